Source: an optimization exercise on an open RTL-to-GDS flow (aim: small area). Production flows keep margins and buffers that such runs may drop. Where RTL was checked, it was by simulation tests only, not by an equivalence proof against the original. Runs are listed by start time; runs that overlapped did not see each other's results, and the first one shown may already differ from the original design. Not every run is shown, and edits may drop behaviour that the tests do not exercise. Function not checked in runs 3 and 13: the RTL went through the layout flow alone. Power is estimated from default activity; no workload was simulated.

==> flow/design.v <==
module awgn_clt_gen #(
    parameter int          NUM_CH       = 2,
    parameter int          OUT_W        = 16,
    parameter int          U_W          = 12,
    parameter int          SUM_LEN      = 12,
    parameter int          GAIN_W       = 16,
    parameter int          GAIN_FRAC    = 12,
    parameter logic [31:0] SEED_DEFAULT = 32'h1
) (
    input  logic                                         clock,
    input  logic                                         rst_n,
    input  logic                                         init,
    input  logic                                         ce,
    input  logic [31:0]                                  seed,
    input  logic                                         gain_we,
    input  logic [((NUM_CH > 1) ? $clog2(NUM_CH) : 1)-1:0] gain_sel,
    input  logic [GAIN_W-1:0]                            gain_val,
    output logic                                         x_en,
    output logic [NUM_CH*OUT_W-1:0]                      awgn
);
    localparam int SEL_W  = (NUM_CH > 1) ? $clog2(NUM_CH) : 1;
    localparam int CNT_W  = $clog2(SUM_LEN);
    localparam int ACC_W  = U_W + $clog2(SUM_LEN) + 1;
    localparam int PROD_W = ACC_W + GAIN_W + 1;
    localparam logic [CNT_W-1:0]         CNT_LAST = CNT_W'(SUM_LEN - 1);
    localparam logic [ACC_W-1:0]         OFFSET   = ACC_W'(SUM_LEN * (2 ** (U_W - 1)));
    localparam logic [GAIN_W-1:0]        GAIN_ONE = GAIN_W'(1 << GAIN_FRAC);
    localparam logic signed [PROD_W-1:0] P_MAX    = PROD_W'((64'sd1 <<< (OUT_W - 1)) - 64'sd1);
    localparam logic signed [PROD_W-1:0] P_MIN    = -P_MAX;
    function automatic logic [31:0] chan_seed(input logic [31:0] base, input int k);
        logic [31:0] mix;
        logic [31:0] s;
        mix = 32'h9E3779B9 * 32'(k + 1);
        s   = base ^ mix;
        if (s == 32'h0) begin
            s = 32'h1;
        end else begin
            s = s;
        end
        chan_seed = s;
    endfunction
    function automatic logic [31:0] xorshift32(input logic [31:0] s_in);
        logic [31:0] s;
        s = s_in ^ (s_in << 13);
        s = s ^ (s >> 17);
        s = s ^ (s << 5);
        xorshift32 = s;
    endfunction
    function automatic logic [OUT_W-1:0] scale_sat(input logic signed [ACC_W-1:0] c,
                                                   input logic [GAIN_W-1:0]       g);
        logic signed [PROD_W-1:0] cx;
        logic signed [PROD_W-1:0] gx;
        logic signed [PROD_W-1:0] p;
        logic [OUT_W-1:0]         r;
        cx = PROD_W'(c);
        gx = $signed(PROD_W'(g));
        p  = (cx * gx) >>> GAIN_FRAC;
        if (p > P_MAX) begin
            r = P_MAX[OUT_W-1:0];
        end else if (p < P_MIN) begin
            r = P_MIN[OUT_W-1:0];
        end else begin
            r = p[OUT_W-1:0];
        end
        scale_sat = r;
    endfunction
    logic [31:0]              state_r [NUM_CH];
    logic [ACC_W-1:0]         acc_r   [NUM_CH];
    logic signed [ACC_W-1:0]  c_r     [NUM_CH];
    logic [GAIN_W-1:0]        gain_r  [NUM_CH];
    logic [CNT_W-1:0]         cnt_r;
    logic                     v1_r;
    logic                     x_en_r;
    logic [NUM_CH*OUT_W-1:0]  awgn_r;
    logic [31:0]              draw_s   [NUM_CH];
    logic [ACC_W-1:0]         sum_s    [NUM_CH];
    logic [OUT_W-1:0]         shaped_s [NUM_CH];
    always_comb begin
        for (int k = 0; k < NUM_CH; k++) begin
            draw_s[k]   = xorshift32(state_r[k]);
            sum_s[k]    = acc_r[k] + ACC_W'(draw_s[k][31 -: U_W]);
            shaped_s[k] = scale_sat(c_r[k], gain_r[k]);
        end
    end
    always_ff @(posedge clock or negedge rst_n) begin
        if (!rst_n) begin
            for (int k = 0; k < NUM_CH; k++) begin
                state_r[k] <= chan_seed(SEED_DEFAULT, k);
                acc_r[k]   <= '0;
                c_r[k]     <= '0;
            end
            cnt_r <= '0;
            v1_r  <= 1'b0;
        end else if (init) begin
            for (int k = 0; k < NUM_CH; k++) begin
                state_r[k] <= chan_seed(seed, k);
                acc_r[k]   <= '0;
            end
            cnt_r <= '0;
            v1_r  <= 1'b0;
        end else if (ce) begin
            for (int k = 0; k < NUM_CH; k++) begin
                state_r[k] <= draw_s[k];
            end
            if (cnt_r == CNT_LAST) begin
                for (int k = 0; k < NUM_CH; k++) begin
                    c_r[k]   <= $signed(sum_s[k] - OFFSET);
                    acc_r[k] <= '0;
                end
                cnt_r <= '0;
                v1_r  <= 1'b1;
            end else begin
                for (int k = 0; k < NUM_CH; k++) begin
                    acc_r[k] <= sum_s[k];
                end
                cnt_r <= cnt_r + CNT_W'(1);
                v1_r  <= 1'b0;
            end
        end else begin
            v1_r <= 1'b0;
        end
    end
    always_ff @(posedge clock or negedge rst_n) begin
        if (!rst_n) begin
            for (int k = 0; k < NUM_CH; k++) begin
                gain_r[k] <= GAIN_ONE;
            end
        end else begin
            for (int k = 0; k < NUM_CH; k++) begin
                if (gain_we && (gain_sel == SEL_W'(k))) begin
                    gain_r[k] <= gain_val;
                end else begin
                    gain_r[k] <= gain_r[k];
                end
            end
        end
    end
    always_ff @(posedge clock or negedge rst_n) begin
        if (!rst_n) begin
            awgn_r <= '0;
            x_en_r <= 1'b0;
        end else begin
            x_en_r <= v1_r;
            if (v1_r) begin
                for (int k = 0; k < NUM_CH; k++) begin
                    awgn_r[k*OUT_W +: OUT_W] <= shaped_s[k];
                end
            end else begin
                awgn_r <= awgn_r;
            end
        end
    end
    assign x_en = x_en_r;
    assign awgn = awgn_r;
endmodule
==> flow/run.sh <==
#!/bin/bash
# synth_recipe.tcl (not shown) runs the flow's synth.tcl, then flattens the netlist and writes it again
# the make line also repeats each setting of config.mk as NAME=value (left out here)
make -C /OpenROAD-flow-scripts/flow DESIGN_CONFIG=/design/flow/config.mk WORK_HOME=/design/flow/orfs CLKGATE_MAP_FILE= SYNTH_SCRIPT=/design/flow/synth_recipe.tcl finish
==> flow/config.mk <==
export PLATFORM = sky130hd
export DESIGN_NAME = awgn_clt_gen
export DESIGN_NICKNAME = awgn_clt_gen
export VERILOG_FILES = /design/flow/design.v
export SDC_FILE = /design/flow/constraint.sdc
export NUM_CORES = 4
export LEC_CHECK = 0
export CAP_MARGIN = 20
export CORE_MARGIN = 2
export CORE_UTILIZATION = 40
export SLEW_MARGIN = 20
==> flow/constraint.sdc <==
create_clock -name core_clock -period 10.0 [get_ports {clock}]
set_input_delay 2.0000 -clock core_clock [delete_from_list [all_inputs] [get_ports {clock}]]
set_output_delay 2.0000 -clock core_clock [all_outputs]
set_load 0.01 [all_outputs]
==> metrics.md, run 1 <==
| Metric | Value |
|---|---|
| Fraction of layout cells with a size suffix above 1 | `5.16%` |
| Unrepaired setup endpoints after global routing | `false` |
| Antenna Violating Nets Remaining | `0` |
| Worst Clk Skew | `0.0225 ns` |
| Switch share | `44.3%` |
| Fill cells | `7680` |
| Maximum buffer depth of the clock tree | `3` |
| Util after Layout | `43.6%` |
| Final nets | `4257` |
| Critical Path, Cell by Cell | `nand2_1 > fa_1 > inv_1 > fa_1 > fa_1 > fa_1 > fa_1 > inv_1 > fa_1 > inv_1 > ha_1 > nand3_1 > nor4_1 > o211ai_1 > nand4_1 > a21oi_2 > o31a_1 > a21oi_1 > xnor2_1 > a41oi_1 > nor2b_1 > o22ai_1` |
| Critical-path maximum fanout | `18` |
| CTS buffer count | `26` |
| Largest net degree at the start of global routing | `147` |
| Reg2reg start | `gain_r[1][8]` |
| Max stage delay on crit path | `0.92 ns` |
| Die width | `286 µm` |
| Sequential power share | `26.7%` |
| HP Class | `reg -> reg` |
| Main flop type after synthesis | `dfrtp_1` |
| Number of hold buffers added after CTS | `0` |
| Final setup viols | `0` |
| Synth unique cells | `92` |
| # DRC | `0` |
| Post-synth ARST share | `100%` |
| Critical path startpoint category | `register` |
| Vias/cell | `4.96` |
| Yosys Warn Count | `8` |
| Clock Sinks | `202` |
| Clock latency (worst-skew pair) | `0.58 ns` |
| Sequential element share of the synthesized area | `16.1%` |
| Final worst path period need | `7.96 ns` |
| #FFs+latches synth | `202` |
| Critical Path Source | `gain_r[1][8]` |
| Worst hold path startpoint | `acc_r[1][2]` |
| Most frequent cells in the layout | `inv_1 (729), fa_1 (556), nand2_1 (524)` |
| Core Area | `78700 µm²` |
| Worst slew pin tran | `1.07 ns` |
| Final wirelength | `74.3 mm` |
| Synth-to-layout area growth | `8.15%` |
| Clk pin slew, worst setup/hold paths | `0.06 ns` |
| Tot GR Track Use | `19.0%` |
| Cell Rows | `103` |
| Initial Util | `40.3%` |
| CTS tree | `built` |
| Leak Pwr | `17.2 nW` |
| DR pass1 iterations | `5` |
| Worst path bufs/invs | `3` |
| Setup TNS | `0 ns` |
| Initial DRC count | `1171` |
| Post-CTS setup buffer count | `0` |
| Buffers added on ports | `86` |
| Synth Instances | `3471` |
| Critical path's slowest cell | `dfrtp_1` |
| Setup Crit Path Kind | `reg -> reg` |
| Syn_area_per_cell | `9.14 µm²` |
| WL/cell | `16.4 µm` |
| Run status | `complete, no violations` |
| Period utilization | `79.6%` |
| Worst path top cell family by delay | `adder cells` |
| Arrival time at the worst endpoint | `8.36 ns` |
| Vias in the first global route | `23800` |
| Pwr dens | `145 nW/µm²` |
| GR Overflow Total | `0` |
| Syn Nets | `4278` |
| Comb pwr share | `53.3%` |
| Worst vdd ir | `0.184 mV` |
| Required time of the critical path | `10.41 ns` |
| Clk network pwr share | `20.0%` |
| Final-report hold violation count | `0` |
| Die area | `81600 µm²` |
| Fmax | `0.126 GHz` |
| Slew Limit Fails | `0` |
| Most common cell after layout, fill and taps aside | `inv_1` |
| Synth Cell Area | `31700 µm²` |
| Post-cts resize count | `0` |
| CP Capture Type | `register` |
| CTS root buf | `clkbuf_16` |
| Int Power | `2.78 mW` |
| Die height | `286 µm` |
| Gpl congestion | `0.876` |
| Vias | `22400` |
| H-tree depth | `1` |
| Switching power | `2.21 mW` |
| Post-synth EDFFs | `0` |
| Maxcap violations | `0` |
| Top cell by count, worst path | `fa_1` |
| IO Pins | `87` |
| Post-DP HPWL | `58.8 mm` |
| Initial antenna violation count | `5` |
| Slew margin rel. | `28.2%` |
| First-pass GRT wire length | `126 mm` |
logic make-up after synthesis:
| logic type | Yosys count | synth area share, % |
|---|---|---|
| buffers and inverters | 878 | 10.6 |
| AOI/OAI and AO/OA | 371 | 7.63 |
| adders and majority gates | 753 | 42.8 |
| and+or+nand+nor | 982 | 14.6 |
| DFF | 202 | 16.1 |
| muxes | 60 | 2.03 |
| xor gates and xnor gates | 225 | 6.21 |
stage by stage:
stage | instance area (µm²) | instances | total power [mW] | worst slack, ns | hold slack (ns)
3_5_place_dp | 33400 | 4471 | 3.96 | 2.17 | 0.488
3_3_place_gp | 33400 | 4471 | 3.95 | 2.30 | 0.477
2_1_floorplan | 31700 | 3471 | 3.33 | 2.99 | 0.369
5_1_grt | 34300 | 4520 | 5.40 | 1.53 | 0.526
6_report | 34300 | 4521 | 4.98 | 2.04 | 0.496
4_1_cts | 34300 | 4519 | 5.00 | 2.11 | 0.501
synthesized netlist by cell type, types with 41 or more instances:
library cell	instances	share of area [%]
inv_1	729	8.6
fa_1	556	35
nand2_1	524	6.2
and2_1	210	4.1
ha_1	197	7.8
dfrtp_1	161	13
xnor2_1	145	4.0
clkbuf_1	127	1.5
o21ai_0	106	1.7
nor2_1	96	1.1
a21oi_1	89	1.4
xor2_1	80	2.2
dfstp_2	41	3.4
metal layers:
layer  up-vias  routed length (µm)  track usage, %
met2       443               35000            31.3
li1      10500                   -               -
met1     11400               34300            26.9
met4         8                1280            3.77
met5         -                  52               0
met3        91                3670            2.54
tightest hold or removal path: stages (launching register included):
cell and delay [ns]:
dfrtp_1 0.35, nand2_1 0.05, o21ai_0 0.06
flip-flops by register name (all words and copies together), names as in the netlist:
register,count
acc_r,34
gain_r,32
state_r,64
x_en_r,1
awgn_r,32
c_r,34
cnt_r,4
v1_r,1
layout make-up:
| class | instances | area, µm² | share of cell area (%) |
|---|---|---|---|
| tap | 1050 | 1310 | 3.83 |
| clock buffer | 33 | 739 | 2.15 |
| multi-input combinational | 2391 | 23300 | 67.8 |
| sequential | 202 | 5110 | 14.9 |
| timing repair buffer | 100 | 973 | 2.84 |
| inverter | 729 | 2740 | 7.97 |
| antenna | 1 | 2.50 | 0.00729 |
| clock inverter | 15 | 164 | 0.478 |
power groups by stage:
stage	Sequential (mW)	Clock [mW]	Combinational (mW)
floorplan	1.21	0	2.12
global placement	1.34	0	2.62
detailed placement	1.34	0	2.62
CTS	1.33	1.03	2.65
global route	1.36	1.06	2.98
finish	1.33	0.997	2.65
worst paths after layout:
check                           slack [ns]  cells past startpoint              to
worst min register to register        0.50                      2     acc_r[1][2]
min in group asynchronous             1.37                      1      awgn_r[15]
worst max register to register        2.04                     22      awgn_r[25]
worst min-delay path                  0.50                      2     acc_r[1][2]
max in group asynchronous             7.42                      2  state_r[1][30]
worst max-delay path                  2.04                     22      awgn_r[25]
==> inputs of run 2 (changes only) <==
==> flow/design.v (replaced) <==
module awgn_clt_gen (
    input  logic        clock,
    input  logic        rst_n,
    input  logic        init,
    input  logic        ce,
    input  logic [31:0] seed,
    input  logic        gain_we,
    input  logic [0:0]  gain_sel,
    input  logic [15:0] gain_val,
    output logic        x_en,
    output logic [31:0] awgn
);
    localparam logic [31:0] MIX0 = 32'h9E3779B9;
    localparam logic [31:0] MIX1 = 32'h3C6EF372;
    localparam logic [15:0] ACC0 = 16'hA000;   
    function automatic logic [31:0] xs(input logic [31:0] s_in);
        logic [31:0] s;
        s = s_in ^ (s_in << 13);
        s = s ^ (s >> 17);
        s = s ^ (s << 5);
        xs = s;
    endfunction
    function automatic logic [31:0] cseed(input logic [31:0] b, input logic [31:0] m);
        logic [31:0] s;
        s = b ^ m;
        cseed = (s == 32'h0) ? 32'h1 : s;
    endfunction
    logic [31:0] s0_r, s1_r;
    logic [15:0] acc0_r, acc1_r;
    logic [15:0] g0_r, g1_r;
    logic [3:0]  cnt_r;
    logic        v1_r, x_en_r;
    logic [31:0] awgn_r;
    logic [31:0] d0, d1;
    logic [15:0] ae0, ae1, sum0, sum1, gn0, gn1, ma, mb;
    logic signed [31:0] p;
    logic signed [19:0] q;
    logic [15:0] sat;
    logic        c0, last;
    assign c0   = (cnt_r == 4'd0);
    assign last = (cnt_r == 4'd11);
    assign d0   = xs(s0_r);
    assign d1   = xs(s1_r);
    assign ae0  = c0 ? ACC0 : acc0_r;
    assign ae1  = c0 ? ACC0 : acc1_r;
    assign sum0 = ae0 + {4'd0, d0[31:20]};
    assign sum1 = ae1 + {4'd0, d1[31:20]};
    assign gn0  = (gain_we && gain_sel == 1'b0) ? gain_val : g0_r;
    assign gn1  = (gain_we && gain_sel == 1'b1) ? gain_val : g1_r;
    assign ma   = v1_r ? acc1_r : sum0;
    assign mb   = v1_r ? g1_r : gn0;
    assign p    = $signed(ma) * $signed({1'b0, mb});
    assign q    = p[31:12];
    assign sat  = (q > 20'sd32767) ? 16'h7FFF : (q < -20'sd32767) ? 16'h8001 : q[15:0];
    always_ff @(posedge clock or negedge rst_n) begin
        if (!rst_n) begin
            s0_r   <= MIX0 ^ 32'h1;
            s1_r   <= MIX1 ^ 32'h1;
            cnt_r  <= 4'd0;
            v1_r   <= 1'b0;
            x_en_r <= 1'b0;
            g0_r   <= 16'h1000;
            g1_r   <= 16'h1000;
            awgn_r <= 32'h0;
        end else begin
            if (init) begin
                s0_r  <= cseed(seed, MIX0);
                s1_r  <= cseed(seed, MIX1);
                cnt_r <= 4'd0;
            end else if (ce) begin
                s0_r  <= d0;
                s1_r  <= d1;
                cnt_r <= last ? 4'd0 : cnt_r + 4'd1;
            end
            v1_r   <= ce && !init && last;
            x_en_r <= v1_r;
            g0_r   <= gn0;
            g1_r   <= gn1;
            if (v1_r) awgn_r <= {sat, acc0_r};
        end
    end
    always_ff @(posedge clock) begin
        if (ce) begin
            acc0_r <= last ? sat : sum0;
            acc1_r <= sum1;
        end
    end
    assign x_en = x_en_r;
    assign awgn = awgn_r;
endmodule
==> metrics.md, run 2 <==
| Metric | Value |
|---|---|
| Synth unique cells | `77` |
| Reg2reg start | `s0_r[7]` |
| Setup TNS | `0 ns` |
| Area leader, netlist | `fa_1` |
| Fill cells | `4443` |
| Die width | `220 µm` |
| HP Class | `reg -> reg` |
| Top cells by count, synth | `nand2_1 (294), inv_1 (261), fa_1 (195)` |
| Worst path bufs/invs | `7` |
| Worst slew pin tran | `1.01 ns` |
| Tot GR Track Use | `24.8%` |
| Hold EP | `g0_r[0]` |
| Syn_area_per_cell | `9.11 µm²` |
| Final-report hold violation count | `0` |
| Synth area leaders | `fa_1 (21%), dfrtp_1 (12%), ha_1 (9.4%)` |
| Main flop type after synthesis | `dfrtp_1` |
| Final nets | `2622` |
| Vias/cell | `5.34` |
| Post-synth ARST share | `80.7%` |
| Slew margin rel. | `32.3%` |
| Run status | `complete, no violations` |
| Final wirelength | `58.4 mm` |
| Initial DRC count | `1150` |
| Final worst path period need | `9.55 ns` |
| WL/cell | `20.5 µm` |
| Hold depth | `2` |
| Critical Path Source | `s0_r[7]` |
| Critical path startpoint category | `register` |
| Clock Sinks | `166` |
| Most frequent cell after synthesis | `nand2_1` |
| # DRC | `0` |
| Sequential element share of the synthesized area | `23.4%` |
| CTS root buf | `clkbuf_16` |
| Diodes inserted | `0` |
| CP Capture Type | `register` |
| Number of hold buffers added after CTS | `0` |
| Period utilization | `95.5%` |
| Post-synth top area share | `20.9%` |
| Area of the multi-input gates | `13200 µm²` |
| Initial Util | `40.3%` |
| Vias in the first global route | `15600` |
| Biggest regs | `awgn_r (32), s0_r (32), s1_r (32)` |
| Fmax | `0.105 GHz` |
| Antenna Violating Nets Remaining | `0` |
| Maxcap violations | `0` |
| Slew Limit Fails | `0` |
| R2R Setup Slk | `0.45 ns` |
| Worst reg2reg endpoint | `awgn_r[19]` |
| Cell Rows | `79` |
| Most common cell after layout, fill and taps aside | `nand2_1` |
| H-tree depth | `4` |
| GR Overflow Total | `0` |
| #FFs+latches synth | `166` |
| Final setup viols | `0` |
| Setup Crit Path Kind | `reg -> reg` |
| Arrival time at the worst endpoint | `9.86 ns` |
| Largest net degree at the start of global routing | `89` |
| Seq. cell area | `4370 µm²` |
| CTS buffer count | `17` |
| Required time of the critical path | `10.31 ns` |
| Clk pin slew, worst setup/hold paths | `0.07 ns` |
| Worst Clk Skew | `0.0159 ns` |
| Die height | `220 µm` |
| Buffers added on ports | `86` |
| First-pass GRT wire length | `89.9 mm` |
| Yosys Warn Count | `1` |
| Critical path's slowest cell | `dfstp_2` |
| Most frequent cells in the layout | `nand2_1 (291), inv_1 (261), fa_1 (195)` |
| Maximum buffer depth of the clock tree | `2` |
| CTS tree | `built` |
| Reg2Reg Depth | `38` |
| Top cell by count, worst path | `fa_1` |
| Initial antenna violation count | `0` |
| Die area | `48300 µm²` |
| Vias | `15200` |
| Max stage delay on crit path | `0.58 ns` |
| Post-synth EDFFs | `32` |
| Synth Cell Area | `18600 µm²` |
| Syn Nets | `2434` |
| Clock latency (worst-skew pair) | `0.46 ns` |
| Post-DP HPWL | `47.5 mm` |
| Gpl congestion | `0.962` |
| Fraction of layout cells with a size suffix above 1 | `14.4%` |
| Core Area | `46300 µm²` |
| Synth-to-layout area growth | `17.9%` |
| Worst path top cell family by delay | `adder cells` |
| Critical-path maximum fanout | `6` |
| Worst hold path startpoint | `g0_r[0]` |
| IO Pins | `87` |
| Synth Instances | `2045` |
| DR pass1 iterations | `6` |
[run 2: worst max path at each step]
stage | end | cells past startpoint | slack, ns
final | awgn_r[19] | 38 | 0.45
after global routing | awgn_r[19] | 40 | -0.02
after CTS | awgn_r[19] | 38 | 0.02
after detailed placement | acc0_r[3] | 29 | -0.02
after global placement | acc0_r[1] | 29 | 0.02
after floorplan | acc0_r[1] | 41 | 0.38
[run 2: per-layer routing]
metal  track usage [%]  wire [µm]
met1              34.5      26000
met2              39.5      27000
met3              4.03       3610
met5                 0          0
met4              8.17       1730
[run 2: per-stage QoR]
stage / hold WS [ns] / setup slack (ns) / instance area (µm²) / cells / utilization [%]
2_1_floorplan: 0.374 / 0.383 / 18600 / 2045 / -
5_1_grt: 0.516 / -0.0189 / 22000 / 2853 / 47.5
6_report: 0.464 / 0.447 / 22000 / 2853 / 47.5
4_1_cts: 0.471 / 0.0151 / 21800 / 2850 / 47.1
3_3_place_gp: 0.457 / 0.0203 / 21100 / 2818 / 45.7
3_5_place_dp: 0.456 / -0.0220 / 21100 / 2818 / 45.7
[run 2: area by class of cell]
class	count	area share, %
timing repair buffer	236	9.26
inverter	262	4.48
sequential	166	19.9
clock inverter	14	0.968
tap	607	3.46
multi-input combinational	1550	60.0
clock buffer	18	1.95
[run 2: logic make-up (layout without fill, tap and decap cells)]
| group | count (synthesis) | after routing | share of synthesized area [%] |
|---|---|---|---|
| XOR/XNOR | 185 | 185 | 8.70 |
| adder cells (fa/ha/maj) | 335 | 335 | 30.3 |
| flip-flops | 166 | 166 | 23.4 |
| multiplexers | 107 | 107 | 6.14 |
| AO/OA/AOI/OAI | 272 | 272 | 9.19 |
| buffers and inverters | 329 | 530 | 6.70 |
| AND/OR/NAND/NOR | 651 | 651 | 15.5 |
[run 2: timing repair]
action	CTS	global route
setup buffers	0	3
setup endpoints to repair	0	31
endpoints found under the hold margin	0	0
resized for setup	0	37
[run 2: worst min-delay path, delay by kind of cell, from the launching register on]
family	cells	cell delay, ns
DFF	1	0.33
and+or+nand+nor	2	0.10
Power of run 2 is left out: the tool's default activity adds up to more than one toggle a clock period on the data nets, which glitch-free logic cannot reach.
==> inputs of run 3 (changes only) <==
--- a/flow/design.v
+++ b/flow/design.v
@@ -34,6 +34,6 @@
     logic [31:0] d0, d1;
     logic [15:0] ae0, ae1, sum0, sum1, gn0, gn1, ma, mb;
-    logic signed [31:0] p;
-    logic signed [19:0] q;
+    logic [19:0] q;
+    logic        povf, novf;
     logic [15:0] sat;
     logic        c0, last;
@@ -49,8 +49,9 @@
     assign gn1  = (gain_we && gain_sel == 1'b1) ? gain_val : g1_r;
     assign ma   = v1_r ? acc1_r : sum0;
-    assign mb   = v1_r ? g1_r : gn0;
-    assign p    = $signed(ma) * $signed({1'b0, mb});
-    assign q    = p[31:12];
-    assign sat  = (q > 20'sd32767) ? 16'h7FFF : (q < -20'sd32767) ? 16'h8001 : q[15:0];
+    assign mb   = (gain_we && gain_sel == 1'b0 && !v1_r) ? gain_val : (v1_r ? g1_r : g0_r);
+    awgn_mul u_mul (.a(ma), .b(mb), .q(q));
+    assign povf = !q[19] && (q[18:15] != 4'b0000);
+    assign novf =  q[19] && ((q[18:15] != 4'b1111) || (q[14:0] == 15'd0));
+    assign sat  = povf ? 16'h7FFF : novf ? 16'h8001 : q[15:0];
     always_ff @(posedge clock or negedge rst_n) begin
         if (!rst_n) begin
@@ -89,2 +90,903 @@
     assign awgn = awgn_r;
 endmodule
+module awgn_mul (
+    input  logic [15:0] a,
+    input  logic [15:0] b,
+    output logic [19:0] q
+);
+    logic bn0;
+    logic bo0;
+    logic bt0;
+    logic x1;
+    logic x2;
+    logic x3;
+    logic x4;
+    logic x5;
+    logic x6;
+    logic x7;
+    logic x8;
+    logic x9;
+    logic x10;
+    logic x11;
+    logic x12;
+    logic x13;
+    logic x14;
+    logic x15;
+    logic x16;
+    logic x17;
+    logic nn18;
+    logic bn1;
+    logic bo1;
+    logic bt1;
+    logic x19;
+    logic x20;
+    logic x21;
+    logic x22;
+    logic x23;
+    logic x24;
+    logic x25;
+    logic x26;
+    logic x27;
+    logic x28;
+    logic x29;
+    logic x30;
+    logic x31;
+    logic x32;
+    logic x33;
+    logic x34;
+    logic x35;
+    logic nn36;
+    logic bn2;
+    logic bo2;
+    logic bt2;
+    logic x37;
+    logic x38;
+    logic x39;
+    logic x40;
+    logic x41;
+    logic x42;
+    logic x43;
+    logic x44;
+    logic x45;
+    logic x46;
+    logic x47;
+    logic x48;
+    logic x49;
+    logic x50;
+    logic x51;
+    logic x52;
+    logic x53;
+    logic nn54;
+    logic bn3;
+    logic bo3;
+    logic bt3;
+    logic x55;
+    logic x56;
+    logic x57;
+    logic x58;
+    logic x59;
+    logic x60;
+    logic x61;
+    logic x62;
+    logic x63;
+    logic x64;
+    logic x65;
+    logic x66;
+    logic x67;
+    logic x68;
+    logic x69;
+    logic x70;
+    logic x71;
+    logic nn72;
+    logic bn4;
+    logic bo4;
+    logic bt4;
+    logic x73;
+    logic x74;
+    logic x75;
+    logic x76;
+    logic x77;
+    logic x78;
+    logic x79;
+    logic x80;
+    logic x81;
+    logic x82;
+    logic x83;
+    logic x84;
+    logic x85;
+    logic x86;
+    logic x87;
+    logic x88;
+    logic x89;
+    logic nn90;
+    logic bn5;
+    logic bo5;
+    logic bt5;
+    logic x91;
+    logic x92;
+    logic x93;
+    logic x94;
+    logic x95;
+    logic x96;
+    logic x97;
+    logic x98;
+    logic x99;
+    logic x100;
+    logic x101;
+    logic x102;
+    logic x103;
+    logic x104;
+    logic x105;
+    logic x106;
+    logic x107;
+    logic nn108;
+    logic bn6;
+    logic bo6;
+    logic bt6;
+    logic x109;
+    logic x110;
+    logic x111;
+    logic x112;
+    logic x113;
+    logic x114;
+    logic x115;
+    logic x116;
+    logic x117;
+    logic x118;
+    logic x119;
+    logic x120;
+    logic x121;
+    logic x122;
+    logic x123;
+    logic x124;
+    logic x125;
+    logic nn126;
+    logic bn7;
+    logic bo7;
+    logic bt7;
+    logic x127;
+    logic x128;
+    logic x129;
+    logic x130;
+    logic x131;
+    logic x132;
+    logic x133;
+    logic x134;
+    logic x135;
+    logic x136;
+    logic x137;
+    logic x138;
+    logic x139;
+    logic x140;
+    logic x141;
+    logic x142;
+    logic x143;
+    logic nn144;
+    logic s145;
+    logic c146;
+    logic s147;
+    logic c148;
+    logic s149;
+    logic c150;
+    logic s151;
+    logic c152;
+    logic s153;
+    logic c154;
+    logic s155;
+    logic c156;
+    logic s157;
+    logic c158;
+    logic s159;
+    logic c160;
+    logic s161;
+    logic c162;
+    logic s163;
+    logic c164;
+    logic s165;
+    logic c166;
+    logic s167;
+    logic c168;
+    logic s169;
+    logic c170;
+    logic s171;
+    logic c172;
+    logic s173;
+    logic c174;
+    logic s175;
+    logic c176;
+    logic s177;
+    logic c178;
+    logic s179;
+    logic c180;
+    logic s181;
+    logic c182;
+    logic s183;
+    logic c184;
+    logic s185;
+    logic c186;
+    logic s187;
+    logic c188;
+    logic s189;
+    logic c190;
+    logic s191;
+    logic c192;
+    logic s193;
+    logic c194;
+    logic s195;
+    logic c196;
+    logic s197;
+    logic c198;
+    logic s199;
+    logic c200;
+    logic s201;
+    logic c202;
+    logic s203;
+    logic c204;
+    logic s205;
+    logic c206;
+    logic s207;
+    logic c208;
+    logic s209;
+    logic c210;
+    logic s211;
+    logic c212;
+    logic s213;
+    logic c214;
+    logic s215;
+    logic c216;
+    logic s217;
+    logic c218;
+    logic s219;
+    logic c220;
+    logic s221;
+    logic c222;
+    logic s223;
+    logic c224;
+    logic s225;
+    logic c226;
+    logic s227;
+    logic c228;
+    logic s229;
+    logic c230;
+    logic s231;
+    logic c232;
+    logic s233;
+    logic c234;
+    logic s235;
+    logic c236;
+    logic s237;
+    logic c238;
+    logic s239;
+    logic c240;
+    logic s241;
+    logic c242;
+    logic s243;
+    logic c244;
+    logic s245;
+    logic c246;
+    logic s247;
+    logic c248;
+    logic s249;
+    logic c250;
+    logic s251;
+    logic c252;
+    logic s253;
+    logic c254;
+    logic s255;
+    logic c256;
+    logic s257;
+    logic c258;
+    logic s259;
+    logic c260;
+    logic s261;
+    logic c262;
+    logic s263;
+    logic c264;
+    logic s265;
+    logic c266;
+    logic s267;
+    logic c268;
+    logic s269;
+    logic c270;
+    logic s271;
+    logic c272;
+    logic s273;
+    logic c274;
+    logic s275;
+    logic c276;
+    logic s277;
+    logic c278;
+    logic s279;
+    logic c280;
+    logic s281;
+    logic c282;
+    logic s283;
+    logic c284;
+    logic s285;
+    logic c286;
+    logic s287;
+    logic c288;
+    logic s289;
+    logic c290;
+    logic s291;
+    logic c292;
+    logic s293;
+    logic c294;
+    logic s295;
+    logic c296;
+    logic s297;
+    logic c298;
+    logic s299;
+    logic c300;
+    logic s301;
+    logic c302;
+    logic s303;
+    logic c304;
+    logic s305;
+    logic c306;
+    logic s307;
+    logic c308;
+    logic s309;
+    logic c310;
+    logic s311;
+    logic c312;
+    logic s313;
+    logic c314;
+    logic s315;
+    logic c316;
+    logic s317;
+    logic c318;
+    logic s319;
+    logic c320;
+    logic s321;
+    logic c322;
+    logic s323;
+    logic c324;
+    logic s325;
+    logic c326;
+    logic s327;
+    logic c328;
+    logic s329;
+    logic c330;
+    logic s331;
+    logic c332;
+    logic s333;
+    logic c334;
+    logic s335;
+    logic c336;
+    logic s337;
+    logic c338;
+    logic s339;
+    logic c340;
+    logic s341;
+    logic c342;
+    logic s343;
+    logic c344;
+    logic s345;
+    logic c346;
+    logic s347;
+    logic c348;
+    logic s349;
+    logic c350;
+    logic s351;
+    logic c352;
+    logic s353;
+    logic c354;
+    logic s355;
+    logic c356;
+    logic s357;
+    logic c358;
+    logic s359;
+    logic c360;
+    logic s361;
+    logic c362;
+    logic s363;
+    logic c364;
+    logic s365;
+    logic c366;
+    logic s367;
+    logic c368;
+    logic s369;
+    logic c370;
+    logic s371;
+    logic c372;
+    logic s373;
+    logic c374;
+    logic s375;
+    logic c376;
+    logic s377;
+    logic c378;
+    logic s379;
+    logic c380;
+    logic s381;
+    logic c382;
+    logic s383;
+    logic c384;
+    logic s385;
+    logic c386;
+    logic s387;
+    logic c388;
+    logic s389;
+    logic c390;
+    logic s391;
+    logic c392;
+    logic s393;
+    logic c394;
+    logic s395;
+    logic c396;
+    logic s397;
+    logic c398;
+    logic s399;
+    logic c400;
+    logic s401;
+    logic c402;
+    logic s403;
+    logic c404;
+    logic s405;
+    logic c406;
+    logic s407;
+    logic c408;
+    logic s409;
+    logic c410;
+    logic s411;
+    logic c412;
+    logic s413;
+    logic c414;
+    logic s415;
+    logic c416;
+    logic s417;
+    logic c418;
+    logic s419;
+    logic c420;
+    logic s421;
+    logic c422;
+    logic [11:0] hs423;
+    assign bn0 = a[1];
+    assign bo0 = a[0] ^ 1'b0;
+    assign bt0 = (a[1] & ~a[0] & ~1'b0) | (~a[1] & a[0] & 1'b0);
+    assign x1 = ((bo0 & b[0])) ^ bn0;
+    assign x2 = ((bo0 & b[1]) | (bt0 & b[0])) ^ bn0;
+    assign x3 = ((bo0 & b[2]) | (bt0 & b[1])) ^ bn0;
+    assign x4 = ((bo0 & b[3]) | (bt0 & b[2])) ^ bn0;
+    assign x5 = ((bo0 & b[4]) | (bt0 & b[3])) ^ bn0;
+    assign x6 = ((bo0 & b[5]) | (bt0 & b[4])) ^ bn0;
+    assign x7 = ((bo0 & b[6]) | (bt0 & b[5])) ^ bn0;
+    assign x8 = ((bo0 & b[7]) | (bt0 & b[6])) ^ bn0;
+    assign x9 = ((bo0 & b[8]) | (bt0 & b[7])) ^ bn0;
+    assign x10 = ((bo0 & b[9]) | (bt0 & b[8])) ^ bn0;
+    assign x11 = ((bo0 & b[10]) | (bt0 & b[9])) ^ bn0;
+    assign x12 = ((bo0 & b[11]) | (bt0 & b[10])) ^ bn0;
+    assign x13 = ((bo0 & b[12]) | (bt0 & b[11])) ^ bn0;
+    assign x14 = ((bo0 & b[13]) | (bt0 & b[12])) ^ bn0;
+    assign x15 = ((bo0 & b[14]) | (bt0 & b[13])) ^ bn0;
+    assign x16 = ((bo0 & b[15]) | (bt0 & b[14])) ^ bn0;
+    assign x17 = ((bt0 & b[15])) ^ bn0;
+    assign nn18 = ~bn0;
+    assign bn1 = a[3];
+    assign bo1 = a[2] ^ a[1];
+    assign bt1 = (a[3] & ~a[2] & ~a[1]) | (~a[3] & a[2] & a[1]);
+    assign x19 = ((bo1 & b[0])) ^ bn1;
+    assign x20 = ((bo1 & b[1]) | (bt1 & b[0])) ^ bn1;
+    assign x21 = ((bo1 & b[2]) | (bt1 & b[1])) ^ bn1;
+    assign x22 = ((bo1 & b[3]) | (bt1 & b[2])) ^ bn1;
+    assign x23 = ((bo1 & b[4]) | (bt1 & b[3])) ^ bn1;
+    assign x24 = ((bo1 & b[5]) | (bt1 & b[4])) ^ bn1;
+    assign x25 = ((bo1 & b[6]) | (bt1 & b[5])) ^ bn1;
+    assign x26 = ((bo1 & b[7]) | (bt1 & b[6])) ^ bn1;
+    assign x27 = ((bo1 & b[8]) | (bt1 & b[7])) ^ bn1;
+    assign x28 = ((bo1 & b[9]) | (bt1 & b[8])) ^ bn1;
+    assign x29 = ((bo1 & b[10]) | (bt1 & b[9])) ^ bn1;
+    assign x30 = ((bo1 & b[11]) | (bt1 & b[10])) ^ bn1;
+    assign x31 = ((bo1 & b[12]) | (bt1 & b[11])) ^ bn1;
+    assign x32 = ((bo1 & b[13]) | (bt1 & b[12])) ^ bn1;
+    assign x33 = ((bo1 & b[14]) | (bt1 & b[13])) ^ bn1;
+    assign x34 = ((bo1 & b[15]) | (bt1 & b[14])) ^ bn1;
+    assign x35 = ((bt1 & b[15])) ^ bn1;
+    assign nn36 = ~bn1;
+    assign bn2 = a[5];
+    assign bo2 = a[4] ^ a[3];
+    assign bt2 = (a[5] & ~a[4] & ~a[3]) | (~a[5] & a[4] & a[3]);
+    assign x37 = ((bo2 & b[0])) ^ bn2;
+    assign x38 = ((bo2 & b[1]) | (bt2 & b[0])) ^ bn2;
+    assign x39 = ((bo2 & b[2]) | (bt2 & b[1])) ^ bn2;
+    assign x40 = ((bo2 & b[3]) | (bt2 & b[2])) ^ bn2;
+    assign x41 = ((bo2 & b[4]) | (bt2 & b[3])) ^ bn2;
+    assign x42 = ((bo2 & b[5]) | (bt2 & b[4])) ^ bn2;
+    assign x43 = ((bo2 & b[6]) | (bt2 & b[5])) ^ bn2;
+    assign x44 = ((bo2 & b[7]) | (bt2 & b[6])) ^ bn2;
+    assign x45 = ((bo2 & b[8]) | (bt2 & b[7])) ^ bn2;
+    assign x46 = ((bo2 & b[9]) | (bt2 & b[8])) ^ bn2;
+    assign x47 = ((bo2 & b[10]) | (bt2 & b[9])) ^ bn2;
+    assign x48 = ((bo2 & b[11]) | (bt2 & b[10])) ^ bn2;
+    assign x49 = ((bo2 & b[12]) | (bt2 & b[11])) ^ bn2;
+    assign x50 = ((bo2 & b[13]) | (bt2 & b[12])) ^ bn2;
+    assign x51 = ((bo2 & b[14]) | (bt2 & b[13])) ^ bn2;
+    assign x52 = ((bo2 & b[15]) | (bt2 & b[14])) ^ bn2;
+    assign x53 = ((bt2 & b[15])) ^ bn2;
+    assign nn54 = ~bn2;
+    assign bn3 = a[7];
+    assign bo3 = a[6] ^ a[5];
+    assign bt3 = (a[7] & ~a[6] & ~a[5]) | (~a[7] & a[6] & a[5]);
+    assign x55 = ((bo3 & b[0])) ^ bn3;
+    assign x56 = ((bo3 & b[1]) | (bt3 & b[0])) ^ bn3;
+    assign x57 = ((bo3 & b[2]) | (bt3 & b[1])) ^ bn3;
+    assign x58 = ((bo3 & b[3]) | (bt3 & b[2])) ^ bn3;
+    assign x59 = ((bo3 & b[4]) | (bt3 & b[3])) ^ bn3;
+    assign x60 = ((bo3 & b[5]) | (bt3 & b[4])) ^ bn3;
+    assign x61 = ((bo3 & b[6]) | (bt3 & b[5])) ^ bn3;
+    assign x62 = ((bo3 & b[7]) | (bt3 & b[6])) ^ bn3;
+    assign x63 = ((bo3 & b[8]) | (bt3 & b[7])) ^ bn3;
+    assign x64 = ((bo3 & b[9]) | (bt3 & b[8])) ^ bn3;
+    assign x65 = ((bo3 & b[10]) | (bt3 & b[9])) ^ bn3;
+    assign x66 = ((bo3 & b[11]) | (bt3 & b[10])) ^ bn3;
+    assign x67 = ((bo3 & b[12]) | (bt3 & b[11])) ^ bn3;
+    assign x68 = ((bo3 & b[13]) | (bt3 & b[12])) ^ bn3;
+    assign x69 = ((bo3 & b[14]) | (bt3 & b[13])) ^ bn3;
+    assign x70 = ((bo3 & b[15]) | (bt3 & b[14])) ^ bn3;
+    assign x71 = ((bt3 & b[15])) ^ bn3;
+    assign nn72 = ~bn3;
+    assign bn4 = a[9];
+    assign bo4 = a[8] ^ a[7];
+    assign bt4 = (a[9] & ~a[8] & ~a[7]) | (~a[9] & a[8] & a[7]);
+    assign x73 = ((bo4 & b[0])) ^ bn4;
+    assign x74 = ((bo4 & b[1]) | (bt4 & b[0])) ^ bn4;
+    assign x75 = ((bo4 & b[2]) | (bt4 & b[1])) ^ bn4;
+    assign x76 = ((bo4 & b[3]) | (bt4 & b[2])) ^ bn4;
+    assign x77 = ((bo4 & b[4]) | (bt4 & b[3])) ^ bn4;
+    assign x78 = ((bo4 & b[5]) | (bt4 & b[4])) ^ bn4;
+    assign x79 = ((bo4 & b[6]) | (bt4 & b[5])) ^ bn4;
+    assign x80 = ((bo4 & b[7]) | (bt4 & b[6])) ^ bn4;
+    assign x81 = ((bo4 & b[8]) | (bt4 & b[7])) ^ bn4;
+    assign x82 = ((bo4 & b[9]) | (bt4 & b[8])) ^ bn4;
+    assign x83 = ((bo4 & b[10]) | (bt4 & b[9])) ^ bn4;
+    assign x84 = ((bo4 & b[11]) | (bt4 & b[10])) ^ bn4;
+    assign x85 = ((bo4 & b[12]) | (bt4 & b[11])) ^ bn4;
+    assign x86 = ((bo4 & b[13]) | (bt4 & b[12])) ^ bn4;
+    assign x87 = ((bo4 & b[14]) | (bt4 & b[13])) ^ bn4;
+    assign x88 = ((bo4 & b[15]) | (bt4 & b[14])) ^ bn4;
+    assign x89 = ((bt4 & b[15])) ^ bn4;
+    assign nn90 = ~bn4;
+    assign bn5 = a[11];
+    assign bo5 = a[10] ^ a[9];
+    assign bt5 = (a[11] & ~a[10] & ~a[9]) | (~a[11] & a[10] & a[9]);
+    assign x91 = ((bo5 & b[0])) ^ bn5;
+    assign x92 = ((bo5 & b[1]) | (bt5 & b[0])) ^ bn5;
+    assign x93 = ((bo5 & b[2]) | (bt5 & b[1])) ^ bn5;
+    assign x94 = ((bo5 & b[3]) | (bt5 & b[2])) ^ bn5;
+    assign x95 = ((bo5 & b[4]) | (bt5 & b[3])) ^ bn5;
+    assign x96 = ((bo5 & b[5]) | (bt5 & b[4])) ^ bn5;
+    assign x97 = ((bo5 & b[6]) | (bt5 & b[5])) ^ bn5;
+    assign x98 = ((bo5 & b[7]) | (bt5 & b[6])) ^ bn5;
+    assign x99 = ((bo5 & b[8]) | (bt5 & b[7])) ^ bn5;
+    assign x100 = ((bo5 & b[9]) | (bt5 & b[8])) ^ bn5;
+    assign x101 = ((bo5 & b[10]) | (bt5 & b[9])) ^ bn5;
+    assign x102 = ((bo5 & b[11]) | (bt5 & b[10])) ^ bn5;
+    assign x103 = ((bo5 & b[12]) | (bt5 & b[11])) ^ bn5;
+    assign x104 = ((bo5 & b[13]) | (bt5 & b[12])) ^ bn5;
+    assign x105 = ((bo5 & b[14]) | (bt5 & b[13])) ^ bn5;
+    assign x106 = ((bo5 & b[15]) | (bt5 & b[14])) ^ bn5;
+    assign x107 = ((bt5 & b[15])) ^ bn5;
+    assign nn108 = ~bn5;
+    assign bn6 = a[13];
+    assign bo6 = a[12] ^ a[11];
+    assign bt6 = (a[13] & ~a[12] & ~a[11]) | (~a[13] & a[12] & a[11]);
+    assign x109 = ((bo6 & b[0])) ^ bn6;
+    assign x110 = ((bo6 & b[1]) | (bt6 & b[0])) ^ bn6;
+    assign x111 = ((bo6 & b[2]) | (bt6 & b[1])) ^ bn6;
+    assign x112 = ((bo6 & b[3]) | (bt6 & b[2])) ^ bn6;
+    assign x113 = ((bo6 & b[4]) | (bt6 & b[3])) ^ bn6;
+    assign x114 = ((bo6 & b[5]) | (bt6 & b[4])) ^ bn6;
+    assign x115 = ((bo6 & b[6]) | (bt6 & b[5])) ^ bn6;
+    assign x116 = ((bo6 & b[7]) | (bt6 & b[6])) ^ bn6;
+    assign x117 = ((bo6 & b[8]) | (bt6 & b[7])) ^ bn6;
+    assign x118 = ((bo6 & b[9]) | (bt6 & b[8])) ^ bn6;
+    assign x119 = ((bo6 & b[10]) | (bt6 & b[9])) ^ bn6;
+    assign x120 = ((bo6 & b[11]) | (bt6 & b[10])) ^ bn6;
+    assign x121 = ((bo6 & b[12]) | (bt6 & b[11])) ^ bn6;
+    assign x122 = ((bo6 & b[13]) | (bt6 & b[12])) ^ bn6;
+    assign x123 = ((bo6 & b[14]) | (bt6 & b[13])) ^ bn6;
+    assign x124 = ((bo6 & b[15]) | (bt6 & b[14])) ^ bn6;
+    assign x125 = ((bt6 & b[15])) ^ bn6;
+    assign nn126 = ~bn6;
+    assign bn7 = a[15];
+    assign bo7 = a[14] ^ a[13];
+    assign bt7 = (a[15] & ~a[14] & ~a[13]) | (~a[15] & a[14] & a[13]);
+    assign x127 = ((bo7 & b[0])) ^ bn7;
+    assign x128 = ((bo7 & b[1]) | (bt7 & b[0])) ^ bn7;
+    assign x129 = ((bo7 & b[2]) | (bt7 & b[1])) ^ bn7;
+    assign x130 = ((bo7 & b[3]) | (bt7 & b[2])) ^ bn7;
+    assign x131 = ((bo7 & b[4]) | (bt7 & b[3])) ^ bn7;
+    assign x132 = ((bo7 & b[5]) | (bt7 & b[4])) ^ bn7;
+    assign x133 = ((bo7 & b[6]) | (bt7 & b[5])) ^ bn7;
+    assign x134 = ((bo7 & b[7]) | (bt7 & b[6])) ^ bn7;
+    assign x135 = ((bo7 & b[8]) | (bt7 & b[7])) ^ bn7;
+    assign x136 = ((bo7 & b[9]) | (bt7 & b[8])) ^ bn7;
+    assign x137 = ((bo7 & b[10]) | (bt7 & b[9])) ^ bn7;
+    assign x138 = ((bo7 & b[11]) | (bt7 & b[10])) ^ bn7;
+    assign x139 = ((bo7 & b[12]) | (bt7 & b[11])) ^ bn7;
+    assign x140 = ((bo7 & b[13]) | (bt7 & b[12])) ^ bn7;
+    assign x141 = ((bo7 & b[14]) | (bt7 & b[13])) ^ bn7;
+    assign x142 = ((bo7 & b[15]) | (bt7 & b[14])) ^ bn7;
+    assign x143 = ((bt7 & b[15])) ^ bn7;
+    assign nn144 = ~bn7;
+    assign s145 = x11 ^ x27;
+    assign c146 = x11 & x27;
+    assign s147 = x12 ^ x28;
+    assign c148 = x12 & x28;
+    assign s149 = x13 ^ x29 ^ x45;
+    assign c150 = (x13 & x29) | (x13 & x45) | (x29 & x45);
+    assign s151 = x61 ^ x77;
+    assign c152 = x61 & x77;
+    assign s153 = x14 ^ x30 ^ x46;
+    assign c154 = (x14 & x30) | (x14 & x46) | (x30 & x46);
+    assign s155 = x62 ^ x78;
+    assign c156 = x62 & x78;
+    assign s157 = x15 ^ x31 ^ x47;
+    assign c158 = (x15 & x31) | (x15 & x47) | (x31 & x47);
+    assign s159 = x63 ^ x79 ^ x95;
+    assign c160 = (x63 & x79) | (x63 & x95) | (x79 & x95);
+    assign s161 = x111 ^ x127;
+    assign c162 = x111 & x127;
+    assign s163 = x16 ^ x32 ^ x48;
+    assign c164 = (x16 & x32) | (x16 & x48) | (x32 & x48);
+    assign s165 = x64 ^ x80 ^ x96;
+    assign c166 = (x64 & x80) | (x64 & x96) | (x80 & x96);
+    assign s167 = x112 ^ x128;
+    assign c168 = x112 & x128;
+    assign s169 = x17 ^ x33 ^ x49;
+    assign c170 = (x17 & x33) | (x17 & x49) | (x33 & x49);
+    assign s171 = x65 ^ x81 ^ x97;
+    assign c172 = (x65 & x81) | (x65 & x97) | (x81 & x97);
+    assign s173 = x113 ^ x129;
+    assign c174 = x113 & x129;
+    assign s175 = nn18 ^ x34 ^ x50;
+    assign c176 = (nn18 & x34) | (nn18 & x50) | (x34 & x50);
+    assign s177 = x66 ^ x82 ^ x98;
+    assign c178 = (x66 & x82) | (x66 & x98) | (x82 & x98);
+    assign s179 = x114 ^ x130 ^ 1'b1;
+    assign c180 = (x114 & x130) | (x114 & 1'b1) | (x130 & 1'b1);
+    assign s181 = x35 ^ x51 ^ x67;
+    assign c182 = (x35 & x51) | (x35 & x67) | (x51 & x67);
+    assign s183 = x83 ^ x99 ^ x115;
+    assign c184 = (x83 & x99) | (x83 & x115) | (x99 & x115);
+    assign s185 = x131 ^ 1'b1;
+    assign c186 = x131 & 1'b1;
+    assign s187 = nn36 ^ x52 ^ x68;
+    assign c188 = (nn36 & x52) | (nn36 & x68) | (x52 & x68);
+    assign s189 = x84 ^ x100 ^ x116;
+    assign c190 = (x84 & x100) | (x84 & x116) | (x100 & x116);
+    assign s191 = x53 ^ x69 ^ x85;
+    assign c192 = (x53 & x69) | (x53 & x85) | (x69 & x85);
+    assign s193 = x101 ^ x117;
+    assign c194 = x101 & x117;
+    assign s195 = nn54 ^ x70 ^ x86;
+    assign c196 = (nn54 & x70) | (nn54 & x86) | (x70 & x86);
+    assign s197 = x71 ^ x87;
+    assign c198 = x71 & x87;
+    assign s199 = x7 ^ x23;
+    assign c200 = x7 & x23;
+    assign s201 = x8 ^ x24;
+    assign c202 = x8 & x24;
+    assign s203 = x9 ^ x25 ^ x41;
+    assign c204 = (x9 & x25) | (x9 & x41) | (x25 & x41);
+    assign s205 = x57 ^ x73;
+    assign c206 = x57 & x73;
+    assign s207 = x10 ^ x26 ^ x42;
+    assign c208 = (x10 & x26) | (x10 & x42) | (x26 & x42);
+    assign s209 = x58 ^ x74;
+    assign c210 = x58 & x74;
+    assign s211 = x43 ^ x59 ^ x75;
+    assign c212 = (x43 & x59) | (x43 & x75) | (x59 & x75);
+    assign s213 = x91 ^ bn5 ^ s145;
+    assign c214 = (x91 & bn5) | (x91 & s145) | (bn5 & s145);
+    assign s215 = x44 ^ x60 ^ x76;
+    assign c216 = (x44 & x60) | (x44 & x76) | (x60 & x76);
+    assign s217 = x92 ^ c146 ^ s147;
+    assign c218 = (x92 & c146) | (x92 & s147) | (c146 & s147);
+    assign s219 = x93 ^ x109 ^ bn6;
+    assign c220 = (x93 & x109) | (x93 & bn6) | (x109 & bn6);
+    assign s221 = c148 ^ s149 ^ s151;
+    assign c222 = (c148 & s149) | (c148 & s151) | (s149 & s151);
+    assign s223 = x94 ^ x110 ^ c150;
+    assign c224 = (x94 & x110) | (x94 & c150) | (x110 & c150);
+    assign s225 = c152 ^ s153 ^ s155;
+    assign c226 = (c152 & s153) | (c152 & s155) | (s153 & s155);
+    assign s227 = bn7 ^ c154 ^ c156;
+    assign c228 = (bn7 & c154) | (bn7 & c156) | (c154 & c156);
+    assign s229 = s157 ^ s159 ^ s161;
+    assign c230 = (s157 & s159) | (s157 & s161) | (s159 & s161);
+    assign s231 = c158 ^ c160 ^ c162;
+    assign c232 = (c158 & c160) | (c158 & c162) | (c160 & c162);
+    assign s233 = s163 ^ s165 ^ s167;
+    assign c234 = (s163 & s165) | (s163 & s167) | (s165 & s167);
+    assign s235 = c164 ^ c166 ^ c168;
+    assign c236 = (c164 & c166) | (c164 & c168) | (c166 & c168);
+    assign s237 = s169 ^ s171 ^ s173;
+    assign c238 = (s169 & s171) | (s169 & s173) | (s171 & s173);
+    assign s239 = c170 ^ c172 ^ c174;
+    assign c240 = (c170 & c172) | (c170 & c174) | (c172 & c174);
+    assign s241 = s175 ^ s177 ^ s179;
+    assign c242 = (s175 & s177) | (s175 & s179) | (s177 & s179);
+    assign s243 = c176 ^ c178 ^ c180;
+    assign c244 = (c176 & c178) | (c176 & c180) | (c178 & c180);
+    assign s245 = s181 ^ s183 ^ s185;
+    assign c246 = (s181 & s183) | (s181 & s185) | (s183 & s185);
+    assign s247 = x132 ^ c182 ^ c184;
+    assign c248 = (x132 & c182) | (x132 & c184) | (c182 & c184);
+    assign s249 = c186 ^ s187 ^ s189;
+    assign c250 = (c186 & s187) | (c186 & s189) | (s187 & s189);
+    assign s251 = x133 ^ 1'b1 ^ c188;
+    assign c252 = (x133 & 1'b1) | (x133 & c188) | (1'b1 & c188);
+    assign s253 = c190 ^ s191 ^ s193;
+    assign c254 = (c190 & s191) | (c190 & s193) | (s191 & s193);
+    assign s255 = x102 ^ x118 ^ x134;
+    assign c256 = (x102 & x118) | (x102 & x134) | (x118 & x134);
+    assign s257 = c192 ^ c194 ^ s195;
+    assign c258 = (c192 & c194) | (c192 & s195) | (c194 & s195);
+    assign s259 = x103 ^ x119 ^ x135;
+    assign c260 = (x103 & x119) | (x103 & x135) | (x119 & x135);
+    assign s261 = 1'b1 ^ c196 ^ s197;
+    assign c262 = (1'b1 & c196) | (1'b1 & s197) | (c196 & s197);
+    assign s263 = nn72 ^ x88 ^ x104;
+    assign c264 = (nn72 & x88) | (nn72 & x104) | (x88 & x104);
+    assign s265 = x120 ^ x136 ^ c198;
+    assign c266 = (x120 & x136) | (x120 & c198) | (x136 & c198);
+    assign s267 = x89 ^ x105 ^ x121;
+    assign c268 = (x89 & x105) | (x89 & x121) | (x105 & x121);
+    assign s269 = x137 ^ 1'b1;
+    assign c270 = x137 & 1'b1;
+    assign s271 = nn90 ^ x106 ^ x122;
+    assign c272 = (nn90 & x106) | (nn90 & x122) | (x106 & x122);
+    assign s273 = x107 ^ x123;
+    assign c274 = x107 & x123;
+    assign s275 = x5 ^ x21;
+    assign c276 = x5 & x21;
+    assign s277 = x6 ^ x22;
+    assign c278 = x6 & x22;
+    assign s279 = x39 ^ x55 ^ bn3;
+    assign c280 = (x39 & x55) | (x39 & bn3) | (x55 & bn3);
+    assign s281 = x40 ^ x56 ^ c200;
+    assign c282 = (x40 & x56) | (x40 & c200) | (x56 & c200);
+    assign s283 = bn4 ^ c202 ^ s203;
+    assign c284 = (bn4 & c202) | (bn4 & s203) | (c202 & s203);
+    assign s285 = c204 ^ c206 ^ s207;
+    assign c286 = (c204 & c206) | (c204 & s207) | (c206 & s207);
+    assign s287 = c208 ^ c210 ^ s211;
+    assign c288 = (c208 & c210) | (c208 & s211) | (c210 & s211);
+    assign s289 = c212 ^ c214 ^ s215;
+    assign c290 = (c212 & c214) | (c212 & s215) | (c214 & s215);
+    assign s291 = c216 ^ c218 ^ s219;
+    assign c292 = (c216 & c218) | (c216 & s219) | (c218 & s219);
+    assign s293 = c220 ^ c222 ^ s223;
+    assign c294 = (c220 & c222) | (c220 & s223) | (c222 & s223);
+    assign s295 = c224 ^ c226 ^ s227;
+    assign c296 = (c224 & c226) | (c224 & s227) | (c226 & s227);
+    assign s297 = c228 ^ c230 ^ s231;
+    assign c298 = (c228 & c230) | (c228 & s231) | (c230 & s231);
+    assign s299 = c232 ^ c234 ^ s235;
+    assign c300 = (c232 & c234) | (c232 & s235) | (c234 & s235);
+    assign s301 = c236 ^ c238 ^ s239;
+    assign c302 = (c236 & c238) | (c236 & s239) | (c238 & s239);
+    assign s303 = c240 ^ c242 ^ s243;
+    assign c304 = (c240 & c242) | (c240 & s243) | (c242 & s243);
+    assign s305 = c244 ^ c246 ^ s247;
+    assign c306 = (c244 & c246) | (c244 & s247) | (c246 & s247);
+    assign s307 = c248 ^ c250 ^ s251;
+    assign c308 = (c248 & c250) | (c248 & s251) | (c250 & s251);
+    assign s309 = c252 ^ c254 ^ s255;
+    assign c310 = (c252 & c254) | (c252 & s255) | (c254 & s255);
+    assign s311 = c256 ^ c258 ^ s259;
+    assign c312 = (c256 & c258) | (c256 & s259) | (c258 & s259);
+    assign s313 = c260 ^ c262 ^ s263;
+    assign c314 = (c260 & c262) | (c260 & s263) | (c262 & s263);
+    assign s315 = c264 ^ c266 ^ s267;
+    assign c316 = (c264 & c266) | (c264 & s267) | (c266 & s267);
+    assign s317 = x138 ^ c268 ^ c270;
+    assign c318 = (x138 & c268) | (x138 & c270) | (c268 & c270);
+    assign s319 = x139 ^ 1'b1 ^ c272;
+    assign c320 = (x139 & 1'b1) | (x139 & c272) | (1'b1 & c272);
+    assign s321 = nn108 ^ x124 ^ x140;
+    assign c322 = (nn108 & x124) | (nn108 & x140) | (x124 & x140);
+    assign s323 = x125 ^ x141;
+    assign c324 = x125 & x141;
+    assign s325 = x3 ^ x19;
+    assign c326 = x3 & x19;
+    assign s327 = x4 ^ x20;
+    assign c328 = x4 & x20;
+    assign s329 = x37 ^ bn2 ^ s275;
+    assign c330 = (x37 & bn2) | (x37 & s275) | (bn2 & s275);
+    assign s331 = x38 ^ c276 ^ s277;
+    assign c332 = (x38 & c276) | (x38 & s277) | (c276 & s277);
+    assign s333 = s199 ^ c278 ^ s279;
+    assign c334 = (s199 & c278) | (s199 & s279) | (c278 & s279);
+    assign s335 = s201 ^ c280 ^ s281;
+    assign c336 = (s201 & c280) | (s201 & s281) | (c280 & s281);
+    assign s337 = s205 ^ c282 ^ s283;
+    assign c338 = (s205 & c282) | (s205 & s283) | (c282 & s283);
+    assign s339 = s209 ^ c284 ^ s285;
+    assign c340 = (s209 & c284) | (s209 & s285) | (c284 & s285);
+    assign s341 = s213 ^ c286 ^ s287;
+    assign c342 = (s213 & c286) | (s213 & s287) | (c286 & s287);
+    assign s343 = s217 ^ c288 ^ s289;
+    assign c344 = (s217 & c288) | (s217 & s289) | (c288 & s289);
+    assign s345 = s221 ^ c290 ^ s291;
+    assign c346 = (s221 & c290) | (s221 & s291) | (c290 & s291);
+    assign s347 = s225 ^ c292 ^ s293;
+    assign c348 = (s225 & c292) | (s225 & s293) | (c292 & s293);
+    assign s349 = s229 ^ c294 ^ s295;
+    assign c350 = (s229 & c294) | (s229 & s295) | (c294 & s295);
+    assign s351 = s233 ^ c296 ^ s297;
+    assign c352 = (s233 & c296) | (s233 & s297) | (c296 & s297);
+    assign s353 = s237 ^ c298 ^ s299;
+    assign c354 = (s237 & c298) | (s237 & s299) | (c298 & s299);
+    assign s355 = s241 ^ c300 ^ s301;
+    assign c356 = (s241 & c300) | (s241 & s301) | (c300 & s301);
+    assign s357 = s245 ^ c302 ^ s303;
+    assign c358 = (s245 & c302) | (s245 & s303) | (c302 & s303);
+    assign s359 = s249 ^ c304 ^ s305;
+    assign c360 = (s249 & c304) | (s249 & s305) | (c304 & s305);
+    assign s361 = s253 ^ c306 ^ s307;
+    assign c362 = (s253 & c306) | (s253 & s307) | (c306 & s307);
+    assign s363 = s257 ^ c308 ^ s309;
+    assign c364 = (s257 & c308) | (s257 & s309) | (c308 & s309);
+    assign s365 = s261 ^ c310 ^ s311;
+    assign c366 = (s261 & c310) | (s261 & s311) | (c310 & s311);
+    assign s367 = s265 ^ c312 ^ s313;
+    assign c368 = (s265 & c312) | (s265 & s313) | (c312 & s313);
+    assign s369 = s269 ^ c314 ^ s315;
+    assign c370 = (s269 & c314) | (s269 & s315) | (c314 & s315);
+    assign s371 = s271 ^ c316 ^ s317;
+    assign c372 = (s271 & c316) | (s271 & s317) | (c316 & s317);
+    assign s373 = s273 ^ c318 ^ s319;
+    assign c374 = (s273 & c318) | (s273 & s319) | (c318 & s319);
+    assign s375 = c274 ^ c320 ^ s321;
+    assign c376 = (c274 & c320) | (c274 & s321) | (c320 & s321);
+    assign s377 = 1'b1 ^ c322 ^ s323;
+    assign c378 = (1'b1 & c322) | (1'b1 & s323) | (c322 & s323);
+    assign s379 = nn126 ^ x142 ^ c324;
+    assign c380 = (nn126 & x142) | (nn126 & c324) | (x142 & c324);
+    assign s381 = x143 ^ 1'b1;
+    assign c382 = x143 & 1'b1;
+    assign s383 = x1 ^ bn0;
+    assign c384 = x1 & bn0;
+    assign s385 = x2 ^ c384;
+    assign c386 = x2 & c384;
+    assign s387 = bn1 ^ s325 ^ c386;
+    assign c388 = (bn1 & s325) | (bn1 & c386) | (s325 & c386);
+    assign s389 = c326 ^ s327 ^ c388;
+    assign c390 = (c326 & s327) | (c326 & c388) | (s327 & c388);
+    assign s391 = c328 ^ s329 ^ c390;
+    assign c392 = (c328 & s329) | (c328 & c390) | (s329 & c390);
+    assign s393 = c330 ^ s331 ^ c392;
+    assign c394 = (c330 & s331) | (c330 & c392) | (s331 & c392);
+    assign s395 = c332 ^ s333 ^ c394;
+    assign c396 = (c332 & s333) | (c332 & c394) | (s333 & c394);
+    assign s397 = c334 ^ s335 ^ c396;
+    assign c398 = (c334 & s335) | (c334 & c396) | (s335 & c396);
+    assign s399 = c336 ^ s337 ^ c398;
+    assign c400 = (c336 & s337) | (c336 & c398) | (s337 & c398);
+    assign s401 = c338 ^ s339 ^ c400;
+    assign c402 = (c338 & s339) | (c338 & c400) | (s339 & c400);
+    assign s403 = c340 ^ s341 ^ c402;
+    assign c404 = (c340 & s341) | (c340 & c402) | (s341 & c402);
+    assign s405 = c342 ^ s343 ^ c404;
+    assign c406 = (c342 & s343) | (c342 & c404) | (s343 & c404);
+    assign s407 = c344 ^ s345 ^ c406;
+    assign c408 = (c344 & s345) | (c344 & c406) | (s345 & c406);
+    assign s409 = c346 ^ s347 ^ c408;
+    assign c410 = (c346 & s347) | (c346 & c408) | (s347 & c408);
+    assign s411 = c348 ^ s349 ^ c410;
+    assign c412 = (c348 & s349) | (c348 & c410) | (s349 & c410);
+    assign s413 = c350 ^ s351 ^ c412;
+    assign c414 = (c350 & s351) | (c350 & c412) | (s351 & c412);
+    assign s415 = c352 ^ s353 ^ c414;
+    assign c416 = (c352 & s353) | (c352 & c414) | (s353 & c414);
+    assign s417 = c354 ^ s355 ^ c416;
+    assign c418 = (c354 & s355) | (c354 & c416) | (s355 & c416);
+    assign s419 = c356 ^ s357 ^ c418;
+    assign c420 = (c356 & s357) | (c356 & c418) | (s357 & c418);
+    assign s421 = c358 ^ s359 ^ c420;
+    assign c422 = (c358 & s359) | (c358 & c420) | (s359 & c420);
+    assign hs423 = {nn144, c380, c378, c376, c374, c372, c370, c368, c366, c364, c362, c360} + {c382, s381, s379, s377, s375, s373, s371, s369, s367, s365, s363, s361} + 12'(c422);
+    assign q = {hs423[11], hs423[10], hs423[9], hs423[8], hs423[7], hs423[6], hs423[5], hs423[4], hs423[3], hs423[2], hs423[1], hs423[0], s421, s419, s417, s415, s413, s411, s409, s407};
+endmodule
--- a/flow/config.mk
+++ b/flow/config.mk
@@ -6,4 +6,5 @@
 export NUM_CORES = 4
 export LEC_CHECK = 0
+export ABC_AREA = 1
 export CAP_MARGIN = 20
 export CORE_MARGIN = 2
==> metrics.md, run 3 <==
| Metric | Value |
|---|---|
| Synth unique cells | `55` |
| Synth Cell Area | `16700 µm²` |
| Synth area leaders | `dfrtp_1 (14%), fa_1 (12%), nand2_1 (11%)` |
| Main flop type after synthesis | `dfrtp_1` |
| Maximum buffer depth of the clock tree | `2` |
| Arrival time at the worst endpoint | `10.07 ns` |
| Final-report hold violation count | `0` |
| Vias/cell | `5.19` |
| Critical path's slowest cell | `dfstp_2` |
| DR pass1 iterations | `5` |
| Reg2reg start | `s0_r[20]` |
| Fraction of layout cells with a size suffix above 1 | `23.4%` |
| Syn_area_per_cell | `7.58 µm²` |
| Clk pin slew, worst setup/hold paths | `0.07 ns` |
| First-pass GRT wire length | `87.1 mm` |
| Tot GR Track Use | `25.6%` |
| Worst slew pin tran | `0.947 ns` |
| Syn Nets | `2417` |
| #FFs+latches synth | `166` |
| CTS buffer count | `17` |
| Period utilization | `98.5%` |
| Yosys Warn Count | `1` |
| Critical Path Source | `s0_r[20]` |
| Final setup viols | `0` |
| GR Overflow Total | `0` |
| Place WS | `-0.927 ns` |
| Sequential element share of the synthesized area | `26.1%` |
| H-tree depth | `4` |
| Post-synth top area share | `13.9%` |
| Run status | `complete, no violations` |
| Most common cell after layout, fill and taps aside | `nand2_1` |
| Core Area | `41000 µm²` |
| Maxcap violations | `0` |
| IO Pins | `87` |
| Initial antenna violation count | `0` |
| Required time of the critical path | `10.22 ns` |
| Cell Rows | `74` |
| Post-DP HPWL | `42.0 mm` |
| WL/cell | `17.9 µm` |
| Gpl congestion | `0.961` |
| Critical-path maximum fanout | `8` |
| Post-synth EDFFs | `32` |
| Critical path startpoint category | `register` |
| Post-synth ARST share | `80.7%` |
| Area leader, netlist | `dfrtp_1` |
| CTS tree | `built` |
| CTS root buf | `clkbuf_16` |
| Biggest regs | `awgn_r (32), s0_r (32), s1_r (32)` |
| Number of hold buffers added after CTS | `0` |
| Final worst path period need | `9.85 ns` |
| Clock latency (worst-skew pair) | `0.47 ns` |
| Setup Crit Path Kind | `reg -> reg` |
| Die area | `43400 µm²` |
| Final non-filler cell area | `21300 µm²` |
| Worst Clk Skew | `0.0213 ns` |
| Fmax | `0.102 GHz` |
| HP Class | `reg -> reg` |
| Initial DRC count | `1072` |
| Die height | `208 µm` |
| Crit path to | `acc0_r[4]` |
| Largest net degree at the start of global routing | `70` |
| Top cells by count, synth | `nand2_1 (489), inv_1 (327), xor2_1 (182)` |
| Initial Util | `40.7%` |
| Most frequent cell after synthesis | `nand2_1` |
| Placed Area | `19700 µm²` |
| Most frequent cells in the layout | `nand2_1 (447), inv_1 (310), buf_4 (267)` |
| Top cell by count, worst path | `fa_2` |
| Slew margin rel. | `36.7%` |
| Vias | `15700` |
| Buffers added on ports | `86` |
| Vias in the first global route | `16000` |
| Final nets | `2703` |
| Final wirelength | `54.3 mm` |
| Antenna Violating Nets Remaining | `0` |
| # DRC | `0` |
| Die width | `208 µm` |
| Reg2Reg Depth | `51` |
| R2R Setup Slk | `0.15 ns` |
| CP Capture Type | `register` |
| Clock Sinks | `166` |
| Synth-to-layout area growth | `27.6%` |
| Max stage delay on crit path | `0.59 ns` |
| Synth Instances | `2203` |
| Worst reg2reg endpoint | `acc0_r[4]` |
| Diodes inserted | `0` |
| Unrepaired setup endpoints after global routing | `true` |
| Slew Limit Fails | `0` |
| Smallest setup slack after layout | `0.152 ns` |
## run 3: repair_timing
item                                    4_1_cts  5_1_grt
pin swaps                                    32       39
gates resized for setup                      87       99
setup buffers                                18        7
endpoints found under the setup margin       30       32
gates cloned                                  6        0
hold endpoints to repair                      0        0
## run 3: cell families (layout without fill, tap and decap cells)
| group | after synthesis | in the layout | share of synthesized area, % |
|---|---|---|---|
| adder cells (fa/ha/maj) | 160 | 160 | 16.5 |
| buffers and inverters | 439 | 732 | 10.5 |
| AO/OA/AOI/OAI | 394 | 394 | 13.8 |
| XOR/XNOR | 230 | 230 | 12.1 |
| flip-flops | 166 | 166 | 26.1 |
| AND/OR/NAND/NOR | 814 | 820 | 21.0 |
## run 3: critical path, delay by kind of cell, from the launching register on
| family | cells | cell delay, ns |
|---|---|---|
| adders and majority gates | 15 | 5.22 |
| xor gates and xnor gates | 6 | 1.14 |
| and+or+nand+nor | 17 | 1.42 |
| DFF | 1 | 0.59 |
| buffers and inverters | 8 | 0.64 |
| AOI/OAI and AO/OA | 5 | 0.55 |
## run 3: final cells by class
cell class / instances / area [µm²]
fill: 3960 / 19700
multi-input combinational: 1604 / 11400
sequential: 166 / 4370
timing repair buffer: 360 / 2950
inverter: 340 / 1290
tap: 532 / 666
clock buffer: 19 / 443
clock inverter: 13 / 146
## run 3: routing by layer
layer / up-vias / wire (µm) / track usage, %
met1: 7625 / 23700 / 33.6
met5: - / 0 / 0
met3: 80 / 3170 / 3.77
met2: 462 / 26100 / 43.4
li1: 7575 / - / -
met4: 0 / 1430 / 8.01
## run 3: worst min-delay path by stage
stage	startpoint	end	slack [ns]	cells after the start
2_1_floorplan	v1_r	x_en_r	0.35	0
3_3_place_gp	awgn_r[12]	awgn_r[12]	0.46	2
3_5_place_dp	awgn_r[13]	awgn_r[13]	0.46	2
4_1_cts	awgn_r[13]	awgn_r[13]	0.48	2
5_1_grt	awgn_r[27]	awgn_r[27]	0.50	2
6_report	awgn_r[15]	awgn_r[15]	0.47	2
## run 3: stage by stage
stage / setup TNS, ns / hold WS, ns / instances / util [%]
floorplan: 0 / 0.349 / 2203 / -
global placement: -21.24 / 0.455 / 2972 / 48.0
detailed placement: -26.22 / 0.463 / 2972 / 48.0
CTS: 0 / 0.478 / 3028 / 50.8
global route: -5.42 / 0.499 / 3034 / 51.9
finish: 0 / 0.474 / 3034 / 51.9
Power of run 3 is left out for the same reason.
==> inputs of run 4 (changes only) <==
--- a/flow/design.v
+++ b/flow/design.v
@@ -525,21 +525,5 @@
     logic s405;
     logic c406;
-    logic s407;
-    logic c408;
-    logic s409;
-    logic c410;
-    logic s411;
-    logic c412;
-    logic s413;
-    logic c414;
-    logic s415;
-    logic c416;
-    logic s417;
-    logic c418;
-    logic s419;
-    logic c420;
-    logic s421;
-    logic c422;
-    logic [11:0] hs423;
+    logic [19:0] hs407;
     assign bn0 = a[1];
     assign bo0 = a[0] ^ 1'b0;
@@ -972,21 +956,5 @@
     assign s405 = c342 ^ s343 ^ c404;
     assign c406 = (c342 & s343) | (c342 & c404) | (s343 & c404);
-    assign s407 = c344 ^ s345 ^ c406;
-    assign c408 = (c344 & s345) | (c344 & c406) | (s345 & c406);
-    assign s409 = c346 ^ s347 ^ c408;
-    assign c410 = (c346 & s347) | (c346 & c408) | (s347 & c408);
-    assign s411 = c348 ^ s349 ^ c410;
-    assign c412 = (c348 & s349) | (c348 & c410) | (s349 & c410);
-    assign s413 = c350 ^ s351 ^ c412;
-    assign c414 = (c350 & s351) | (c350 & c412) | (s351 & c412);
-    assign s415 = c352 ^ s353 ^ c414;
-    assign c416 = (c352 & s353) | (c352 & c414) | (s353 & c414);
-    assign s417 = c354 ^ s355 ^ c416;
-    assign c418 = (c354 & s355) | (c354 & c416) | (s355 & c416);
-    assign s419 = c356 ^ s357 ^ c418;
-    assign c420 = (c356 & s357) | (c356 & c418) | (s357 & c418);
-    assign s421 = c358 ^ s359 ^ c420;
-    assign c422 = (c358 & s359) | (c358 & c420) | (s359 & c420);
-    assign hs423 = {nn144, c380, c378, c376, c374, c372, c370, c368, c366, c364, c362, c360} + {c382, s381, s379, s377, s375, s373, s371, s369, s367, s365, s363, s361} + 12'(c422);
-    assign q = {hs423[11], hs423[10], hs423[9], hs423[8], hs423[7], hs423[6], hs423[5], hs423[4], hs423[3], hs423[2], hs423[1], hs423[0], s421, s419, s417, s415, s413, s411, s409, s407};
+    assign hs407 = {nn144, c380, c378, c376, c374, c372, c370, c368, c366, c364, c362, c360, c358, c356, c354, c352, c350, c348, c346, c344} + {c382, s381, s379, s377, s375, s373, s371, s369, s367, s365, s363, s361, s359, s357, s355, s353, s351, s349, s347, s345} + 20'(c406);
+    assign q = {hs407[19], hs407[18], hs407[17], hs407[16], hs407[15], hs407[14], hs407[13], hs407[12], hs407[11], hs407[10], hs407[9], hs407[8], hs407[7], hs407[6], hs407[5], hs407[4], hs407[3], hs407[2], hs407[1], hs407[0]};
 endmodule
--- a/flow/config.mk
+++ b/flow/config.mk
@@ -6,5 +6,4 @@
 export NUM_CORES = 4
 export LEC_CHECK = 0
-export ABC_AREA = 1
 export CAP_MARGIN = 20
 export CORE_MARGIN = 2
==> metrics.md, run 4 <==
| Metric | Value |
|---|---|
| Run status | `complete, no violations` |
| Synth unique cells | `98` |
| Slew Limit Fails | `0` |
| Final-report hold violation count | `0` |
| Maxcap violations | `0` |
| Synth area leaders | `dfrtp_1 (13%), fa_1 (10%), dfstp_2 (6.0%)` |
| Required time of the critical path | `10.16 ns` |
| Place WS | `-0.0268 ns` |
| Vias in the first global route | `16600` |
| Vias/cell | `6.02` |
| Arrival time at the worst endpoint | `9.83 ns` |
| Period utilization | `96.6%` |
| Post-synth EDFFs | `32` |
| Maximum buffer depth of the clock tree | `2` |
| Buffers added on ports | `86` |
| Synth-to-layout area growth | `16.4%` |
| Worst Clk Skew | `0.0146 ns` |
| Critical path's slowest cell | `or4b_1` |
| Slew margin rel. | `39.9%` |
| Sequential element share of the synthesized area | `24.3%` |
| Unrepaired setup endpoints after global routing | `false` |
| Most frequent cells in the layout | `a21oi_1 (193), inv_1 (179), o21ai_0 (154)` |
| Top cells by count, synth | `a21oi_1 (194), inv_1 (179), o21ai_0 (156)` |
| Final wirelength | `62.6 mm` |
| Die height | `216 µm` |
| Clock Sinks | `166` |
| Final setup viols | `0` |
| Most common cell after layout, fill and taps aside | `a21oi_1` |
| Worst path bufs/invs | `8` |
| IO Pins | `87` |
| Critical path startpoint category | `register` |
| Tot GR Track Use | `26.9%` |
| First-pass GRT wire length | `98.0 mm` |
| CTS tree | `built` |
| Diodes inserted | `0` |
| Setup Crit Path Kind | `reg -> reg` |
| Initial Util | `40.6%` |
| Die width | `216 µm` |
| Post-DP HPWL | `48.6 mm` |
| DR pass1 iterations | `7` |
| Initial DRC count | `1536` |
| Critical-path maximum fanout | `17` |
| Core Area | `44300 µm²` |
| CTS root buf | `clkbuf_16` |
| Syn Nets | `2275` |
| Worst path top cell family by delay | `adder cells` |
| Antenna Violating Nets Remaining | `0` |
| Final worst path period need | `9.66 ns` |
| Worst slew pin tran | `0.901 ns` |
| GR Overflow Total | `0` |
| Synth Cell Area | `18000 µm²` |
| Fraction of layout cells with a size suffix above 1 | `16.6%` |
| # DRC | `0` |
| Cell Rows | `77` |
| Smallest setup slack after layout | `0.339 ns` |
| Vias | `16800` |
| Initial antenna violation count | `0` |
| H-tree depth | `4` |
| Gpl congestion | `0.964` |
| Area leader, netlist | `dfrtp_1` |
| Post-synth top area share | `12.9%` |
| Yosys Warn Count | `1` |
| Largest net degree at the start of global routing | `91` |
| Clock latency (worst-skew pair) | `0.45 ns` |
| Most frequent cell after synthesis | `a21oi_1` |
| Main flop type after synthesis | `dfrtp_1` |
| Biggest regs | `awgn_r (32), s0_r (32), s1_r (32)` |
| Fmax | `0.104 GHz` |
| Max stage delay on crit path | `0.52 ns` |
| Final nets | `2392` |
| WL/cell | `22.5 µm` |
| Syn_area_per_cell | `8.73 µm²` |
| Fill cells | `4329` |
| CTS buffer count | `17` |
| Synth Instances | `2061` |
| #FFs+latches synth | `166` |
| Post-synth ARST share | `80.7%` |
| Die area | `46700 µm²` |
| CP Capture Type | `register` |
| HP Class | `reg -> reg` |
| Clk pin slew, worst setup/hold paths | `0.06 ns` |
-- run 4: kinds of logic after synthesis --
kind of cell | Yosys count | synth area share, %
compound gates | 700 | 25.9
xor+xnor | 190 | 9.35
fa+ha+maj | 173 | 15.7
buf+inv | 328 | 7.09
flops | 166 | 24.3
mux | 128 | 7.61
simple gates | 376 | 10.1
-- run 4: final cells by class --
class,count,area [µm²],area share (%)
multi-input combinational,1567,12500,59.7
sequential,166,4370,20.9
timing repair buffer,241,2080,9.94
tap,592,741,3.54
inverter,185,697,3.33
clock buffer,19,443,2.12
clock inverter,13,119,0.568
-- run 4: per-stage QoR --
stage                     utilization, %  hold slack [ns]  instances  area (µm²)  setup TNS, ns
after floorplan                        -            0.391       2061       18000              0
after global placement              45.7            0.492       2750       20300              0
after detailed placement            45.7            0.500       2750       20300        -0.0860
after CTS                           47.0            0.515       2782       20800              0
after global routing                47.3            0.519       2783       20900              0
final                               47.3            0.508       2783       20900              0
-- run 4: per-layer routing --
metal  track usage, %  part of all wire [%]
met1             35.1                    41
met2             44.0                    47
met3             4.31                   7.7
met4             11.6                   4.4
met5                0                     0
-- run 4: final timing paths --
check                            from    endpoint  slack, ns  cells after the start
max in group asynchronous       rst_n    g1_r[15]       7.12                      2
setup / recovery             cnt_r[0]   acc0_r[7]       0.34                     35
hold / removal             awgn_r[11]  awgn_r[11]       0.51                      1
hold reg to reg            awgn_r[11]  awgn_r[11]       0.51                      1
min in group asynchronous       rst_n    cnt_r[1]       1.55                      1
setup reg to reg             cnt_r[0]   acc0_r[7]       0.34                     35
-- run 4: what timing repair did --
action,4_1_cts,5_1_grt
hold buffers,0,0
setup buffers,0,1
resized for setup,0,25
endpoints found under the setup margin,0,30
Power of run 4 is left out for the same reason.
==> inputs of run 5 (changes only) <==
==> flow/design.v (replaced) <==
module awgn_clt_gen (
    input  logic        clock,
    input  logic        rst_n,
    input  logic        init,
    input  logic        ce,
    input  logic [31:0] seed,
    input  logic        gain_we,
    input  logic [0:0]  gain_sel,
    input  logic [15:0] gain_val,
    output logic        x_en,
    output logic [31:0] awgn
);
    localparam logic [31:0] MIX0 = 32'h9E3779B9;
    localparam logic [31:0] MIX1 = 32'h3C6EF372;
    localparam logic [15:0] ACC0 = 16'hA000;   
    function automatic logic [31:0] xs(input logic [31:0] s_in);
        logic [31:0] s;
        s = s_in ^ (s_in << 13);
        s = s ^ (s >> 17);
        s = s ^ (s << 5);
        xs = s;
    endfunction
    function automatic logic [15:0] clamp(input logic [19:0] q);
        logic povf, novf;
        povf  = !q[19] && (q[18:15] != 4'b0000);
        novf  =  q[19] && ((q[18:15] != 4'b1111) || (q[14:0] == 15'd0));
        clamp = povf ? 16'h7FFF : novf ? 16'h8001 : q[15:0];
    endfunction
    function automatic logic [31:0] cseed(input logic [31:0] b, input logic [31:0] m);
        logic [31:0] s;
        s = b ^ m;
        cseed = (s == 32'h0) ? 32'h1 : s;
    endfunction
    logic [31:0] s0_r, s1_r;
    logic [15:0] acc0_r, acc1_r;
    logic [15:0] g0_r, g1_r;
    logic [3:0]  cnt_r;
    logic        v1_r, x_en_r;
    logic [31:0] awgn_r;
    logic [31:0] d0, d1;
    logic [15:0] ae0, ae1, sum0, sum1, gn0, gn1, ma, mb;
    logic [19:0] q;
    logic [3:0]  qh0_r;
    logic [15:0] sat0, sat1;
    logic        c0, last;
    assign c0   = (cnt_r == 4'd0);
    assign last = (cnt_r == 4'd11);
    assign d0   = xs(s0_r);
    assign d1   = xs(s1_r);
    awgn_addf u_add0 (.a(acc0_r), .u(d0[31:20]), .s(ae0));   
    awgn_addr u_add1 (.a(acc1_r), .u(d1[31:20]), .s(ae1));
    assign sum0 = c0 ? {ACC0[15:12], d0[31:20]} : ae0;
    assign sum1 = c0 ? {ACC0[15:12], d1[31:20]} : ae1;
    assign gn0  = (gain_we && gain_sel == 1'b0) ? gain_val : g0_r;
    assign gn1  = (gain_we && gain_sel == 1'b1) ? gain_val : g1_r;
    assign ma   = v1_r ? acc1_r : sum0;
    assign mb   = (gain_we && gain_sel == 1'b0 && !v1_r) ? gain_val : (v1_r ? g1_r : g0_r);
    awgn_mul u_mul (.a(ma), .b(mb), .q(q));
    assign sat0 = clamp({qh0_r, acc0_r});
    assign sat1 = clamp(q);
    always_ff @(posedge clock or negedge rst_n) begin
        if (!rst_n) begin
            s0_r   <= MIX0 ^ 32'h1;
            s1_r   <= MIX1 ^ 32'h1;
            cnt_r  <= 4'd0;
            v1_r   <= 1'b0;
            x_en_r <= 1'b0;
            g0_r   <= 16'h1000;
            g1_r   <= 16'h1000;
            awgn_r <= 32'h0;
        end else begin
            if (init) begin
                s0_r  <= cseed(seed, MIX0);
                s1_r  <= cseed(seed, MIX1);
                cnt_r <= 4'd0;
            end else if (ce) begin
                s0_r  <= d0;
                s1_r  <= d1;
                cnt_r <= last ? 4'd0 : cnt_r + 4'd1;
            end
            v1_r   <= ce && !init && last;
            x_en_r <= v1_r;
            g0_r   <= gn0;
            g1_r   <= gn1;
            if (v1_r) awgn_r <= {sat1, sat0};
        end
    end
    always_ff @(posedge clock) begin
        qh0_r <= q[19:16];
    end
    always_ff @(posedge clock) begin
        if (ce) begin
            acc0_r <= last ? q[15:0] : sum0;
            acc1_r <= sum1;
        end
    end
    assign x_en = x_en_r;
    assign awgn = awgn_r;
endmodule
module awgn_mul (
    input  logic [15:0] a,
    input  logic [15:0] b,
    output logic [19:0] q
);
    logic bt1;
    logic x2;
    logic x3;
    logic x4;
    logic x5;
    logic x6;
    logic x7;
    logic x8;
    logic x9;
    logic x10;
    logic x11;
    logic x12;
    logic x13;
    logic x14;
    logic x15;
    logic x16;
    logic x17;
    logic x18;
    logic ns19;
    logic bo20;
    logic bt21;
    logic x22;
    logic x23;
    logic x24;
    logic x25;
    logic x26;
    logic x27;
    logic x28;
    logic x29;
    logic x30;
    logic x31;
    logic x32;
    logic x33;
    logic x34;
    logic x35;
    logic x36;
    logic x37;
    logic x38;
    logic ns39;
    logic bo40;
    logic bt41;
    logic x42;
    logic x43;
    logic x44;
    logic x45;
    logic x46;
    logic x47;
    logic x48;
    logic x49;
    logic x50;
    logic x51;
    logic x52;
    logic x53;
    logic x54;
    logic x55;
    logic x56;
    logic x57;
    logic x58;
    logic ns59;
    logic bo60;
    logic bt61;
    logic x62;
    logic x63;
    logic x64;
    logic x65;
    logic x66;
    logic x67;
    logic x68;
    logic x69;
    logic x70;
    logic x71;
    logic x72;
    logic x73;
    logic x74;
    logic x75;
    logic x76;
    logic x77;
    logic x78;
    logic ns79;
    logic bo80;
    logic bt81;
    logic x82;
    logic x83;
    logic x84;
    logic x85;
    logic x86;
    logic x87;
    logic x88;
    logic x89;
    logic x90;
    logic x91;
    logic x92;
    logic x93;
    logic x94;
    logic x95;
    logic x96;
    logic x97;
    logic x98;
    logic ns99;
    logic bo100;
    logic bt101;
    logic x102;
    logic x103;
    logic x104;
    logic x105;
    logic x106;
    logic x107;
    logic x108;
    logic x109;
    logic x110;
    logic x111;
    logic x112;
    logic x113;
    logic x114;
    logic x115;
    logic x116;
    logic x117;
    logic x118;
    logic ns119;
    logic bo120;
    logic bt121;
    logic x122;
    logic x123;
    logic x124;
    logic x125;
    logic x126;
    logic x127;
    logic x128;
    logic x129;
    logic x130;
    logic x131;
    logic x132;
    logic x133;
    logic x134;
    logic x135;
    logic x136;
    logic x137;
    logic x138;
    logic ns139;
    logic bo140;
    logic bt141;
    logic x142;
    logic x143;
    logic x144;
    logic x145;
    logic x146;
    logic x147;
    logic x148;
    logic x149;
    logic x150;
    logic x151;
    logic x152;
    logic x153;
    logic x154;
    logic x155;
    logic x156;
    logic x157;
    logic x158;
    logic ns159;
    logic s160;
    logic c161;
    logic s162;
    logic c163;
    logic s164;
    logic c165;
    logic s166;
    logic c167;
    logic s168;
    logic c169;
    logic s170;
    logic c171;
    logic s172;
    logic c173;
    logic s174;
    logic c175;
    logic s176;
    logic c177;
    logic s178;
    logic c179;
    logic s180;
    logic c181;
    logic s182;
    logic c183;
    logic s184;
    logic c185;
    logic s186;
    logic c187;
    logic s188;
    logic c189;
    logic s190;
    logic c191;
    logic s192;
    logic c193;
    logic s194;
    logic c195;
    logic s196;
    logic c197;
    logic s198;
    logic c199;
    logic s200;
    logic c201;
    logic s202;
    logic c203;
    logic s204;
    logic c205;
    logic s206;
    logic c207;
    logic s208;
    logic c209;
    logic s210;
    logic c211;
    logic s212;
    logic c213;
    logic s214;
    logic c215;
    logic s216;
    logic c217;
    logic s218;
    logic c219;
    logic s220;
    logic c221;
    logic s222;
    logic c223;
    logic s224;
    logic c225;
    logic s226;
    logic c227;
    logic s228;
    logic c229;
    logic s230;
    logic c231;
    logic s232;
    logic c233;
    logic s234;
    logic c235;
    logic s236;
    logic c237;
    logic s238;
    logic c239;
    logic s240;
    logic c241;
    logic s242;
    logic c243;
    logic s244;
    logic c245;
    logic s246;
    logic c247;
    logic s248;
    logic c249;
    logic s250;
    logic c251;
    logic s252;
    logic c253;
    logic s254;
    logic c255;
    logic s256;
    logic c257;
    logic s258;
    logic c259;
    logic s260;
    logic c261;
    logic s262;
    logic c263;
    logic s264;
    logic c265;
    logic s266;
    logic c267;
    logic s268;
    logic c269;
    logic s270;
    logic c271;
    logic s272;
    logic c273;
    logic s274;
    logic c275;
    logic s276;
    logic c277;
    logic s278;
    logic c279;
    logic s280;
    logic c281;
    logic s282;
    logic c283;
    logic s284;
    logic c285;
    logic s286;
    logic c287;
    logic s288;
    logic c289;
    logic s290;
    logic c291;
    logic s292;
    logic c293;
    logic s294;
    logic c295;
    logic s296;
    logic c297;
    logic s298;
    logic c299;
    logic s300;
    logic c301;
    logic s302;
    logic c303;
    logic s304;
    logic c305;
    logic s306;
    logic c307;
    logic s308;
    logic c309;
    logic s310;
    logic c311;
    logic s312;
    logic c313;
    logic s314;
    logic c315;
    logic s316;
    logic c317;
    logic s318;
    logic c319;
    logic s320;
    logic c321;
    logic s322;
    logic c323;
    logic s324;
    logic c325;
    logic s326;
    logic c327;
    logic s328;
    logic c329;
    logic s330;
    logic c331;
    logic s332;
    logic c333;
    logic s334;
    logic c335;
    logic s336;
    logic c337;
    logic s338;
    logic c339;
    logic s340;
    logic c341;
    logic s342;
    logic c343;
    logic s344;
    logic c345;
    logic s346;
    logic c347;
    logic s348;
    logic c349;
    logic s350;
    logic c351;
    logic s352;
    logic c353;
    logic s354;
    logic c355;
    logic s356;
    logic c357;
    logic s358;
    logic c359;
    logic s360;
    logic c361;
    logic s362;
    logic c363;
    logic s364;
    logic c365;
    logic s366;
    logic c367;
    logic s368;
    logic c369;
    logic s370;
    logic c371;
    logic s372;
    logic c373;
    logic s374;
    logic c375;
    logic s376;
    logic c377;
    logic s378;
    logic c379;
    logic s380;
    logic c381;
    logic s382;
    logic c383;
    logic s384;
    logic c385;
    logic s386;
    logic c387;
    logic s388;
    logic c389;
    logic s390;
    logic c391;
    logic s392;
    logic c393;
    logic s394;
    logic c395;
    logic s396;
    logic c397;
    logic s398;
    logic c399;
    logic s400;
    logic c401;
    logic s402;
    logic c403;
    logic s404;
    logic c405;
    logic s406;
    logic c407;
    logic s408;
    logic c409;
    logic s410;
    logic c411;
    logic s412;
    logic c413;
    logic s414;
    logic c415;
    logic s416;
    logic c417;
    logic s418;
    logic c419;
    logic s420;
    logic c421;
    logic s422;
    logic c423;
    logic s424;
    logic c425;
    logic s426;
    logic c427;
    logic s428;
    logic c429;
    logic s430;
    logic c431;
    logic s432;
    logic c433;
    logic s434;
    logic c435;
    logic s436;
    logic c437;
    logic s438;
    logic c439;
    logic s440;
    logic c441;
    logic s442;
    logic c443;
    logic s444;
    logic c445;
    logic s446;
    logic c447;
    logic s448;
    logic c449;
    logic s450;
    logic c451;
    logic s452;
    logic c453;
    logic s454;
    logic c455;
    logic s456;
    logic c457;
    logic s458;
    logic c459;
    logic s460;
    logic c461;
    logic g462;
    logic p463;
    logic g464;
    logic p465;
    logic g466;
    logic p467;
    logic g468;
    logic p469;
    logic g470;
    logic p471;
    logic g472;
    logic p473;
    logic g474;
    logic p475;
    logic g476;
    logic p477;
    logic g478;
    logic p479;
    logic g480;
    logic p481;
    logic g482;
    logic p483;
    logic g484;
    logic p485;
    logic g486;
    logic p487;
    logic g488;
    logic p489;
    logic g490;
    logic p491;
    logic g492;
    logic p493;
    logic g494;
    logic p495;
    logic g496;
    logic p497;
    logic g498;
    logic p499;
    logic g500;
    logic p501;
    logic g502;
    logic p503;
    logic g504;
    logic p505;
    logic g506;
    logic p507;
    logic g508;
    logic p509;
    logic g510;
    logic p511;
    logic g512;
    logic p513;
    logic g514;
    logic p515;
    logic g516;
    logic p517;
    logic g518;
    logic p519;
    logic g520;
    logic p521;
    logic g522;
    logic p523;
    logic g524;
    logic p525;
    logic g526;
    logic p527;
    logic g528;
    logic p529;
    logic g530;
    logic p531;
    logic g532;
    logic p533;
    logic g534;
    logic p535;
    logic g536;
    logic p537;
    logic g538;
    logic p539;
    logic g540;
    logic p541;
    logic g542;
    logic p543;
    logic g544;
    logic p545;
    logic g546;
    logic p547;
    logic g548;
    logic p549;
    logic g550;
    logic p551;
    logic g552;
    logic p553;
    logic g554;
    logic p555;
    logic g556;
    logic p557;
    logic g558;
    logic p559;
    logic g560;
    logic p561;
    logic g562;
    logic p563;
    logic g564;
    logic p565;
    logic g566;
    logic p567;
    logic g568;
    logic p569;
    logic g570;
    logic p571;
    logic g572;
    logic p573;
    logic g574;
    logic p575;
    logic s576;
    logic s577;
    logic s578;
    logic s579;
    logic s580;
    logic s581;
    logic s582;
    logic s583;
    logic s584;
    logic s585;
    logic s586;
    logic s587;
    logic s588;
    logic s589;
    logic s590;
    logic s591;
    logic s592;
    logic s593;
    logic s594;
    logic s595;
    logic s596;
    logic s597;
    logic s598;
    logic s599;
    logic s600;
    logic s601;
    logic s602;
    logic s603;
    logic s604;
    logic s605;
    logic s606;
    assign bt1 = a[1] & ~a[0];
    assign x2 = ((a[0] & b[0])) ^ a[1];
    assign x3 = ((a[0] & b[1]) | (bt1 & b[0])) ^ a[1];
    assign x4 = ((a[0] & b[2]) | (bt1 & b[1])) ^ a[1];
    assign x5 = ((a[0] & b[3]) | (bt1 & b[2])) ^ a[1];
    assign x6 = ((a[0] & b[4]) | (bt1 & b[3])) ^ a[1];
    assign x7 = ((a[0] & b[5]) | (bt1 & b[4])) ^ a[1];
    assign x8 = ((a[0] & b[6]) | (bt1 & b[5])) ^ a[1];
    assign x9 = ((a[0] & b[7]) | (bt1 & b[6])) ^ a[1];
    assign x10 = ((a[0] & b[8]) | (bt1 & b[7])) ^ a[1];
    assign x11 = ((a[0] & b[9]) | (bt1 & b[8])) ^ a[1];
    assign x12 = ((a[0] & b[10]) | (bt1 & b[9])) ^ a[1];
    assign x13 = ((a[0] & b[11]) | (bt1 & b[10])) ^ a[1];
    assign x14 = ((a[0] & b[12]) | (bt1 & b[11])) ^ a[1];
    assign x15 = ((a[0] & b[13]) | (bt1 & b[12])) ^ a[1];
    assign x16 = ((a[0] & b[14]) | (bt1 & b[13])) ^ a[1];
    assign x17 = ((a[0] & b[15]) | (bt1 & b[14])) ^ a[1];
    assign x18 = ((bt1 & b[15])) ^ a[1];
    assign ns19 = ~a[1];
    assign bo20 = a[2] ^ a[1];
    assign bt21 = (a[3] & ~a[2] & ~a[1]) | (~a[3] & a[2] & a[1]);
    assign x22 = ((bo20 & b[0])) ^ a[3];
    assign x23 = ((bo20 & b[1]) | (bt21 & b[0])) ^ a[3];
    assign x24 = ((bo20 & b[2]) | (bt21 & b[1])) ^ a[3];
    assign x25 = ((bo20 & b[3]) | (bt21 & b[2])) ^ a[3];
    assign x26 = ((bo20 & b[4]) | (bt21 & b[3])) ^ a[3];
    assign x27 = ((bo20 & b[5]) | (bt21 & b[4])) ^ a[3];
    assign x28 = ((bo20 & b[6]) | (bt21 & b[5])) ^ a[3];
    assign x29 = ((bo20 & b[7]) | (bt21 & b[6])) ^ a[3];
    assign x30 = ((bo20 & b[8]) | (bt21 & b[7])) ^ a[3];
    assign x31 = ((bo20 & b[9]) | (bt21 & b[8])) ^ a[3];
    assign x32 = ((bo20 & b[10]) | (bt21 & b[9])) ^ a[3];
    assign x33 = ((bo20 & b[11]) | (bt21 & b[10])) ^ a[3];
    assign x34 = ((bo20 & b[12]) | (bt21 & b[11])) ^ a[3];
    assign x35 = ((bo20 & b[13]) | (bt21 & b[12])) ^ a[3];
    assign x36 = ((bo20 & b[14]) | (bt21 & b[13])) ^ a[3];
    assign x37 = ((bo20 & b[15]) | (bt21 & b[14])) ^ a[3];
    assign x38 = ((bt21 & b[15])) ^ a[3];
    assign ns39 = ~a[3];
    assign bo40 = a[4] ^ a[3];
    assign bt41 = (a[5] & ~a[4] & ~a[3]) | (~a[5] & a[4] & a[3]);
    assign x42 = ((bo40 & b[0])) ^ a[5];
    assign x43 = ((bo40 & b[1]) | (bt41 & b[0])) ^ a[5];
    assign x44 = ((bo40 & b[2]) | (bt41 & b[1])) ^ a[5];
    assign x45 = ((bo40 & b[3]) | (bt41 & b[2])) ^ a[5];
    assign x46 = ((bo40 & b[4]) | (bt41 & b[3])) ^ a[5];
    assign x47 = ((bo40 & b[5]) | (bt41 & b[4])) ^ a[5];
    assign x48 = ((bo40 & b[6]) | (bt41 & b[5])) ^ a[5];
    assign x49 = ((bo40 & b[7]) | (bt41 & b[6])) ^ a[5];
    assign x50 = ((bo40 & b[8]) | (bt41 & b[7])) ^ a[5];
    assign x51 = ((bo40 & b[9]) | (bt41 & b[8])) ^ a[5];
    assign x52 = ((bo40 & b[10]) | (bt41 & b[9])) ^ a[5];
    assign x53 = ((bo40 & b[11]) | (bt41 & b[10])) ^ a[5];
    assign x54 = ((bo40 & b[12]) | (bt41 & b[11])) ^ a[5];
    assign x55 = ((bo40 & b[13]) | (bt41 & b[12])) ^ a[5];
    assign x56 = ((bo40 & b[14]) | (bt41 & b[13])) ^ a[5];
    assign x57 = ((bo40 & b[15]) | (bt41 & b[14])) ^ a[5];
    assign x58 = ((bt41 & b[15])) ^ a[5];
    assign ns59 = ~a[5];
    assign bo60 = a[6] ^ a[5];
    assign bt61 = (a[7] & ~a[6] & ~a[5]) | (~a[7] & a[6] & a[5]);
    assign x62 = ((bo60 & b[0])) ^ a[7];
    assign x63 = ((bo60 & b[1]) | (bt61 & b[0])) ^ a[7];
    assign x64 = ((bo60 & b[2]) | (bt61 & b[1])) ^ a[7];
    assign x65 = ((bo60 & b[3]) | (bt61 & b[2])) ^ a[7];
    assign x66 = ((bo60 & b[4]) | (bt61 & b[3])) ^ a[7];
    assign x67 = ((bo60 & b[5]) | (bt61 & b[4])) ^ a[7];
    assign x68 = ((bo60 & b[6]) | (bt61 & b[5])) ^ a[7];
    assign x69 = ((bo60 & b[7]) | (bt61 & b[6])) ^ a[7];
    assign x70 = ((bo60 & b[8]) | (bt61 & b[7])) ^ a[7];
    assign x71 = ((bo60 & b[9]) | (bt61 & b[8])) ^ a[7];
    assign x72 = ((bo60 & b[10]) | (bt61 & b[9])) ^ a[7];
    assign x73 = ((bo60 & b[11]) | (bt61 & b[10])) ^ a[7];
    assign x74 = ((bo60 & b[12]) | (bt61 & b[11])) ^ a[7];
    assign x75 = ((bo60 & b[13]) | (bt61 & b[12])) ^ a[7];
    assign x76 = ((bo60 & b[14]) | (bt61 & b[13])) ^ a[7];
    assign x77 = ((bo60 & b[15]) | (bt61 & b[14])) ^ a[7];
    assign x78 = ((bt61 & b[15])) ^ a[7];
    assign ns79 = ~a[7];
    assign bo80 = a[8] ^ a[7];
    assign bt81 = (a[9] & ~a[8] & ~a[7]) | (~a[9] & a[8] & a[7]);
    assign x82 = ((bo80 & b[0])) ^ a[9];
    assign x83 = ((bo80 & b[1]) | (bt81 & b[0])) ^ a[9];
    assign x84 = ((bo80 & b[2]) | (bt81 & b[1])) ^ a[9];
    assign x85 = ((bo80 & b[3]) | (bt81 & b[2])) ^ a[9];
    assign x86 = ((bo80 & b[4]) | (bt81 & b[3])) ^ a[9];
    assign x87 = ((bo80 & b[5]) | (bt81 & b[4])) ^ a[9];
    assign x88 = ((bo80 & b[6]) | (bt81 & b[5])) ^ a[9];
    assign x89 = ((bo80 & b[7]) | (bt81 & b[6])) ^ a[9];
    assign x90 = ((bo80 & b[8]) | (bt81 & b[7])) ^ a[9];
    assign x91 = ((bo80 & b[9]) | (bt81 & b[8])) ^ a[9];
    assign x92 = ((bo80 & b[10]) | (bt81 & b[9])) ^ a[9];
    assign x93 = ((bo80 & b[11]) | (bt81 & b[10])) ^ a[9];
    assign x94 = ((bo80 & b[12]) | (bt81 & b[11])) ^ a[9];
    assign x95 = ((bo80 & b[13]) | (bt81 & b[12])) ^ a[9];
    assign x96 = ((bo80 & b[14]) | (bt81 & b[13])) ^ a[9];
    assign x97 = ((bo80 & b[15]) | (bt81 & b[14])) ^ a[9];
    assign x98 = ((bt81 & b[15])) ^ a[9];
    assign ns99 = ~a[9];
    assign bo100 = a[10] ^ a[9];
    assign bt101 = (a[11] & ~a[10] & ~a[9]) | (~a[11] & a[10] & a[9]);
    assign x102 = ((bo100 & b[0])) ^ a[11];
    assign x103 = ((bo100 & b[1]) | (bt101 & b[0])) ^ a[11];
    assign x104 = ((bo100 & b[2]) | (bt101 & b[1])) ^ a[11];
    assign x105 = ((bo100 & b[3]) | (bt101 & b[2])) ^ a[11];
    assign x106 = ((bo100 & b[4]) | (bt101 & b[3])) ^ a[11];
    assign x107 = ((bo100 & b[5]) | (bt101 & b[4])) ^ a[11];
    assign x108 = ((bo100 & b[6]) | (bt101 & b[5])) ^ a[11];
    assign x109 = ((bo100 & b[7]) | (bt101 & b[6])) ^ a[11];
    assign x110 = ((bo100 & b[8]) | (bt101 & b[7])) ^ a[11];
    assign x111 = ((bo100 & b[9]) | (bt101 & b[8])) ^ a[11];
    assign x112 = ((bo100 & b[10]) | (bt101 & b[9])) ^ a[11];
    assign x113 = ((bo100 & b[11]) | (bt101 & b[10])) ^ a[11];
    assign x114 = ((bo100 & b[12]) | (bt101 & b[11])) ^ a[11];
    assign x115 = ((bo100 & b[13]) | (bt101 & b[12])) ^ a[11];
    assign x116 = ((bo100 & b[14]) | (bt101 & b[13])) ^ a[11];
    assign x117 = ((bo100 & b[15]) | (bt101 & b[14])) ^ a[11];
    assign x118 = ((bt101 & b[15])) ^ a[11];
    assign ns119 = ~a[11];
    assign bo120 = a[12] ^ a[11];
    assign bt121 = (a[13] & ~a[12] & ~a[11]) | (~a[13] & a[12] & a[11]);
    assign x122 = ((bo120 & b[0])) ^ a[13];
    assign x123 = ((bo120 & b[1]) | (bt121 & b[0])) ^ a[13];
    assign x124 = ((bo120 & b[2]) | (bt121 & b[1])) ^ a[13];
    assign x125 = ((bo120 & b[3]) | (bt121 & b[2])) ^ a[13];
    assign x126 = ((bo120 & b[4]) | (bt121 & b[3])) ^ a[13];
    assign x127 = ((bo120 & b[5]) | (bt121 & b[4])) ^ a[13];
    assign x128 = ((bo120 & b[6]) | (bt121 & b[5])) ^ a[13];
    assign x129 = ((bo120 & b[7]) | (bt121 & b[6])) ^ a[13];
    assign x130 = ((bo120 & b[8]) | (bt121 & b[7])) ^ a[13];
    assign x131 = ((bo120 & b[9]) | (bt121 & b[8])) ^ a[13];
    assign x132 = ((bo120 & b[10]) | (bt121 & b[9])) ^ a[13];
    assign x133 = ((bo120 & b[11]) | (bt121 & b[10])) ^ a[13];
    assign x134 = ((bo120 & b[12]) | (bt121 & b[11])) ^ a[13];
    assign x135 = ((bo120 & b[13]) | (bt121 & b[12])) ^ a[13];
    assign x136 = ((bo120 & b[14]) | (bt121 & b[13])) ^ a[13];
    assign x137 = ((bo120 & b[15]) | (bt121 & b[14])) ^ a[13];
    assign x138 = ((bt121 & b[15])) ^ a[13];
    assign ns139 = ~a[13];
    assign bo140 = a[14] ^ a[13];
    assign bt141 = (a[15] & ~a[14] & ~a[13]) | (~a[15] & a[14] & a[13]);
    assign x142 = ((bo140 & b[0])) ^ a[15];
    assign x143 = ((bo140 & b[1]) | (bt141 & b[0])) ^ a[15];
    assign x144 = ((bo140 & b[2]) | (bt141 & b[1])) ^ a[15];
    assign x145 = ((bo140 & b[3]) | (bt141 & b[2])) ^ a[15];
    assign x146 = ((bo140 & b[4]) | (bt141 & b[3])) ^ a[15];
    assign x147 = ((bo140 & b[5]) | (bt141 & b[4])) ^ a[15];
    assign x148 = ((bo140 & b[6]) | (bt141 & b[5])) ^ a[15];
    assign x149 = ((bo140 & b[7]) | (bt141 & b[6])) ^ a[15];
    assign x150 = ((bo140 & b[8]) | (bt141 & b[7])) ^ a[15];
    assign x151 = ((bo140 & b[9]) | (bt141 & b[8])) ^ a[15];
    assign x152 = ((bo140 & b[10]) | (bt141 & b[9])) ^ a[15];
    assign x153 = ((bo140 & b[11]) | (bt141 & b[10])) ^ a[15];
    assign x154 = ((bo140 & b[12]) | (bt141 & b[11])) ^ a[15];
    assign x155 = ((bo140 & b[13]) | (bt141 & b[12])) ^ a[15];
    assign x156 = ((bo140 & b[14]) | (bt141 & b[13])) ^ a[15];
    assign x157 = ((bo140 & b[15]) | (bt141 & b[14])) ^ a[15];
    assign x158 = ((bt141 & b[15])) ^ a[15];
    assign ns159 = ~a[15];
    assign s160 = x12 ^ x30;
    assign c161 = x12 & x30;
    assign s162 = x13 ^ x31;
    assign c163 = x13 & x31;
    assign s164 = x14 ^ x32 ^ x50;
    assign c165 = (x14 & x32) | (x14 & x50) | (x32 & x50);
    assign s166 = x68 ^ x86;
    assign c167 = x68 & x86;
    assign s168 = x15 ^ x33 ^ x51;
    assign c169 = (x15 & x33) | (x15 & x51) | (x33 & x51);
    assign s170 = x69 ^ x87;
    assign c171 = x69 & x87;
    assign s172 = x16 ^ x34 ^ x52;
    assign c173 = (x16 & x34) | (x16 & x52) | (x34 & x52);
    assign s174 = x70 ^ x88 ^ x106;
    assign c175 = (x70 & x88) | (x70 & x106) | (x88 & x106);
    assign s176 = x124 ^ x142;
    assign c177 = x124 & x142;
    assign s178 = x17 ^ x35 ^ x53;
    assign c179 = (x17 & x35) | (x17 & x53) | (x35 & x53);
    assign s180 = x71 ^ x89 ^ x107;
    assign c181 = (x71 & x89) | (x71 & x107) | (x89 & x107);
    assign s182 = x125 ^ x143;
    assign c183 = x125 & x143;
    assign s184 = x18 ^ x36 ^ x54;
    assign c185 = (x18 & x36) | (x18 & x54) | (x36 & x54);
    assign s186 = x72 ^ x90 ^ x108;
    assign c187 = (x72 & x90) | (x72 & x108) | (x90 & x108);
    assign s188 = x126 ^ x144;
    assign c189 = x126 & x144;
    assign s190 = a[1] ^ x37 ^ x55;
    assign c191 = (a[1] & x37) | (a[1] & x55) | (x37 & x55);
    assign s192 = x73 ^ x91 ^ x109;
    assign c193 = (x73 & x91) | (x73 & x109) | (x91 & x109);
    assign s194 = x127 ^ x145;
    assign c195 = x127 & x145;
    assign s196 = a[1] ^ x38 ^ x56;
    assign c197 = (a[1] & x38) | (a[1] & x56) | (x38 & x56);
    assign s198 = x74 ^ x92 ^ x110;
    assign c199 = (x74 & x92) | (x74 & x110) | (x92 & x110);
    assign s200 = x128 ^ x146;
    assign c201 = x128 & x146;
    assign s202 = ns19 ^ ns39 ^ x57;
    assign c203 = (ns19 & ns39) | (ns19 & x57) | (ns39 & x57);
    assign s204 = x75 ^ x93 ^ x111;
    assign c205 = (x75 & x93) | (x75 & x111) | (x93 & x111);
    assign s206 = x129 ^ x147;
    assign c207 = x129 & x147;
    assign s208 = 1'b1 ^ x58 ^ x76;
    assign c209 = (1'b1 & x58) | (1'b1 & x76) | (x58 & x76);
    assign s210 = x94 ^ x112 ^ x130;
    assign c211 = (x94 & x112) | (x94 & x130) | (x112 & x130);
    assign s212 = ns59 ^ x77 ^ x95;
    assign c213 = (ns59 & x77) | (ns59 & x95) | (x77 & x95);
    assign s214 = 1'b1 ^ x78;
    assign c215 = 1'b1 & x78;
    assign s216 = x8 ^ x26;
    assign c217 = x8 & x26;
    assign s218 = x9 ^ x27;
    assign c219 = x9 & x27;
    assign s220 = x10 ^ x28 ^ x46;
    assign c221 = (x10 & x28) | (x10 & x46) | (x28 & x46);
    assign s222 = x64 ^ x82;
    assign c223 = x64 & x82;
    assign s224 = x11 ^ x29 ^ x47;
    assign c225 = (x11 & x29) | (x11 & x47) | (x29 & x47);
    assign s226 = x65 ^ x83;
    assign c227 = x65 & x83;
    assign s228 = x48 ^ x66 ^ x84;
    assign c229 = (x48 & x66) | (x48 & x84) | (x66 & x84);
    assign s230 = x102 ^ a[11] ^ s160;
    assign c231 = (x102 & a[11]) | (x102 & s160) | (a[11] & s160);
    assign s232 = x49 ^ x67 ^ x85;
    assign c233 = (x49 & x67) | (x49 & x85) | (x67 & x85);
    assign s234 = x103 ^ c161 ^ s162;
    assign c235 = (x103 & c161) | (x103 & s162) | (c161 & s162);
    assign s236 = x104 ^ x122 ^ a[13];
    assign c237 = (x104 & x122) | (x104 & a[13]) | (x122 & a[13]);
    assign s238 = c163 ^ s164 ^ s166;
    assign c239 = (c163 & s164) | (c163 & s166) | (s164 & s166);
    assign s240 = x105 ^ x123 ^ c165;
    assign c241 = (x105 & x123) | (x105 & c165) | (x123 & c165);
    assign s242 = c167 ^ s168 ^ s170;
    assign c243 = (c167 & s168) | (c167 & s170) | (s168 & s170);
    assign s244 = a[15] ^ c169 ^ c171;
    assign c245 = (a[15] & c169) | (a[15] & c171) | (c169 & c171);
    assign s246 = s172 ^ s174 ^ s176;
    assign c247 = (s172 & s174) | (s172 & s176) | (s174 & s176);
    assign s248 = c173 ^ c175 ^ c177;
    assign c249 = (c173 & c175) | (c173 & c177) | (c175 & c177);
    assign s250 = s178 ^ s180 ^ s182;
    assign c251 = (s178 & s180) | (s178 & s182) | (s180 & s182);
    assign s252 = c179 ^ c181 ^ c183;
    assign c253 = (c179 & c181) | (c179 & c183) | (c181 & c183);
    assign s254 = s184 ^ s186 ^ s188;
    assign c255 = (s184 & s186) | (s184 & s188) | (s186 & s188);
    assign s256 = c185 ^ c187 ^ c189;
    assign c257 = (c185 & c187) | (c185 & c189) | (c187 & c189);
    assign s258 = s190 ^ s192 ^ s194;
    assign c259 = (s190 & s192) | (s190 & s194) | (s192 & s194);
    assign s260 = c191 ^ c193 ^ c195;
    assign c261 = (c191 & c193) | (c191 & c195) | (c193 & c195);
    assign s262 = s196 ^ s198 ^ s200;
    assign c263 = (s196 & s198) | (s196 & s200) | (s198 & s200);
    assign s264 = c197 ^ c199 ^ c201;
    assign c265 = (c197 & c199) | (c197 & c201) | (c199 & c201);
    assign s266 = s202 ^ s204 ^ s206;
    assign c267 = (s202 & s204) | (s202 & s206) | (s204 & s206);
    assign s268 = x148 ^ c203 ^ c205;
    assign c269 = (x148 & c203) | (x148 & c205) | (c203 & c205);
    assign s270 = c207 ^ s208 ^ s210;
    assign c271 = (c207 & s208) | (c207 & s210) | (s208 & s210);
    assign s272 = x113 ^ x131 ^ x149;
    assign c273 = (x113 & x131) | (x113 & x149) | (x131 & x149);
    assign s274 = c209 ^ c211 ^ s212;
    assign c275 = (c209 & c211) | (c209 & s212) | (c211 & s212);
    assign s276 = x96 ^ x114 ^ x132;
    assign c277 = (x96 & x114) | (x96 & x132) | (x114 & x132);
    assign s278 = x150 ^ c213 ^ s214;
    assign c279 = (x150 & c213) | (x150 & s214) | (c213 & s214);
    assign s280 = ns79 ^ x97 ^ x115;
    assign c281 = (ns79 & x97) | (ns79 & x115) | (x97 & x115);
    assign s282 = x133 ^ x151 ^ c215;
    assign c283 = (x133 & x151) | (x133 & c215) | (x151 & c215);
    assign s284 = 1'b1 ^ x98 ^ x116;
    assign c285 = (1'b1 & x98) | (1'b1 & x116) | (x98 & x116);
    assign s286 = x134 ^ x152;
    assign c287 = x134 & x152;
    assign s288 = ns99 ^ x117 ^ x135;
    assign c289 = (ns99 & x117) | (ns99 & x135) | (x117 & x135);
    assign s290 = 1'b1 ^ x118;
    assign c291 = 1'b1 & x118;
    assign s292 = x6 ^ x24;
    assign c293 = x6 & x24;
    assign s294 = x7 ^ x25;
    assign c295 = x7 & x25;
    assign s296 = x44 ^ x62 ^ a[7];
    assign c297 = (x44 & x62) | (x44 & a[7]) | (x62 & a[7]);
    assign s298 = x45 ^ x63 ^ c217;
    assign c299 = (x45 & x63) | (x45 & c217) | (x63 & c217);
    assign s300 = a[9] ^ c219 ^ s220;
    assign c301 = (a[9] & c219) | (a[9] & s220) | (c219 & s220);
    assign s302 = c221 ^ c223 ^ s224;
    assign c303 = (c221 & c223) | (c221 & s224) | (c223 & s224);
    assign s304 = c225 ^ c227 ^ s228;
    assign c305 = (c225 & c227) | (c225 & s228) | (c227 & s228);
    assign s306 = c229 ^ c231 ^ s232;
    assign c307 = (c229 & c231) | (c229 & s232) | (c231 & s232);
    assign s308 = c233 ^ c235 ^ s236;
    assign c309 = (c233 & c235) | (c233 & s236) | (c235 & s236);
    assign s310 = c237 ^ c239 ^ s240;
    assign c311 = (c237 & c239) | (c237 & s240) | (c239 & s240);
    assign s312 = c241 ^ c243 ^ s244;
    assign c313 = (c241 & c243) | (c241 & s244) | (c243 & s244);
    assign s314 = c245 ^ c247 ^ s248;
    assign c315 = (c245 & c247) | (c245 & s248) | (c247 & s248);
    assign s316 = c249 ^ c251 ^ s252;
    assign c317 = (c249 & c251) | (c249 & s252) | (c251 & s252);
    assign s318 = c253 ^ c255 ^ s256;
    assign c319 = (c253 & c255) | (c253 & s256) | (c255 & s256);
    assign s320 = c257 ^ c259 ^ s260;
    assign c321 = (c257 & c259) | (c257 & s260) | (c259 & s260);
    assign s322 = c261 ^ c263 ^ s264;
    assign c323 = (c261 & c263) | (c261 & s264) | (c263 & s264);
    assign s324 = c265 ^ c267 ^ s268;
    assign c325 = (c265 & c267) | (c265 & s268) | (c267 & s268);
    assign s326 = c269 ^ c271 ^ s272;
    assign c327 = (c269 & c271) | (c269 & s272) | (c271 & s272);
    assign s328 = c273 ^ c275 ^ s276;
    assign c329 = (c273 & c275) | (c273 & s276) | (c275 & s276);
    assign s330 = c277 ^ c279 ^ s280;
    assign c331 = (c277 & c279) | (c277 & s280) | (c279 & s280);
    assign s332 = c281 ^ c283 ^ s284;
    assign c333 = (c281 & c283) | (c281 & s284) | (c283 & s284);
    assign s334 = x153 ^ c285 ^ c287;
    assign c335 = (x153 & c285) | (x153 & c287) | (c285 & c287);
    assign s336 = x136 ^ x154 ^ c289;
    assign c337 = (x136 & x154) | (x136 & c289) | (x154 & c289);
    assign s338 = ns119 ^ x137 ^ x155;
    assign c339 = (ns119 & x137) | (ns119 & x155) | (x137 & x155);
    assign s340 = 1'b1 ^ x138;
    assign c341 = 1'b1 & x138;
    assign s342 = x4 ^ x22;
    assign c343 = x4 & x22;
    assign s344 = x5 ^ x23;
    assign c345 = x5 & x23;
    assign s346 = x42 ^ a[5] ^ s292;
    assign c347 = (x42 & a[5]) | (x42 & s292) | (a[5] & s292);
    assign s348 = x43 ^ c293 ^ s294;
    assign c349 = (x43 & c293) | (x43 & s294) | (c293 & s294);
    assign s350 = s216 ^ c295 ^ s296;
    assign c351 = (s216 & c295) | (s216 & s296) | (c295 & s296);
    assign s352 = s218 ^ c297 ^ s298;
    assign c353 = (s218 & c297) | (s218 & s298) | (c297 & s298);
    assign s354 = s222 ^ c299 ^ s300;
    assign c355 = (s222 & c299) | (s222 & s300) | (c299 & s300);
    assign s356 = s226 ^ c301 ^ s302;
    assign c357 = (s226 & c301) | (s226 & s302) | (c301 & s302);
    assign s358 = s230 ^ c303 ^ s304;
    assign c359 = (s230 & c303) | (s230 & s304) | (c303 & s304);
    assign s360 = s234 ^ c305 ^ s306;
    assign c361 = (s234 & c305) | (s234 & s306) | (c305 & s306);
    assign s362 = s238 ^ c307 ^ s308;
    assign c363 = (s238 & c307) | (s238 & s308) | (c307 & s308);
    assign s364 = s242 ^ c309 ^ s310;
    assign c365 = (s242 & c309) | (s242 & s310) | (c309 & s310);
    assign s366 = s246 ^ c311 ^ s312;
    assign c367 = (s246 & c311) | (s246 & s312) | (c311 & s312);
    assign s368 = s250 ^ c313 ^ s314;
    assign c369 = (s250 & c313) | (s250 & s314) | (c313 & s314);
    assign s370 = s254 ^ c315 ^ s316;
    assign c371 = (s254 & c315) | (s254 & s316) | (c315 & s316);
    assign s372 = s258 ^ c317 ^ s318;
    assign c373 = (s258 & c317) | (s258 & s318) | (c317 & s318);
    assign s374 = s262 ^ c319 ^ s320;
    assign c375 = (s262 & c319) | (s262 & s320) | (c319 & s320);
    assign s376 = s266 ^ c321 ^ s322;
    assign c377 = (s266 & c321) | (s266 & s322) | (c321 & s322);
    assign s378 = s270 ^ c323 ^ s324;
    assign c379 = (s270 & c323) | (s270 & s324) | (c323 & s324);
    assign s380 = s274 ^ c325 ^ s326;
    assign c381 = (s274 & c325) | (s274 & s326) | (c325 & s326);
    assign s382 = s278 ^ c327 ^ s328;
    assign c383 = (s278 & c327) | (s278 & s328) | (c327 & s328);
    assign s384 = s282 ^ c329 ^ s330;
    assign c385 = (s282 & c329) | (s282 & s330) | (c329 & s330);
    assign s386 = s286 ^ c331 ^ s332;
    assign c387 = (s286 & c331) | (s286 & s332) | (c331 & s332);
    assign s388 = s288 ^ c333 ^ s334;
    assign c389 = (s288 & c333) | (s288 & s334) | (c333 & s334);
    assign s390 = s290 ^ c335 ^ s336;
    assign c391 = (s290 & c335) | (s290 & s336) | (c335 & s336);
    assign s392 = c291 ^ c337 ^ s338;
    assign c393 = (c291 & c337) | (c291 & s338) | (c337 & s338);
    assign s394 = x156 ^ c339 ^ s340;
    assign c395 = (x156 & c339) | (x156 & s340) | (c339 & s340);
    assign s396 = ns139 ^ x157 ^ c341;
    assign c397 = (ns139 & x157) | (ns139 & c341) | (x157 & c341);
    assign s398 = 1'b1 ^ x158;
    assign c399 = 1'b1 & x158;
    assign s400 = x2 ^ a[1];
    assign c401 = x2 & a[1];
    assign s402 = a[3] ^ s342;
    assign c403 = a[3] & s342;
    assign s404 = c343 ^ s344;
    assign c405 = c343 & s344;
    assign s406 = c345 ^ s346;
    assign c407 = c345 & s346;
    assign s408 = c347 ^ s348;
    assign c409 = c347 & s348;
    assign s410 = c349 ^ s350;
    assign c411 = c349 & s350;
    assign s412 = c351 ^ s352;
    assign c413 = c351 & s352;
    assign s414 = c353 ^ s354;
    assign c415 = c353 & s354;
    assign s416 = c355 ^ s356;
    assign c417 = c355 & s356;
    assign s418 = c357 ^ s358;
    assign c419 = c357 & s358;
    assign s420 = c359 ^ s360;
    assign c421 = c359 & s360;
    assign s422 = c361 ^ s362;
    assign c423 = c361 & s362;
    assign s424 = c363 ^ s364;
    assign c425 = c363 & s364;
    assign s426 = c365 ^ s366;
    assign c427 = c365 & s366;
    assign s428 = c367 ^ s368;
    assign c429 = c367 & s368;
    assign s430 = c369 ^ s370;
    assign c431 = c369 & s370;
    assign s432 = c371 ^ s372;
    assign c433 = c371 & s372;
    assign s434 = c373 ^ s374;
    assign c435 = c373 & s374;
    assign s436 = c375 ^ s376;
    assign c437 = c375 & s376;
    assign s438 = c377 ^ s378;
    assign c439 = c377 & s378;
    assign s440 = c379 ^ s380;
    assign c441 = c379 & s380;
    assign s442 = c381 ^ s382;
    assign c443 = c381 & s382;
    assign s444 = c383 ^ s384;
    assign c445 = c383 & s384;
    assign s446 = c385 ^ s386;
    assign c447 = c385 & s386;
    assign s448 = c387 ^ s388;
    assign c449 = c387 & s388;
    assign s450 = c389 ^ s390;
    assign c451 = c389 & s390;
    assign s452 = c391 ^ s392;
    assign c453 = c391 & s392;
    assign s454 = c393 ^ s394;
    assign c455 = c393 & s394;
    assign s456 = c395 ^ s396;
    assign c457 = c395 & s396;
    assign s458 = c397 ^ s398;
    assign c459 = c397 & s398;
    assign s460 = ns159 ^ c399;
    assign c461 = ns159 & c399;
    assign g462 = x3 & c401;
    assign p463 = x3 & s400;
    assign g464 = c405 | (s404 & c403);
    assign p465 = s404 & s402;
    assign g466 = c409 | (s408 & c407);
    assign p467 = s408 & s406;
    assign g468 = c413 | (s412 & c411);
    assign p469 = s412 & s410;
    assign g470 = c417 | (s416 & c415);
    assign p471 = s416 & s414;
    assign g472 = c421 | (s420 & c419);
    assign p473 = s420 & s418;
    assign g474 = c425 | (s424 & c423);
    assign p475 = s424 & s422;
    assign g476 = c429 | (s428 & c427);
    assign p477 = s428 & s426;
    assign g478 = c433 | (s432 & c431);
    assign p479 = s432 & s430;
    assign g480 = c437 | (s436 & c435);
    assign p481 = s436 & s434;
    assign g482 = c441 | (s440 & c439);
    assign p483 = s440 & s438;
    assign g484 = c445 | (s444 & c443);
    assign p485 = s444 & s442;
    assign g486 = c449 | (s448 & c447);
    assign p487 = s448 & s446;
    assign g488 = c453 | (s452 & c451);
    assign p489 = s452 & s450;
    assign g490 = c457 | (s456 & c455);
    assign p491 = s456 & s454;
    assign g492 = c461 | (s460 & c459);
    assign p493 = s460 & s458;
    assign g494 = g464 | (p465 & g462);
    assign p495 = p465 & p463;
    assign g496 = g468 | (p469 & g466);
    assign p497 = p469 & p467;
    assign g498 = g472 | (p473 & g470);
    assign p499 = p473 & p471;
    assign g500 = g476 | (p477 & g474);
    assign p501 = p477 & p475;
    assign g502 = g480 | (p481 & g478);
    assign p503 = p481 & p479;
    assign g504 = g484 | (p485 & g482);
    assign p505 = p485 & p483;
    assign g506 = g488 | (p489 & g486);
    assign p507 = p489 & p487;
    assign g508 = g492 | (p493 & g490);
    assign p509 = p493 & p491;
    assign g510 = g496 | (p497 & g494);
    assign p511 = p497 & p495;
    assign g512 = g500 | (p501 & g498);
    assign p513 = p501 & p499;
    assign g514 = g504 | (p505 & g502);
    assign p515 = p505 & p503;
    assign g516 = g508 | (p509 & g506);
    assign p517 = p509 & p507;
    assign g518 = g512 | (p513 & g510);
    assign p519 = p513 & p511;
    assign g520 = g516 | (p517 & g514);
    assign p521 = p517 & p515;
    assign g522 = g520 | (p521 & g518);
    assign p523 = p521 & p519;
    assign g524 = g514 | (p515 & g518);
    assign p525 = p515 & p519;
    assign g526 = g498 | (p499 & g510);
    assign p527 = p499 & p511;
    assign g528 = g502 | (p503 & g518);
    assign p529 = p503 & p519;
    assign g530 = g506 | (p507 & g524);
    assign p531 = p507 & p525;
    assign g532 = g466 | (p467 & g494);
    assign p533 = p467 & p495;
    assign g534 = g470 | (p471 & g510);
    assign p535 = p471 & p511;
    assign g536 = g474 | (p475 & g526);
    assign p537 = p475 & p527;
    assign g538 = g478 | (p479 & g518);
    assign p539 = p479 & p519;
    assign g540 = g482 | (p483 & g528);
    assign p541 = p483 & p529;
    assign g542 = g486 | (p487 & g524);
    assign p543 = p487 & p525;
    assign g544 = g490 | (p491 & g530);
    assign p545 = p491 & p531;
    assign g546 = c403 | (s402 & g462);
    assign p547 = s402 & p463;
    assign g548 = c407 | (s406 & g494);
    assign p549 = s406 & p495;
    assign g550 = c411 | (s410 & g532);
    assign p551 = s410 & p533;
    assign g552 = c415 | (s414 & g510);
    assign p553 = s414 & p511;
    assign g554 = c419 | (s418 & g534);
    assign p555 = s418 & p535;
    assign g556 = c423 | (s422 & g526);
    assign p557 = s422 & p527;
    assign g558 = c427 | (s426 & g536);
    assign p559 = s426 & p537;
    assign g560 = c431 | (s430 & g518);
    assign p561 = s430 & p519;
    assign g562 = c435 | (s434 & g538);
    assign p563 = s434 & p539;
    assign g564 = c439 | (s438 & g528);
    assign p565 = s438 & p529;
    assign g566 = c443 | (s442 & g540);
    assign p567 = s442 & p541;
    assign g568 = c447 | (s446 & g524);
    assign p569 = s446 & p525;
    assign g570 = c451 | (s450 & g542);
    assign p571 = s450 & p543;
    assign g572 = c455 | (s454 & g530);
    assign p573 = s454 & p531;
    assign g574 = c459 | (s458 & g544);
    assign p575 = s458 & p545;
    assign s576 = x3 ^ c401;
    assign s577 = s402 ^ g462;
    assign s578 = s404 ^ g546;
    assign s579 = s406 ^ g494;
    assign s580 = s408 ^ g548;
    assign s581 = s410 ^ g532;
    assign s582 = s412 ^ g550;
    assign s583 = s414 ^ g510;
    assign s584 = s416 ^ g552;
    assign s585 = s418 ^ g534;
    assign s586 = s420 ^ g554;
    assign s587 = s422 ^ g526;
    assign s588 = s424 ^ g556;
    assign s589 = s426 ^ g536;
    assign s590 = s428 ^ g558;
    assign s591 = s430 ^ g518;
    assign s592 = s432 ^ g560;
    assign s593 = s434 ^ g538;
    assign s594 = s436 ^ g562;
    assign s595 = s438 ^ g528;
    assign s596 = s440 ^ g564;
    assign s597 = s442 ^ g540;
    assign s598 = s444 ^ g566;
    assign s599 = s446 ^ g524;
    assign s600 = s448 ^ g568;
    assign s601 = s450 ^ g542;
    assign s602 = s452 ^ g570;
    assign s603 = s454 ^ g530;
    assign s604 = s456 ^ g572;
    assign s605 = s458 ^ g544;
    assign s606 = s460 ^ g574;
    assign q = {s606, s605, s604, s603, s602, s601, s600, s599, s598, s597, s596, s595, s594, s593, s592, s591, s590, s589, s588, s587};
endmodule
module awgn_addf (
    input  logic [15:0] a,
    input  logic [11:0] u,
    output logic [15:0] s
);
    logic s1;
    logic c2;
    logic s3;
    logic c4;
    logic s5;
    logic c6;
    logic s7;
    logic c8;
    logic s9;
    logic c10;
    logic s11;
    logic c12;
    logic s13;
    logic c14;
    logic s15;
    logic c16;
    logic s17;
    logic c18;
    logic s19;
    logic c20;
    logic s21;
    logic c22;
    logic s23;
    logic c24;
    logic g25;
    logic p26;
    logic g27;
    logic p28;
    logic g29;
    logic p30;
    logic g31;
    logic p32;
    logic g33;
    logic p34;
    logic g35;
    logic p36;
    logic p37;
    logic p38;
    logic g39;
    logic p40;
    logic g41;
    logic p42;
    logic g43;
    logic p44;
    logic p45;
    logic g46;
    logic p47;
    logic g48;
    logic p49;
    logic g50;
    logic p51;
    logic g52;
    logic p53;
    logic g54;
    logic p55;
    logic g56;
    logic p57;
    logic g58;
    logic p59;
    logic g60;
    logic p61;
    logic g62;
    logic p63;
    logic g64;
    logic p65;
    logic g66;
    logic p67;
    logic g68;
    logic p69;
    logic g70;
    logic p71;
    logic g72;
    logic p73;
    logic s74;
    logic s75;
    logic s76;
    logic s77;
    logic s78;
    logic s79;
    logic s80;
    logic s81;
    logic s82;
    logic s83;
    logic s84;
    logic s85;
    logic s86;
    logic s87;
    logic s88;
    assign s1 = a[0] ^ u[0];
    assign c2 = a[0] & u[0];
    assign s3 = a[1] ^ u[1];
    assign c4 = a[1] & u[1];
    assign s5 = a[2] ^ u[2];
    assign c6 = a[2] & u[2];
    assign s7 = a[3] ^ u[3];
    assign c8 = a[3] & u[3];
    assign s9 = a[4] ^ u[4];
    assign c10 = a[4] & u[4];
    assign s11 = a[5] ^ u[5];
    assign c12 = a[5] & u[5];
    assign s13 = a[6] ^ u[6];
    assign c14 = a[6] & u[6];
    assign s15 = a[7] ^ u[7];
    assign c16 = a[7] & u[7];
    assign s17 = a[8] ^ u[8];
    assign c18 = a[8] & u[8];
    assign s19 = a[9] ^ u[9];
    assign c20 = a[9] & u[9];
    assign s21 = a[10] ^ u[10];
    assign c22 = a[10] & u[10];
    assign s23 = a[11] ^ u[11];
    assign c24 = a[11] & u[11];
    assign g25 = c4 | (s3 & c2);
    assign p26 = s3 & s1;
    assign g27 = c8 | (s7 & c6);
    assign p28 = s7 & s5;
    assign g29 = c12 | (s11 & c10);
    assign p30 = s11 & s9;
    assign g31 = c16 | (s15 & c14);
    assign p32 = s15 & s13;
    assign g33 = c20 | (s19 & c18);
    assign p34 = s19 & s17;
    assign g35 = c24 | (s23 & c22);
    assign p36 = s23 & s21;
    assign p37 = a[13] & a[12];
    assign p38 = a[15] & a[14];
    assign g39 = g27 | (p28 & g25);
    assign p40 = p28 & p26;
    assign g41 = g31 | (p32 & g29);
    assign p42 = p32 & p30;
    assign g43 = g35 | (p36 & g33);
    assign p44 = p36 & p34;
    assign p45 = p38 & p37;
    assign g46 = g41 | (p42 & g39);
    assign p47 = p42 & p40;
    assign g48 = p45 & g43;
    assign p49 = p45 & p44;
    assign g50 = g48 | (p49 & g46);
    assign p51 = p49 & p47;
    assign g52 = g43 | (p44 & g46);
    assign p53 = p44 & p47;
    assign g54 = g29 | (p30 & g39);
    assign p55 = p30 & p40;
    assign g56 = g33 | (p34 & g46);
    assign p57 = p34 & p47;
    assign g58 = p37 & g52;
    assign p59 = p37 & p53;
    assign g60 = c6 | (s5 & g25);
    assign p61 = s5 & p26;
    assign g62 = c10 | (s9 & g39);
    assign p63 = s9 & p40;
    assign g64 = c14 | (s13 & g54);
    assign p65 = s13 & p55;
    assign g66 = c18 | (s17 & g46);
    assign p67 = s17 & p47;
    assign g68 = c22 | (s21 & g56);
    assign p69 = s21 & p57;
    assign g70 = a[12] & g52;
    assign p71 = a[12] & p53;
    assign g72 = a[14] & g58;
    assign p73 = a[14] & p59;
    assign s74 = s3 ^ c2;
    assign s75 = s5 ^ g25;
    assign s76 = s7 ^ g60;
    assign s77 = s9 ^ g39;
    assign s78 = s11 ^ g62;
    assign s79 = s13 ^ g54;
    assign s80 = s15 ^ g64;
    assign s81 = s17 ^ g46;
    assign s82 = s19 ^ g66;
    assign s83 = s21 ^ g56;
    assign s84 = s23 ^ g68;
    assign s85 = a[12] ^ g52;
    assign s86 = a[13] ^ g70;
    assign s87 = a[14] ^ g58;
    assign s88 = a[15] ^ g72;
    assign s = {s88, s87, s86, s85, s84, s83, s82, s81, s80, s79, s78, s77, s76, s75, s74, s1};
endmodule
module awgn_addr (
    input  logic [15:0] a,
    input  logic [11:0] u,
    output logic [15:0] s
);
    logic s1;
    logic c2;
    logic s3;
    logic c4;
    logic s5;
    logic c6;
    logic s7;
    logic c8;
    logic s9;
    logic c10;
    logic s11;
    logic c12;
    logic s13;
    logic c14;
    logic s15;
    logic c16;
    logic s17;
    logic c18;
    logic s19;
    logic c20;
    logic s21;
    logic c22;
    logic s23;
    logic c24;
    logic s25;
    logic c26;
    logic s27;
    logic c28;
    logic s29;
    logic c30;
    logic s31;
    logic c32;
    assign s1 = a[0] ^ u[0];
    assign c2 = a[0] & u[0];
    assign s3 = a[1] ^ u[1] ^ c2;
    assign c4 = (a[1] & u[1]) | (a[1] & c2) | (u[1] & c2);
    assign s5 = a[2] ^ u[2] ^ c4;
    assign c6 = (a[2] & u[2]) | (a[2] & c4) | (u[2] & c4);
    assign s7 = a[3] ^ u[3] ^ c6;
    assign c8 = (a[3] & u[3]) | (a[3] & c6) | (u[3] & c6);
    assign s9 = a[4] ^ u[4] ^ c8;
    assign c10 = (a[4] & u[4]) | (a[4] & c8) | (u[4] & c8);
    assign s11 = a[5] ^ u[5] ^ c10;
    assign c12 = (a[5] & u[5]) | (a[5] & c10) | (u[5] & c10);
    assign s13 = a[6] ^ u[6] ^ c12;
    assign c14 = (a[6] & u[6]) | (a[6] & c12) | (u[6] & c12);
    assign s15 = a[7] ^ u[7] ^ c14;
    assign c16 = (a[7] & u[7]) | (a[7] & c14) | (u[7] & c14);
    assign s17 = a[8] ^ u[8] ^ c16;
    assign c18 = (a[8] & u[8]) | (a[8] & c16) | (u[8] & c16);
    assign s19 = a[9] ^ u[9] ^ c18;
    assign c20 = (a[9] & u[9]) | (a[9] & c18) | (u[9] & c18);
    assign s21 = a[10] ^ u[10] ^ c20;
    assign c22 = (a[10] & u[10]) | (a[10] & c20) | (u[10] & c20);
    assign s23 = a[11] ^ u[11] ^ c22;
    assign c24 = (a[11] & u[11]) | (a[11] & c22) | (u[11] & c22);
    assign s25 = a[12] ^ c24;
    assign c26 = a[12] & c24;
    assign s27 = a[13] ^ c26;
    assign c28 = a[13] & c26;
    assign s29 = a[14] ^ c28;
    assign c30 = a[14] & c28;
    assign s31 = a[15] ^ c30;
    assign c32 = a[15] & c30;
    assign s = {s31, s29, s27, s25, s23, s21, s19, s17, s15, s13, s11, s9, s7, s5, s3, s1};
endmodule
--- a/flow/config.mk
+++ b/flow/config.mk
@@ -6,4 +6,5 @@
 export NUM_CORES = 4
 export LEC_CHECK = 0
+export ABC_AREA = 1
 export CAP_MARGIN = 20
 export CORE_MARGIN = 2
==> metrics.md, run 5 <==
| Metric | Value |
|---|---|
| Run status | `complete, no violations` |
| Vias | `13200` |
| Initial antenna violation count | `1` |
| Diodes inserted | `0` |
| Final nets | `2185` |
| Max stage delay on crit path | `0.56 ns` |
| CTS root buf | `clkbuf_16` |
| Most common cell after layout, fill and taps aside | `nand2_1` |
| Post-synth ARST share | `78.8%` |
| Setup TNS | `0 ns` |
| Core Area | `39800 µm²` |
| DR pass1 iterations | `5` |
| Vias/cell | `5.31` |
| Setup Crit Path Kind | `reg -> reg` |
| CTS buffer count | `17` |
| Synth Instances | `1894` |
| Util after Layout | `45.6%` |
| HP Class | `reg -> reg` |
| Synth Cell Area | `16200 µm²` |
| Sequential element share of the synthesized area | `27.5%` |
| Xor/xnor share of the synthesized area | `13.5%` |
| Syn Nets | `2131` |
| Clk pin slew, worst setup/hold paths | `0.07 ns` |
| Worst Clk Skew | `0.0125 ns` |
| Final cell count without fillers | `2486` |
| Final setup viols | `0` |
| Unrepaired setup endpoints after global routing | `false` |
| Yosys Warn Count | `1` |
| Top cell by count, worst path | `nand2_1` |
| Maximum buffer depth of the clock tree | `2` |
| Die height | `205 µm` |
| Required time of the critical path | `10.38 ns` |
| Clock Sinks | `170` |
| Die area | `42100 µm²` |
| Synth-to-layout area growth | `12.1%` |
| Synth unique cells | `54` |
| # DRC | `0` |
| Initial DRC count | `1247` |
| Cell Rows | `73` |
| Compound-Gate Fraction of Synth Area | `15.3%` |
| Adder-cell share of the synthesized area | `19.5%` |
| Post-DP HPWL | `35.2 mm` |
| Syn_area_per_cell | `8.55 µm²` |
| Final wirelength | `45.8 mm` |
| Die width | `205 µm` |
| GR Overflow Total | `0` |
| CTS tree | `built` |
| Post-synthesis mux area share | `1.11%` |
| Tot GR Track Use | `22.5%` |
| Main flop type after synthesis | `dfrtp_1` |
| Largest net degree at the start of global routing | `71` |
| Critical path startpoint category | `register` |
| Fmax | `0.108 GHz` |
| Simple-Gate Fraction of Synth Area | `14.3%` |
| Slew margin rel. | `37.2%` |
| Most frequent cells in the layout | `nand2_1 (356), inv_1 (244), xor2_1 (170)` |
| Place WS | `0.249 ns` |
| Maxcap violations | `0` |
| WL/cell | `18.4 µm` |
| Antenna Violating Nets Remaining | `0` |
| Largest family of logic cells by synthesized area | `adder cells` |
| Final worst path period need | `9.25 ns` |
| Worst slew pin tran | `0.942 ns` |
| Vias in the first global route | `13200` |
| Critical-path maximum fanout | `13` |
| Smallest setup slack after layout | `0.754 ns` |
| IO Pins | `87` |
| Biggest regs | `awgn_r (32), s0_r (32), s1_r (32)` |
| Post-synth top area share | `14.4%` |
| First-pass GRT wire length | `73.2 mm` |
| Fraction of layout cells with a size suffix above 1 | `10.4%` |
| Synth area leaders | `dfrtp_1 (14%), fa_1 (14%), xor2_1 (9.2%)` |
| Area leader, netlist | `dfrtp_1` |
| Gpl congestion | `0.896` |
| Post-synth EDFFs | `32` |
| Buffers added on ports | `86` |
| CP Capture Type | `register` |
| Clock latency (worst-skew pair) | `0.47 ns` |
| #FFs+latches synth | `170` |
| Top cells by count, synth | `nand2_1 (356), inv_1 (245), xor2_1 (170)` |
| Period utilization | `92.5%` |
| Most frequent cell after synthesis | `nand2_1` |
| Final-report hold violation count | `0` |
| Arrival time at the worst endpoint | `9.62 ns` |
| H-tree depth | `4` |
| Cells after DPL | `2453` |
| Initial Util | `40.6%` |
| Critical path's slowest cell | `fa_1` |
| Slew Limit Fails | `0` |
[run 5: cell count changes in the layout (fill, tap and decap cells not counted), sizes merged, moves of 33 or more]
cell,delta
a221oi,-41
a21oi,-129
xor2,+104
nand2,+235
mux2i,-39
o221ai,-63
o22ai,+49
nand3,+33
inv,+74
xnor2,-53
o21ai,-52
buf,-119
mux2,-71
[run 5: final timing paths]
check | from | to | slack (ns) | depth (start not counted)
worst min-delay path | awgn_r[4] | awgn_r[4] | 0.48 | 2
min in group asynchronous | rst_n | awgn_r[6] | 1.51 | 1
worst min register to register | awgn_r[4] | awgn_r[4] | 0.48 | 2
max in group asynchronous | rst_n | v1_r | 7.07 | 2
worst max register to register | s0_r[7] | awgn_r[19] | 0.75 | 46
worst max-delay path | s0_r[7] | awgn_r[19] | 0.75 | 46
[run 5: layer usage]
metal | wire (µm) | GRT usage [%]
met4 | 893 | 6.27
met3 | 2540 | 3.37
met1 | 21200 | 31.8
met5 | 0 | 0
met2 | 21100 | 36.0
[run 5: cells by family after synthesis]
group | after synthesis
buffers and inverters | 352
and+or+nand+nor | 549
muxes | 18
adders and majority gates | 183
DFF | 170
xor gates and xnor gates | 241
AOI/OAI and AO/OA | 381
[run 5: cell type report]
type	count	area, µm²
inverter	263	995
sequential	170	4450
clock buffer	17	425
multi-input combinational	1372	10300
timing repair buffer	124	1160
tap	525	657
clock inverter	15	121
fill	3938	21700
[run 5: worst max-delay path, delay by kind of cell, from the launching register on]
family | cells | cell delay [ns]
adders and majority gates | 9 | 3.81
AOI/OAI and AO/OA | 13 | 2.27
and+or+nand+nor | 15 | 1.60
buffers and inverters | 8 | 0.73
DFF | 1 | 0.55
xor gates and xnor gates | 1 | 0.19
[run 5: through the flow]
stage	hold slack, ns	instance area (µm²)
after detailed placement	0.465	17600
after global placement	0.463	17600
after CTS	0.483	18100
after floorplan	0.395	16200
after global routing	0.505	18100
final	0.481	18100
[run 5: what timing repair did]
action | CTS | global route
setup buffers | 0 | 1
resized for setup | 0 | 3
hold buffers | 0 | 0
setup endpoints to repair | 0 | 15
hold endpoints to repair | 0 | 0
Power of run 5 is left out for the same reason.
==> inputs of run 6 (changes only) <==
--- a/flow/design.v
+++ b/flow/design.v
@@ -564,30 +564,30 @@
     logic s460;
     logic c461;
-    logic g462;
-    logic p463;
+    logic s462;
+    logic c463;
     logic g464;
-    logic p465;
-    logic g466;
-    logic p467;
-    logic g468;
-    logic p469;
-    logic g470;
-    logic p471;
-    logic g472;
-    logic p473;
-    logic g474;
-    logic p475;
-    logic g476;
-    logic p477;
-    logic g478;
-    logic p479;
-    logic g480;
-    logic p481;
-    logic g482;
-    logic p483;
-    logic g484;
-    logic p485;
-    logic g486;
-    logic p487;
+    logic g465;
+    logic p466;
+    logic g467;
+    logic p468;
+    logic g469;
+    logic p470;
+    logic g471;
+    logic p472;
+    logic g473;
+    logic p474;
+    logic g475;
+    logic p476;
+    logic g477;
+    logic p478;
+    logic g479;
+    logic p480;
+    logic g481;
+    logic p482;
+    logic g483;
+    logic p484;
+    logic g485;
+    logic p486;
+    logic g487;
     logic g488;
     logic p489;
@@ -601,112 +601,51 @@
     logic p497;
     logic g498;
-    logic p499;
-    logic g500;
-    logic p501;
-    logic g502;
-    logic p503;
+    logic g499;
+    logic p500;
+    logic g501;
+    logic p502;
+    logic g503;
     logic g504;
-    logic p505;
+    logic g505;
     logic g506;
-    logic p507;
+    logic g507;
     logic g508;
-    logic p509;
+    logic g509;
     logic g510;
-    logic p511;
+    logic g511;
     logic g512;
-    logic p513;
+    logic g513;
     logic g514;
-    logic p515;
+    logic g515;
     logic g516;
-    logic p517;
+    logic g517;
     logic g518;
-    logic p519;
+    logic g519;
     logic g520;
-    logic p521;
+    logic g521;
     logic g522;
-    logic p523;
-    logic g524;
-    logic p525;
-    logic g526;
-    logic p527;
-    logic g528;
-    logic p529;
-    logic g530;
-    logic p531;
-    logic g532;
-    logic p533;
-    logic g534;
-    logic p535;
-    logic g536;
-    logic p537;
-    logic g538;
-    logic p539;
-    logic g540;
-    logic p541;
-    logic g542;
-    logic p543;
-    logic g544;
-    logic p545;
-    logic g546;
-    logic p547;
-    logic g548;
-    logic p549;
-    logic g550;
-    logic p551;
-    logic g552;
-    logic p553;
-    logic g554;
-    logic p555;
-    logic g556;
-    logic p557;
-    logic g558;
-    logic p559;
-    logic g560;
-    logic p561;
-    logic g562;
-    logic p563;
-    logic g564;
-    logic p565;
-    logic g566;
-    logic p567;
-    logic g568;
-    logic p569;
-    logic g570;
-    logic p571;
-    logic g572;
-    logic p573;
-    logic g574;
-    logic p575;
-    logic s576;
-    logic s577;
-    logic s578;
-    logic s579;
-    logic s580;
-    logic s581;
-    logic s582;
-    logic s583;
-    logic s584;
-    logic s585;
-    logic s586;
-    logic s587;
-    logic s588;
-    logic s589;
-    logic s590;
-    logic s591;
-    logic s592;
-    logic s593;
-    logic s594;
-    logic s595;
-    logic s596;
-    logic s597;
-    logic s598;
-    logic s599;
-    logic s600;
-    logic s601;
-    logic s602;
-    logic s603;
-    logic s604;
-    logic s605;
-    logic s606;
+    logic s523;
+    logic s524;
+    logic s525;
+    logic s526;
+    logic s527;
+    logic s528;
+    logic s529;
+    logic s530;
+    logic s531;
+    logic s532;
+    logic s533;
+    logic s534;
+    logic s535;
+    logic s536;
+    logic s537;
+    logic s538;
+    logic s539;
+    logic s540;
+    logic s541;
+    logic s542;
+    logic s543;
+    logic s544;
+    logic s545;
     assign bt1 = a[1] & ~a[0];
     assign x2 = ((a[0] & b[0])) ^ a[1];
@@ -1110,210 +1049,149 @@
     assign s400 = x2 ^ a[1];
     assign c401 = x2 & a[1];
-    assign s402 = a[3] ^ s342;
-    assign c403 = a[3] & s342;
-    assign s404 = c343 ^ s344;
-    assign c405 = c343 & s344;
-    assign s406 = c345 ^ s346;
-    assign c407 = c345 & s346;
-    assign s408 = c347 ^ s348;
-    assign c409 = c347 & s348;
-    assign s410 = c349 ^ s350;
-    assign c411 = c349 & s350;
-    assign s412 = c351 ^ s352;
-    assign c413 = c351 & s352;
-    assign s414 = c353 ^ s354;
-    assign c415 = c353 & s354;
-    assign s416 = c355 ^ s356;
-    assign c417 = c355 & s356;
-    assign s418 = c357 ^ s358;
-    assign c419 = c357 & s358;
-    assign s420 = c359 ^ s360;
-    assign c421 = c359 & s360;
-    assign s422 = c361 ^ s362;
-    assign c423 = c361 & s362;
-    assign s424 = c363 ^ s364;
-    assign c425 = c363 & s364;
-    assign s426 = c365 ^ s366;
-    assign c427 = c365 & s366;
-    assign s428 = c367 ^ s368;
-    assign c429 = c367 & s368;
-    assign s430 = c369 ^ s370;
-    assign c431 = c369 & s370;
-    assign s432 = c371 ^ s372;
-    assign c433 = c371 & s372;
-    assign s434 = c373 ^ s374;
-    assign c435 = c373 & s374;
-    assign s436 = c375 ^ s376;
-    assign c437 = c375 & s376;
-    assign s438 = c377 ^ s378;
-    assign c439 = c377 & s378;
-    assign s440 = c379 ^ s380;
-    assign c441 = c379 & s380;
-    assign s442 = c381 ^ s382;
-    assign c443 = c381 & s382;
-    assign s444 = c383 ^ s384;
-    assign c445 = c383 & s384;
-    assign s446 = c385 ^ s386;
-    assign c447 = c385 & s386;
-    assign s448 = c387 ^ s388;
-    assign c449 = c387 & s388;
-    assign s450 = c389 ^ s390;
-    assign c451 = c389 & s390;
-    assign s452 = c391 ^ s392;
-    assign c453 = c391 & s392;
-    assign s454 = c393 ^ s394;
-    assign c455 = c393 & s394;
-    assign s456 = c395 ^ s396;
-    assign c457 = c395 & s396;
-    assign s458 = c397 ^ s398;
-    assign c459 = c397 & s398;
-    assign s460 = ns159 ^ c399;
-    assign c461 = ns159 & c399;
-    assign g462 = x3 & c401;
-    assign p463 = x3 & s400;
-    assign g464 = c405 | (s404 & c403);
-    assign p465 = s404 & s402;
-    assign g466 = c409 | (s408 & c407);
-    assign p467 = s408 & s406;
-    assign g468 = c413 | (s412 & c411);
-    assign p469 = s412 & s410;
-    assign g470 = c417 | (s416 & c415);
-    assign p471 = s416 & s414;
-    assign g472 = c421 | (s420 & c419);
-    assign p473 = s420 & s418;
-    assign g474 = c425 | (s424 & c423);
-    assign p475 = s424 & s422;
-    assign g476 = c429 | (s428 & c427);
-    assign p477 = s428 & s426;
-    assign g478 = c433 | (s432 & c431);
-    assign p479 = s432 & s430;
-    assign g480 = c437 | (s436 & c435);
-    assign p481 = s436 & s434;
-    assign g482 = c441 | (s440 & c439);
-    assign p483 = s440 & s438;
-    assign g484 = c445 | (s444 & c443);
-    assign p485 = s444 & s442;
-    assign g486 = c449 | (s448 & c447);
-    assign p487 = s448 & s446;
-    assign g488 = c453 | (s452 & c451);
-    assign p489 = s452 & s450;
-    assign g490 = c457 | (s456 & c455);
-    assign p491 = s456 & s454;
-    assign g492 = c461 | (s460 & c459);
-    assign p493 = s460 & s458;
-    assign g494 = g464 | (p465 & g462);
-    assign p495 = p465 & p463;
-    assign g496 = g468 | (p469 & g466);
-    assign p497 = p469 & p467;
-    assign g498 = g472 | (p473 & g470);
-    assign p499 = p473 & p471;
-    assign g500 = g476 | (p477 & g474);
-    assign p501 = p477 & p475;
-    assign g502 = g480 | (p481 & g478);
-    assign p503 = p481 & p479;
-    assign g504 = g484 | (p485 & g482);
-    assign p505 = p485 & p483;
-    assign g506 = g488 | (p489 & g486);
-    assign p507 = p489 & p487;
-    assign g508 = g492 | (p493 & g490);
-    assign p509 = p493 & p491;
-    assign g510 = g496 | (p497 & g494);
-    assign p511 = p497 & p495;
-    assign g512 = g500 | (p501 & g498);
-    assign p513 = p501 & p499;
-    assign g514 = g504 | (p505 & g502);
-    assign p515 = p505 & p503;
-    assign g516 = g508 | (p509 & g506);
-    assign p517 = p509 & p507;
-    assign g518 = g512 | (p513 & g510);
-    assign p519 = p513 & p511;
-    assign g520 = g516 | (p517 & g514);
-    assign p521 = p517 & p515;
-    assign g522 = g520 | (p521 & g518);
-    assign p523 = p521 & p519;
-    assign g524 = g514 | (p515 & g518);
-    assign p525 = p515 & p519;
-    assign g526 = g498 | (p499 & g510);
-    assign p527 = p499 & p511;
-    assign g528 = g502 | (p503 & g518);
-    assign p529 = p503 & p519;
-    assign g530 = g506 | (p507 & g524);
-    assign p531 = p507 & p525;
-    assign g532 = g466 | (p467 & g494);
-    assign p533 = p467 & p495;
-    assign g534 = g470 | (p471 & g510);
-    assign p535 = p471 & p511;
-    assign g536 = g474 | (p475 & g526);
-    assign p537 = p475 & p527;
-    assign g538 = g478 | (p479 & g518);
-    assign p539 = p479 & p519;
-    assign g540 = g482 | (p483 & g528);
-    assign p541 = p483 & p529;
-    assign g542 = g486 | (p487 & g524);
-    assign p543 = p487 & p525;
-    assign g544 = g490 | (p491 & g530);
-    assign p545 = p491 & p531;
-    assign g546 = c403 | (s402 & g462);
-    assign p547 = s402 & p463;
-    assign g548 = c407 | (s406 & g494);
-    assign p549 = s406 & p495;
-    assign g550 = c411 | (s410 & g532);
-    assign p551 = s410 & p533;
-    assign g552 = c415 | (s414 & g510);
-    assign p553 = s414 & p511;
-    assign g554 = c419 | (s418 & g534);
-    assign p555 = s418 & p535;
-    assign g556 = c423 | (s422 & g526);
-    assign p557 = s422 & p527;
-    assign g558 = c427 | (s426 & g536);
-    assign p559 = s426 & p537;
-    assign g560 = c431 | (s430 & g518);
-    assign p561 = s430 & p519;
-    assign g562 = c435 | (s434 & g538);
-    assign p563 = s434 & p539;
-    assign g564 = c439 | (s438 & g528);
-    assign p565 = s438 & p529;
-    assign g566 = c443 | (s442 & g540);
-    assign p567 = s442 & p541;
-    assign g568 = c447 | (s446 & g524);
-    assign p569 = s446 & p525;
-    assign g570 = c451 | (s450 & g542);
-    assign p571 = s450 & p543;
-    assign g572 = c455 | (s454 & g530);
-    assign p573 = s454 & p531;
-    assign g574 = c459 | (s458 & g544);
-    assign p575 = s458 & p545;
-    assign s576 = x3 ^ c401;
-    assign s577 = s402 ^ g462;
-    assign s578 = s404 ^ g546;
-    assign s579 = s406 ^ g494;
-    assign s580 = s408 ^ g548;
-    assign s581 = s410 ^ g532;
-    assign s582 = s412 ^ g550;
-    assign s583 = s414 ^ g510;
-    assign s584 = s416 ^ g552;
-    assign s585 = s418 ^ g534;
-    assign s586 = s420 ^ g554;
-    assign s587 = s422 ^ g526;
-    assign s588 = s424 ^ g556;
-    assign s589 = s426 ^ g536;
-    assign s590 = s428 ^ g558;
-    assign s591 = s430 ^ g518;
-    assign s592 = s432 ^ g560;
-    assign s593 = s434 ^ g538;
-    assign s594 = s436 ^ g562;
-    assign s595 = s438 ^ g528;
-    assign s596 = s440 ^ g564;
-    assign s597 = s442 ^ g540;
-    assign s598 = s444 ^ g566;
-    assign s599 = s446 ^ g524;
-    assign s600 = s448 ^ g568;
-    assign s601 = s450 ^ g542;
-    assign s602 = s452 ^ g570;
-    assign s603 = s454 ^ g530;
-    assign s604 = s456 ^ g572;
-    assign s605 = s458 ^ g544;
-    assign s606 = s460 ^ g574;
-    assign q = {s606, s605, s604, s603, s602, s601, s600, s599, s598, s597, s596, s595, s594, s593, s592, s591, s590, s589, s588, s587};
+    assign s402 = x3 ^ c401;
+    assign c403 = x3 & c401;
+    assign s404 = a[3] ^ s342 ^ c403;
+    assign c405 = (a[3] & s342) | (a[3] & c403) | (s342 & c403);
+    assign s406 = c343 ^ s344 ^ c405;
+    assign c407 = (c343 & s344) | (c343 & c405) | (s344 & c405);
+    assign s408 = c345 ^ s346 ^ c407;
+    assign c409 = (c345 & s346) | (c345 & c407) | (s346 & c407);
+    assign s410 = c347 ^ s348 ^ c409;
+    assign c411 = (c347 & s348) | (c347 & c409) | (s348 & c409);
+    assign s412 = c349 ^ s350 ^ c411;
+    assign c413 = (c349 & s350) | (c349 & c411) | (s350 & c411);
+    assign s414 = c351 ^ s352 ^ c413;
+    assign c415 = (c351 & s352) | (c351 & c413) | (s352 & c413);
+    assign s416 = c353 ^ s354 ^ c415;
+    assign c417 = (c353 & s354) | (c353 & c415) | (s354 & c415);
+    assign s418 = c355 ^ s356;
+    assign c419 = c355 & s356;
+    assign s420 = c357 ^ s358;
+    assign c421 = c357 & s358;
+    assign s422 = c359 ^ s360;
+    assign c423 = c359 & s360;
+    assign s424 = c361 ^ s362;
+    assign c425 = c361 & s362;
+    assign s426 = c363 ^ s364;
+    assign c427 = c363 & s364;
+    assign s428 = c365 ^ s366;
+    assign c429 = c365 & s366;
+    assign s430 = c367 ^ s368;
+    assign c431 = c367 & s368;
+    assign s432 = c369 ^ s370;
+    assign c433 = c369 & s370;
+    assign s434 = c371 ^ s372;
+    assign c435 = c371 & s372;
+    assign s436 = c373 ^ s374;
+    assign c437 = c373 & s374;
+    assign s438 = c375 ^ s376;
+    assign c439 = c375 & s376;
+    assign s440 = c377 ^ s378;
+    assign c441 = c377 & s378;
+    assign s442 = c379 ^ s380;
+    assign c443 = c379 & s380;
+    assign s444 = c381 ^ s382;
+    assign c445 = c381 & s382;
+    assign s446 = c383 ^ s384;
+    assign c447 = c383 & s384;
+    assign s448 = c385 ^ s386;
+    assign c449 = c385 & s386;
+    assign s450 = c387 ^ s388;
+    assign c451 = c387 & s388;
+    assign s452 = c389 ^ s390;
+    assign c453 = c389 & s390;
+    assign s454 = c391 ^ s392;
+    assign c455 = c391 & s392;
+    assign s456 = c393 ^ s394;
+    assign c457 = c393 & s394;
+    assign s458 = c395 ^ s396;
+    assign c459 = c395 & s396;
+    assign s460 = c397 ^ s398;
+    assign c461 = c397 & s398;
+    assign s462 = ns159 ^ c399;
+    assign c463 = ns159 & c399;
+    assign g464 = c419 | (s418 & c417);
+    assign g465 = c423 | (s422 & c421);
+    assign p466 = s422 & s420;
+    assign g467 = c427 | (s426 & c425);
+    assign p468 = s426 & s424;
+    assign g469 = c431 | (s430 & c429);
+    assign p470 = s430 & s428;
+    assign g471 = c435 | (s434 & c433);
+    assign p472 = s434 & s432;
+    assign g473 = c439 | (s438 & c437);
+    assign p474 = s438 & s436;
+    assign g475 = c443 | (s442 & c441);
+    assign p476 = s442 & s440;
+    assign g477 = c447 | (s446 & c445);
+    assign p478 = s446 & s444;
+    assign g479 = c451 | (s450 & c449);
+    assign p480 = s450 & s448;
+    assign g481 = c455 | (s454 & c453);
+    assign p482 = s454 & s452;
+    assign g483 = c459 | (s458 & c457);
+    assign p484 = s458 & s456;
+    assign g485 = c463 | (s462 & c461);
+    assign p486 = s462 & s460;
+    assign g487 = g465 | (p466 & g464);
+    assign g488 = g469 | (p470 & g467);
+    assign p489 = p470 & p468;
+    assign g490 = g473 | (p474 & g471);
+    assign p491 = p474 & p472;
+    assign g492 = g477 | (p478 & g475);
+    assign p493 = p478 & p476;
+    assign g494 = g481 | (p482 & g479);
+    assign p495 = p482 & p480;
+    assign g496 = g485 | (p486 & g483);
+    assign p497 = p486 & p484;
+    assign g498 = g488 | (p489 & g487);
+    assign g499 = g492 | (p493 & g490);
+    assign p500 = p493 & p491;
+    assign g501 = g496 | (p497 & g494);
+    assign p502 = p497 & p495;
+    assign g503 = g499 | (p500 & g498);
+    assign g504 = g501 | (p502 & g503);
+    assign g505 = g490 | (p491 & g498);
+    assign g506 = g494 | (p495 & g503);
+    assign g507 = g467 | (p468 & g487);
+    assign g508 = g471 | (p472 & g498);
+    assign g509 = g475 | (p476 & g505);
+    assign g510 = g479 | (p480 & g503);
+    assign g511 = g483 | (p484 & g506);
+    assign g512 = c421 | (s420 & g464);
+    assign g513 = c425 | (s424 & g487);
+    assign g514 = c429 | (s428 & g507);
+    assign g515 = c433 | (s432 & g498);
+    assign g516 = c437 | (s436 & g508);
+    assign g517 = c441 | (s440 & g505);
+    assign g518 = c445 | (s444 & g509);
+    assign g519 = c449 | (s448 & g503);
+    assign g520 = c453 | (s452 & g510);
+    assign g521 = c457 | (s456 & g506);
+    assign g522 = c461 | (s460 & g511);
+    assign s523 = s418 ^ c417;
+    assign s524 = s420 ^ g464;
+    assign s525 = s422 ^ g512;
+    assign s526 = s424 ^ g487;
+    assign s527 = s426 ^ g513;
+    assign s528 = s428 ^ g507;
+    assign s529 = s430 ^ g514;
+    assign s530 = s432 ^ g498;
+    assign s531 = s434 ^ g515;
+    assign s532 = s436 ^ g508;
+    assign s533 = s438 ^ g516;
+    assign s534 = s440 ^ g505;
+    assign s535 = s442 ^ g517;
+    assign s536 = s444 ^ g509;
+    assign s537 = s446 ^ g518;
+    assign s538 = s448 ^ g503;
+    assign s539 = s450 ^ g519;
+    assign s540 = s452 ^ g510;
+    assign s541 = s454 ^ g520;
+    assign s542 = s456 ^ g506;
+    assign s543 = s458 ^ g521;
+    assign s544 = s460 ^ g511;
+    assign s545 = s462 ^ g522;
+    assign q = {s545, s544, s543, s542, s541, s540, s539, s538, s537, s536, s535, s534, s533, s532, s531, s530, s529, s528, s527, s526};
 endmodule
 module awgn_addf (
==> metrics.md, run 6 <==
| Metric | Value |
|---|---|
| Syn Nets | `2085` |
| CTS root buf | `clkbuf_16` |
| Diodes inserted | `0` |
| Maxcap violations | `0` |
| Vias/cell | `5.34` |
| IO Pins | `87` |
| Syn_area_per_cell | `8.45 µm²` |
| WL/cell | `18.2 µm` |
| Clk pin slew, worst setup/hold paths | `0.07 ns` |
| Die width | `202 µm` |
| HP Class | `reg -> reg` |
| Sequential element share of the synthesized area | `28.4%` |
| Critical Path Source | `s0_r[7]` |
| Vias in the first global route | `12500` |
| Slew margin rel. | `40.8%` |
| Buffers added on ports | `86` |
| # DRC | `0` |
| Critical path's slowest cell | `dfstp_2` |
| Cell Rows | `72` |
| Vias | `13000` |
| Final non-filler cell area | `17800 µm²` |
| Core Area | `38600 µm²` |
| Post-synth ARST share | `78.8%` |
| Critical-path maximum fanout | `10` |
| Main flop type after synthesis | `dfrtp_1` |
| Util after Layout | `46.0%` |
| CTS buffer count | `17` |
| DR pass1 iterations | `5` |
| First-pass GRT wire length | `70.2 mm` |
| Biggest regs | `awgn_r (32), s0_r (32), s1_r (32)` |
| Placed Area | `17100 µm²` |
| Synth unique cells | `56` |
| Max stage delay on crit path | `0.58 ns` |
| Top cell by count, worst path | `fa_1` |
| Post-DP HPWL | `34.3 mm` |
| Final nets | `2138` |
| Die height | `202 µm` |
| Worst hold path startpoint | `s1_r[19]` |
| Gpl congestion | `0.919` |
| GR Overflow Total | `0` |
| Post-synth top area share | `14.9%` |
| Clock latency (worst-skew pair) | `0.47 ns` |
| Area leader, netlist | `dfrtp_1` |
| Final cell count without fillers | `2437` |
| Final worst path period need | `9.51 ns` |
| Fill cells | `3787` |
| Final-report hold violation count | `0` |
| Initial Util | `40.5%` |
| Final wirelength | `44.3 mm` |
| Initial DRC count | `1118` |
| Worst slew pin tran | `0.888 ns` |
| Slew Limit Fails | `0` |
| Setup Crit Path Kind | `reg -> reg` |
| Cells after DPL | `2405` |
| Initial antenna violation count | `2` |
| Tot GR Track Use | `21.9%` |
| Number of hold buffers added after CTS | `0` |
| Antenna Violating Nets Remaining | `0` |
| Run status | `complete, no violations` |
| H-tree depth | `4` |
| Synth-to-layout area growth | `13.5%` |
| Largest net degree at the start of global routing | `70` |
| Most frequent cell after synthesis | `nand2_1` |
| Reg2reg start | `s0_r[7]` |
| Most common cell after layout, fill and taps aside | `nand2_1` |
| Arrival time at the worst endpoint | `9.89 ns` |
| Required time of the critical path | `10.37 ns` |
| Place WS | `0.183 ns` |
| Clock Sinks | `170` |
| Smallest setup slack after layout | `0.487 ns` |
| CP Capture Type | `register` |
| Fmax | `0.105 GHz` |
| Synth Cell Area | `15700 µm²` |
| Maximum buffer depth of the clock tree | `2` |
| #FFs+latches synth | `170` |
| Yosys Warn Count | `1` |
| Final setup viols | `0` |
| Synth area leaders | `dfrtp_1 (15%), fa_1 (15%), xor2_1 (9.1%)` |
| Critical path startpoint category | `register` |
| Synth Instances | `1853` |
| Period utilization | `95.1%` |
| Post-synth EDFFs | `32` |
| Top cells by count, synth | `nand2_1 (332), inv_1 (255), xor2_1 (163)` |
| Fraction of layout cells with a size suffix above 1 | `8.70%` |
| Most frequent cells in the layout | `nand2_1 (329), inv_1 (254), xor2_1 (162)` |
| Worst Clk Skew | `0.0195 ns` |
| Die area | `40800 µm²` |
| CTS tree | `built` |
[run 6: cell type report]
class                   instances  area [µm²]  share of cell area, %
well taps                     518         648                   3.65
clock buffers                  17         425                   2.39
inverters                     267        1000                   5.64
clock inverters                15         156                  0.880
multi-input cells            1325        9930                   55.9
flip-flops and latches        170        4450                   25.0
repair buffers                125        1160                   6.54
[run 6: stage by stage]
stage               hold WS, ns  TNS, ns
floorplan                 0.349        0
global placement          0.466        0
detailed placement        0.468        0
CTS                       0.483        0
global route              0.502   -0.352
finish                    0.475        0
[run 6: kinds of logic after synthesis]
family / Yosys count / synth area share (%)
compound gates: 399 / 15.6
xor+xnor: 244 / 13.7
fa+ha+maj: 178 / 19.8
buf+inv: 358 / 8.75
flops: 170 / 28.4
mux: 14 / 0.895
simple gates: 490 / 12.8
[run 6: worst paths after layout]
check / slack, ns / end / depth (start not counted)
setup / recovery: 0.49 / awgn_r[21] / 42
hold / removal: 0.48 / s1_r[19] / 2
setup reg to reg: 0.49 / awgn_r[21] / 42
hold reg to reg: 0.48 / s1_r[19] / 2
max in group asynchronous: 7.08 / v1_r / 2
min in group asynchronous: 1.54 / s1_r[10] / 1
[run 6: routing by layer]
layer  vias to the layer above  GRT usage [%]  routed length (µm)
met5                         -              0                  13
met4                         2           6.49                 945
met3                        57           3.21                2860
met2                       446           33.1               19500
met1                      6307           32.4               21000
li1                       6197              -                   -
[run 6: what timing repair did]
item / in CTS / in global routing
setup buffers: 0 / 0
endpoints found under the setup margin: 0 / 16
gates resized for setup: 0 / 18
[run 6: worst max-delay path: cells and delay by family (launching register included)]
kind            cells  cell delay [ns]
fa+ha+maj           9             3.50
compound gates     12             2.49
simple gates       10             1.53
xor+xnor            4             0.71
buf+inv             7             0.60
flops               1             0.58
Power of run 6 is left out for the same reason.
==> inputs of run 7 (changes only) <==
==> flow/flow/run.sh (new file) <==
#!/bin/bash
# Own flow: the standard layout (standard.sh, unchanged synthesis), with every
# input and output port buffered by the smallest buffer (buf_1) instead of the
# default choice. Each tool's output goes to a log file here.
set -euo pipefail
export BUFFER_PORTS_ARGS="-buffer_cell sky130_fd_sc_hd__buf_1"
bash standard.sh > standard_flow.log 2>&1
==> flow/standard.sh (new file) <==
#!/bin/bash
# synth_recipe.tcl (not shown) runs the flow's synth.tcl, then flattens the netlist and writes it again
# the make line also repeats each setting of config.mk as NAME=value (left out here)
make -C /OpenROAD-flow-scripts/flow DESIGN_CONFIG=/design/flow/config.mk WORK_HOME=/design/flow/orfs CLKGATE_MAP_FILE= SYNTH_SCRIPT=/design/flow/synth_recipe.tcl "${@:-finish}"
--- a/flow/config.mk
+++ b/flow/config.mk
@@ -10,3 +10,4 @@
 export CORE_MARGIN = 2
 export CORE_UTILIZATION = 40
+export CTS_BUF_LIST = sky130_fd_sc_hd__clkbuf_8
 export SLEW_MARGIN = 20
removed: flow/run.sh
==> metrics.md, run 7 <==
| Metric | Value |
|---|---|
| Slew Limit Fails | `0` |
| Clk pin slew, worst setup/hold paths | `0.10 ns` |
| DR pass1 iterations | `6` |
| Critical path startpoint category | `register` |
| Top cells by count, synth | `nand2_1 (332), inv_1 (255), xor2_1 (163)` |
| Clock Sinks | `170` |
| Final setup viols | `0` |
| Synth-to-layout area growth | `8.91%` |
| Vias | `13100` |
| Final nets | `2141` |
| Synth unique cells | `56` |
| #FFs+latches synth | `170` |
| Cells after DPL | `2408` |
| Max stage delay on crit path | `0.59 ns` |
| Cell Rows | `72` |
| Final worst path period need | `9.32 ns` |
| Yosys Warn Count | `1` |
| CTS tree | `built` |
| Post-DP HPWL | `34.7 mm` |
| Most frequent cell after synthesis | `nand2_1` |
| Arrival time at the worst endpoint | `9.67 ns` |
| Die height | `202 µm` |
| Maxcap violations | `0` |
| CTS root buf | `clkbuf_8` |
| Synth Cell Area | `15700 µm²` |
| HP Class | `reg -> reg` |
| Required time of the critical path | `10.35 ns` |
| Maximum buffer depth of the clock tree | `2` |
| Synth Instances | `1853` |
| Setup Crit Path Kind | `reg -> reg` |
| Fill cells | `3837` |
| Vias/cell | `5.36` |
| Period utilization | `93.2%` |
| Syn_area_per_cell | `8.45 µm²` |
| WL/cell | `18.4 µm` |
| Final wirelength | `44.9 mm` |
| CTS buffer count | `17` |
| Biggest regs | `awgn_r (32), s0_r (32), s1_r (32)` |
| Fmax | `0.107 GHz` |
| Most common cell after layout, fill and taps aside | `nand2_1` |
| Initial antenna violation count | `1` |
| # DRC | `0` |
| Sequential element share of the synthesized area | `28.4%` |
| Area leader, netlist | `dfrtp_1` |
| Die width | `202 µm` |
| Worst slew pin tran | `0.975 ns` |
| Slew margin rel. | `34.6%` |
| Buffers added on ports | `86` |
| Post-CTS setup buffer count | `0` |
| Fraction of layout cells with a size suffix above 1 | `8.64%` |
| Critical-path maximum fanout | `15` |
| Vias in the first global route | `12900` |
| Run status | `complete, no violations` |
| Final-report hold violation count | `0` |
| Largest net degree at the start of global routing | `56` |
| GR Overflow Total | `0` |
| Top cell by count, worst path | `fa_1` |
| Post-synth top area share | `14.9%` |
| H-tree depth | `4` |
| Post-synth ARST share | `78.8%` |
| Main flop type after synthesis | `dfrtp_1` |
| Clock latency (worst-skew pair) | `0.48 ns` |
| Worst Clk Skew | `0.0160 ns` |
| Gpl congestion | `0.903` |
| Antenna Violating Nets Remaining | `0` |
| Post-synth EDFFs | `32` |
| Initial DRC count | `1182` |
| Syn Nets | `2085` |
| First-pass GRT wire length | `72.7 mm` |
| Diodes inserted | `0` |
| Most frequent cells in the layout | `nand2_1 (329), inv_1 (256), xor2_1 (162)` |
| Unrepaired setup endpoints after global routing | `false` |
| Tot GR Track Use | `22.5%` |
| CP Capture Type | `register` |
| Synth area leaders | `dfrtp_1 (15%), fa_1 (15%), xor2_1 (9.1%)` |
| Final cell count without fillers | `2440` |
| Core Area | `38600 µm²` |
| Critical path's slowest cell | `dfstp_2` |
| Setup TNS | `0 ns` |
| Die area | `40800 µm²` |
| IO Pins | `87` |
| Reg2Reg Depth | `39` |
| Initial Util | `40.5%` |
| Hold depth | `2` |
run 7: cell count changes in the layout (fill, tap and decap cells not counted), moves of 3 or more:
cell and delta:
buf_1 +84, clkdlybuf4s50_1 -84, clkbuf_16 -17, clkbuf_8 +17, buf_4 +4, clkinv_8 -3
run 7: cell type report:
class	count	area (µm²)	area share [%]
clock buffer	17	234	1.37
timing repair buffer	128	643	3.77
inverter	267	1000	5.88
clock inverter	15	164	0.961
tap	518	648	3.80
multi-input combinational	1325	9920	58.1
sequential	170	4450	26.1
run 7: timing repair:
item,CTS,global route
endpoints found under the hold margin,0,0
gates resized for setup,0,12
hold buffers,0,0
endpoints found under the setup margin,0,15
run 7: stage by stage:
stage / hold slack, ns / utilization [%] / setup WS, ns / instance area, µm²
2_1_floorplan: 0.349 / - / 1.17 / 15700
3_3_place_gp: 0.462 / 43.0 / 0.587 / 16600
3_5_place_dp: 0.469 / 43.0 / 0.479 / 16600
4_1_cts: 0.491 / 44.0 / 0.427 / 17000
5_1_grt: 0.507 / 44.1 / 0.00809 / 17100
6_report: 0.481 / 44.1 / 0.685 / 17100
run 7: final timing paths:
path                          start          to  slack (ns)
setup / recovery            s0_r[7]  awgn_r[26]        0.68
hold / removal             s1_r[19]    s1_r[19]        0.48
setup reg to reg            s0_r[7]  awgn_r[26]        0.68
hold reg to reg            s1_r[19]    s1_r[19]        0.48
max in group asynchronous     rst_n     g1_r[7]        7.37
min in group asynchronous     rst_n     s0_r[9]        1.52
run 7: logic make-up after synthesis:
kind of cell | Yosys count | synth area share [%]
compound gates | 399 | 15.6
xor+xnor | 244 | 13.7
fa+ha+maj | 178 | 19.8
buf+inv | 358 | 8.75
flops | 170 | 28.4
mux | 14 | 0.895
simple gates | 490 | 12.8
run 7: metal layers:
layer / GRT usage [%] / up-vias / wire (µm)
li1: - / 6186 / -
met4: 5.04 / 0 / 550
met2: 34.7 / 420 / 20200
met5: 0 / - / 0
met1: 33.5 / 6417 / 21400
met3: 2.97 / 44 / 2740
run 7: critical path, delay by kind of cell (launching register included):
| kind | cells | cell delay, ns |
|---|---|---|
| adders and majority gates | 9 | 3.48 |
| AOI/OAI and AO/OA | 11 | 2.23 |
| and+or+nand+nor | 10 | 1.67 |
| xor gates and xnor gates | 3 | 0.61 |
| buffers and inverters | 6 | 0.61 |
| DFF | 1 | 0.59 |
Power of run 7 is left out for the same reason.
==> inputs of run 8 (changes only) <==
--- a/flow/design.v
+++ b/flow/design.v
@@ -21,10 +21,4 @@
         xs = s;
     endfunction
-    function automatic logic [15:0] clamp(input logic [19:0] q);
-        logic povf, novf;
-        povf  = !q[19] && (q[18:15] != 4'b0000);
-        novf  =  q[19] && ((q[18:15] != 4'b1111) || (q[14:0] == 15'd0));
-        clamp = povf ? 16'h7FFF : novf ? 16'h8001 : q[15:0];
-    endfunction
     function automatic logic [31:0] cseed(input logic [31:0] b, input logic [31:0] m);
         logic [31:0] s;
@@ -41,6 +35,6 @@
     logic [15:0] ae0, ae1, sum0, sum1, gn0, gn1, ma, mb;
     logic [19:0] q;
-    logic [3:0]  qh0_r;
-    logic [15:0] sat0, sat1;
+    logic        povf, novf;
+    logic [15:0] sat;
     logic        c0, last;
     assign c0   = (cnt_r == 4'd0);
@@ -57,6 +51,7 @@
     assign mb   = (gain_we && gain_sel == 1'b0 && !v1_r) ? gain_val : (v1_r ? g1_r : g0_r);
     awgn_mul u_mul (.a(ma), .b(mb), .q(q));
-    assign sat0 = clamp({qh0_r, acc0_r});
-    assign sat1 = clamp(q);
+    assign povf = !q[19] && (q[18:15] != 4'b0000);
+    assign novf =  q[19] && ((q[18:15] != 4'b1111) || (q[14:0] == 15'd0));
+    assign sat  = povf ? 16'h7FFF : novf ? 16'h8001 : q[15:0];
     always_ff @(posedge clock or negedge rst_n) begin
         if (!rst_n) begin
@@ -83,13 +78,10 @@
             g0_r   <= gn0;
             g1_r   <= gn1;
-            if (v1_r) awgn_r <= {sat1, sat0};
+            if (v1_r) awgn_r <= {sat, acc0_r};
         end
     end
     always_ff @(posedge clock) begin
-        qh0_r <= q[19:16];
-    end
-    always_ff @(posedge clock) begin
         if (ce) begin
-            acc0_r <= last ? q[15:0] : sum0;
+            acc0_r <= last ? sat : sum0;
             acc1_r <= sum1;
         end
--- a/flow/config.mk
+++ b/flow/config.mk
@@ -7,7 +7,7 @@
 export LEC_CHECK = 0
 export ABC_AREA = 1
-export CAP_MARGIN = 20
+export CAP_MARGIN = 0
 export CORE_MARGIN = 2
 export CORE_UTILIZATION = 40
 export CTS_BUF_LIST = sky130_fd_sc_hd__clkbuf_8
-export SLEW_MARGIN = 20
+export SLEW_MARGIN = 0
==> metrics.md, run 8 <==
| Metric | Value |
|---|---|
| Synth unique cells | `48` |
| Maximum buffer depth of the clock tree | `2` |
| Max stage delay on crit path | `0.57 ns` |
| Period utilization | `94.4%` |
| H-tree depth | `4` |
| Cell Rows | `72` |
| Clock Sinks | `166` |
| Core Area | `38500 µm²` |
| Final setup viols | `0` |
| Vias | `12900` |
| Biggest regs | `awgn_r (32), s0_r (32), s1_r (32)` |
| Die area | `40400 µm²` |
| Required time of the critical path | `10.25 ns` |
| Run status | `complete, no violations` |
| Fill cells | `3839` |
| Most frequent cell after synthesis | `nand2_1` |
| WL/cell | `18.5 µm` |
| # DRC | `0` |
| Fmax | `0.106 GHz` |
| Top cell by count, worst path | `nand2_1` |
| Util after Layout | `44.1%` |
| Critical path startpoint category | `register` |
| Post-DP HPWL | `34.7 mm` |
| #FFs+latches synth | `166` |
| Worst reg2reg endpoint | `acc0_r[5]` |
| Fraction of layout cells with a size suffix above 1 | `9.26%` |
| Most common cell after layout, fill and taps aside | `nand2_1` |
| DR pass1 iterations | `6` |
| Antenna Violating Nets Remaining | `0` |
| Place WS | `0.00420 ns` |
| Final non-filler cell area | `17000 µm²` |
| Gpl congestion | `0.906` |
| Most frequent cells in the layout | `nand2_1 (347), inv_1 (260), xor2_1 (171)` |
| Largest net degree at the start of global routing | `73` |
| Arrival time at the worst endpoint | `9.69 ns` |
| Worst path bufs/invs | `9` |
| Maxcap violations | `0` |
| Slew margin rel. | `21.1%` |
| CP Capture Type | `register` |
| Buffers added on ports | `86` |
| R2R Setup Slk | `0.56 ns` |
| Area leader, netlist | `dfrtp_1` |
| Synth-to-layout area growth | `9.42%` |
| Clock latency (worst-skew pair) | `0.52 ns` |
| Initial DRC count | `1042` |
| HP Class | `reg -> reg` |
| Worst slew pin tran | `1.18 ns` |
| First-pass GRT wire length | `73.0 mm` |
| Top cells by count, synth | `nand2_1 (348), inv_1 (262), xor2_1 (172)` |
| Reg2reg start | `s0_r[7]` |
| Critical-path maximum fanout | `12` |
| Placed Area | `16500 µm²` |
| Sequential element share of the synthesized area | `28.1%` |
| Setup Crit Path Kind | `reg -> reg` |
| Final wirelength | `45.1 mm` |
| Initial Util | `40.3%` |
| Post-synth top area share | `15.0%` |
| Final-report hold violation count | `0` |
| Setup TNS | `0 ns` |
| Vias in the first global route | `13100` |
| Clk pin slew, worst setup/hold paths | `0.11 ns` |
| Vias/cell | `5.30` |
| Synth Cell Area | `15500 µm²` |
| Reg2Reg Depth | `44` |
| Number of hold buffers added after CTS | `0` |
| Critical Path Source | `s0_r[7]` |
| Syn_area_per_cell | `8.41 µm²` |
| Smallest setup slack after layout | `0.562 ns` |
| Post-synth ARST share | `80.7%` |
| Slew Limit Fails | `0` |
| Initial antenna violation count | `0` |
| Die height | `201 µm` |
| CP Depth | `44` |
| CTS buffer count | `17` |
| Post-synth EDFFs | `32` |
| Yosys Warn Count | `1` |
| CTS tree | `built` |
| Final worst path period need | `9.44 ns` |
| CTS root buf | `clkbuf_8` |
| Main flop type after synthesis | `dfrtp_1` |
| Syn Nets | `2078` |
| Worst Clk Skew | `0.0233 ns` |
| Tot GR Track Use | `23.0%` |
| Synth Instances | `1846` |
| Final nets | `2142` |
| Worst path top cell family by delay | `adder cells` |
| IO Pins | `87` |
| Critical path's slowest cell | `dfstp_2` |
| Crit path to | `acc0_r[5]` |
| GR Overflow Total | `0` |
| Synth area leaders | `dfrtp_1 (15%), fa_1 (15%), xor2_1 (9.7%)` |
| Diodes inserted | `0` |
| Die width | `201 µm` |
run 8: changes by cell type after synthesis, sizes merged, moves of 4 or more:
cell / previous run / this run
nand3: 23 / 29
dfxtp: 4 / 0
nor4: 14 / 10
a31oi: 11 / 20
inv: 264 / 268
xor2: 164 / 172
o21ai: 124 / 105
a22o: 5 / 0
nand2: 336 / 349
run 8: timing repair:
action,CTS,global route
setup buffers,0,4
cloned,0,0
pin swaps,0,1
setup endpoints to repair,5,30
resized for setup,1,22
run 8: worst min path at each step:
stage	startpoint	to	slack, ns	depth (start not counted)
after floorplan	v1_r	x_en_r	0.44	0
after detailed placement	awgn_r[5]	awgn_r[5]	0.46	2
after CTS	awgn_r[11]	awgn_r[11]	0.49	2
after global routing	g1_r[2]	g1_r[2]	0.51	2
final	awgn_r[9]	awgn_r[9]	0.48	2
after global placement	awgn_r[11]	awgn_r[11]	0.46	2
run 8: logic make-up (layout without fill, tap and decap cells):
family | count (synthesis) | count (layout) | synth area share (%)
multiplexers | 14 | 14 | 0.903
XOR/XNOR | 250 | 250 | 14.2
flip-flops | 166 | 166 | 28.1
buffers and inverters | 362 | 439 | 9.02
AO/OA/AOI/OAI | 376 | 376 | 14.7
AND/OR/NAND/NOR | 500 | 500 | 13.0
adder cells (fa/ha/maj) | 178 | 178 | 20.0
run 8: worst min-delay path, cell delays in order, from the launching register on:
cell	delay (ns)
dfrtp_1	0.35
nand2_1	0.06
nand2_1	0.05
run 8: per-layer routing:
| metal | wire [µm] | global-route usage, % |
|---|---|---|
| met5 | 0 | 0 |
| met3 | 2470 | 3.94 |
| met2 | 21500 | 37.9 |
| met1 | 19600 | 30.8 |
| met4 | 1460 | 7.83 |
run 8: layout make-up:
cell class	instances	area [µm²]	share of cell area [%]
Tap cell	518	648	3.82
Inverter	268	1010	5.98
Sequential cell	166	4370	25.7
Clock inverter	14	125	0.737
Timing Repair Buffer	139	739	4.36
Clock buffer	18	248	1.46
Multi-Input combinational cell	1318	9840	57.9
run 8: metrics by stage:
step / cells / hold WS (ns)
2_1_floorplan: 1846 / 0.439
3_3_place_gp: 2405 / 0.461
3_5_place_dp: 2405 / 0.461
4_1_cts: 2437 / 0.487
5_1_grt: 2441 / 0.510
6_report: 2441 / 0.484
Power of run 8 is left out for the same reason.
==> inputs of run 9 (changes only) <==
--- a/flow/config.mk
+++ b/flow/config.mk
@@ -7,7 +7,7 @@
 export LEC_CHECK = 0
 export ABC_AREA = 1
-export CAP_MARGIN = 0
+export CAP_MARGIN = 10
 export CORE_MARGIN = 2
 export CORE_UTILIZATION = 40
 export CTS_BUF_LIST = sky130_fd_sc_hd__clkbuf_8
-export SLEW_MARGIN = 0
+export SLEW_MARGIN = 10
==> metrics.md, run 9 <==
| Metric | Value |
|---|---|
| Slew margin rel. | `21.1%` |
| Met2 wire len | `21.5 mm` |
| Setup Crit Path Kind | `reg -> reg` |
| Most common cell after layout, fill and taps aside | `nand2_1` |
| Compound-Gate Fraction of Synth Area | `14.7%` |
| First-pass GRT wire length | `73.0 mm` |
| Run status | `complete, no violations` |
| #FFs+latches synth | `166` |
| Post-synthesis mux area share | `0.903%` |
| Sequential element share of the synthesized area | `28.1%` |
| Max stage delay on crit path | `0.57 ns` |
| Synth unique cells | `48` |
| Clock latency (worst-skew pair) | `0.52 ns` |
| IO Pins | `87` |
| Critical-path maximum fanout | `12` |
| Slew Limit Fails | `0` |
| Worst path bufs/invs | `9` |
| Area leader, netlist | `dfrtp_1` |
| Simple-Gate Fraction of Synth Area | `13.0%` |
| Adder-cell share of the synthesized area | `20.0%` |
| Final wirelength | `45.1 mm` |
| Xor/xnor share of the synthesized area | `14.2%` |
| GR Overflow Total | `0` |
| Post-synth ARST share | `80.7%` |
| Initial antenna violation count | `0` |
| Die height | `201 µm` |
| Die area | `40400 µm²` |
| Syn_area_per_cell | `8.41 µm²` |
| Maxcap violations | `0` |
| WL met1 | `19.6 mm` |
| Synth-to-layout area growth | `9.42%` |
| WL/cell | `18.5 µm` |
| Initial DRC count | `1042` |
| DR pass1 iterations | `6` |
| Final nets | `2142` |
| Final worst path period need | `9.44 ns` |
| Cell Rows | `72` |
| Final-report hold violation count | `0` |
| Initial Util | `40.3%` |
| Antenna Violating Nets Remaining | `0` |
| Fill cells | `3839` |
| CTS buffer count | `17` |
| Final setup viols | `0` |
| Syn Nets | `2078` |
| Fraction of layout cells with a size suffix above 1 | `9.26%` |
| Vias/cell | `5.30` |
| Period utilization | `94.4%` |
| Met3 WL | `2.47 mm` |
| Largest net degree at the start of global routing | `73` |
| Most frequent cell after synthesis | `nand2_1` |
| Die width | `201 µm` |
| Maximum buffer depth of the clock tree | `2` |
| Worst Clk Skew | `0.0233 ns` |
| Core Area | `38500 µm²` |
| Top cells by count, synth | `nand2_1 (348), inv_1 (262), xor2_1 (172)` |
| Synth Instances | `1846` |
| Arrival time at the worst endpoint | `9.69 ns` |
| CTS tree | `built` |
| Clock Sinks | `166` |
| Synth Cell Area | `15500 µm²` |
| CP Capture Type | `register` |
| Top layer in use | `met4` |
| Top cell by count, worst path | `nand2_1` |
| # DRC | `0` |
| Most frequent cells in the layout | `nand2_1 (347), inv_1 (260), xor2_1 (171)` |
| Yosys Warn Count | `1` |
| Placed Area | `16500 µm²` |
| Largest family of logic cells by synthesized area | `adder cells` |
| Fmax | `0.106 GHz` |
| Vias in the first global route | `13100` |
| Post-DP HPWL | `34.7 mm` |
| Biggest regs | `awgn_r (32), s0_r (32), s1_r (32)` |
| Vias | `12900` |
| Post-synth EDFFs | `32` |
| Diodes inserted | `0` |
| Tot GR Track Use | `23.0%` |
| Gpl congestion | `0.906` |
| Clk pin slew, worst setup/hold paths | `0.11 ns` |
| Worst path top cell family by delay | `adder cells` |
| Buffers added on ports | `86` |
| Main flop type after synthesis | `dfrtp_1` |
| Final non-filler cell area | `17000 µm²` |
| Required time of the critical path | `10.25 ns` |
| HP Class | `reg -> reg` |
| Post-synth top area share | `15.0%` |
| Worst slew pin tran | `1.18 ns` |
| CTS root buf | `clkbuf_8` |
| Critical path's slowest cell | `dfstp_2` |
| H-tree depth | `4` |
| Synth area leaders | `dfrtp_1 (15%), fa_1 (15%), xor2_1 (9.7%)` |
| Critical path startpoint category | `register` |
==> run 9: cell counts in the layout (fill, tap and decap cells not counted) <==
Identical to the previous run, type by type.
==> run 9: final cells by class <==
cell class / instances / area (µm²) / area share (%)
inverters: 268 / 1010 / 5.98
well taps: 518 / 648 / 3.82
flip-flops and latches: 166 / 4370 / 25.7
clock buffers: 18 / 248 / 1.46
clock inverters: 14 / 125 / 0.737
repair buffers: 139 / 739 / 4.36
multi-input cells: 1318 / 9840 / 57.9
==> run 9: metal layers <==
metal	track usage (%)	vias to the layer above
met4	7.83	0
met2	37.9	410
li1	-	6138
met3	3.94	84
met5	0	-
met1	30.8	6317
==> run 9: worst paths after layout <==
path	start	end	slack [ns]	cells after the start
setup / recovery	s0_r[7]	acc0_r[5]	0.56	44
hold / removal	awgn_r[9]	awgn_r[9]	0.48	2
setup reg to reg	s0_r[7]	acc0_r[5]	0.56	44
hold reg to reg	awgn_r[9]	awgn_r[9]	0.48	2
max in group asynchronous	rst_n	v1_r	6.74	2
min in group asynchronous	rst_n	awgn_r[24]	1.66	1
==> run 9: cell families (layout without fill, tap and decap cells) <==
group | count (synthesis) | in the layout
muxes | 14 | 14
DFF | 166 | 166
buffers and inverters | 362 | 439
adders and majority gates | 178 | 178
and+or+nand+nor | 500 | 500
xor gates and xnor gates | 250 | 250
AOI/OAI and AO/OA | 376 | 376
==> run 9: timing repair <==
| item | in CTS | in global routing |
|---|---|---|
| setup buffers | 0 | 4 |
| endpoints found under the setup margin | 5 | 30 |
| hold buffers | 0 | 0 |
| gates resized for setup | 1 | 22 |
| pin swaps | 0 | 1 |
==> run 9: worst min-delay path, stage by stage (launching register included) <==
cell	delay, ns
dfrtp_1	0.35
nand2_1	0.06
nand2_1	0.05
==> run 9: through the flow <==
step	hold slack (ns)	cells	util, %	worst slack (ns)	setup TNS, ns
6_report	0.484	2441	44.1	0.562	0
5_1_grt	0.510	2441	44.1	-0.00751	-0.00751
4_1_cts	0.487	2437	43.9	0.0666	0
3_5_place_dp	0.461	2405	42.9	0.00420	0
3_3_place_gp	0.461	2405	42.9	0.0604	0
2_1_floorplan	0.439	1846	-	0.825	0
Power of run 9 is left out for the same reason.
==> inputs of run 10 (changes only) <==
--- a/flow/config.mk
+++ b/flow/config.mk
@@ -7,7 +7,7 @@
 export LEC_CHECK = 0
 export ABC_AREA = 1
-export CAP_MARGIN = 10
+export CAP_MARGIN = 20
 export CORE_MARGIN = 2
 export CORE_UTILIZATION = 40
 export CTS_BUF_LIST = sky130_fd_sc_hd__clkbuf_8
-export SLEW_MARGIN = 10
+export SLEW_MARGIN = 20
==> metrics.md, run 10 <==
| Metric | Value |
|---|---|
| Tot GR Track Use | `23.0%` |
| Initial DRC count | `1042` |
| HP Class | `reg -> reg` |
| Critical-path maximum fanout | `12` |
| Initial Util | `40.3%` |
| GR Overflow Total | `0` |
| Final wirelength | `45.1 mm` |
| Post-synth EDFFs | `32` |
| Worst Clk Skew | `0.0234 ns` |
| IO Pins | `87` |
| Die height | `201 µm` |
| Vias/cell | `5.32` |
| First-pass GRT wire length | `73.0 mm` |
| WL/cell | `18.5 µm` |
| Maxcap violations | `0` |
| Main flop type after synthesis | `dfrtp_1` |
| Most frequent cell after synthesis | `nand2_1` |
| CP Capture Type | `register` |
| Setup Crit Path Kind | `reg -> reg` |
| Worst path bufs/invs | `9` |
| Synth Cell Area | `15500 µm²` |
| Die area | `40400 µm²` |
| Required time of the critical path | `10.25 ns` |
| Slew margin rel. | `28.6%` |
| Clock latency (worst-skew pair) | `0.52 ns` |
| Most common cell after layout, fill and taps aside | `nand2_1` |
| Post-DP HPWL | `34.7 mm` |
| Clk pin slew, worst setup/hold paths | `0.11 ns` |
| Synth unique cells | `48` |
| Antenna Violating Nets Remaining | `0` |
| CTS tree | `built` |
| Die width | `201 µm` |
| Final worst path period need | `9.41 ns` |
| Synth-to-layout area growth | `9.42%` |
| Top cells by count, synth | `nand2_1 (348), inv_1 (262), xor2_1 (172)` |
| Yosys Warn Count | `1` |
| Vias in the first global route | `13100` |
| Fraction of layout cells with a size suffix above 1 | `9.31%` |
| Slew Limit Fails | `0` |
| CTS root buf | `clkbuf_8` |
| Clock Sinks | `166` |
| Critical path startpoint category | `register` |
| Biggest regs | `awgn_r (32), s0_r (32), s1_r (32)` |
| Worst slew pin tran | `1.07 ns` |
| Area leader, netlist | `dfrtp_1` |
| #FFs+latches synth | `166` |
| Period utilization | `94.1%` |
| Arrival time at the worst endpoint | `9.66 ns` |
| Buffers added on ports | `86` |
| Final nets | `2142` |
| # DRC | `0` |
| Gpl congestion | `0.906` |
| Max stage delay on crit path | `0.57 ns` |
| DR pass1 iterations | `5` |
| Final setup viols | `0` |
| Maximum buffer depth of the clock tree | `2` |
| Critical path's slowest cell | `dfstp_2` |
| Syn_area_per_cell | `8.41 µm²` |
| Fmax | `0.106 GHz` |
| Synth Instances | `1846` |
| Sequential element share of the synthesized area | `28.1%` |
| Cell Rows | `72` |
| Diodes inserted | `0` |
| Syn Nets | `2078` |
| H-tree depth | `4` |
| Largest net degree at the start of global routing | `73` |
| Final-report hold violation count | `0` |
| Initial antenna violation count | `0` |
| Post-synth top area share | `15.0%` |
| Run status | `complete, no violations` |
| Top cell by count, worst path | `nand2_1` |
| Vias | `13000` |
| Setup TNS | `0 ns` |
| CTS buffer count | `17` |
| Synth area leaders | `dfrtp_1 (15%), fa_1 (15%), xor2_1 (9.7%)` |
| Worst path top cell family by delay | `adder cells` |
| Most frequent cells in the layout | `nand2_1 (347), inv_1 (259), xor2_1 (171)` |
| Core Area | `38500 µm²` |
| Post-synth ARST share | `80.7%` |
| Fill cells | `3839` |
[run 10: cell counts after synthesis]
Identical to the previous run, type by type.
[run 10: cell type report]
type / count / area, µm² / area share (%)
clock inverters: 14 / 125 / 0.737
repair buffers: 139 / 739 / 4.36
clock buffers: 18 / 248 / 1.46
multi-input cells: 1318 / 9840 / 57.9
flip-flops and latches: 166 / 4370 / 25.7
well taps: 518 / 648 / 3.82
inverters: 268 / 1010 / 5.98
[run 10: through the flow]
stage / hold WS, ns / setup WS, ns / utilization (%) / area [µm²] / cells
4_1_cts: 0.487 / 0.0666 / 43.9 / 16900 / 2437
2_1_floorplan: 0.439 / 0.825 / - / 15500 / 1846
6_report: 0.484 / 0.589 / 44.1 / 17000 / 2441
3_3_place_gp: 0.461 / 0.0604 / 42.9 / 16500 / 2405
5_1_grt: 0.510 / -0.00751 / 44.1 / 17000 / 2441
3_5_place_dp: 0.461 / 0.00420 / 42.9 / 16500 / 2405
[run 10: kinds of logic after synthesis]
family	count (synthesis)	share of synthesized area, %
xor gates and xnor gates	250	14.2
adders and majority gates	178	20.0
and+or+nand+nor	500	13.0
buffers and inverters	362	9.02
AOI/OAI and AO/OA	376	14.7
DFF	166	28.1
muxes	14	0.903
[run 10: worst paths after layout]
check | cells past startpoint | slack (ns) | start | endpoint
max | 44 | 0.59 | s0_r[7] | acc0_r[5]
min | 2 | 0.48 | awgn_r[11] | awgn_r[11]
max reg2reg | 44 | 0.59 | s0_r[7] | acc0_r[5]
min reg2reg | 2 | 0.48 | awgn_r[11] | awgn_r[11]
max in group asynchronous | 2 | 6.75 | rst_n | v1_r
min in group asynchronous | 1 | 1.66 | rst_n | awgn_r[24]
[run 10: timing repair]
item / CTS / global route
setup endpoints to repair: 5 / 30
pin swaps: 0 / 1
gates resized for setup: 1 / 22
hold buffers: 0 / 0
setup buffers: 0 / 4
[run 10: worst min-delay path: cells and delay by family, from the launching register on]
kind             cells  cell delay [ns]
DFF                  1             0.35
and+or+nand+nor      2             0.10
[run 10: per-layer routing]
layer	share of wire, %	vias to the layer above	track usage (%)
met4	3.2	0	7.83
met5	0	-	0
li1	-	6136	-
met3	5.5	79	3.94
met1	44	6342	30.8
met2	48	420	37.9
Power of run 10 is left out for the same reason.
==> inputs of run 11 (changes only) <==
--- a/flow/config.mk
+++ b/flow/config.mk
@@ -11,3 +11,5 @@
 export CORE_UTILIZATION = 40
 export CTS_BUF_LIST = sky130_fd_sc_hd__clkbuf_8
+export CTS_CLUSTER_DIAMETER = 120
+export CTS_CLUSTER_SIZE = 40
 export SLEW_MARGIN = 20
==> metrics.md, run 11 <==
| Metric | Value |
|---|---|
| HP Class | `reg -> reg` |
| Fraction of layout cells with a size suffix above 1 | `9.31%` |
| CTS root buf | `clkbuf_8` |
| Top cell by count, worst path | `nand2_1` |
| Final worst path period need | `9.41 ns` |
| Reg2reg start | `s0_r[7]` |
| Main flop type after synthesis | `dfrtp_1` |
| Tot GR Track Use | `23.0%` |
| Fmax | `0.106 GHz` |
| Diodes inserted | `0` |
| CTS buffer count | `17` |
| Vias in the first global route | `13100` |
| Post-synth ARST share | `80.7%` |
| Initial Util | `40.3%` |
| Critical path's slowest cell | `dfstp_2` |
| Antenna Violating Nets Remaining | `0` |
| Post-synth top area share | `15.0%` |
| Vias | `13000` |
| Setup Crit Path Kind | `reg -> reg` |
| CTS tree | `built` |
| Worst reg2reg endpoint | `acc0_r[5]` |
| Final wirelength | `45.1 mm` |
| Syn Nets | `2078` |
| Max stage delay on crit path | `0.57 ns` |
| Post-DP HPWL | `34.7 mm` |
| Largest net degree at the start of global routing | `73` |
| Vias/cell | `5.32` |
| Top cells by count, synth | `nand2_1 (348), inv_1 (262), xor2_1 (172)` |
| Cells after DPL | `2405` |
| Final-report hold violation count | `0` |
| Fill cells | `3839` |
| Clock latency (worst-skew pair) | `0.52 ns` |
| Setup TNS | `0 ns` |
| Worst Clk Skew | `0.0234 ns` |
| #FFs+latches synth | `166` |
| Slew margin rel. | `28.6%` |
| R2R Setup Slk | `0.59 ns` |
| Most frequent cell after synthesis | `nand2_1` |
| Reg2Reg Depth | `44` |
| CP Capture Type | `register` |
| Die width | `201 µm` |
| Maxcap violations | `0` |
| Initial antenna violation count | `0` |
| Place WS | `0.00420 ns` |
| Crit path to | `acc0_r[5]` |
| Required time of the critical path | `10.25 ns` |
| Placed Area | `16500 µm²` |
| Maximum buffer depth of the clock tree | `2` |
| Die area | `40400 µm²` |
| Synth area leaders | `dfrtp_1 (15%), fa_1 (15%), xor2_1 (9.7%)` |
| Final nets | `2142` |
| Syn_area_per_cell | `8.41 µm²` |
| Post-synth EDFFs | `32` |
| Cell Rows | `72` |
| # DRC | `0` |
| Critical Path Source | `s0_r[7]` |
| GR Overflow Total | `0` |
| Final setup viols | `0` |
| WL/cell | `18.5 µm` |
| Area leader, netlist | `dfrtp_1` |
| Synth Cell Area | `15500 µm²` |
| Number of hold buffers added after CTS | `0` |
| Synth-to-layout area growth | `9.42%` |
| Critical path startpoint category | `register` |
| H-tree depth | `4` |
| Critical-path maximum fanout | `12` |
| Biggest regs | `awgn_r (32), s0_r (32), s1_r (32)` |
| Gpl congestion | `0.906` |
| Yosys Warn Count | `1` |
| Run status | `complete, no violations` |
| IO Pins | `87` |
| Slew Limit Fails | `0` |
| Clock Sinks | `166` |
| Worst slew pin tran | `1.07 ns` |
| Clk pin slew, worst setup/hold paths | `0.11 ns` |
| Synth Instances | `1846` |
| Initial DRC count | `1042` |
| Arrival time at the worst endpoint | `9.66 ns` |
| Synth unique cells | `48` |
| Sequential element share of the synthesized area | `28.1%` |
| Most common cell after layout, fill and taps aside | `nand2_1` |
| Smallest setup slack after layout | `0.589 ns` |
| Die height | `201 µm` |
| First-pass GRT wire length | `73.0 mm` |
| Final non-filler cell area | `17000 µm²` |
| Buffers added on ports | `86` |
| Period utilization | `94.1%` |
| Core Area | `38500 µm²` |
| Most frequent cells in the layout | `nand2_1 (347), inv_1 (259), xor2_1 (171)` |
| DR pass1 iterations | `5` |
| Final cell count without fillers | `2441` |
run 11: repair_timing:
action,CTS,global route
pin swaps,0,1
setup endpoints to repair,5,30
setup buffers,0,4
resized for setup,1,22
run 11: critical path, delay by kind of cell, from the launching register on:
kind | cells | cell delay (ns)
XOR/XNOR | 1 | 0.13
buffers and inverters | 9 | 0.96
AO/OA/AOI/OAI | 11 | 2.05
flip-flops | 1 | 0.57
AND/OR/NAND/NOR | 14 | 1.82
adder cells (fa/ha/maj) | 9 | 3.62
run 11: per-layer routing:
layer,up-vias,wire [µm],track usage (%)
li1,6136,-,-
met1,6342,19700,30.8
met2,420,21500,37.9
met3,79,2480,3.94
met4,0,1450,7.83
met5,-,0,0
run 11: metrics by stage:
stage | util [%] | hold slack, ns
final | 44.1 | 0.484
after global routing | 44.1 | 0.510
after CTS | 43.9 | 0.487
after detailed placement | 42.9 | 0.461
after global placement | 42.9 | 0.461
after floorplan | - | 0.439
run 11: kinds of logic after synthesis:
logic type / count (synthesis) / share of synthesized area (%)
compound gates: 376 / 14.7
mux: 14 / 0.903
xor+xnor: 250 / 14.2
fa+ha+maj: 178 / 20.0
simple gates: 500 / 13.0
flops: 166 / 28.1
buf+inv: 362 / 9.02
run 11: how the worst min path moves through the flow:
| stage | start | endpoint | slack [ns] | cells after the start |
|---|---|---|---|---|
| floorplan | v1_r | x_en_r | 0.44 | 0 |
| global placement | awgn_r[11] | awgn_r[11] | 0.46 | 2 |
| detailed placement | awgn_r[5] | awgn_r[5] | 0.46 | 2 |
| CTS | awgn_r[11] | awgn_r[11] | 0.49 | 2 |
| global route | g1_r[2] | g1_r[2] | 0.51 | 2 |
| finish | awgn_r[11] | awgn_r[11] | 0.48 | 2 |
run 11: final cells by class:
| cell class | instances | area (µm²) | share of cell area (%) |
|---|---|---|---|
| clock buffers | 18 | 248 | 1.46 |
| clock inverters | 14 | 125 | 0.737 |
| inverters | 268 | 1010 | 5.98 |
| multi-input cells | 1318 | 9840 | 57.9 |
| flip-flops and latches | 166 | 4370 | 25.7 |
| well taps | 518 | 648 | 3.82 |
| repair buffers | 139 | 739 | 4.36 |
Power of run 11 is left out for the same reason.
==> inputs of run 12 (changes only) <==
--- a/flow/config.mk
+++ b/flow/config.mk
@@ -9,7 +9,5 @@
 export CAP_MARGIN = 20
 export CORE_MARGIN = 2
-export CORE_UTILIZATION = 40
+export CORE_UTILIZATION = 50
 export CTS_BUF_LIST = sky130_fd_sc_hd__clkbuf_8
-export CTS_CLUSTER_DIAMETER = 120
-export CTS_CLUSTER_SIZE = 40
 export SLEW_MARGIN = 20
==> metrics.md, run 12 <==
| Metric | Value |
|---|---|
| CTS tree | `built` |
| Top cell by count, worst path | `nand2_1` |
| Synth Instances | `1846` |
| Maxcap violations | `0` |
| Hold depth | `2` |
| Cell Rows | `64` |
| Synth unique cells | `48` |
| Antenna Violating Nets Remaining | `0` |
| Critical path's slowest cell | `dfstp_2` |
| Critical-path maximum fanout | `9` |
| Vias/cell | `5.59` |
| Worst hold path startpoint | `awgn_r[7]` |
| Most common cell after layout, fill and taps aside | `nand2_1` |
| Number of hold buffers added after CTS | `0` |
| Die width | `180 µm` |
| Gpl congestion | `0.935` |
| Biggest regs | `awgn_r (32), s0_r (32), s1_r (32)` |
| Vias in the first global route | `13000` |
| Max stage delay on crit path | `0.56 ns` |
| DR pass1 iterations | `5` |
| Die height | `180 µm` |
| Final worst path period need | `9.39 ns` |
| Worst slew pin tran | `0.922 ns` |
| # DRC | `0` |
| Final nets | `2147` |
| R2R Setup Slk | `0.61 ns` |
| Worst Clk Skew | `0.0203 ns` |
| Required time of the critical path | `10.21 ns` |
| First-pass GRT wire length | `71.6 mm` |
| Area leader, netlist | `dfrtp_1` |
| IO Pins | `87` |
| Final wirelength | `44.8 mm` |
| Clock Sinks | `166` |
| H-tree depth | `4` |
| HP Class | `reg -> reg` |
| Initial DRC count | `1207` |
| Critical path startpoint category | `register` |
| Clock latency (worst-skew pair) | `0.49 ns` |
| Largest net degree at the start of global routing | `87` |
| Buffers added on ports | `86` |
| Core Area | `30600 µm²` |
| Post-synth top area share | `15.0%` |
| Period utilization | `93.9%` |
| #FFs+latches synth | `166` |
| CTS root buf | `clkbuf_8` |
| Smallest hold slack | `0.482 ns` |
| Post-synth ARST share | `80.7%` |
| Top cells by count, synth | `nand2_1 (348), inv_1 (262), xor2_1 (172)` |
| Synth area leaders | `dfrtp_1 (15%), fa_1 (15%), xor2_1 (9.7%)` |
| Arrival time at the worst endpoint | `9.60 ns` |
| Main flop type after synthesis | `dfrtp_1` |
| Yosys Warn Count | `1` |
| Vias | `13000` |
| Most frequent cell after synthesis | `nand2_1` |
| Most frequent cells in the layout | `nand2_1 (347), inv_1 (257), xor2_1 (172)` |
| Run status | `complete, no violations` |
| CP Capture Type | `register` |
| Fraction of layout cells with a size suffix above 1 | `9.49%` |
| Synth Cell Area | `15500 µm²` |
| Die area | `32500 µm²` |
| Sequential element share of the synthesized area | `28.1%` |
| WL/cell | `19.3 µm` |
| Maximum buffer depth of the clock tree | `2` |
| Syn_area_per_cell | `8.41 µm²` |
| Reg2reg start | `s0_r[7]` |
| Final setup viols | `0` |
| Fmax | `0.106 GHz` |
| Slew Limit Fails | `0` |
| Clk pin slew, worst setup/hold paths | `0.10 ns` |
| Worst reg2reg endpoint | `acc0_r[8]` |
| Setup TNS | `0 ns` |
| CTS buffer count | `17` |
| Setup Crit Path Kind | `reg -> reg` |
| Initial antenna violation count | `1` |
| Util after Layout | `55.3%` |
| Initial Util | `50.7%` |
| Reg2Reg Depth | `42` |
| Final non-filler cell area | `16900 µm²` |
| Post-synth EDFFs | `32` |
| Post-DP HPWL | `34.5 mm` |
| Syn Nets | `2078` |
| Hold EP | `awgn_r[7]` |
| Slew margin rel. | `38.4%` |
| Synth-to-layout area growth | `8.99%` |
| Tot GR Track Use | `28.1%` |
| Final-report hold violation count | `0` |
| GR Overflow Total | `0` |
| Placed Area | `16400 µm²` |
## run 12: cell count changes in the layout (fill, tap and decap cells not counted), moves of 2 or more
cell	change
a21oi_1	+3
a21oi_2	-3
buf_4	+5
bufinv_16	+2
clkinvlp_4	+2
inv_1	-2
inv_4	-2
inv_8	+2
o21ai_1	-2
o21ai_2	+2
## run 12: what timing repair did
item	4_1_cts	5_1_grt
setup buffers	0	4
endpoints found under the setup margin	0	30
resized for setup	0	22
## run 12: cell type report
| type | instances | area, µm² |
|---|---|---|
| antenna | 1 | 2.50 |
| clock buffer | 17 | 234 |
| clock inverter | 15 | 193 |
| fill | 2941 | 13700 |
| inverter | 268 | 1010 |
| multi-input combinational | 1318 | 9830 |
| sequential | 166 | 4370 |
| tap | 396 | 495 |
| timing repair buffer | 144 | 777 |
## run 12: how the worst max path moves through the flow
| stage | startpoint | to | slack, ns | cells past startpoint |
|---|---|---|---|---|
| floorplan | s0_r[7] | acc0_r[7] | 0.82 | 46 |
| global placement | s0_r[7] | acc0_r[0] | 0.44 | 47 |
| detailed placement | s0_r[7] | acc0_r[9] | 0.12 | 43 |
| CTS | s0_r[7] | acc0_r[9] | 0.08 | 43 |
| global route | s0_r[7] | acc0_r[9] | -0.007 | 45 |
| finish | s0_r[7] | acc0_r[8] | 0.61 | 42 |
## run 12: through the flow
step                std cells  setup WS [ns]
floorplan                1846          0.825
global placement         2288          0.438
detailed placement       2288          0.121
CTS                      2320         0.0821
global route             2324       -0.00735
finish                   2325          0.606
## run 12: layer usage
layer	vias to the layer above	global-route usage (%)	part of all wire, %
li1	6146	-	-
met1	6315	37.3	43
met2	450	46.7	48
met3	86	4.30	5.6
met4	0	10.5	3.8
met5	-	0	0
## run 12: kinds of logic after synthesis
group / after synthesis / synth area share [%]
simple gates: 500 / 13.0
compound gates: 376 / 14.7
buf+inv: 362 / 9.02
xor+xnor: 250 / 14.2
fa+ha+maj: 178 / 20.0
flops: 166 / 28.1
mux: 14 / 0.903
## run 12: critical path: cells and delay by family (launching register included)
family          cells  cell delay (ns)
fa+ha+maj           9             3.75
compound gates     11             1.90
simple gates       12             1.85
buf+inv             9             0.84
flops               1             0.56
xor+xnor            1             0.20
Power of run 12 is left out for the same reason.
==> inputs of run 13 (changes only) <==
--- a/flow/design.v
+++ b/flow/design.v
@@ -49,5 +49,5 @@
     assign gn1  = (gain_we && gain_sel == 1'b1) ? gain_val : g1_r;
     assign ma   = v1_r ? acc1_r : sum0;
-    assign mb   = (gain_we && gain_sel == 1'b0 && !v1_r) ? gain_val : (v1_r ? g1_r : g0_r);
+    assign mb   = v1_r ? g1_r : gn0;
     awgn_mul u_mul (.a(ma), .b(mb), .q(q));
     assign povf = !q[19] && (q[18:15] != 4'b0000);
--- a/flow/config.mk
+++ b/flow/config.mk
@@ -9,5 +9,5 @@
 export CAP_MARGIN = 20
 export CORE_MARGIN = 2
-export CORE_UTILIZATION = 50
+export CORE_UTILIZATION = 40
 export CTS_BUF_LIST = sky130_fd_sc_hd__clkbuf_8
 export SLEW_MARGIN = 20
==> metrics.md, run 13 <==
| Metric | Value |
|---|---|
| Die height | `201 µm` |
| Vias/cell | `5.31` |
| Tot GR Track Use | `23.1%` |
| Buffers added on ports | `86` |
| CTS tree | `built` |
| Initial antenna violation count | `0` |
| Post-synth EDFFs | `32` |
| Run status | `complete, no violations` |
| Most frequent cells in the layout | `nand2_1 (373), inv_1 (236), xor2_1 (174)` |
| Required time of the critical path | `10.28 ns` |
| Die area | `40400 µm²` |
| Maximum buffer depth of the clock tree | `2` |
| CTS buffer count | `17` |
| Arrival time at the worst endpoint | `9.76 ns` |
| Syn Nets | `2078` |
| Main flop type after synthesis | `dfrtp_1` |
| Core Area | `38500 µm²` |
| Worst hold path startpoint | `awgn_r[3]` |
| Final wirelength | `45.4 mm` |
| Period utilization | `94.8%` |
| Slew Limit Fails | `0` |
| #FFs+latches synth | `166` |
| Most frequent cell after synthesis | `nand2_1` |
| Fmax | `0.106 GHz` |
| Final cell count without fillers | `2445` |
| Area of the multi-input gates | `9940 µm²` |
| # DRC | `0` |
| Critical-path maximum fanout | `15` |
| Die width | `201 µm` |
| Final-report hold violation count | `0` |
| Smallest setup slack after layout | `0.525 ns` |
| Critical path's slowest cell | `dfstp_2` |
| Hold EP | `awgn_r[3]` |
| HP Class | `reg -> reg` |
| Diodes inserted | `0` |
| Worst slew pin tran | `0.954 ns` |
| H-tree depth | `4` |
| Final setup viols | `0` |
| Top cells by count, synth | `nand2_1 (376), inv_1 (237), xor2_1 (174)` |
| Initial Util | `40.4%` |
| Place WS | `0.206 ns` |
| Sequential element share of the synthesized area | `28.1%` |
| Syn_area_per_cell | `8.41 µm²` |
| Largest net degree at the start of global routing | `73` |
| Antenna Violating Nets Remaining | `0` |
| First-pass GRT wire length | `73.0 mm` |
| Final nets | `2146` |
| Fill cells | `3893` |
| CTS root buf | `clkbuf_8` |
| Slew margin rel. | `36.3%` |
| Post-synth top area share | `15.0%` |
| Clock Sinks | `166` |
| Final worst path period need | `9.48 ns` |
| Reg2reg start | `s0_r[7]` |
| Vias | `13000` |
| Worst Clk Skew | `0.0334 ns` |
| Hold depth | `2` |
| Post-synth ARST share | `80.7%` |
| Area leader, netlist | `dfrtp_1` |
| WL/cell | `18.6 µm` |
| Gpl congestion | `0.901` |
| Synth area leaders | `dfrtp_1 (15%), fa_1 (15%), xor2_1 (9.8%)` |
| Worst reg2reg endpoint | `acc0_r[10]` |
| DR pass1 iterations | `5` |
| Seq. cell area | `4370 µm²` |
| Max stage delay on crit path | `0.56 ns` |
| Setup Crit Path Kind | `reg -> reg` |
| R2R Setup Slk | `0.52 ns` |
| Initial DRC count | `1044` |
| GR Overflow Total | `0` |
| IO Pins | `87` |
| Cell Rows | `72` |
| Post-DP HPWL | `35.4 mm` |
| Critical path startpoint category | `register` |
| Reg2Reg Depth | `39` |
| Most common cell after layout, fill and taps aside | `nand2_1` |
| Synth Cell Area | `15500 µm²` |
| Maxcap violations | `0` |
| Cells after DPL | `2412` |
| Biggest regs | `awgn_r (32), s0_r (32), s1_r (32)` |
| CP Capture Type | `register` |
| Yosys Warn Count | `1` |
| Unrepaired setup endpoints after global routing | `true` |
| Synth-to-layout area growth | `9.36%` |
| Clk pin slew, worst setup/hold paths | `0.12 ns` |
| Fraction of layout cells with a size suffix above 1 | `9.81%` |
| Vias in the first global route | `13200` |
| Synth unique cells | `54` |
| Clock latency (worst-skew pair) | `0.53 ns` |
| Synth Instances | `1846` |
[run 13: kinds of logic after synthesis]
kind of cell	after synthesis	synth area share, %
AO/OA/AOI/OAI	366	14.3
XOR/XNOR	249	14.2
adder cells (fa/ha/maj)	178	20.0
buffers and inverters	340	8.46
flip-flops	166	28.1
multiplexers	13	0.838
AND/OR/NAND/NOR	534	14.1
[run 13: how the worst max path moves through the flow]
stage / start / cells after the start / end
CTS: s0_r[7] / 46 / acc0_r[1]
floorplan: s0_r[7] / 49 / acc0_r[7]
finish: s0_r[7] / 39 / acc0_r[10]
global placement: s0_r[10] / 42 / acc0_r[0]
detailed placement: s0_r[7] / 46 / acc0_r[1]
global route: s0_r[7] / 45 / acc0_r[10]
[run 13: layout make-up]
cell class / instances / share of cell area (%)
multi-input combinational: 1340 / 58.5
timing repair buffer: 142 / 4.41
inverter: 247 / 5.47
clock inverter: 14 / 0.582
sequential: 166 / 25.7
tap: 518 / 3.82
clock buffer: 18 / 1.46
[run 13: per-stage QoR]
step	instance area, µm²	TNS, ns	utilization (%)	hold WS [ns]
after detailed placement	16600	0	43.0	0.461
after floorplan	15500	0	-	0.446
after global placement	16600	0	43.0	0.457
after global routing	17000	-0.00841	44.1	0.514
after CTS	16900	0	43.9	0.486
final	17000	0	44.1	0.481
[run 13: worst max-delay path, delay by kind of cell (launching register included)]
kind / cells / cell delay (ns)
AO/OA/AOI/OAI: 8 / 1.64
XOR/XNOR: 2 / 0.35
adder cells (fa/ha/maj): 9 / 3.54
buffers and inverters: 7 / 0.89
flip-flops: 1 / 0.56
multiplexers: 1 / 0.12
AND/OR/NAND/NOR: 12 / 2.09
[run 13: repair_timing]
item | in CTS | in global routing
endpoints found under the setup margin | 0 | 30
setup buffers | 0 | 0
gates resized for setup | 0 | 20
hold buffers | 0 | 0
[run 13: metal layers]
layer / global-route usage [%] / vias up / routed length (µm) / share of wire (%)
met1: 30.0 / 6337 / 19300 / 43
met2: 39.4 / 408 / 22500 / 49
li1: - / 6143 / - / -
met3: 2.78 / 87 / 2080 / 4.6
met4: 9.21 / 0 / 1540 / 3.4
met5: 0 / - / 0 / 0
Power of run 13 is left out for the same reason.
==> inputs of run 14 (changes only) <==
--- a/flow/design.v
+++ b/flow/design.v
@@ -49,5 +49,5 @@
     assign gn1  = (gain_we && gain_sel == 1'b1) ? gain_val : g1_r;
     assign ma   = v1_r ? acc1_r : sum0;
-    assign mb   = v1_r ? g1_r : gn0;
+    assign mb   = (gain_we && gain_sel == 1'b0 && !v1_r) ? gain_val : (v1_r ? g1_r : g0_r);
     awgn_mul u_mul (.a(ma), .b(mb), .q(q));
     assign povf = !q[19] && (q[18:15] != 4'b0000);
--- a/flow/config.mk
+++ b/flow/config.mk
@@ -10,4 +10,4 @@
 export CORE_MARGIN = 2
 export CORE_UTILIZATION = 40
-export CTS_BUF_LIST = sky130_fd_sc_hd__clkbuf_8
+export CTS_BUF_LIST = sky130_fd_sc_hd__clkbuf_4 sky130_fd_sc_hd__clkbuf_8
 export SLEW_MARGIN = 20
==> metrics.md, run 14 <==
| Metric | Value |
|---|---|
| Fraction of layout cells with a size suffix above 1 | `9.36%` |
| Area of the multi-input gates | `9840 µm²` |
| Final nets | `2142` |
| Initial antenna violation count | `0` |
| WL/cell | `18.4 µm` |
| Worst slew pin tran | `1.07 ns` |
| Final wirelength | `45.0 mm` |
| Vias | `13000` |
| Setup Crit Path Kind | `reg -> reg` |
| H-tree depth | `4` |
| R2R Setup Slk | `0.59 ns` |
| Synth-to-layout area growth | `9.44%` |
| Clock latency (worst-skew pair) | `0.52 ns` |
| Simple-Gate Fraction of Synth Area | `13.0%` |
| First-pass GRT wire length | `73.0 mm` |
| Required time of the critical path | `10.25 ns` |
| Maximum buffer depth of the clock tree | `2` |
| Reg2reg start | `s0_r[7]` |
| IO Pins | `87` |
| Diodes inserted | `0` |
| GRT busiest layer | `met2` |
| Initial DRC count | `1071` |
| CP Capture Type | `register` |
| Die height | `201 µm` |
| Buffers added on ports | `86` |
| Vias in the first global route | `13100` |
| Post-synth top area share | `15.0%` |
| Compound-Gate Fraction of Synth Area | `14.7%` |
| Smallest hold slack | `0.484 ns` |
| Post-synth ARST share | `80.7%` |
| Largest family of logic cells by synthesized area | `adder cells` |
| Tot GR Track Use | `23.0%` |
| Final cell count without fillers | `2441` |
| Cell Rows | `72` |
| Yosys Warn Count | `1` |
| CTS buffer count | `17` |
| Fill cells | `3839` |
| Max stage delay on crit path | `0.56 ns` |
| Biggest regs | `awgn_r (32), s0_r (32), s1_r (32)` |
| Worst Clk Skew | `0.0225 ns` |
| Largest net degree at the start of global routing | `73` |
| Post-synth EDFFs | `32` |
| Gpl congestion | `0.906` |
| Cells after DPL | `2405` |
| Slew Limit Fails | `0` |
| Maxcap violations | `0` |
| Worst hold path startpoint | `awgn_r[9]` |
| Setup TNS | `0 ns` |
| DR pass1 iterations | `5` |
| M1 GR Usage | `30.8%` |
| Antenna Violating Nets Remaining | `0` |
| Area leader, netlist | `dfrtp_1` |
| Hold EP | `awgn_r[9]` |
| Most common cell after layout, fill and taps aside | `nand2_1` |
| Post-DP HPWL | `34.7 mm` |
| Period utilization | `94.1%` |
| Initial Util | `40.3%` |
| Reg2Reg Depth | `44` |
| CTS tree | `built` |
| Adder-cell share of the synthesized area | `20.0%` |
| Syn Nets | `2078` |
| Post-synthesis mux area share | `0.903%` |
| GR Overflow Total | `0` |
| Arrival time at the worst endpoint | `9.67 ns` |
| Critical path's slowest cell | `dfstp_2` |
| Final-report hold violation count | `0` |
| Fmax | `0.106 GHz` |
| Synth area leaders | `dfrtp_1 (15%), fa_1 (15%), xor2_1 (9.7%)` |
| Main flop type after synthesis | `dfrtp_1` |
| Clk pin slew, worst setup/hold paths | `0.11 ns` |
| Synth unique cells | `48` |
| Final worst path period need | `9.41 ns` |
| Core Area | `38500 µm²` |
| Top cells by count, synth | `nand2_1 (348), inv_1 (262), xor2_1 (172)` |
| HP Class | `reg -> reg` |
| Util after Layout | `44.1%` |
| Run status | `complete, no violations` |
| Vias/cell | `5.31` |
| Seq. cell area | `4370 µm²` |
| Met3 GRT Util | `3.94%` |
| Die area | `40400 µm²` |
| Slew margin rel. | `28.9%` |
| #FFs+latches synth | `166` |
| Most frequent cells in the layout | `nand2_1 (347), inv_1 (258), xor2_1 (171)` |
| Worst reg2reg endpoint | `acc0_r[5]` |
| # DRC | `0` |
| Synth Cell Area | `15500 µm²` |
| Die width | `201 µm` |
| Clock Sinks | `166` |
| Top cell by count, worst path | `nand2_1` |
| Final setup viols | `0` |
| CTS root buf | `clkbuf_8` |
| Xor/xnor share of the synthesized area | `14.2%` |
| Critical-path maximum fanout | `12` |
| Critical path startpoint category | `register` |
| Hold depth | `2` |
| Met2 usage | `37.8%` |
| Syn_area_per_cell | `8.41 µm²` |
| Sequential element share of the synthesized area | `28.1%` |
| Most frequent cell after synthesis | `nand2_1` |
| Synth Instances | `1846` |
==> run 14: kinds of logic (layout without fill, tap and decap cells) <==
family / after synthesis / in the layout
AOI/OAI and AO/OA: 376 / 376
xor gates and xnor gates: 250 / 250
adders and majority gates: 178 / 178
buffers and inverters: 362 / 439
DFF: 166 / 166
muxes: 14 / 14
and+or+nand+nor: 500 / 500
==> run 14: worst max-delay path by stage <==
stage	startpoint	end	cells past startpoint	slack, ns
floorplan	s0_r[7]	acc0_r[7]	46	0.82
global route	s0_r[7]	acc0_r[9]	45	-0.007
detailed placement	s0_r[7]	acc0_r[8]	44	0.004
global placement	s0_r[7]	acc0_r[8]	44	0.06
finish	s0_r[7]	acc0_r[5]	44	0.59
CTS	s0_r[7]	acc0_r[8]	44	0.06
==> run 14: final cells by class <==
class	instances	share of cell area, %
clock buffer	19	1.50
timing repair buffer	139	4.35
clock inverter	13	0.715
inverter	268	5.98
sequential	166	25.7
multi-input combinational	1318	57.9
tap	518	3.82
==> run 14: worst max-delay path: cells and delay by family (launching register included) <==
kind / cells / cell delay [ns]
adders and majority gates: 9 / 3.62
AOI/OAI and AO/OA: 11 / 2.04
and+or+nand+nor: 14 / 1.79
buffers and inverters: 9 / 0.97
DFF: 1 / 0.56
xor gates and xnor gates: 1 / 0.13
==> run 14: per-layer routing <==
| metal | wire length (µm) | share of wire [%] |
|---|---|---|
| met1 | 19600 | 44 |
| met2 | 21500 | 48 |
| met3 | 2470 | 5.5 |
| met4 | 1360 | 3.0 |
| met5 | 0 | 0 |
==> run 14: what timing repair did <==
item	CTS	global route
resized for setup	1	22
setup endpoints to repair	6	30
setup buffers	0	4
hold buffers	0	0
hold endpoints to repair	0	0
pin swaps	0	1
==> run 14: per-stage QoR <==
stage | setup WS, ns | cell area [µm²]
global placement | 0.0604 | 16500
finish | 0.585 | 17000
detailed placement | 0.00420 | 16500
CTS | 0.0634 | 16900
floorplan | 0.825 | 15500
global route | -0.00723 | 17000
Power of run 14 is left out for the same reason.

[static timing again, ports no longer ideal]
How much do the figures lean on ideal ports? The routed layouts below were timed once more, with nothing changed but the port constraints. Step 1 sets driving cells, clkbuf_16 on the clock port and buf_2 on the other inputs (assumed; they add their load-dependent delay and slew). Step 2 adds t to the input delays and takes it off the output delays; t is the mean of the earliest and latest rising clock arrival at the registers after step 1. Input paths then give back, and output paths get back, about the clock's delay inside the block. Slacks: ideal ports / drivers / drivers and shift; pairs: ideal ports / drivers.
run	shift t [ns]	setup slack, ns	hold WS [ns]	pins driven straight from the clock port
run 1	0.631	2.043 / 2.043 / 2.043	0.496 / 0.496 / 0.496	1
run 2	0.509	0.447 / 0.447 / 0.103	0.464 / 0.464 / 0.464	1
run 3	0.514	0.152 / 0.152 / -0.339	0.474 / 0.474 / 0.474	1
run 4	0.497	0.339 / 0.339 / 0.069	0.508 / 0.508 / 0.508	1
run 5	0.508	0.754 / 0.754 / 0.363	0.481 / 0.481 / 0.481	1
run 6	0.504	0.487 / 0.487 / 0.487	0.475 / 0.475 / 0.475	1
run 7	0.520	0.685 / 0.685 / 0.685	0.481 / 0.481 / 0.481	1
run 8	0.558	0.562 / 0.562 / 0.562	0.484 / 0.484 / 0.484	1
run 9	0.558	0.562 / 0.562 / 0.562	0.484 / 0.484 / 0.484	1
run 10	0.557	0.589 / 0.589 / 0.589	0.484 / 0.484 / 0.484	1
run 11	0.557	0.589 / 0.589 / 0.589	0.484 / 0.484 / 0.484	1
run 12	0.523	0.606 / 0.606 / 0.606	0.482 / 0.482 / 0.482	1
run 13	0.563	0.525 / 0.525 / 0.525	0.481 / 0.481 / 0.481	1
run 14	0.557	0.585 / 0.585 / 0.585	0.484 / 0.484 / 0.484	1
Met with ideal ports but missed after step 2: setup timing in run 3. For run 3, which loses most, drivers alone change the setup slack by 0.000 ns; drivers and shift together by -0.491 ns.
